Background: an optimization exercise with open tools, aiming at small area, a short achievable clock period and few clock cycles per item. Do not read the settings as production practice. RTL that was checked went through simulation tests only; none was proved equivalent to the original. Order is by start time. A run may have started before the one above it ended, and the first run may already hold edits. Not every run is shown, and edits may drop behaviour that the tests do not exercise. No functional check of the RTL was part of runs 3 to 6, 9 and 14. No activity file was given, so power comes from the tool's default toggle rates.

==> flow/design.v <==
package s2rd_pkg;
  localparam int MAG_W    = 64;               
  localparam int RADIX_W  = 6;                
  localparam int CHAR_W   = 8;                
  localparam int IN_TDATA_W  = 72;            
  localparam int OUT_TDATA_W = 8;
  localparam int DIV_STEP   = 8;
  localparam int DIV_CYCLES = MAG_W / DIV_STEP;
  localparam int DIV_CNT_W  = $clog2(DIV_CYCLES);
  localparam logic [RADIX_W-1:0] RADIX_MIN = 6'd2;
  localparam logic [RADIX_W-1:0] RADIX_MAX = 6'd36;
  localparam logic [RADIX_W-1:0] DEC_DIGITS = 6'd10;
  localparam logic [CHAR_W-1:0] ASCII_ZERO  = 8'h30;   
  localparam logic [CHAR_W-1:0] ASCII_A     = 8'h41;   
  localparam logic [CHAR_W-1:0] ASCII_MINUS = 8'h2D;   
  localparam logic [MAG_W-1:0] MAG_MAX = {1'b0, {(MAG_W-1){1'b1}}};
  typedef struct packed {
    logic               done;
    logic [MAG_W-1:0]   quot;
    logic [RADIX_W-1:0] rem;
  } div_res_t;
endpackage
import s2rd_pkg::*;
module s2rd_divider
(
  input  logic               clk,
  input  logic               rst_n,
  input  logic               start,
  input  logic [MAG_W-1:0]   dividend,
  input  logic [RADIX_W-1:0] divisor,
  output s2rd_pkg::div_res_t res
);
  logic [MAG_W-1:0]     quot_r, quot_nxt;
  logic [RADIX_W-1:0]   rem_r, rem_nxt;
  logic [RADIX_W-1:0]   dsor_r;
  logic [DIV_CNT_W-1:0] step_r;
  logic                 busy_r;
  logic                 done_r;
  always_comb begin
    logic [RADIX_W:0]    t;
    logic [RADIX_W-1:0]  rem_v;
    logic [DIV_STEP-1:0] qbits;
    rem_v = rem_r;
    qbits = '0;
    for (int k = 0; k < DIV_STEP; k++) begin
      t = {rem_v, quot_r[MAG_W-1-k]};
      if (t >= {1'b0, dsor_r}) begin
        t = t - {1'b0, dsor_r};
        qbits[DIV_STEP-1-k] = 1'b1;
      end
      rem_v = t[RADIX_W-1:0];
    end
    rem_nxt  = rem_v;
    quot_nxt = {quot_r[MAG_W-DIV_STEP-1:0], qbits};
  end
  always_ff @(posedge clk) begin
    if (!rst_n) begin
      busy_r <= 1'b0;
      done_r <= 1'b0;
      step_r <= '0;
    end else begin
      done_r <= !start && busy_r && (step_r == DIV_CNT_W'(DIV_CYCLES - 1));
      if (start) begin
        busy_r <= 1'b1;
        step_r <= '0;
      end else if (busy_r) begin
        step_r <= step_r + 1'b1;
        if (step_r == DIV_CNT_W'(DIV_CYCLES - 1)) begin
          busy_r <= 1'b0;
        end
      end
    end
  end
  always_ff @(posedge clk) begin
    if (start) begin
      quot_r <= dividend;
      rem_r  <= '0;
      dsor_r <= divisor;
    end else if (busy_r) begin
      quot_r <= quot_nxt;
      rem_r  <= rem_nxt;
    end
  end
  assign res.done = done_r;
  assign res.quot = quot_r;
  assign res.rem  = rem_r;
endmodule
import s2rd_pkg::*;
module signed_to_radix_digits
#(
  parameter int MAX_DIGITS = 64
) (
  input  logic                   clk,
  input  logic                   rst_n,
  input  logic                   in_tvalid,
  output logic                   in_tready,
  input  logic [IN_TDATA_W-1:0]  in_tdata,    
  output logic                   out_tvalid,
  input  logic                   out_tready,
  output logic [OUT_TDATA_W-1:0] out_tdata,   
  output logic                   out_tlast    
);
  function automatic logic [CHAR_W-1:0] digit_to_ascii(input logic [RADIX_W-1:0] d);
    logic [CHAR_W-1:0] c;
    if (d < DEC_DIGITS) begin
      c = ASCII_ZERO + CHAR_W'(d);
    end else begin
      c = ASCII_A + CHAR_W'(d - DEC_DIGITS);
    end
    digit_to_ascii = c;
  endfunction
  localparam int ADDR_W = $clog2(MAX_DIGITS);
  localparam logic [ADDR_W-1:0] LAST_SLOT = ADDR_W'(MAX_DIGITS - 2);
  typedef enum logic [2:0] {
    S_IDLE,
    S_ZERO,
    S_DIV,
    S_SIGN,
    S_RD,
    S_EMIT
  } state_t;
  state_t               state_r;
  logic [MAG_W-1:0]     mag_r;
  logic [RADIX_W-1:0]   radix_r;
  logic                 neg_r;
  logic [ADDR_W-1:0]    cnt_r;
  logic [ADDR_W-1:0]    rd_idx_r;
  logic [RADIX_W-1:0]   rd_data_r;
  logic                 div_start_r;
  logic                 out_tvalid_r;
  logic [CHAR_W-1:0]    out_char_r;
  logic                 out_last_r;
  logic [RADIX_W-1:0]   digit_mem [MAX_DIGITS];
  s2rd_pkg::div_res_t   div_res;
  logic [MAG_W-1:0]     in_value;
  logic [RADIX_W-1:0]   in_radix_raw;
  logic [RADIX_W-1:0]   in_radix;
  logic [MAG_W-1:0]     in_neg_mag;
  logic [MAG_W-1:0]     in_mag;
  logic                 slot_free;
  logic                 div_last;
  logic                 div_go;
  logic                 out_load;
  assign in_value     = in_tdata[MAG_W-1:0];
  assign in_radix_raw = in_tdata[MAG_W+RADIX_W-1:MAG_W];
  always_comb begin
    in_radix = in_radix_raw;
    if (in_radix_raw < RADIX_MIN) begin
      in_radix = RADIX_MIN;
    end else if (in_radix_raw > RADIX_MAX) begin
      in_radix = RADIX_MAX;
    end
  end
  assign in_neg_mag = ~in_value + 1'b1;
  assign in_mag = !in_value[MAG_W-1]       ? in_value :
                  in_neg_mag[MAG_W-1]      ? MAG_MAX  : in_neg_mag;
  assign slot_free = !out_tvalid_r || out_tready;
  assign div_last = (div_res.quot == '0) || (cnt_r == LAST_SLOT);
  assign div_go = (state_r == S_IDLE && in_tvalid && in_mag != '0) ||
                  (state_r == S_DIV && div_res.done && !div_last);
  assign out_load = slot_free && (state_r == S_ZERO || state_r == S_EMIT ||
                                  (state_r == S_SIGN && neg_r));
  s2rd_divider u_div (
    .clk      (clk),
    .rst_n    (rst_n),
    .start    (div_start_r),
    .dividend (mag_r),
    .divisor  (radix_r),
    .res      (div_res)
  );
  always_ff @(posedge clk) begin
    if (!rst_n) begin
      state_r      <= S_IDLE;
      div_start_r  <= 1'b0;
      out_tvalid_r <= 1'b0;
      cnt_r        <= '0;
      rd_idx_r     <= '0;
      mag_r        <= '0;
      radix_r      <= RADIX_MIN;
      neg_r        <= 1'b0;
    end else begin
      div_start_r <= div_go;
      if (out_load) begin
        out_tvalid_r <= 1'b1;
      end else if (out_tready) begin
        out_tvalid_r <= 1'b0;
      end
      case (state_r)
        S_IDLE: begin
          if (in_tvalid) begin
            radix_r <= in_radix;
            neg_r   <= in_value[MAG_W-1];
            mag_r   <= in_mag;
            cnt_r   <= '0;
            if (in_mag == '0) begin
              state_r <= S_ZERO;
            end else begin
              state_r <= S_DIV;
            end
          end
        end
        S_ZERO: begin
          if (slot_free) begin
            out_char_r <= ASCII_ZERO;
            out_last_r <= 1'b1;
            state_r    <= S_IDLE;
          end
        end
        S_DIV: begin
          if (div_res.done) begin
            mag_r <= div_res.quot;
            cnt_r <= cnt_r + 1'b1;
            if (div_last) begin
              rd_idx_r <= cnt_r;
              state_r  <= S_SIGN;
            end
          end
        end
        S_SIGN: begin
          if (!neg_r) begin
            state_r <= S_RD;
          end else if (slot_free) begin
            out_char_r <= ASCII_MINUS;
            out_last_r <= 1'b0;
            state_r    <= S_RD;
          end
        end
        S_RD: begin
          state_r <= S_EMIT;
        end
        S_EMIT: begin
          if (slot_free) begin
            out_char_r <= digit_to_ascii(rd_data_r);
            out_last_r <= (rd_idx_r == '0);
            if (rd_idx_r == '0) begin
              state_r <= S_IDLE;
            end else begin
              rd_idx_r <= rd_idx_r - 1'b1;
              state_r  <= S_RD;
            end
          end
        end
        default: begin
          state_r <= S_IDLE;
        end
      endcase
    end
  end
  always_ff @(posedge clk) begin
    if (state_r == S_DIV && div_res.done) begin
      digit_mem[cnt_r] <= div_res.rem;
    end
    rd_data_r <= digit_mem[rd_idx_r];
  end
  assign in_tready  = (state_r == S_IDLE);
  assign out_tvalid = out_tvalid_r;
  assign out_tdata  = out_char_r;
  assign out_tlast  = out_last_r;
endmodule
==> flow/run.sh <==
#!/bin/bash
# synth_recipe.tcl (not shown) runs the flow's synth.tcl, then flattens the netlist and writes it again
# the make line also repeats each setting of config.mk as NAME=value (left out here)
make -C /OpenROAD-flow-scripts/flow DESIGN_CONFIG=/design/flow/config.mk WORK_HOME=/design/flow/orfs CLKGATE_MAP_FILE= SYNTH_SCRIPT=/design/flow/synth_recipe.tcl finish
==> flow/config.mk <==
export PLATFORM = sky130hd
export DESIGN_NAME = signed_to_radix_digits
export DESIGN_NICKNAME = signed_to_radix_digits
export VERILOG_FILES = /design/flow/design.v
export SDC_FILE = /design/flow/constraint.sdc
export NUM_CORES = 4
export LEC_CHECK = 0
export CAP_MARGIN = 20
export CORE_MARGIN = 2
export CORE_UTILIZATION = 40
export SLEW_MARGIN = 20
==> flow/constraint.sdc <==
create_clock -name core_clock -period 16.0 [get_ports {clk}]
set_input_delay 3.2000 -clock core_clock [delete_from_list [all_inputs] [get_ports {clk}]]
set_output_delay 3.2000 -clock core_clock [all_outputs]
set_load 0.01 [all_outputs]
==> results by group, run 1 <==
Worst setup path
  – RR Startpoint: u_div.dsor_r[0]
  – Arrival @ worst endpoint: 15.67 ns
  – Crit-path most repeated cell: a21o_1
  – Worst Path Required: 16.50 ns
  – Worst R2R Setup Slack: 0.84 ns
  – Slowest-stage cell, CP: or4_4
  – Crit end category: flip-flop
  – CP Launch Type: flip-flop
  – WS Path Type: flip-flop to flip-flop
  – Max incr delay on CP: 0.52 ns
  – Critical path fanouts, max: 8
  – FF-to-FF End: u_div.rem_r[0]
  – Length in cells of the worst reg-to-reg path: 76

GRT
  – Gr ovfl total: 0
  – Initial antenna violation count: 0
  – Vias in the first global route: 17690
  – GRT Total Usage: 19.35%
  – First-pass GRT wire length: 106000 um
  – Largest net degree at the start of global routing: 97

Worst hold path
  – Worst Hold Class: flip-flop to flip-flop
  – Hold depth: 0
  – WHS Endpoint: u_div.dsor_r[5]
  – HP Start: radix_r[5]

CTS
  – TritonCTS clock tree: done
  – # H-tree levels: 2
  – Clk sinks: 568
  – Clk slew on worst S/H paths: 0.06 ns
  – Skew-Pair Late Insertion Delay: 0.64 ns
  – TritonCTS buffer count: 57
  – Clock root cell: clkbuf_16
  – Hold_buf cts: 0
  – Clock Path Buffers: 3

Logic synthesis
  – Post-synthesis xor/xnor area fraction: 3.142%
  – Async SR Flop Fraction: 0%
  – Yosys reg bits: 568
  – Main combinational cell family by area after synthesis: multiplexers
  – Adder-Cell Fraction of Synth Area: 3.292%
  – Multiplexer area fraction after synthesis: 13.84%
  – Mapped Area: 27590 um2
  – Simple-gate share of the synthesized area: 9.382%
  – Mean post-synth cell area: 13.27 um2
  – Yosys cell types: 91
  – Compound-Gate Fraction of Synth Area: 10.04%
  – Synth area leader: edfxtp_1
  – Largest cells by area after synthesis: edfxtp_1 (50%), mux4_2 (9.1%), dfxtp_1 (7.6%)
  – Ys Warns: 2
  – Synth top area share: 50.39%
  – Seq/Total Area, Yosys: 58.01%
  – Mapped Nets: 2222
  – Main synth FF type: edfxtp_1
  – Post-synth EDFFs: 463
  – Post-synth top cells: edfxtp_1 (463), nor2_1 (207), nand2_1 (137)
  – Most frequent cell after synthesis: edfxtp_1
  – Mapped Cells: 2079

Detailed routing
  – Drt wl/cell: 22.23 um
  – DR vias/cell: 5.746
  – First-pass DRT Iterations: 5
  – Via count: 17900
  – Drt drc: 0
  – Routed Wire Length: 69250 um
  – Initial drt markers: 1352
  – Detail Route Antenna Nets: 0

STA
  – Crit path time final: 15.16 ns
  – Fmax achieved: 65.95 MHz
  – Hold Vio Cnt, Final: 0
  – Slew Limit Fails: 0
  – Final Cycle Share: 94.77%
  – Final setup skew: 0.03855 ns
  – Tightest Pin Transition: 1.026 ns
  – Min Hold Slack: 0.4327 ns
  – Rel. slew slack: 31.62%
  – Final setup vio count: 0

Finish
  – Fraction of layout cells with a size suffix above 1: 20.42%
  – Final instance area: 31860 um2
  – Post-layout util: 46.54%
  – Final net count: 2328
  – Ant diodes: 0
  – Area Overhead vs Synth: 15.47%
  – Non-Filler Instances: 3115

Status
  – Status: complete, no violations

Die
  – FP Rows: 96
  – Die X: 266.6 um
  – Area of the die: 71100 um2
  – Initial Util: 40.30%
  – Ports: 87
  – Core area: 68470 um2
  – Die Y: 266.6 um

Job
  – Max_cap viols: 0

Placement
  – Inst Count DP: 2999
  – Detailed Place HPWL: 46200 um
  – Port bufs: 84
  – Routability congestion estimate: 0.9369
  – Placed instance area: 29630 um2
[layout by cell type (no fill, tap or decap), drive strengths merged, types with 32 or more instances in the layout]
cell type,count
a211oi,39
a21oi,102
buf,72
clkbuf,70
clkdlybuf4s50,83
dfxtp,105
edfxtp,463
ha,59
inv,57
mux2,85
mux2i,32
mux4,112
nand2,137
nor2,207
nor4,34
o21ai,99
xnor2,60
xor2,39
[layer usage]
layer | track usage [%] | share of wire [%]
met5 | 0 | 0
met4 | 5.709 | 2.7
met3 | 2.399 | 5.5
met2 | 32.02 | 48
met1 | 26.77 | 43
[logic make-up (layout without fill, tap and decap cells)]
group	Yosys count	in the layout
and+or+nand+nor	543	543
buffers and inverters	162	316
muxes	229	229
AOI/OAI and AO/OA	410	410
xor gates and xnor gates	99	99
DFF	568	568
adders and majority gates	68	68
[worst max-delay path, delay by kind of cell, from the launching register on]
family / cells / cell delay, ns
AOI/OAI and AO/OA: 37 / 6.73
and+or+nand+nor: 16 / 2.97
muxes: 8 / 2.28
adders and majority gates: 8 / 2.01
buffers and inverters: 7 / 0.57
DFF: 1 / 0.48
[registers in the layout (all words and copies together), names as in the netlist, 6 cells and up]
signal / cells
cnt_r: 6
digit_mem: 384
mag_r: 64
out_char_r: 8
radix_r: 6
rd_data_r: 6
rd_idx_r: 6
u_div.dsor_r: 6
u_div.quot_r: 64
u_div.rem_r: 6
[worst max path at each step]
| stage | end | slack [ns] | startpoint |
|---|---|---|---|
| floorplan | u_div.quot_r[0] | 0.09 | u_div.dsor_r[1] |
| global placement | u_div.rem_r[0] | 0.10 | u_div.dsor_r[5] |
| detailed placement | u_div.rem_r[0] | -0.21 | u_div.dsor_r[5] |
| CTS | u_div.rem_r[0] | 0.02 | u_div.dsor_r[2] |
| global route | u_div.rem_r[0] | -0.01 | u_div.dsor_r[0] |
| finish | u_div.rem_r[0] | 0.84 | u_div.dsor_r[0] |
[timing repair]
| item | 4_1_cts | 5_1_grt |
|---|---|---|
| endpoints found under the setup margin | 7 | 7 |
| setup buffers | 0 | 8 |
| pin swaps | 0 | 12 |
| hold endpoints to repair | 0 | 0 |
| resized for setup | 9 | 43 |
[stage by stage]
step           setup slack [ns]  TNS [ns]
2_1_floorplan           0.08861         0
3_3_place_gp             0.1043         0
3_5_place_dp            -0.2144    -1.090
4_1_cts                 0.01684         0
5_1_grt                -0.01304  -0.01786
6_report                 0.8367         0
[cell type report]
type | count | area [um2]
repair buffers | 155 | 1396
well taps | 882 | 1104
multi-input cells | 1349 | 11180
flip-flops and latches | 568 | 16030
inverters | 54 | 202.7
clock buffers | 70 | 1515
fillers | 6026 | 36610
clock inverters | 37 | 430.4
Testbench counts, summed over its fixed seeds: cycles 95,412, numbers 512.
Power of run 1 is left out: the tool's default activity adds up to more than one toggle a clock period on the data nets, which glitch-free logic cannot reach.
==> run 2: changes to the inputs <==
==> flow/design.v (replaced) <==
package s2rd_pkg;
  localparam int MAG_W       = 64;    
  localparam int RADIX_W     = 6;     
  localparam int CHAR_W      = 8;     
  localparam int IN_TDATA_W  = 72;
  localparam int OUT_TDATA_W = 8;
  localparam int NCELL  = 20;
  localparam int CELL_W = 6;
  localparam int PTR_W  = 5;
  localparam logic [CHAR_W-1:0] ASCII_ZERO  = 8'h30;   
  localparam logic [CHAR_W-1:0] ASCII_MINUS = 8'h2D;   
endpackage
import s2rd_pkg::*;
module s2rd_divider
(
  input  logic [NCELL*CELL_W-1:0] d_in,
  input  logic [1:0]              bits,      
  input  logic [6:0]              radix,     
  input  logic [5:0]              half,      
  input  logic                    odd,       
  output logic [NCELL*CELL_W-1:0] d_out
);
  function automatic logic [NCELL*CELL_W-1:0] dbl(input logic [NCELL*CELL_W-1:0] d,
                                                 input logic b,
                                                 input logic [6:0] rr,
                                                 input logic [5:0] hh,
                                                 input logic oo);
    logic [NCELL-1:0] g, p, gn, pn;
    logic [NCELL:0]   c;
    logic [CELL_W-1:0] di;
    logic [CELL_W:0]   t;
    logic [NCELL*CELL_W-1:0] r;
    for (int i = 0; i < NCELL; i++) begin
      di   = d[i*CELL_W +: CELL_W];
      g[i] = (di >= hh);
      p[i] = oo && (di == hh - 6'd1);
    end
    g[0] = g[0] | (p[0] & b);
    p[0] = 1'b0;
    for (int s = 1; s < NCELL; s = s * 2) begin
      gn = g;
      pn = p;
      for (int i = s; i < NCELL; i++) begin
        gn[i] = g[i] | (p[i] & g[i-s]);
        pn[i] = p[i] & p[i-s];
      end
      g = gn;
      p = pn;
    end
    c[0] = b;
    for (int i = 0; i < NCELL; i++) c[i+1] = g[i];
    for (int i = 0; i < NCELL; i++) begin
      t = {d[i*CELL_W +: CELL_W], c[i]};
      if (c[i+1]) t = t - rr;
      r[i*CELL_W +: CELL_W] = t[CELL_W-1:0];
    end
    dbl = r;
  endfunction
  logic [NCELL*CELL_W-1:0] d_mid;
  assign d_mid = dbl(d_in,  bits[1], radix, half, odd);
  assign d_out = dbl(d_mid, bits[0], radix, half, odd);
endmodule
import s2rd_pkg::*;
module signed_to_radix_digits
(
  input  logic                   clk,
  input  logic                   rst_n,
  input  logic                   in_tvalid,
  output logic                   in_tready,
  input  logic [IN_TDATA_W-1:0]  in_tdata,    
  output logic                   out_tvalid,
  input  logic                   out_tready,
  output logic [OUT_TDATA_W-1:0] out_tdata,   
  output logic                   out_tlast    
);
  localparam logic [2:0] K_M1 = 3'd0;   
  localparam logic [2:0] K_P2 = 3'd1;   
  localparam logic [2:0] K_P4 = 3'd2;   
  localparam logic [2:0] K_P8 = 3'd3;   
  localparam logic [2:0] K_SQ = 3'd4;   
  typedef enum logic [1:0] {
    S_IDLE,
    S_CONV,
    S_FIND,
    S_EMIT
  } state_t;
  function automatic logic [CHAR_W-1:0] digit_to_ascii(input logic [5:0] d);
    logic [CHAR_W-1:0] c;
    if (d < 6'd10) c = ASCII_ZERO + CHAR_W'(d);
    else           c = 8'h37 + CHAR_W'(d);
    digit_to_ascii = c;
  endfunction
  state_t                  state_r;
  logic [MAG_W-1:0]        val_r;       
  logic                    neg_r;
  logic                    min_r;       
  logic                    first_r;     
  logic                    started_r;   
  logic [4:0]              pairs_r;     
  logic [5:0]              rraw_r;      
  logic [6:0]              big_r;       
  logic [5:0]              half_r;      
  logic                    odd_r;
  logic [2:0]              kind_r;
  logic [1:0]              sq_r;        
  logic [5:0]              rad_r;       
  logic [NCELL*CELL_W-1:0] cells_r;
  logic [PTR_W-1:0]        ptr_r;
  logic [2:0]              sub_r;
  logic                    out_tvalid_r;
  logic [CHAR_W-1:0]       out_char_r;
  logic                    out_last_r;
  logic [5:0] rad_c;
  logic [6:0] big_c;
  logic [2:0] kind_c;
  logic [1:0] sq_c;
  always_comb begin
    rad_c = rraw_r;
    if (rraw_r < 6'd2)       rad_c = 6'd2;
    else if (rraw_r > 6'd36) rad_c = 6'd36;
    big_c  = {1'b0, rad_c};
    kind_c = K_M1;
    sq_c   = 2'd0;
    case (rad_c)
      6'd2: begin big_c = 7'd64; kind_c = K_P2; end
      6'd3: begin big_c = 7'd9;  kind_c = K_SQ; sq_c = 2'd0; end
      6'd4: begin big_c = 7'd64; kind_c = K_P4; end
      6'd5: begin big_c = 7'd25; kind_c = K_SQ; sq_c = 2'd1; end
      6'd6: begin big_c = 7'd36; kind_c = K_SQ; sq_c = 2'd2; end
      6'd7: begin big_c = 7'd49; kind_c = K_SQ; sq_c = 2'd3; end
      6'd8: begin big_c = 7'd64; kind_c = K_P8; end
      default: ;
    endcase
  end
  logic z55, z61, z62;    
  logic inc;              
  logic m63, m62;         
  logic top8_zero;        
  logic skip;
  logic val_zero;
  logic [NCELL*CELL_W-1:0] cells_dbl;
  assign z55 = (val_r[55:0] == '0);
  assign z61 = z55 && (val_r[61:56] == '0);
  assign z62 = z61 && !val_r[62];
  assign inc = neg_r && !(first_r ? z62 : min_r);
  assign m63 = val_r[63] ^ neg_r ^ (inc && z62);
  assign m62 = val_r[62] ^ neg_r ^ (inc && z61);
  assign top8_zero = (val_r[63:56] == {8{neg_r}}) && !(inc && z55);
  assign skip      = !started_r && top8_zero;
  assign val_zero  = !started_r && !neg_r && (val_r == '0);
  s2rd_divider u_cells (
    .d_in  (cells_r),
    .bits  ({m63, m62}),
    .radix (big_r),
    .half  (half_r),
    .odd   (odd_r),
    .d_out (cells_dbl)
  );
  logic [NCELL-1:0]  nz;
  logic [PTR_W-1:0]  top_c;
  logic [CELL_W-1:0] top_cell;
  logic [2:0]        top_sub;
  logic [CELL_W-1:0] cur_cell;
  logic [5:0]        digit;
  logic [2:0]        sub_max;
  logic [5:0]        sq_hi, sq_lo;
  logic              slot_free;
  logic              out_load;
  logic [CHAR_W-1:0] out_char_c;
  logic              out_last_c;
  always_comb begin
    top_c = '0;
    for (int i = 0; i < NCELL; i++) begin
      nz[i] = (cells_r[i*CELL_W +: CELL_W] != '0);
      if (nz[i]) top_c = PTR_W'(i);
    end
  end
  assign top_cell = cells_r[top_c*CELL_W +: CELL_W];
  assign cur_cell = cells_r[ptr_r*CELL_W +: CELL_W];
  always_comb begin
    top_sub = 3'd0;
    case (kind_r)
      K_P2: begin
        for (int k = 1; k < 6; k++) if (top_cell[k]) top_sub = 3'(k);
      end
      K_P4: top_sub = (top_cell[5:4] != 0) ? 3'd2 : (top_cell[3:2] != 0) ? 3'd1 : 3'd0;
      K_P8: top_sub = (top_cell[5:3] != 0) ? 3'd1 : 3'd0;
      K_SQ: top_sub = (top_cell >= rad_r) ? 3'd1 : 3'd0;
      default: top_sub = 3'd0;
    endcase
  end
  always_comb begin
    case (kind_r)
      K_P2:    sub_max = 3'd5;
      K_P4:    sub_max = 3'd2;
      K_P8:    sub_max = 3'd1;
      K_SQ:    sub_max = 3'd1;
      default: sub_max = 3'd0;
    endcase
  end
  always_comb begin
    case (sq_r)
      2'd0:    begin sq_hi = cur_cell / 6'd3; sq_lo = cur_cell % 6'd3; end
      2'd1:    begin sq_hi = cur_cell / 6'd5; sq_lo = cur_cell % 6'd5; end
      2'd2:    begin sq_hi = cur_cell / 6'd6; sq_lo = cur_cell % 6'd6; end
      default: begin sq_hi = cur_cell / 6'd7; sq_lo = cur_cell % 6'd7; end
    endcase
  end
  always_comb begin
    case (kind_r)
      K_P2:    digit = {5'd0, cur_cell[sub_r]};
      K_P4:    digit = {4'd0, cur_cell[sub_r*2 +: 2]};
      K_P8:    digit = {3'd0, cur_cell[sub_r*3 +: 3]};
      K_SQ:    digit = sub_r[0] ? sq_hi : sq_lo;
      default: digit = cur_cell;
    endcase
  end
  assign slot_free = !out_tvalid_r || out_tready;
  assign out_load  = slot_free && ((state_r == S_FIND && neg_r) || state_r == S_EMIT);
  assign out_char_c = (state_r == S_FIND) ? ASCII_MINUS : digit_to_ascii(digit);
  assign out_last_c = (state_r == S_EMIT) && (ptr_r == '0) && (sub_r == '0);
  always_ff @(posedge clk) begin
    if (!rst_n) begin
      state_r      <= S_IDLE;
      out_tvalid_r <= 1'b0;
    end else begin
      if (out_load) begin
        out_tvalid_r <= 1'b1;
      end else if (out_tready) begin
        out_tvalid_r <= 1'b0;
      end
      case (state_r)
        S_IDLE: begin
          if (in_tvalid) state_r <= S_CONV;
        end
        S_CONV: begin
          if (val_zero || (skip ? pairs_r == 5'd4 : pairs_r == 5'd1)) state_r <= S_FIND;
        end
        S_FIND: begin
          if (!neg_r || slot_free) state_r <= S_EMIT;
        end
        S_EMIT: begin
          if (slot_free && out_last_c) state_r <= S_IDLE;
        end
        default: state_r <= S_IDLE;
      endcase
    end
  end
  always_ff @(posedge clk) begin
    rad_r  <= rad_c;
    big_r  <= big_c;
    half_r <= 6'(({1'b0, big_c} + 8'd1) >> 1);
    odd_r  <= big_c[0];
    kind_r <= kind_c;
    sq_r   <= sq_c;
    if (state_r == S_IDLE) begin
      val_r     <= in_tdata[MAG_W-1:0];
      neg_r     <= in_tdata[MAG_W-1];
      rraw_r    <= in_tdata[MAG_W +: RADIX_W];
      first_r   <= 1'b1;
      started_r <= 1'b0;
      pairs_r   <= 5'd0;    
      cells_r   <= '0;
    end else if (state_r == S_CONV) begin
      first_r <= 1'b0;
      if (first_r) min_r <= neg_r && z62;
      if (skip) begin
        val_r   <= {val_r[MAG_W-9:0], 8'd0};
        pairs_r <= pairs_r - 5'd4;
      end else begin
        val_r     <= {val_r[MAG_W-3:0], 2'd0};
        pairs_r   <= pairs_r - 5'd1;
        started_r <= started_r || m63 || m62;
        cells_r   <= cells_dbl;
      end
    end
  end
  always_ff @(posedge clk) begin
    if (state_r == S_FIND) begin
      ptr_r <= top_c;
      sub_r <= top_sub;
    end else if (state_r == S_EMIT && slot_free) begin
      if (sub_r == '0) begin
        ptr_r <= ptr_r - 1'b1;
        sub_r <= sub_max;
      end else begin
        sub_r <= sub_r - 1'b1;
      end
    end
    if (out_load) begin
      out_char_r <= out_char_c;
      out_last_r <= out_last_c;
    end
  end
  assign in_tready  = (state_r == S_IDLE);
  assign out_tvalid = out_tvalid_r;
  assign out_tdata  = out_char_r;
  assign out_tlast  = out_last_r;
endmodule
==> run 2 against run 1 <==
Net effect: still clean; clock skew fell by 0.0071 ns; non-clock buffer count rose by 14; first-iteration DRC count rose by 78%.
==> results by group, run 2 <==
Status
  – Status: complete, no violations (unchanged)

CTS
  – PostCTS Resize Cnt: 0 (was 9)
  – Clock Path Buffers: 3 (unchanged)
  – Clk sinks: 241 (was 568)
  – TritonCTS buffer count: 36 (was 57)
  – Hold_buf cts: 0 (unchanged)
  – Clock root cell: clkbuf_16 (unchanged)
  – Setup bufs post-CTS: 0 (unchanged)
  – TritonCTS clock tree: done (unchanged)
  – Clk slew on worst S/H paths: 0.06 ns (about the same)
  – # H-tree levels: 2 (unchanged)
  – Skew-Pair Late Insertion Delay: 0.59 ns (was 0.64 ns)

GRT
  – GRT Total Usage: 25.08% (was 19.35%)
  – Gr ovfl total: 0 (unchanged)
  – First-pass GRT wire length: 165700 um (was 106000 um)
  – Largest net degree at the start of global routing: 76 (was 97)
  – Initial antenna violation count: 0 (unchanged)
  – Vias in the first global route: 28260 (was 17690)

STA
  – Slew Limit Fails: 0 (unchanged)
  – Final Cycle Share: 70.41% (was 94.77%)
  – Final setup vio count: 0 (unchanged)
  – Crit path time final: 11.27 ns (was 15.16 ns)
  – Fmax achieved: 88.77 MHz (was 65.95 MHz)
  – Final setup skew: 0.03142 ns (was 0.03855 ns)
  – Hold Vio Cnt, Final: 0 (unchanged)
  – Tightest Pin Transition: 1.061 ns (was 1.026 ns)
  – Setup TNS: 0 ns (unchanged)
  – Rel. slew slack: 29.28% (was 31.62%)
  – RSZ-0062 raised after global routing: false

Detailed routing
  – Drt wl/cell: 21.16 um (was 22.23 um)
  – Via count: 29400 (was 17900)
  – Routed Wire Length: 105700 um (was 69250 um)
  – DR vias/cell: 5.884 (was 5.746)
  – Drt drc: 0 (unchanged)
  – Detail Route Antenna Nets: 0 (unchanged)
  – First-pass DRT Iterations: 5 (unchanged)
  – Initial drt markers: 2403 (was 1352)

Logic synthesis
  – Mapped Area: 32570 um2 (was 27590 um2)
  – Compound-Gate Fraction of Synth Area: 21.07% (was 10.04%)
  – Multiplexer area fraction after synthesis: 8.862% (was 13.84%)
  – Post-synth EDFFs: 88 (was 463)
  – Post-synthesis xor/xnor area fraction: 11.37% (was 3.142%)
  – Largest cells by area after synthesis: ha_1 (18%), dfxtp_1 (9.4%), edfxtp_1 (8.1%) (was edfxtp_1 (50%), mux4_2 (9.1%), dfxtp_1 (7.6%))
  – Seq/Total Area, Yosys: 17.52% (was 58.01%)
  – Ys Warns: 2 (unchanged)
  – Most frequent cell after synthesis: ha_1 (was edfxtp_1)
  – Mapped Cells: 3880 (was 2079)
  – Yosys cell types: 96 (was 91)
  – Main combinational cell family by area after synthesis: compound AO/OA/AOI/OAI gates (was multiplexers)
  – Post-synth top cells: ha_1 (479), a21oi_1 (302), nand2_1 (300) (was edfxtp_1 (463), nor2_1 (207), nand2_1 (137))
  – Main synth FF type: dfxtp_1 (was edfxtp_1)
  – Synth area leader: ha_1 (was edfxtp_1)
  – Adder-Cell Fraction of Synth Area: 20.95% (was 3.292%)
  – Mean post-synth cell area: 8.395 um2 (was 13.27 um2)
  – Async SR Flop Fraction: 0% (unchanged)
  – Synth top area share: 18.40% (was 50.39%)
  – Mapped Nets: 4476 (was 2222)
  – Simple-gate share of the synthesized area: 15.38% (was 9.382%)
  – Yosys reg bits: 241 (was 568)

Die
  – Die Y: 289.4 um (was 266.6 um)
  – Core area: 80550 um2 (was 68470 um2)
  – Ports: 87 (unchanged)
  – Die X: 289.4 um (was 266.6 um)
  – Initial Util: 40.44% (was 40.30%)
  – FP Rows: 104 (was 96)
  – Area of the die: 83730 um2 (was 71100 um2)

Worst setup path
  – RR Startpoint: ptr_r[1] (was u_div.dsor_r[0])
  – Worst R2R Setup Slack: 4.73 ns (was 0.84 ns)
  – WS Path Type: flip-flop to flip-flop (unchanged)
  – Arrival @ worst endpoint: 11.54 ns (was 15.67 ns)
  – FF-to-FF End: out_char_r[4] (was u_div.rem_r[0])
  – CP Launch Type: flip-flop (unchanged)
  – Max incr delay on CP: 0.67 ns (was 0.52 ns)
  – Length in cells of the worst reg-to-reg path: 39 (was 76)
  – Critical path fanouts, max: 22 (was 8)
  – Crit end category: flip-flop (unchanged)
  – Slowest-stage cell, CP: edfxtp_1 (was or4_4)
  – Worst Path Required: 16.27 ns (was 16.50 ns)

Finish
  – Area Overhead vs Synth: 10.75% (was 15.47%)
  – Ant diodes: 0 (unchanged)
  – Non-Filler Instances: 4996 (was 3115)
  – Post-layout util: 44.79% (was 46.54%)
  – Commonest non-fill, non-tap cell in the layout: ha_1 (was edfxtp_1)
  – Fraction of layout cells with a size suffix above 1: 7.724% (was 20.42%)
  – # fillers: 7868 (was 6026)
  – Final net count: 4506 (was 2328)
  – FF+latch area: 5712 um2 (was 16030 um2)
  – Max reg flops: 120 (was 384)
  – Multi-input combinational cell area: 25420 um2 (was 11180 um2)
  – Most frequent cells in the layout: ha_1 (477), a21oi_1 (302), nand2_1 (299) (was edfxtp_1 (463), nor2_1 (206), nand2_1 (134))

Placement
  – Routability congestion estimate: 0.9063 (was 0.9369)
  – Detailed Place HPWL: 75400 um (was 46200 um)
  – Inst Count DP: 4932 (was 2999)
  – Port bufs: 83 (was 84)

Worst hold path
  – Hold depth: 2 (was 0)
  – WHS Endpoint: pairs_r[1] (was u_div.dsor_r[5])
  – HP Start: pairs_r[1] (was radix_r[5])
  – Worst Hold Class: flip-flop to flip-flop (unchanged)

Job
  – Max_cap viols: 0 (unchanged)
-- run 2: cell count changes in the layout (fill, tap and decap cells not counted), moves of 49 or more --
cell | previous run | this run
a21o_1 | 23 | 189
a21oi_1 | 96 | 302
dfxtp_1 | 95 | 150
edfxtp_1 | 463 | 88
ha_1 | 54 | 477
inv_1 | 49 | 211
mux2i_1 | 28 | 159
mux4_2 | 112 | 40
nand2_1 | 134 | 299
nand2b_1 | 22 | 94
o21ai_0 | 87 | 198
xnor2_1 | 60 | 286
xor2_1 | 39 | 88
-- run 2: how the worst max path moves through the flow --
stage	depth (start not counted)	slack [ns]	to	start
final	39	4.73	out_char_r[4]	ptr_r[1]
after global routing	41	3.85	out_char_r[5]	ptr_r[0]
after CTS	39	4.71	out_char_r[4]	ptr_r[0]
after detailed placement	39	4.81	out_char_r[4]	ptr_r[0]
after global placement	38	4.84	out_char_r[4]	ptr_r[0]
after floorplan	43	6.14	out_char_r[5]	ptr_r[0]
-- run 2: area by class of cell --
cell class                 instances  share of cell area, %
multi-input combinational       3230                  70.47
sequential                       241                  15.83
timing repair buffer             169                  4.093
tap                             1060                  3.676
clock buffer                      47                  2.750
inverter                         232                  2.428
clock inverter                    17                 0.7492
-- run 2: layer usage --
| layer | part of all wire, % | vias to the layer above | GRT usage (%) |
|---|---|---|---|
| li1 | - | 14230 | - |
| met1 | 44 | 14030 | 33.99 |
| met2 | 46 | 936 | 41.42 |
| met3 | 6.1 | 208 | 2.622 |
| met4 | 3.6 | 0 | 8.660 |
| met5 | 0 | - | 0 |
-- run 2: kinds of logic (layout without fill, tap and decap cells) --
| logic type | after synthesis | after routing |
|---|---|---|
| buffers and inverters | 409 | 465 |
| and+or+nand+nor | 1028 | 1028 |
| muxes | 234 | 234 |
| DFF | 241 | 241 |
| AOI/OAI and AO/OA | 1050 | 1050 |
| other | 1 | 1 |
| adders and majority gates | 521 | 521 |
| xor gates and xnor gates | 396 | 396 |
-- run 2: critical path, delay by kind of cell (launching register included) --
family,cells,cell delay [ns]
AO/OA/AOI/OAI,16,3.99
XOR/XNOR,1,0.16
adder cells (fa/ha/maj),5,1.77
buffers and inverters,3,0.54
flip-flops,1,0.67
multiplexers,5,1.85
AND/OR/NAND/NOR,9,1.95
-- run 2: metrics by stage --
| step | hold slack (ns) | setup WS [ns] | instance area (um2) |
|---|---|---|---|
| global route | 0.5582 | 3.851 | 36070 |
| finish | 0.5136 | 4.735 | 36070 |
| CTS | 0.5178 | 4.715 | 36070 |
| floorplan | 0.4594 | 6.135 | 32570 |
| detailed placement | 0.5048 | 4.809 | 34810 |
| global placement | 0.4843 | 4.842 | 34810 |
Testbench counts for the RTL of run 2, summed over its fixed seeds: cycles 21,690, numbers 512.
Power of run 2 is left out for the same reason.
==> run 3: changes to the inputs <==
==> flow/design.v (replaced) <==
package s2rd_pkg;
  localparam int MAG_W       = 63;    
  localparam int RADIX_W     = 6;     
  localparam int CHAR_W      = 8;     
  localparam int IN_TDATA_W  = 72;
  localparam int OUT_TDATA_W = 8;
  localparam int NCELL = 20;
  localparam int PTR_W = 5;
  localparam logic [6*NCELL-1:0] CELL_MASK = {
    6'h07, {4{6'h0F}}, {3{6'h1F}}, {12{6'h3F}}
  };
  localparam logic [CHAR_W-1:0] ASCII_MINUS = 8'h2D;   
endpackage
import s2rd_pkg::*;
module s2rd_divider
(
  input  logic [6*NCELL-1:0] d_in,
  input  logic               b,         
  input  logic [5:0]         hneg,      
  input  logic [5:0]         hm1,       
  input  logic               odd,       
  output logic [6*NCELL-1:0] d_out
);
  logic [5:0]       d [NCELL];
  logic [NCELL-1:0] g0, p0;
  logic [NCELL:0]   c;
  for (genvar i = 0; i < NCELL; i++) begin : g_in
    logic [6:0] sum;
    assign d[i]  = d_in[6*i +: 6];
    assign sum   = {1'b0, d[i]} + {1'b0, hneg};
    assign g0[i] = sum[6];
    assign p0[i] = odd && (d[i] == hm1);
  end
  always_comb begin
    logic [NCELL-1:0] g, p, gn, pn;
    g = g0;
    p = p0;
    g[0] = g0[0] | (p0[0] & b);
    p[0] = 1'b0;
    for (int s = 1; s < NCELL; s = s + s) begin
      gn = g;
      pn = p;
      for (int i = 0; i < NCELL; i++) begin
        if ((i & s) != 0) begin
          gn[i] = g[i] | (p[i] & g[(i & ~(s - 1)) - 1]);
          pn[i] = p[i] & p[(i & ~(s - 1)) - 1];
        end
      end
      g = gn;
      p = pn;
    end
    c[0] = b;
    for (int i = 0; i < NCELL; i++) c[i+1] = g[i];
  end
  for (genvar i = 0; i < NCELL; i++) begin : g_out
    logic [5:0] s;
    logic [5:0] n;
    assign s = d[i] + hneg + 6'(c[i] & odd);
    assign n = c[i+1] ? {s[4:0], c[i] ^ odd} : {d[i][4:0], c[i]};
    assign d_out[6*i +: 6] = n & CELL_MASK[6*i +: 6];
  end
endmodule
import s2rd_pkg::*;
module signed_to_radix_digits
(
  input  logic                   clk,
  input  logic                   rst_n,
  input  logic                   in_tvalid,
  output logic                   in_tready,
  input  logic [IN_TDATA_W-1:0]  in_tdata,    
  output logic                   out_tvalid,
  input  logic                   out_tready,
  output logic [OUT_TDATA_W-1:0] out_tdata,   
  output logic                   out_tlast    
);
  localparam logic [2:0] K_M1 = 3'd0;   
  localparam logic [2:0] K_P2 = 3'd1;   
  localparam logic [2:0] K_P4 = 3'd2;   
  localparam logic [2:0] K_P8 = 3'd3;   
  localparam logic [2:0] K_SQ = 3'd4;   
  typedef enum logic [1:0] {
    C_IDLE,
    C_CONV,
    C_DONE
  } cstate_t;
  typedef enum logic [1:0] {
    O_IDLE,
    O_FIND,
    O_LOAD,
    O_EMIT
  } ostate_t;
  function automatic logic [CHAR_W-1:0] digit_to_ascii(input logic [5:0] d);
    logic [CHAR_W-1:0] c;
    if (d < 6'd10) c = {4'h3, d[3:0]};
    else           c = 8'h37 + CHAR_W'(d);
    digit_to_ascii = c;
  endfunction
  function automatic logic [5:0] sq_split(input logic [1:0] sel, input logic [5:0] c);
    case ({sel, c})
      {2'd0, 6'd0}: sq_split = 6'o00;
      {2'd0, 6'd1}: sq_split = 6'o01;
      {2'd0, 6'd2}: sq_split = 6'o02;
      {2'd0, 6'd3}: sq_split = 6'o10;
      {2'd0, 6'd4}: sq_split = 6'o11;
      {2'd0, 6'd5}: sq_split = 6'o12;
      {2'd0, 6'd6}: sq_split = 6'o20;
      {2'd0, 6'd7}: sq_split = 6'o21;
      {2'd0, 6'd8}: sq_split = 6'o22;
      {2'd1, 6'd0}: sq_split = 6'o00;
      {2'd1, 6'd1}: sq_split = 6'o01;
      {2'd1, 6'd2}: sq_split = 6'o02;
      {2'd1, 6'd3}: sq_split = 6'o03;
      {2'd1, 6'd4}: sq_split = 6'o04;
      {2'd1, 6'd5}: sq_split = 6'o10;
      {2'd1, 6'd6}: sq_split = 6'o11;
      {2'd1, 6'd7}: sq_split = 6'o12;
      {2'd1, 6'd8}: sq_split = 6'o13;
      {2'd1, 6'd9}: sq_split = 6'o14;
      {2'd1, 6'd10}: sq_split = 6'o20;
      {2'd1, 6'd11}: sq_split = 6'o21;
      {2'd1, 6'd12}: sq_split = 6'o22;
      {2'd1, 6'd13}: sq_split = 6'o23;
      {2'd1, 6'd14}: sq_split = 6'o24;
      {2'd1, 6'd15}: sq_split = 6'o30;
      {2'd1, 6'd16}: sq_split = 6'o31;
      {2'd1, 6'd17}: sq_split = 6'o32;
      {2'd1, 6'd18}: sq_split = 6'o33;
      {2'd1, 6'd19}: sq_split = 6'o34;
      {2'd1, 6'd20}: sq_split = 6'o40;
      {2'd1, 6'd21}: sq_split = 6'o41;
      {2'd1, 6'd22}: sq_split = 6'o42;
      {2'd1, 6'd23}: sq_split = 6'o43;
      {2'd1, 6'd24}: sq_split = 6'o44;
      {2'd2, 6'd0}: sq_split = 6'o00;
      {2'd2, 6'd1}: sq_split = 6'o01;
      {2'd2, 6'd2}: sq_split = 6'o02;
      {2'd2, 6'd3}: sq_split = 6'o03;
      {2'd2, 6'd4}: sq_split = 6'o04;
      {2'd2, 6'd5}: sq_split = 6'o05;
      {2'd2, 6'd6}: sq_split = 6'o10;
      {2'd2, 6'd7}: sq_split = 6'o11;
      {2'd2, 6'd8}: sq_split = 6'o12;
      {2'd2, 6'd9}: sq_split = 6'o13;
      {2'd2, 6'd10}: sq_split = 6'o14;
      {2'd2, 6'd11}: sq_split = 6'o15;
      {2'd2, 6'd12}: sq_split = 6'o20;
      {2'd2, 6'd13}: sq_split = 6'o21;
      {2'd2, 6'd14}: sq_split = 6'o22;
      {2'd2, 6'd15}: sq_split = 6'o23;
      {2'd2, 6'd16}: sq_split = 6'o24;
      {2'd2, 6'd17}: sq_split = 6'o25;
      {2'd2, 6'd18}: sq_split = 6'o30;
      {2'd2, 6'd19}: sq_split = 6'o31;
      {2'd2, 6'd20}: sq_split = 6'o32;
      {2'd2, 6'd21}: sq_split = 6'o33;
      {2'd2, 6'd22}: sq_split = 6'o34;
      {2'd2, 6'd23}: sq_split = 6'o35;
      {2'd2, 6'd24}: sq_split = 6'o40;
      {2'd2, 6'd25}: sq_split = 6'o41;
      {2'd2, 6'd26}: sq_split = 6'o42;
      {2'd2, 6'd27}: sq_split = 6'o43;
      {2'd2, 6'd28}: sq_split = 6'o44;
      {2'd2, 6'd29}: sq_split = 6'o45;
      {2'd2, 6'd30}: sq_split = 6'o50;
      {2'd2, 6'd31}: sq_split = 6'o51;
      {2'd2, 6'd32}: sq_split = 6'o52;
      {2'd2, 6'd33}: sq_split = 6'o53;
      {2'd2, 6'd34}: sq_split = 6'o54;
      {2'd2, 6'd35}: sq_split = 6'o55;
      {2'd3, 6'd0}: sq_split = 6'o00;
      {2'd3, 6'd1}: sq_split = 6'o01;
      {2'd3, 6'd2}: sq_split = 6'o02;
      {2'd3, 6'd3}: sq_split = 6'o03;
      {2'd3, 6'd4}: sq_split = 6'o04;
      {2'd3, 6'd5}: sq_split = 6'o05;
      {2'd3, 6'd6}: sq_split = 6'o06;
      {2'd3, 6'd7}: sq_split = 6'o10;
      {2'd3, 6'd8}: sq_split = 6'o11;
      {2'd3, 6'd9}: sq_split = 6'o12;
      {2'd3, 6'd10}: sq_split = 6'o13;
      {2'd3, 6'd11}: sq_split = 6'o14;
      {2'd3, 6'd12}: sq_split = 6'o15;
      {2'd3, 6'd13}: sq_split = 6'o16;
      {2'd3, 6'd14}: sq_split = 6'o20;
      {2'd3, 6'd15}: sq_split = 6'o21;
      {2'd3, 6'd16}: sq_split = 6'o22;
      {2'd3, 6'd17}: sq_split = 6'o23;
      {2'd3, 6'd18}: sq_split = 6'o24;
      {2'd3, 6'd19}: sq_split = 6'o25;
      {2'd3, 6'd20}: sq_split = 6'o26;
      {2'd3, 6'd21}: sq_split = 6'o30;
      {2'd3, 6'd22}: sq_split = 6'o31;
      {2'd3, 6'd23}: sq_split = 6'o32;
      {2'd3, 6'd24}: sq_split = 6'o33;
      {2'd3, 6'd25}: sq_split = 6'o34;
      {2'd3, 6'd26}: sq_split = 6'o35;
      {2'd3, 6'd27}: sq_split = 6'o36;
      {2'd3, 6'd28}: sq_split = 6'o40;
      {2'd3, 6'd29}: sq_split = 6'o41;
      {2'd3, 6'd30}: sq_split = 6'o42;
      {2'd3, 6'd31}: sq_split = 6'o43;
      {2'd3, 6'd32}: sq_split = 6'o44;
      {2'd3, 6'd33}: sq_split = 6'o45;
      {2'd3, 6'd34}: sq_split = 6'o46;
      {2'd3, 6'd35}: sq_split = 6'o50;
      {2'd3, 6'd36}: sq_split = 6'o51;
      {2'd3, 6'd37}: sq_split = 6'o52;
      {2'd3, 6'd38}: sq_split = 6'o53;
      {2'd3, 6'd39}: sq_split = 6'o54;
      {2'd3, 6'd40}: sq_split = 6'o55;
      {2'd3, 6'd41}: sq_split = 6'o56;
      {2'd3, 6'd42}: sq_split = 6'o60;
      {2'd3, 6'd43}: sq_split = 6'o61;
      {2'd3, 6'd44}: sq_split = 6'o62;
      {2'd3, 6'd45}: sq_split = 6'o63;
      {2'd3, 6'd46}: sq_split = 6'o64;
      {2'd3, 6'd47}: sq_split = 6'o65;
      {2'd3, 6'd48}: sq_split = 6'o66;
      default: sq_split = 6'o00;
    endcase
  endfunction
  cstate_t                 cst_r;
  logic [MAG_W-1:0]        val_r;       
  logic                    neg_r;
  logic                    min_r;       
  logic                    first_r;     
  logic                    started_r;   
  logic [5:0]              left_r;      
  logic [5:0]              rraw_r;      
  logic [5:0]              hneg_r;      
  logic [5:0]              hm1_r;       
  logic                    odd_r;       
  logic [6*NCELL-1:0]      cells_r;
  ostate_t                 ost_r;
  logic                    oneg_r;
  logic [2:0]              okind_r;
  logic [1:0]              osq_r;
  logic [5:0]              orad_r;
  logic [PTR_W-1:0]        ptr_r;       
  logic [6:0]              cur_r;       
  logic [2:0]              sub_r;       
  logic                    lastcell_r;  
  logic                    out_tvalid_r;
  logic [CHAR_W-1:0]       out_char_r;
  logic                    out_last_r;
  logic [5:0] rad_c;
  logic [6:0] big_c;
  logic [5:0] half_c;
  logic [2:0] kind_c;
  logic [1:0] sq_c;
  always_comb begin
    rad_c = rraw_r;
    if (rraw_r < 6'd2)       rad_c = 6'd2;
    else if (rraw_r > 6'd36) rad_c = 6'd36;
    big_c  = {1'b0, rad_c};
    kind_c = K_M1;
    sq_c   = 2'd0;
    case (rad_c)
      6'd2: begin big_c = 7'd64; kind_c = K_P2; end
      6'd3: begin big_c = 7'd9;  kind_c = K_SQ; sq_c = 2'd0; end
      6'd4: begin big_c = 7'd64; kind_c = K_P4; end
      6'd5: begin big_c = 7'd25; kind_c = K_SQ; sq_c = 2'd1; end
      6'd6: begin big_c = 7'd36; kind_c = K_SQ; sq_c = 2'd2; end
      6'd7: begin big_c = 7'd49; kind_c = K_SQ; sq_c = 2'd3; end
      6'd8: begin big_c = 7'd64; kind_c = K_P8; end
      default: ;
    endcase
    half_c = 6'((big_c + 7'd1) >> 1);
  end
  logic z54, z61;         
  logic min_c;
  logic inc;              
  logic mbit;             
  logic top8_zero;        
  logic cells_free;
  logic skip, step, zero_exit, last_step, handoff;
  logic [6*NCELL-1:0] cells_dbl;
  assign z54       = (val_r[54:0] == '0);
  assign z61       = z54 && (val_r[61:55] == '0);
  assign min_c     = neg_r && !val_r[62] && z61;
  assign inc       = neg_r && !(first_r ? min_c : min_r);
  assign mbit      = val_r[62] ^ neg_r ^ (inc && z61);
  assign top8_zero = (val_r[62:55] == {8{neg_r}}) && !(inc && z54);
  assign cells_free = (ost_r == O_IDLE) || (ost_r == O_EMIT && lastcell_r);
  assign skip      = (cst_r == C_CONV) && !started_r && top8_zero && (left_r >= 6'd8);
  assign zero_exit = !started_r && !neg_r && z61 && !val_r[62];
  assign step      = (cst_r == C_CONV) && !skip && cells_free;
  assign last_step = step && (zero_exit || left_r == 6'd1);
  assign handoff   = (ost_r == O_IDLE) && ((cst_r == C_DONE) || last_step);
  s2rd_divider u_cells (
    .d_in  (cells_r),
    .b     (mbit),
    .hneg  (hneg_r),
    .hm1   (hm1_r),
    .odd   (odd_r),
    .d_out (cells_dbl)
  );
  logic [5:0]        cell_v [NCELL];
  logic [PTR_W-1:0]  top_c;
  logic [5:0]        ptr_cell;
  logic [6:0]        load_v;
  logic [2:0]        top_sub;
  logic [2:0]        sub_max;
  logic [2:0]        digit;
  logic [CHAR_W-1:0] out_char_c;
  logic              slot_free;
  logic              emit_last;
  logic              emit;
  logic              out_load;
  for (genvar i = 0; i < NCELL; i++) begin : g_cell
    assign cell_v[i] = cells_r[6*i +: 6] & CELL_MASK[6*i +: 6];
  end
  always_comb begin
    top_c = '0;
    for (int i = 1; i < NCELL; i++) begin
      if (cell_v[i] != '0) top_c = PTR_W'(i);
    end
  end
  assign ptr_cell = cell_v[ptr_r];
  always_comb begin
    case (okind_r)
      K_M1:    load_v = {1'b0, digit_to_ascii(ptr_cell)};
      K_SQ:    load_v = {1'b0, sq_split(osq_r, ptr_cell)};
      default: load_v = {1'b0, ptr_cell};
    endcase
  end
  always_comb begin
    top_sub = 3'd0;
    case (okind_r)
      K_P2: begin
        for (int k = 1; k < 6; k++) if (load_v[k]) top_sub = 3'(k);
      end
      K_P4: top_sub = (load_v[5:4] != 0) ? 3'd2 : (load_v[3:2] != 0) ? 3'd1 : 3'd0;
      K_P8, K_SQ: top_sub = (load_v[5:3] != 0) ? 3'd1 : 3'd0;
      default: top_sub = 3'd0;
    endcase
  end
  always_comb begin
    case (okind_r)
      K_P2:       sub_max = 3'd5;
      K_P4:       sub_max = 3'd2;
      K_P8, K_SQ: sub_max = 3'd1;
      default:    sub_max = 3'd0;
    endcase
  end
  always_comb begin
    digit = 3'd0;
    case (okind_r)
      K_P2: begin
        case (sub_r)
          3'd0: digit = {2'd0, cur_r[0]};
          3'd1: digit = {2'd0, cur_r[1]};
          3'd2: digit = {2'd0, cur_r[2]};
          3'd3: digit = {2'd0, cur_r[3]};
          3'd4: digit = {2'd0, cur_r[4]};
          default: digit = {2'd0, cur_r[5]};
        endcase
      end
      K_P4: begin
        case (sub_r)
          3'd0:    digit = {1'b0, cur_r[1:0]};
          3'd1:    digit = {1'b0, cur_r[3:2]};
          default: digit = {1'b0, cur_r[5:4]};
        endcase
      end
      default: digit = sub_r[0] ? cur_r[5:3] : cur_r[2:0];
    endcase
  end
  assign out_char_c = (okind_r == K_M1) ? {1'b0, cur_r} : {5'b00110, digit};
  assign slot_free = !out_tvalid_r || out_tready;
  assign emit      = (ost_r == O_EMIT) && slot_free;
  assign emit_last = lastcell_r && (sub_r == '0);
  assign out_load  = emit || ((ost_r == O_FIND) && oneg_r && slot_free);
  always_ff @(posedge clk) begin
    if (!rst_n) begin
      cst_r        <= C_IDLE;
      ost_r        <= O_IDLE;
      out_tvalid_r <= 1'b0;
    end else begin
      if (out_load) begin
        out_tvalid_r <= 1'b1;
      end else if (out_tready) begin
        out_tvalid_r <= 1'b0;
      end
      case (cst_r)
        C_IDLE:  if (in_tvalid) cst_r <= C_CONV;
        C_CONV:  if (handoff) cst_r <= C_IDLE; else if (last_step) cst_r <= C_DONE;
        default: if (handoff) cst_r <= C_IDLE;
      endcase
      case (ost_r)
        O_IDLE: if (handoff) ost_r <= O_FIND;
        O_FIND: if (!oneg_r || slot_free) ost_r <= O_LOAD;
        O_LOAD: ost_r <= O_EMIT;
        default: if (emit && emit_last) ost_r <= O_IDLE;
      endcase
    end
  end
  always_ff @(posedge clk) begin
    hneg_r <= 6'(7'd64 - 7'(half_c));
    hm1_r  <= half_c - 6'd1;
    odd_r  <= big_c[0];
    if (cst_r == C_IDLE) begin
      val_r     <= in_tdata[MAG_W-1:0];
      neg_r     <= in_tdata[63];
      rraw_r    <= in_tdata[64 +: RADIX_W];
      first_r   <= 1'b1;
      started_r <= 1'b0;
      left_r    <= 6'd63;
    end else begin
      if (first_r) min_r <= min_c;
      if (skip) begin
        val_r   <= {val_r[MAG_W-9:0], 8'd0};
        left_r  <= left_r - 6'd8;
        first_r <= 1'b0;
      end else if (step) begin
        val_r     <= {val_r[MAG_W-2:0], 1'b0};
        left_r    <= left_r - 6'd1;
        first_r   <= 1'b0;
        started_r <= started_r || mbit;
      end
    end
    if (step) begin
      cells_r <= started_r ? cells_dbl : {{(6*NCELL-1){1'b0}}, mbit};
    end
  end
  always_ff @(posedge clk) begin
    if (handoff) begin
      oneg_r  <= neg_r;
      okind_r <= kind_c;
      osq_r   <= sq_c;
      orad_r  <= rad_c;
    end
    case (ost_r)
      O_FIND: ptr_r <= top_c;
      O_LOAD: begin
        cur_r      <= load_v;
        sub_r      <= top_sub;
        lastcell_r <= (ptr_r == '0);
        ptr_r      <= ptr_r - 1'b1;
      end
      O_EMIT: begin
        if (slot_free) begin
          if (sub_r == '0) begin
            cur_r      <= load_v;
            sub_r      <= sub_max;
            lastcell_r <= (ptr_r == '0);
            ptr_r      <= ptr_r - 1'b1;
          end else begin
            sub_r <= sub_r - 1'b1;
          end
        end
      end
      default: ;
    endcase
    if (out_load) begin
      out_char_r <= (ost_r == O_FIND) ? ASCII_MINUS : out_char_c;
      out_last_r <= (ost_r == O_EMIT) && emit_last;
    end
  end
  assign in_tready  = (cst_r == C_IDLE);
  assign out_tvalid = out_tvalid_r;
  assign out_tdata  = out_char_r;
  assign out_tlast  = out_last_r;
endmodule
==> run 3 against run 2 <==
Net effect: still clean on timing, DRC and antenna; count of clock-buffer cells in the layout down 12; sequential share of layout area up 15 points; utilization up 0.33 points; first-iteration DRC count down 36%; worst hold slack better by 0.0023 ns; die area down 39%; setup slack better by 4.5 ns; highest routed layer unchanged; synthesized cell count down 47%.
==> results by group, run 3 <==
CTS
  – Clock Path Buffers: 3 (unchanged)
  – # H-tree levels: 1 (was 2)
  – Clk sinks: 233 (was 241)
  – Hold_buf cts: 0 (unchanged)
  – Clk slew on worst S/H paths: 0.07 ns (was 0.06 ns)
  – Setup bufs post-CTS: 0 (unchanged)
  – TritonCTS buffer count: 28 (was 36)
  – PostCTS Resize Cnt: 0 (unchanged)
  – TritonCTS clock tree: done (unchanged)
  – Clock root cell: clkbuf_16 (unchanged)
  – Skew-Pair Late Insertion Delay: 0.61 ns (was 0.59 ns)

Detailed routing
  – First-pass DRT Iterations: 7 (was 5)
  – Drt wl/cell: 20.37 um (was 21.16 um)
  – Initial drt markers: 1543 (was 2403)
  – Detail Route Antenna Nets: 0 (unchanged)
  – Routed Wire Length: 56890 um (was 105700 um)
  – DR vias/cell: 5.825 (was 5.884)
  – Drt drc: 0 (unchanged)
  – Via count: 16270 (was 29400)

STA
  – Tightest Pin Transition: 1.090 ns (was 1.061 ns)
  – Crit path time final: 6.748 ns (was 11.27 ns)
  – Final Cycle Share: 42.18% (was 70.41%)
  – Final setup vio count: 0 (unchanged)
  – Hold Vio Cnt, Final: 0 (unchanged)
  – RSZ-0062 raised after global routing: false (unchanged)
  – Final setup skew: 0.04179 ns (was 0.03142 ns)
  – Slew Limit Fails: 0 (unchanged)
  – Fmax achieved: 148.2 MHz (was 88.77 MHz)
  – Rel. slew slack: 26.44% (was 29.28%)
  – Setup TNS: 0 ns (unchanged)

Finish
  – Multi-input combinational cell area: 12100 um2 (was 25420 um2)
  – Max reg flops: 106 (was 120)
  – Area Overhead vs Synth: 11.69% (was 10.75%)
  – Ant diodes: 0 (unchanged)
  – Final net count: 2371 (was 4506)
  – Fraction of layout cells with a size suffix above 1: 6.905% (was 7.724%)
  – Post-layout util: 45.12% (was 44.79%)
  – FF+latch area: 6738 um2 (was 5712 um2)
  – # fillers: 4726 (was 7868)
  – Commonest non-fill, non-tap cell in the layout: edfxtp_1 (was ha_1)
  – Most frequent cells in the layout: edfxtp_1 (207), nor2_1 (178), nand2_1 (168) (was ha_1 (477), a21oi_1 (302), nand2_1 (299))

Placement
  – Detailed Place HPWL: 39970 um (was 75400 um)
  – Port bufs: 83 (unchanged)
  – Routability congestion estimate: 0.9623 (was 0.9063)

Worst setup path
  – Crit end category: flip-flop (unchanged)
  – CP Launch Type: flip-flop (unchanged)
  – Arrival @ worst endpoint: 7.06 ns (was 11.54 ns)
  – Worst R2R Setup Slack: 9.25 ns (was 4.73 ns)
  – WS Path Type: flip-flop to flip-flop (unchanged)
  – Critical path origin: hneg_r[1] (was ptr_r[1])
  – Worst Path Required: 16.31 ns (was 16.27 ns)
  – FF-to-FF End: cell_v[18][3] (was out_char_r[4])
  – RR Startpoint: hneg_r[1] (was ptr_r[1])
  – Length in cells of the worst reg-to-reg path: 19 (was 39)
  – Critical path fanouts, max: 21 (was 22)

Logic synthesis
  – Largest cells by area after synthesis: edfxtp_1 (31%), ha_1 (9.4%), mux2i_1 (6.0%) (was ha_1 (18%), dfxtp_1 (9.4%), edfxtp_1 (8.1%))
  – Mapped Area: 19730 um2 (was 32570 um2)
  – Async SR Flop Fraction: 0% (unchanged)
  – Main combinational cell family by area after synthesis: compound AO/OA/AOI/OAI gates (unchanged)
  – Synth top area share: 31.50% (was 18.40%)
  – Seq/Total Area, Yosys: 34.14% (was 17.52%)
  – Main synth FF type: edfxtp_1 (was dfxtp_1)
  – Post-synth EDFFs: 207 (was 88)
  – Most frequent cell after synthesis: edfxtp_1 (was ha_1)
  – Yosys cell types: 100 (was 96)
  – Compound-Gate Fraction of Synth Area: 17.84% (was 21.07%)
  – Synth area leader: edfxtp_1 (was ha_1)
  – Yosys reg bits: 233 (was 241)
  – Adder-Cell Fraction of Synth Area: 13.45% (was 20.95%)
  – Simple-gate share of the synthesized area: 15.47% (was 15.38%)
  – Post-synth top cells: edfxtp_1 (207), nor2_1 (178), nand2_1 (169) (was ha_1 (479), a21oi_1 (302), nand2_1 (300))
  – Post-synthesis xor/xnor area fraction: 7.545% (was 11.37%)
  – Mean post-synth cell area: 9.529 um2 (was 8.395 um2)
  – Mapped Nets: 2335 (was 4476)
  – Multiplexer area fraction after synthesis: 6.968% (was 8.862%)
  – Ys Warns: 4 (was 2)
  – Mapped Cells: 2071 (was 3880)

GRT
  – First-pass GRT wire length: 90530 um (was 165700 um)
  – Largest net degree at the start of global routing: 127 (was 76)
  – Gr ovfl total: 0 (unchanged)
  – GRT Total Usage: 22.29% (was 25.08%)
  – Initial antenna violation count: 0 (unchanged)
  – Vias in the first global route: 16150 (was 28260)

Die
  – Die Y: 226.1 um (was 289.4 um)
  – FP Rows: 81 (was 104)
  – Area of the die: 51130 um2 (was 83730 um2)
  – Core area: 48850 um2 (was 80550 um2)
  – Ports: 87 (unchanged)
  – Die X: 226.1 um (was 289.4 um)
  – Initial Util: 40.40% (was 40.44%)

Power
  – Power Dens Cells: 111.9 nW/um2
  – LEAKAGE: 0.009052 uW
  – Peak VDD IR: 85.86 uV
  – Pwr Total: 2466 uW

Status
  – Status: complete, no violations (unchanged)

Worst hold path
  – Worst Hold Class: flip-flop to flip-flop (unchanged)
  – Hold depth: 2 (unchanged)
  – WHS Endpoint: cst_r[1] (was pairs_r[1])
  – HP Start: cst_r[0] (was pairs_r[1])

Job
  – Max_cap viols: 0 (unchanged)
-- run 3: cell count changes after synthesis, moves of 40 or more --
cell	change
a21o_1	-136
a21oi_1	-165
clkbuf_1	-84
dfxtp_1	-127
edfxtp_1	+119
ha_1	-330
inv_1	-119
mux2i_1	-40
mux4_2	-40
nand2_1	-131
nand2b_1	-77
nor2_1	-78
o21ai_0	-81
xnor2_1	-200
-- run 3: area by class of cell --
type                       count  share of cell area (%)
multi-input combinational   1630                   54.90
inverter                     105                   1.805
clock inverter                17                  0.6018
timing repair buffer         109                   4.672
sequential                   233                   30.57
clock buffer                  35                   3.684
tap                          664                   3.770
-- run 3: power breakdown --
part | total, uW | switching (uW) | internal (uW)
registers | 848 | 101 | 747
clock network | 656 | 291 | 366
logic | 962 | 567 | 394
-- run 3: worst max-delay path by stage --
stage,to,slack (ns),depth (start not counted)
finish,cell_v[18][3],9.25,19
global route,cell_v[18][3],8.78,19
CTS,cell_v[7][5],9.23,23
detailed placement,cell_v[7][5],9.29,23
global placement,cell_v[18][3],9.30,19
floorplan,cell_v[5][5],10.0,26
-- run 3: layer usage --
metal / vias to the layer above / part of all wire, % / global-route usage, %
met3: 101 / 5.3 / 2.498
met5: - / 0 / 0
met2: 493 / 47 / 36.32
met1: 7948 / 46 / 31.59
met4: 0 / 2.5 / 5.433
li1: 7727 / - / -
-- run 3: cells by family (layout without fill, tap and decap cells) --
family                   count (synthesis)  after routing
flip-flops                             233            233
AO/OA/AOI/OAI                          516            516
other                                    1              1
adder cells (fa/ha/maj)                189            189
multiplexers                           135            135
buffers and inverters                  208            266
XOR/XNOR                               170            170
AND/OR/NAND/NOR                        619            619
-- run 3: metrics by stage --
stage	area [um2]	worst slack (ns)	hold slack (ns)	cells
floorplan	19730	9.997	0.4729	2071
global placement	21090	9.300	0.4918	2741
detailed placement	21090	9.288	0.5078	2741
CTS	22040	9.229	0.5144	2793
global route	22040	8.784	0.5394	2793
finish	22040	9.252	0.5159	2793
-- run 3: critical path, stage by stage (launching register included) --
cell and delay (ns):
dfxtp_2 0.86, ha_1 0.37, nand4_1 0.10, a21oi_1 0.07
a2111o_1 0.39, a311o_1 0.28, a21o_1 0.32, a21oi_2 0.56
o41ai_4 0.15, buf_4 0.22, a31oi_2 0.60, o21ai_1 0.56
a21boi_2 0.51, inv_1 0.11, ha_1 0.21, fa_1 0.39
fa_1 0.38, xor2_1 0.17, mux2i_1 0.13, nor2_1 0.05
==> run 4: changes to the inputs <==
--- a/flow/design.v
+++ b/flow/design.v
@@ -1,5 +1,5 @@
 package s2rd_pkg;
-  localparam int MAG_W       = 63;    
+  localparam int MAG_W       = 64;    
   localparam int RADIX_W     = 6;     
   localparam int CHAR_W      = 8;     
   localparam int IN_TDATA_W  = 72;
@@ -24,12 +24,16 @@
   logic [5:0]       d [NCELL];
   logic [NCELL-1:0] g0, p0;
   logic [NCELL:0]   c;
+  logic [4:0]       s0 [NCELL];    
+  logic [4:0]       s1 [NCELL];    
   for (genvar i = 0; i < NCELL; i++) begin : g_in
     logic [6:0] sum;
     assign d[i]  = d_in[6*i +: 6];
     assign sum   = {1'b0, d[i]} + {1'b0, hneg};
     assign g0[i] = sum[6];
     assign p0[i] = odd && (d[i] == hm1);
+    assign s0[i] = sum[4:0];
+    assign s1[i] = sum[4:0] + 5'(odd);
   end
   always_comb begin
     logic [NCELL-1:0] g, p, gn, pn;
@@ -53,10 +57,12 @@
     for (int i = 0; i < NCELL; i++) c[i+1] = g[i];
   end
   for (genvar i = 0; i < NCELL; i++) begin : g_out
-    logic [5:0] s;
     logic [5:0] n;
-    assign s = d[i] + hneg + 6'(c[i] & odd);
-    assign n = c[i+1] ? {s[4:0], c[i] ^ odd} : {d[i][4:0], c[i]};
+    always_comb begin
+      if (!c[i+1])   n = {d[i][4:0], c[i]};
+      else if (c[i]) n = {s1[i], !odd};
+      else           n = {s0[i], odd};
+    end
     assign d_out[6*i +: 6] = n & CELL_MASK[6*i +: 6];
   end
 endmodule
@@ -225,7 +231,7 @@
   logic                    min_r;       
   logic                    first_r;     
   logic                    started_r;   
-  logic [5:0]              left_r;      
+  logic [6:0]              left_r;      
   logic [5:0]              rraw_r;      
   logic [5:0]              hneg_r;      
   logic [5:0]              hm1_r;       
@@ -267,26 +273,45 @@
     endcase
     half_c = 6'((big_c + 7'd1) >> 1);
   end
-  logic z54, z61;         
+  logic [7:0] zb;         
   logic min_c;
   logic inc;              
+  logic [7:0] m8;         
   logic mbit;             
-  logic top8_zero;        
+  logic fast64, fast16;   
   logic cells_free;
-  logic skip, step, zero_exit, last_step, handoff;
+  logic skip, bulk, step, zero_exit, last_step, handoff;
   logic [6*NCELL-1:0] cells_dbl;
-  assign z54       = (val_r[54:0] == '0);
-  assign z61       = z54 && (val_r[61:55] == '0);
-  assign min_c     = neg_r && !val_r[62] && z61;
-  assign inc       = neg_r && !(first_r ? min_c : min_r);
-  assign mbit      = val_r[62] ^ neg_r ^ (inc && z61);
-  assign top8_zero = (val_r[62:55] == {8{neg_r}}) && !(inc && z54);
+  logic [6*NCELL-1:0] cells_base;
+  logic [6*NCELL-1:0] cells_bulk;
+  assign zb[0] = (val_r[55:0] == '0);
+  for (genvar k = 1; k < 8; k++) begin : g_zb
+    assign zb[k] = zb[k-1] && !val_r[55+k];
+  end
+  assign min_c = neg_r && zb[7];
+  assign inc   = neg_r && !(first_r ? min_c : min_r);
+  for (genvar k = 0; k < 8; k++) begin : g_m8
+    assign m8[k] = val_r[56+k] ^ neg_r ^ (inc && zb[k]);
+  end
+  assign mbit   = m8[7];
+  assign fast64 = (rraw_r < 6'd3) || (rraw_r == 6'd4) || (rraw_r == 6'd8);
+  assign fast16 = (rraw_r == 6'd16);
   assign cells_free = (ost_r == O_IDLE) || (ost_r == O_EMIT && lastcell_r);
-  assign skip      = (cst_r == C_CONV) && !started_r && top8_zero && (left_r >= 6'd8);
-  assign zero_exit = !started_r && !neg_r && z61 && !val_r[62];
-  assign step      = (cst_r == C_CONV) && !skip && cells_free;
-  assign last_step = step && (zero_exit || left_r == 6'd1);
+  assign skip      = (cst_r == C_CONV) && !started_r && (m8 == '0) && !zero_exit && !(fast64 || fast16);
+  assign bulk      = (cst_r == C_CONV) && (fast64 || fast16) && cells_free;
+  assign zero_exit = !started_r && !neg_r && zb[7] && !val_r[63];
+  assign step      = (cst_r == C_CONV) && !skip && !(fast64 || fast16) && cells_free;
+  assign last_step = (step && (zero_exit || left_r == 7'd1)) || (bulk && (zero_exit || left_r == 7'd8));
   assign handoff   = (ost_r == O_IDLE) && ((cst_r == C_DONE) || last_step);
+  assign cells_base = started_r ? cells_r : '0;
+  always_comb begin
+    if (fast16) begin
+      cells_bulk = {cells_base[6*NCELL-13:0], 2'b00, m8[7:4], 2'b00, m8[3:0]};
+    end else begin
+      cells_bulk = {cells_base[6*NCELL-9:0], m8};
+    end
+    cells_bulk = cells_bulk & CELL_MASK;
+  end
   s2rd_divider u_cells (
     .d_in  (cells_r),
     .b     (mbit),
@@ -400,27 +425,30 @@
     hm1_r  <= half_c - 6'd1;
     odd_r  <= big_c[0];
     if (cst_r == C_IDLE) begin
-      val_r     <= in_tdata[MAG_W-1:0];
+      val_r     <= in_tdata[63:0];
       neg_r     <= in_tdata[63];
       rraw_r    <= in_tdata[64 +: RADIX_W];
       first_r   <= 1'b1;
       started_r <= 1'b0;
-      left_r    <= 6'd63;
+      left_r    <= 7'd64;
     end else begin
       if (first_r) min_r <= min_c;
-      if (skip) begin
-        val_r   <= {val_r[MAG_W-9:0], 8'd0};
-        left_r  <= left_r - 6'd8;
-        first_r <= 1'b0;
+      if (skip || bulk) begin
+        val_r     <= {val_r[MAG_W-9:0], 8'd0};
+        left_r    <= left_r - 7'd8;
+        first_r   <= 1'b0;
+        started_r <= started_r || (m8 != '0);
       end else if (step) begin
         val_r     <= {val_r[MAG_W-2:0], 1'b0};
-        left_r    <= left_r - 6'd1;
+        left_r    <= left_r - 7'd1;
         first_r   <= 1'b0;
         started_r <= started_r || mbit;
       end
     end
     if (step) begin
       cells_r <= started_r ? cells_dbl : {{(6*NCELL-1){1'b0}}, mbit};
+    end else if (bulk) begin
+      cells_r <= cells_bulk;
     end
   end
   always_ff @(posedge clk) begin
==> run 4 against run 3 <==
Net effect: still clean on timing, DRC and antenna; clock skew is 0.028 ns lower; sequential power increased by 9.8%; global-route usage rose by 2.5 points; clock power is 3.5% higher; sequential cell count up 2; register-to-register slack better by 1.1 ns; sequential share of layout area down 3.2 points; synthesized area rose by 14%; via count is 24% higher; largest power group unchanged.
==> results by group, run 4 <==
CTS
  – Clock root cell: clkbuf_16 (unchanged)
  – # H-tree levels: 1 (unchanged)
  – TritonCTS buffer count: 29 (was 28)
  – PostCTS Resize Cnt: 0 (unchanged)
  – Clk sinks: 235 (was 233)
  – Setup bufs post-CTS: 0 (unchanged)
  – Clk slew on worst S/H paths: 0.06 ns (was 0.07 ns)
  – Clock Path Buffers: 3 (unchanged)
  – Skew-Pair Late Insertion Delay: 0.60 ns (was 0.61 ns)
  – TritonCTS clock tree: done (unchanged)
  – Hold_buf cts: 0 (unchanged)

STA
  – Setup TNS: 0 ns (unchanged)
  – Crit path time final: 5.939 ns (was 6.748 ns)
  – Final setup vio count: 0 (unchanged)
  – Final Cycle Share: 37.12% (was 42.18%)
  – Rel. slew slack: 31.75% (was 26.44%)
  – Final setup skew: 0.01331 ns (was 0.04179 ns)
  – Hold Vio Cnt, Final: 0 (unchanged)
  – Fmax achieved: 168.4 MHz (was 148.2 MHz)
  – RSZ-0062 raised after global routing: false (unchanged)
  – Tightest Pin Transition: 1.024 ns (was 1.090 ns)
  – Slew Limit Fails: 0 (unchanged)

Logic synthesis
  – Synth area leader: edfxtp_1 (unchanged)
  – Yosys cell types: 105 (was 100)
  – Post-synth top cells: nand2_1 (276), edfxtp_1 (208), ha_1 (176) (was edfxtp_1 (207), nor2_1 (178), nand2_1 (169))
  – Async SR Flop Fraction: 0% (unchanged)
  – Main synth FF type: edfxtp_1 (unchanged)
  – Most frequent cell after synthesis: nand2_1 (was edfxtp_1)
  – Ys Warns: 6 (was 4)
  – Mapped Nets: 2754 (was 2335)
  – Seq/Total Area, Yosys: 30.28% (was 34.14%)
  – Yosys reg bits: 235 (was 233)
  – Mapped Cells: 2482 (was 2071)
  – Mean post-synth cell area: 9.030 um2 (was 9.529 um2)
  – Largest cells by area after synthesis: edfxtp_1 (28%), ha_1 (9.8%), mux2i_1 (7.5%) (was edfxtp_1 (31%), ha_1 (9.4%), mux2i_1 (6.0%))
  – Post-synth EDFFs: 208 (was 207)
  – Mapped Area: 22410 um2 (was 19730 um2)
  – Synth top area share: 27.87% (was 31.50%)

Placement
  – Port bufs: 83 (unchanged)
  – Detailed Place HPWL: 50040 um (was 39970 um)
  – Placed instance area: 23810 um2 (was 21090 um2)
  – Routability congestion estimate: 0.9287 (was 0.9623)

Die
  – FP Rows: 86 (was 81)
  – Core area: 55200 um2 (was 48850 um2)
  – Area of the die: 57940 um2 (was 51130 um2)
  – Die Y: 240.7 um (was 226.1 um)
  – Die X: 240.7 um (was 226.1 um)
  – Initial Util: 40.60% (was 40.40%)
  – Ports: 87 (unchanged)

Status
  – Status: complete, no violations (unchanged)

Detailed routing
  – Routed Wire Length: 73270 um (was 56890 um)
  – First-pass DRT Iterations: 5 (was 7)
  – Drt wl/cell: 22.51 um (was 20.37 um)
  – Detail Route Antenna Nets: 0 (unchanged)
  – DR vias/cell: 6.176 (was 5.825)
  – Drt drc: 0 (unchanged)
  – Via count: 20100 (was 16270)
  – Initial drt markers: 1954 (was 1543)

Finish
  – Area Overhead vs Synth: 10.59% (was 11.69%)
  – Final net count: 2755 (was 2371)
  – Final instance area: 24790 um2 (was 22040 um2)
  – Max reg flops: 106 (unchanged)
  – Commonest non-fill, non-tap cell in the layout: nand2_1 (was edfxtp_1)
  – Most frequent cells in the layout: nand2_1 (275), edfxtp_1 (208), ha_1 (176) (was edfxtp_1 (207), nor2_1 (178), nand2_1 (168))
  – Fraction of layout cells with a size suffix above 1: 6.544% (was 6.905%)
  – Post-layout util: 44.90% (was 45.12%)

GRT
  – Gr ovfl total: 0 (unchanged)
  – Initial antenna violation count: 1 (was 0)
  – Vias in the first global route: 19820 (was 16150)
  – Largest net degree at the start of global routing: 75 (was 127)
  – GRT Total Usage: 24.84% (was 22.29%)
  – First-pass GRT wire length: 114000 um (was 90530 um)

Worst setup path
  – Critical path fanouts, max: 63 (was 21)
  – CP Launch Type: flip-flop (unchanged)
  – Worst Path Required: 12.80 ns (was 16.31 ns)
  – Crit end category: output pin (was flip-flop)
  – Worst path cell trace: or2_2, clkinv_2, clkdlybuf4s50_1 (was ha_1, nand4_1, a21oi_1, a2111o_1, a311o_1, a21o_1, a21oi_2, o41ai_4, buf_4, a31oi_2, o21ai_1, a21boi_2, inv_1, ha_1, fa_1, fa_1, xor2_1, mux2i_1, nor2_1)
  – Worst R2R Setup Slack: 10.31 ns (was 9.25 ns)
  – Arrival @ worst endpoint: 2.74 ns (was 7.06 ns)
  – WS Path Type: flip-flop to output pin (was flip-flop to flip-flop)
  – Slowest-stage cell, CP: clkinv_2 (was dfxtp_2)
  – Max incr delay on CP: 0.71 ns (was 0.86 ns)

Power
  – Peak VDD IR: 90.98 uV (was 85.86 uV)
  – LEAKAGE: 0.009937 uW (was 0.009052 uW)
  – Power Dens Cells: 122.1 nW/um2 (was 111.9 nW/um2)

Worst hold path
  – Worst Hold Class: flip-flop to flip-flop (unchanged)

Job
  – Max_cap viols: 0 (unchanged)
run 4: through the flow:
step / worst slack (ns) / power, uW / hold WS, ns / std cells
detailed placement: 10.41 / 2327 / 0.4888 / 3199
global route: 9.909 / 3213 / 0.5274 / 3255
CTS: 10.05 / 3013 / 0.5071 / 3253
global placement: 10.34 / 2287 / 0.4814 / 3199
floorplan: 10.51 / 1962 / 0.4244 / 2482
finish: 10.06 / 3027 / 0.5051 / 3255
run 4: cell type report:
class | instances | area (um2)
inverter | 68 | 256.5
antenna | 1 | 2.502
fill | 5318 | 30420
clock buffer | 39 | 847.1
multi-input combinational | 2027 | 14720
clock inverter | 15 | 117.6
timing repair buffer | 122 | 1121
tap | 748 | 935.9
sequential | 235 | 6789
run 4: kinds of logic (layout without fill, tap and decap cells):
family | Yosys count | count (layout) | share of synthesized area, %
xor+xnor | 224 | 224 | 8.754
flops | 235 | 235 | 30.28
other cells | 1 | 2 | 0.01673
mux | 184 | 184 | 8.380
simple gates | 746 | 746 | 16.31
fa+ha+maj | 197 | 197 | 11.66
compound gates | 675 | 675 | 20.35
buf+inv | 220 | 244 | 4.249
run 4: final timing paths:
kind | start | to | cells past startpoint
worst max-delay path | cst_r[0] | in_tready | 3
worst min-delay path | left_r[6] | left_r[6] | 2
worst max register to register | ptr_r[0] | sub_r[0] | 15
worst min register to register | left_r[6] | left_r[6] | 2
run 4: report_power, final:
| part | leakage, uW | internal (uW) | switching, uW |
|---|---|---|---|
| Sequential | 0.00227 | 773 | 158 |
| Clock | 0.000467 | 377 | 302 |
| Combinational | 0.00720 | 587 | 830 |
| Total | 0.00994 | 1740 | 1290 |
run 4: routing by layer:
layer / share of wire [%] / track usage, %
met5: 0 / 0
met4: 3.2 / 8.357
met2: 46 / 40.73
met3: 6.0 / 2.848
met1: 44 / 33.99
run 4: worst max-delay path: cells and delay by family, from the launching register on:
family	cells	cell delay, ns
buffers and inverters	2	1.41
DFF	1	0.38
and+or+nand+nor	1	0.33
==> run 5: changes to the inputs <==
--- a/flow/design.v
+++ b/flow/design.v
@@ -45,9 +45,9 @@
       gn = g;
       pn = p;
       for (int i = 0; i < NCELL; i++) begin
-        if ((i & s) != 0) begin
-          gn[i] = g[i] | (p[i] & g[(i & ~(s - 1)) - 1]);
-          pn[i] = p[i] & p[(i & ~(s - 1)) - 1];
+        if (i >= s) begin
+          gn[i] = g[i] | (p[i] & g[i-s]);
+          pn[i] = p[i] & p[i-s];
         end
       end
       g = gn;
@@ -226,6 +226,7 @@
     endcase
   endfunction
   cstate_t                 cst_r;
+  logic                    ready_r;     
   logic [MAG_W-1:0]        val_r;       
   logic                    neg_r;
   logic                    min_r;       
@@ -353,10 +354,11 @@
     top_sub = 3'd0;
     case (okind_r)
       K_P2: begin
-        for (int k = 1; k < 6; k++) if (load_v[k]) top_sub = 3'(k);
+        for (int k = 1; k < 6; k++) if (ptr_cell[k]) top_sub = 3'(k);
       end
-      K_P4: top_sub = (load_v[5:4] != 0) ? 3'd2 : (load_v[3:2] != 0) ? 3'd1 : 3'd0;
-      K_P8, K_SQ: top_sub = (load_v[5:3] != 0) ? 3'd1 : 3'd0;
+      K_P4: top_sub = (ptr_cell[5:4] != 0) ? 3'd2 : (ptr_cell[3:2] != 0) ? 3'd1 : 3'd0;
+      K_P8: top_sub = (ptr_cell[5:3] != 0) ? 3'd1 : 3'd0;
+      K_SQ: top_sub = (ptr_cell >= orad_r) ? 3'd1 : 3'd0;
       default: top_sub = 3'd0;
     endcase
   end
@@ -399,6 +401,7 @@
   always_ff @(posedge clk) begin
     if (!rst_n) begin
       cst_r        <= C_IDLE;
+      ready_r      <= 1'b1;
       ost_r        <= O_IDLE;
       out_tvalid_r <= 1'b0;
     end else begin
@@ -408,9 +411,26 @@
         out_tvalid_r <= 1'b0;
       end
       case (cst_r)
-        C_IDLE:  if (in_tvalid) cst_r <= C_CONV;
-        C_CONV:  if (handoff) cst_r <= C_IDLE; else if (last_step) cst_r <= C_DONE;
-        default: if (handoff) cst_r <= C_IDLE;
+        C_IDLE: begin
+          if (in_tvalid) begin
+            cst_r   <= C_CONV;
+            ready_r <= 1'b0;
+          end
+        end
+        C_CONV: begin
+          if (handoff) begin
+            cst_r   <= C_IDLE;
+            ready_r <= 1'b1;
+          end else if (last_step) begin
+            cst_r   <= C_DONE;
+          end
+        end
+        default: begin
+          if (handoff) begin
+            cst_r   <= C_IDLE;
+            ready_r <= 1'b1;
+          end
+        end
       endcase
       case (ost_r)
         O_IDLE: if (handoff) ost_r <= O_FIND;
@@ -445,10 +465,10 @@
         started_r <= started_r || mbit;
       end
     end
-    if (step) begin
-      cells_r <= started_r ? cells_dbl : {{(6*NCELL-1){1'b0}}, mbit};
-    end else if (bulk) begin
-      cells_r <= cells_bulk;
+    if (cst_r == C_CONV && cells_free) begin
+      if (fast64 || fast16) cells_r <= cells_bulk;
+      else if (started_r)   cells_r <= cells_dbl;
+      else                  cells_r <= {{(6*NCELL-1){1'b0}}, mbit};
     end
   end
   always_ff @(posedge clk) begin
@@ -485,7 +505,7 @@
       out_last_r <= (ost_r == O_EMIT) && emit_last;
     end
   end
-  assign in_tready  = (cst_r == C_IDLE);
+  assign in_tready  = ready_r;
   assign out_tvalid = out_tvalid_r;
   assign out_tdata  = out_char_r;
   assign out_tlast  = out_last_r;
==> run 5 against run 4 <==
Net effect: still clean on timing, DRC and antenna; first-iteration DRC count is 8.1% higher; critical path depth is 12 higher; final area is 1.4% higher; sequential cell count is 7 higher; critical endpoint is now cur_r[1]; largest power group unchanged.
==> results by group, run 5 <==
CTS
  – # H-tree levels: 1 (unchanged)
  – Clock root cell: clkbuf_16 (unchanged)
  – Setup bufs post-CTS: 0 (unchanged)
  – TritonCTS clock tree: done (unchanged)
  – Clk sinks: 242 (was 235)
  – Hold_buf cts: 0 (unchanged)
  – Clock Path Buffers: 3 (unchanged)
  – Skew-Pair Late Insertion Delay: 0.62 ns (was 0.60 ns)
  – Clk slew on worst S/H paths: 0.06 ns (about the same)
  – PostCTS Resize Cnt: 0 (unchanged)
  – TritonCTS buffer count: 30 (was 29)

Die
  – Area of the die: 58930 um2 (was 57940 um2)
  – Initial Util: 40.43% (was 40.60%)
  – Die X: 242.7 um (was 240.7 um)
  – Core area: 56390 um2 (was 55200 um2)
  – Die Y: 242.7 um (was 240.7 um)
  – FP Rows: 87 (was 86)
  – Ports: 87 (unchanged)

Worst setup path
  – Critical path fanouts, max: 16 (was 63)
  – Worst Path Required: 16.33 ns (was 12.80 ns)
  – WS Path Type: flip-flop to flip-flop (was flip-flop to output pin)
  – Arrival @ worst endpoint: 5.60 ns (was 2.74 ns)
  – Crit end category: flip-flop (was output pin)
  – CP Launch Type: flip-flop (unchanged)

Placement
  – Placed instance area: 24150 um2 (was 23810 um2)
  – Routability congestion estimate: 0.9273 (was 0.9287)
  – Port bufs: 83 (unchanged)
  – Detailed Place HPWL: 51840 um (was 50040 um)

Detailed routing
  – DR top layer: met5 (was met4)
  – Drt drc: 0 (unchanged)
  – Routed Wire Length: 75630 um (was 73270 um)
  – DR vias/cell: 6.247 (was 6.176)
  – Detail Route Antenna Nets: 0 (unchanged)
  – Drt wl/cell: 22.88 um (was 22.51 um)
  – WL met1: 32750 um (was 32600 um)
  – Initial drt markers: 2113 (was 1954)
  – Met3 WL post-DR: 5297 um (was 4374 um)
  – Via count: 20650 (was 20100)
  – Detail Route met2 WL: 35170 um (was 33970 um)
  – First-pass DRT Iterations: 6 (was 5)

GRT
  – Initial antenna violation count: 1 (unchanged)
  – GRT Total Usage: 24.91% (was 24.84%)
  – Vias in the first global route: 20330 (was 19820)
  – Largest net degree at the start of global routing: 86 (was 75)
  – Gr ovfl total: 0 (unchanged)
  – First-pass GRT wire length: 117600 um (was 114000 um)

Finish
  – Final net count: 2808 (was 2755)
  – Commonest non-fill, non-tap cell in the layout: nand2_1 (unchanged)
  – Final instance area: 25130 um2 (was 24790 um2)
  – Max reg flops: 106 (unchanged)
  – Area Overhead vs Synth: 10.23% (was 10.59%)
  – Most frequent cells in the layout: nand2_1 (265), edfxtp_1 (214), ha_1 (183) (was nand2_1 (275), edfxtp_1 (208), ha_1 (176))
  – Fraction of layout cells with a size suffix above 1: 5.686% (was 6.544%)
  – # fillers: 5544 (was 5318)
  – Ant diodes: 0 (was 1)

Power
  – Power Dens Cells: 125.1 nW/um2 (was 122.1 nW/um2)
  – Peak VDD IR: 83.80 uV (was 90.98 uV)
  – LEAKAGE: 0.009360 uW (was 0.009937 uW)

Logic synthesis
  – Largest cells by area after synthesis: edfxtp_1 (28%), ha_1 (10%), mux2i_1 (5.1%) (was edfxtp_1 (28%), ha_1 (9.8%), mux2i_1 (7.5%))
  – Main synth FF type: edfxtp_1 (unchanged)
  – Post-synth EDFFs: 214 (was 208)
  – Yosys cell types: 102 (was 105)
  – Synth top area share: 28.19% (was 27.87%)
  – Ys Warns: 6 (unchanged)
  – Post-synth top cells: nand2_1 (267), edfxtp_1 (214), ha_1 (183) (was nand2_1 (276), edfxtp_1 (208), ha_1 (176))
  – Yosys reg bits: 242 (was 235)
  – Seq/Total Area, Yosys: 30.64% (was 30.28%)
  – Synth area leader: edfxtp_1 (unchanged)
  – Mapped Nets: 2816 (was 2754)
  – Most frequent cell after synthesis: nand2_1 (unchanged)
  – Mean post-synth cell area: 8.987 um2 (was 9.030 um2)
  – Mapped Area: 22800 um2 (was 22410 um2)
  – Async SR Flop Fraction: 0% (unchanged)
  – Mapped Cells: 2537 (was 2482)

STA
  – Setup TNS: 0 ns (unchanged)
  – Tightest Pin Transition: 1.085 ns (was 1.024 ns)
  – Hold Vio Cnt, Final: 0 (unchanged)
  – Final Cycle Share: 32.92% (was 37.12%)
  – Fmax achieved: 189.9 MHz (was 168.4 MHz)
  – Final setup vio count: 0 (unchanged)
  – Crit path time final: 5.267 ns (was 5.939 ns)
  – Slew Limit Fails: 0 (unchanged)
  – Final setup skew: 0.04206 ns (was 0.01331 ns)
  – Min Hold Slack: 0.4840 ns (was 0.5051 ns)
  – RSZ-0062 raised after global routing: false (unchanged)
  – Rel. slew slack: 27.52% (was 31.75%)

Job
  – Max_cap viols: 0 (unchanged)

Worst hold path
  – Worst Hold Class: flip-flop to flip-flop (unchanged)

Status
  – Status: complete, no violations (unchanged)
-- run 5: layout make-up --
class | instances | area (um2) | area share, %
clock buffer | 38 | 780.7 | 3.107
clock inverter | 15 | 170.2 | 0.6771
multi-input combinational | 2077 | 14920 | 59.37
inverter | 62 | 235.2 | 0.9360
tap | 756 | 945.9 | 3.764
sequential | 242 | 6990 | 27.82
timing repair buffer | 116 | 1089 | 4.331
-- run 5: critical path: stages, from the launching register on --
cell and delay (ns):
edfxtp_1 0.44, inv_1 0.14, ha_1 0.61, nor4bb_1 0.72
a22oi_1 0.13, o211ai_1 0.17, or4_1 0.16, o21a_1 0.52
inv_1 0.37, ha_1 0.37, inv_1 0.17, o21ai_0 0.14
o21ai_0 0.30, a22oi_1 0.14, a211oi_1 0.47, o21ai_1 0.11
-- run 5: cells by family (layout without fill, tap and decap cells) --
logic type	Yosys count	in the layout	synth area share [%]
compound gates	784	784	22.81
xor+xnor	220	220	8.451
fa+ha+maj	205	205	11.89
buf+inv	218	231	4.154
flops	242	242	30.64
mux	141	141	6.426
other cells	1	1	0.01645
simple gates	726	726	15.61
-- run 5: report_power, final --
| group | switching, uW | internal (uW) | total (uW) |
|---|---|---|---|
| Clock | 296 | 392 | 688 |
| Sequential | 133 | 783 | 916 |
| Combinational | 913 | 627 | 1540 |
-- run 5: metal layers --
metal  vias to the layer above  GRT usage (%)
li1                       9555              -
met3                       157          3.627
met5                         -              0
met1                     10070          33.81
met4                         2          8.643
met2                       868          40.47
-- run 5: worst paths after layout --
| check | cells past startpoint | startpoint | endpoint | slack [ns] |
|---|---|---|---|---|
| setup / recovery | 15 | ptr_r[1] | cur_r[1] | 10.73 |
| hold reg to reg | 2 | ready_r | ready_r | 0.48 |
| setup reg to reg | 15 | ptr_r[1] | cur_r[1] | 10.73 |
| hold / removal | 2 | ready_r | ready_r | 0.48 |
-- run 5: per-stage QoR --
stage	util (%)	worst slack, ns	std cells	power, uW
2_1_floorplan	-	10.67	2537	2040
3_3_place_gp	42.83	10.50	3251	2390
3_5_place_dp	42.83	10.38	3251	2434
4_1_cts	44.52	10.37	3304	3132
5_1_grt	44.57	10.42	3306	3351
6_report	44.57	10.73	3306	3144
==> run 6: changes to the inputs <==
--- a/flow/design.v
+++ b/flow/design.v
@@ -39,8 +39,6 @@
     logic [NCELL-1:0] g, p, gn, pn;
     g = g0;
     p = p0;
-    g[0] = g0[0] | (p0[0] & b);
-    p[0] = 1'b0;
     for (int s = 1; s < NCELL; s = s + s) begin
       gn = g;
       pn = p;
@@ -54,7 +52,7 @@
       p = pn;
     end
     c[0] = b;
-    for (int i = 0; i < NCELL; i++) c[i+1] = g[i];
+    for (int i = 0; i < NCELL; i++) c[i+1] = g[i] | (p[i] & b);
   end
   for (genvar i = 0; i < NCELL; i++) begin : g_out
     logic [5:0] n;
@@ -84,10 +82,9 @@
   localparam logic [2:0] K_P4 = 3'd2;   
   localparam logic [2:0] K_P8 = 3'd3;   
   localparam logic [2:0] K_SQ = 3'd4;   
-  typedef enum logic [1:0] {
+  typedef enum logic {
     C_IDLE,
-    C_CONV,
-    C_DONE
+    C_CONV
   } cstate_t;
   typedef enum logic [1:0] {
     O_IDLE,
@@ -238,13 +235,20 @@
   logic [5:0]              hm1_r;       
   logic                    odd_r;       
   logic [6*NCELL-1:0]      cells_r;
+  logic                    full_r;      
+  logic                    cneg_r;      
+  logic [2:0]              ckind_r;
+  logic [1:0]              csq_r;
+  logic [5:0]              crad_r;
   ostate_t                 ost_r;
+  logic [6*NCELL-1:0]      obuf_r;      
+  logic                    pend_r;      
   logic                    oneg_r;
   logic [2:0]              okind_r;
   logic [1:0]              osq_r;
   logic [5:0]              orad_r;
-  logic [PTR_W-1:0]        ptr_r;       
-  logic [6:0]              cur_r;       
+  logic [NCELL-1:0]        ptr_r;       
+  logic [5:0]              cur_r;       
   logic [2:0]              sub_r;       
   logic                    lastcell_r;  
   logic                    out_tvalid_r;
@@ -281,7 +285,7 @@
   logic mbit;             
   logic fast64, fast16;   
   logic cells_free;
-  logic skip, bulk, step, zero_exit, last_step, handoff;
+  logic skip, bulk, step, zero_exit, last_step, copy, start;
   logic [6*NCELL-1:0] cells_dbl;
   logic [6*NCELL-1:0] cells_base;
   logic [6*NCELL-1:0] cells_bulk;
@@ -297,13 +301,14 @@
   assign mbit   = m8[7];
   assign fast64 = (rraw_r < 6'd3) || (rraw_r == 6'd4) || (rraw_r == 6'd8);
   assign fast16 = (rraw_r == 6'd16);
-  assign cells_free = (ost_r == O_IDLE) || (ost_r == O_EMIT && lastcell_r);
+  assign cells_free = !full_r;
   assign skip      = (cst_r == C_CONV) && !started_r && (m8 == '0) && !zero_exit && !(fast64 || fast16);
   assign bulk      = (cst_r == C_CONV) && (fast64 || fast16) && cells_free;
   assign zero_exit = !started_r && !neg_r && zb[7] && !val_r[63];
   assign step      = (cst_r == C_CONV) && !skip && !(fast64 || fast16) && cells_free;
   assign last_step = (step && (zero_exit || left_r == 7'd1)) || (bulk && (zero_exit || left_r == 7'd8));
-  assign handoff   = (ost_r == O_IDLE) && ((cst_r == C_DONE) || last_step);
+  assign copy  = full_r && !pend_r && ((ost_r == O_IDLE) || (emit && emit_last));
+  assign start = (pend_r || copy) && ((ost_r == O_IDLE) || (emit && emit_last));
   assign cells_base = started_r ? cells_r : '0;
   always_comb begin
     if (fast16) begin
@@ -322,9 +327,9 @@
     .d_out (cells_dbl)
   );
   logic [5:0]        cell_v [NCELL];
-  logic [PTR_W-1:0]  top_c;
+  logic [NCELL-1:0]  top_c;
   logic [5:0]        ptr_cell;
-  logic [6:0]        load_v;
+  logic [5:0]        load_v;
   logic [2:0]        top_sub;
   logic [2:0]        sub_max;
   logic [2:0]        digit;
@@ -334,22 +339,22 @@
   logic              emit;
   logic              out_load;
   for (genvar i = 0; i < NCELL; i++) begin : g_cell
-    assign cell_v[i] = cells_r[6*i +: 6] & CELL_MASK[6*i +: 6];
+    assign cell_v[i] = obuf_r[6*i +: 6] & CELL_MASK[6*i +: 6];
   end
   always_comb begin
-    top_c = '0;
-    for (int i = 1; i < NCELL; i++) begin
-      if (cell_v[i] != '0) top_c = PTR_W'(i);
+    logic above;
+    above = 1'b0;
+    for (int i = NCELL - 1; i > 0; i--) begin
+      top_c[i] = !above && (cell_v[i] != '0);
+      above    = above || (cell_v[i] != '0);
     end
+    top_c[0] = !above;
   end
-  assign ptr_cell = cell_v[ptr_r];
   always_comb begin
-    case (okind_r)
-      K_M1:    load_v = {1'b0, digit_to_ascii(ptr_cell)};
-      K_SQ:    load_v = {1'b0, sq_split(osq_r, ptr_cell)};
-      default: load_v = {1'b0, ptr_cell};
-    endcase
+    ptr_cell = '0;
+    for (int i = 0; i < NCELL; i++) ptr_cell = ptr_cell | (cell_v[i] & {6{ptr_r[i]}});
   end
+  assign load_v = (okind_r == K_SQ) ? sq_split(osq_r, ptr_cell) : ptr_cell;
   always_comb begin
     top_sub = 3'd0;
     case (okind_r)
@@ -393,7 +398,7 @@
       default: digit = sub_r[0] ? cur_r[5:3] : cur_r[2:0];
     endcase
   end
-  assign out_char_c = (okind_r == K_M1) ? {1'b0, cur_r} : {5'b00110, digit};
+  assign out_char_c = (okind_r == K_M1) ? digit_to_ascii(cur_r) : {5'b00110, digit};
   assign slot_free = !out_tvalid_r || out_tready;
   assign emit      = (ost_r == O_EMIT) && slot_free;
   assign emit_last = lastcell_r && (sub_r == '0);
@@ -402,7 +407,9 @@
     if (!rst_n) begin
       cst_r        <= C_IDLE;
       ready_r      <= 1'b1;
+      full_r       <= 1'b0;
       ost_r        <= O_IDLE;
+      pend_r       <= 1'b0;
       out_tvalid_r <= 1'b0;
     end else begin
       if (out_load) begin
@@ -417,26 +424,28 @@
             ready_r <= 1'b0;
           end
         end
-        C_CONV: begin
-          if (handoff) begin
-            cst_r   <= C_IDLE;
-            ready_r <= 1'b1;
-          end else if (last_step) begin
-            cst_r   <= C_DONE;
-          end
-        end
         default: begin
-          if (handoff) begin
+          if (last_step) begin
             cst_r   <= C_IDLE;
             ready_r <= 1'b1;
           end
         end
       endcase
+      if (last_step) begin
+        full_r <= 1'b1;
+      end else if (copy) begin
+        full_r <= 1'b0;
+      end
+      if (start) begin
+        pend_r <= 1'b0;
+      end else if (copy) begin
+        pend_r <= 1'b1;
+      end
       case (ost_r)
-        O_IDLE: if (handoff) ost_r <= O_FIND;
+        O_IDLE: if (start) ost_r <= O_FIND;
         O_FIND: if (!oneg_r || slot_free) ost_r <= O_LOAD;
         O_LOAD: ost_r <= O_EMIT;
-        default: if (emit && emit_last) ost_r <= O_IDLE;
+        default: if (emit && emit_last) ost_r <= start ? O_FIND : O_IDLE;
       endcase
     end
   end
@@ -472,27 +481,34 @@
     end
   end
   always_ff @(posedge clk) begin
-    if (handoff) begin
-      oneg_r  <= neg_r;
-      okind_r <= kind_c;
-      osq_r   <= sq_c;
-      orad_r  <= rad_c;
+    if (last_step) begin
+      cneg_r  <= neg_r;
+      ckind_r <= kind_c;
+      csq_r   <= sq_c;
+      crad_r  <= rad_c;
+    end
+    if (copy) begin
+      obuf_r  <= cells_r;
+      oneg_r  <= cneg_r;
+      okind_r <= ckind_r;
+      osq_r   <= csq_r;
+      orad_r  <= crad_r;
     end
     case (ost_r)
       O_FIND: ptr_r <= top_c;
       O_LOAD: begin
         cur_r      <= load_v;
         sub_r      <= top_sub;
-        lastcell_r <= (ptr_r == '0);
-        ptr_r      <= ptr_r - 1'b1;
+        lastcell_r <= ptr_r[0];
+        ptr_r      <= ptr_r >> 1;
       end
       O_EMIT: begin
         if (slot_free) begin
           if (sub_r == '0) begin
             cur_r      <= load_v;
             sub_r      <= sub_max;
-            lastcell_r <= (ptr_r == '0);
-            ptr_r      <= ptr_r - 1'b1;
+            lastcell_r <= ptr_r[0];
+            ptr_r      <= ptr_r >> 1;
           end else begin
             sub_r <= sub_r - 1'b1;
           end
==> run 6 against run 5 <==
Net effect: synthesized cell count up 1.4%; setup slack worse by 0.041 ns; critical endpoint is now obuf_r[58]; still clean; non-clock buffer count up 4; register-to-register slack better by 0.20 ns; global-route usage down 2.2 points; synthesized area up 15%; critical path depth down 9; maximum frequency down 0.77%; largest power group is now registers.
==> results by group, run 6 <==
Worst hold path
  – Worst Hold Class: flip-flop to flip-flop (unchanged)

STA
  – Final setup vio count: 0 (unchanged)
  – Final setup skew: 0.02577 ns (was 0.04206 ns)
  – Setup WS post-layout: 10.69 ns (was 10.73 ns)
  – Slew Limit Fails: 0 (unchanged)
  – Final Cycle Share: 33.17% (was 32.92%)
  – Tightest Pin Transition: 1.116 ns (was 1.085 ns)
  – Rel. slew slack: 25.60% (was 27.52%)
  – Crit path time final: 5.308 ns (was 5.267 ns)
  – Hold Vio Cnt, Final: 0 (unchanged)
  – RSZ-0062 raised after global routing: false (unchanged)
  – Fmax achieved: 188.4 MHz (was 189.9 MHz)
  – Setup TNS: 0 ns (unchanged)

CTS
  – Clock Path Buffers: 3 (unchanged)
  – Clock root cell: clkbuf_16 (unchanged)
  – Skew-Pair Late Insertion Delay: 0.59 ns (was 0.62 ns)
  – Setup bufs post-CTS: 0 (unchanged)
  – Hold_buf cts: 0 (unchanged)
  – Clk sinks: 375 (was 242)
  – Clk slew on worst S/H paths: 0.06 ns (about the same)
  – TritonCTS buffer count: 44 (was 30)
  – PostCTS Resize Cnt: 0 (unchanged)
  – TritonCTS clock tree: done (unchanged)
  – # H-tree levels: 2 (was 1)

Logic synthesis
  – Mapped Area: 26170 um2 (was 22800 um2)
  – Mapped Nets: 2845 (was 2816)
  – Main synth FF type: edfxtp_1 (unchanged)
  – Largest cells by area after synthesis: edfxtp_1 (40%), ha_1 (8.4%), mux2i_1 (7.1%) (was edfxtp_1 (28%), ha_1 (10%), mux2i_1 (5.1%))
  – Mapped Cells: 2573 (was 2537)
  – Post-synth EDFFs: 346 (was 214)
  – Mean post-synth cell area: 10.17 um2 (was 8.987 um2)
  – Seq/Total Area, Yosys: 41.93% (was 30.64%)
  – Post-synth top cells: edfxtp_1 (346), nand2_1 (208), a21oi_1 (191) (was nand2_1 (267), edfxtp_1 (214), ha_1 (183))
  – Yosys reg bits: 375 (was 242)
  – Synth top area share: 39.71% (was 28.19%)
  – Ys Warns: 6 (unchanged)
  – Async SR Flop Fraction: 0% (unchanged)
  – Yosys cell types: 87 (was 102)
  – Synth area leader: edfxtp_1 (unchanged)
  – Most frequent cell after synthesis: edfxtp_1 (was nand2_1)

Placement
  – Placed instance area: 27760 um2 (was 24150 um2)
  – Inst Count DP: 3402 (was 3251)
  – Detailed Place HPWL: 51750 um (was 51840 um)
  – Routability congestion estimate: 0.9577 (was 0.9273)
  – Worst slack, placed: 10.10 ns (was 10.38 ns)
  – Port bufs: 83 (unchanged)

Detailed routing
  – Drt drc: 0 (unchanged)
  – DR vias/cell: 6.086 (was 6.247)
  – Initial drt markers: 1983 (was 2113)
  – Drt wl/cell: 22.24 um (was 22.88 um)
  – Detail Route Antenna Nets: 0 (unchanged)
  – Via count: 21210 (was 20650)
  – First-pass DRT Iterations: 6 (unchanged)
  – Routed Wire Length: 77520 um (was 75630 um)

Power
  – Peak VDD IR: 70.92 uV (was 83.80 uV)
  – Int Power: 2205 uW (was 1802 uW)
  – Clock power frac: 31.1% (was 21.9%)
  – P_sw: 1174 uW (was 1342 uW)
  – Switching Share: 34.74% (was 42.69%)
  – Share of power burned in registers: 37.2% (was 29.1%)
  – Power Dens Cells: 115.4 nW/um2 (was 125.1 nW/um2)
  – LEAKAGE: 0.01112 uW (was 0.009360 uW)
  – Combinational Power Share: 31.7% (was 49.0%)

GRT
  – Initial antenna violation count: 1 (unchanged)
  – GRT Total Usage: 22.74% (was 24.91%)
  – Largest net degree at the start of global routing: 70 (was 86)
  – Vias in the first global route: 20650 (was 20330)
  – First-pass GRT wire length: 120900 um (was 117600 um)
  – Gr ovfl total: 0 (unchanged)

Finish
  – Non-Filler Instances: 3485 (was 3306)
  – Ant diodes: 0 (unchanged)
  – FF+latch area: 10980 um2 (was 6990 um2)
  – Area Overhead vs Synth: 11.91% (was 10.23%)
  – Final instance area: 29280 um2 (was 25130 um2)
  – Fraction of layout cells with a size suffix above 1: 6.122% (was 5.686%)
  – Most frequent cells in the layout: edfxtp_1 (346), nand2_1 (205), a21oi_1 (191) (was nand2_1 (265), edfxtp_1 (214), ha_1 (183))
  – Post-layout util: 45.34% (was 44.57%)
  – # fillers: 6054 (was 5544)
  – Multi-input combinational cell area: 14370 um2 (was 14920 um2)
  – Final net count: 2866 (was 2808)
  – Commonest non-fill, non-tap cell in the layout: edfxtp_1 (was nand2_1)

Status
  – Status: complete, no violations (unchanged)

Die
  – Initial Util: 40.52% (was 40.43%)
  – Die X: 259.8 um (was 242.7 um)
  – Ports: 87 (unchanged)
  – Core area: 64580 um2 (was 56390 um2)
  – FP Rows: 93 (was 87)
  – Area of the die: 67480 um2 (was 58930 um2)
  – Die Y: 259.8 um (was 242.7 um)

Worst setup path
  – Crit end category: flip-flop (unchanged)
  – WS Path Type: input pin to flip-flop (was flip-flop to flip-flop)
  – CP Launch Type: input pin (was flip-flop)
  – Arrival @ worst endpoint: 5.52 ns (was 5.60 ns)
  – Worst Path Required: 16.22 ns (was 16.33 ns)
  – Critical path fanouts, max: 60 (was 16)

Job
  – Max_cap viols: 0 (unchanged)
==> run 6: cell types whose count changed after synthesis, sizes merged, moves of 35 or more <==
| cell | delta |
|---|---|
| a22oi | -35 |
| edfxtp | +132 |
| mux2i | +69 |
| nand2 | -59 |
| nor2 | +43 |
| o21ai | -86 |
==> run 6: worst paths after layout <==
path / startpoint / depth (start not counted) / endpoint / slack [ns]
hold / removal: crad_r[4] / 0 / orad_r[4] / 0.42
setup reg to reg: odd_r / 12 / cells_r[116] / 10.93
hold reg to reg: crad_r[4] / 0 / orad_r[4] / 0.42
setup / recovery: out_tready / 6 / obuf_r[58] / 10.69
==> run 6: logic make-up after synthesis <==
kind of cell / count (synthesis) / share of synthesized area, %
AOI/OAI and AO/OA: 682 / 17.11
xor gates and xnor gates: 221 / 7.398
adders and majority gates: 199 / 10.06
buffers and inverters: 207 / 3.252
DFF: 375 / 41.93
muxes: 192 / 7.379
other: 1 / 0.01433
and+or+nand+nor: 696 / 12.86
==> run 6: layer usage <==
| layer | routed length [um] | track usage [%] | vias to the layer above |
|---|---|---|---|
| met5 | 0 | 0 | - |
| met3 | 5184 | 3.265 | 135 |
| met2 | 36540 | 37.39 | 858 |
| li1 | - | - | 9824 |
| met1 | 33520 | 30.67 | 10390 |
| met4 | 2278 | 7.663 | 0 |
==> run 6: area by class of cell <==
type                       count  area share [%]
timing repair buffer         120           3.777
clock inverter                30          0.9999
multi-input combinational   1991           49.09
tap                          855           3.654
sequential                   375           37.49
clock buffer                  52           4.183
inverter                      62          0.8034
==> run 6: power groups by stage <==
stage          clock, uW  sequential, uW  combinational (uW)
2_1_floorplan          0            1250                 797
5_1_grt             1110            1270                1190
4_1_cts             1060            1250                1060
6_report            1050            1260                1070
3_3_place_gp           0            1270                1020
3_5_place_dp           0            1270                1050
==> run 6: worst max-delay path, cell delays in order <==
cell	delay, ns
clkdlybuf4s50_1	0.47
nand2b_1	0.15
a21oi_1	0.14
nor3b_2	0.17
buf_4	0.60
buf_4	0.70
==> run 6: per-stage QoR <==
| step | hold slack [ns] | total power (uW) |
|---|---|---|
| final | 0.4166 | 3378 |
| after global placement | 0.4026 | 2291 |
| after detailed placement | 0.4045 | 2329 |
| after floorplan | 0.4003 | 2044 |
| after global routing | 0.4285 | 3558 |
| after CTS | 0.4166 | 3381 |
==> run 7: changes to the inputs <==
--- a/flow/design.v
+++ b/flow/design.v
@@ -39,6 +39,8 @@
     logic [NCELL-1:0] g, p, gn, pn;
     g = g0;
     p = p0;
+    g[0] = g0[0] | (p0[0] & b);
+    p[0] = 1'b0;
     for (int s = 1; s < NCELL; s = s + s) begin
       gn = g;
       pn = p;
@@ -52,7 +54,7 @@
       p = pn;
     end
     c[0] = b;
-    for (int i = 0; i < NCELL; i++) c[i+1] = g[i] | (p[i] & b);
+    for (int i = 0; i < NCELL; i++) c[i+1] = g[i];
   end
   for (genvar i = 0; i < NCELL; i++) begin : g_out
     logic [5:0] n;
@@ -247,8 +249,8 @@
   logic [2:0]              okind_r;
   logic [1:0]              osq_r;
   logic [5:0]              orad_r;
-  logic [NCELL-1:0]        ptr_r;       
-  logic [5:0]              cur_r;       
+  logic [PTR_W-1:0]        ptr_r;       
+  logic [6:0]              cur_r;       
   logic [2:0]              sub_r;       
   logic                    lastcell_r;  
   logic                    out_tvalid_r;
@@ -327,9 +329,9 @@
     .d_out (cells_dbl)
   );
   logic [5:0]        cell_v [NCELL];
-  logic [NCELL-1:0]  top_c;
+  logic [PTR_W-1:0]  top_c;
   logic [5:0]        ptr_cell;
-  logic [5:0]        load_v;
+  logic [6:0]        load_v;
   logic [2:0]        top_sub;
   logic [2:0]        sub_max;
   logic [2:0]        digit;
@@ -342,19 +344,19 @@
     assign cell_v[i] = obuf_r[6*i +: 6] & CELL_MASK[6*i +: 6];
   end
   always_comb begin
-    logic above;
-    above = 1'b0;
-    for (int i = NCELL - 1; i > 0; i--) begin
-      top_c[i] = !above && (cell_v[i] != '0);
-      above    = above || (cell_v[i] != '0);
+    top_c = '0;
+    for (int i = 1; i < NCELL; i++) begin
+      if (cell_v[i] != '0) top_c = PTR_W'(i);
     end
-    top_c[0] = !above;
   end
+  assign ptr_cell = cell_v[ptr_r];
   always_comb begin
-    ptr_cell = '0;
-    for (int i = 0; i < NCELL; i++) ptr_cell = ptr_cell | (cell_v[i] & {6{ptr_r[i]}});
+    case (okind_r)
+      K_M1:    load_v = {1'b0, digit_to_ascii(ptr_cell)};
+      K_SQ:    load_v = {1'b0, sq_split(osq_r, ptr_cell)};
+      default: load_v = {1'b0, ptr_cell};
+    endcase
   end
-  assign load_v = (okind_r == K_SQ) ? sq_split(osq_r, ptr_cell) : ptr_cell;
   always_comb begin
     top_sub = 3'd0;
     case (okind_r)
@@ -398,7 +400,7 @@
       default: digit = sub_r[0] ? cur_r[5:3] : cur_r[2:0];
     endcase
   end
-  assign out_char_c = (okind_r == K_M1) ? digit_to_ascii(cur_r) : {5'b00110, digit};
+  assign out_char_c = (okind_r == K_M1) ? {1'b0, cur_r} : {5'b00110, digit};
   assign slot_free = !out_tvalid_r || out_tready;
   assign emit      = (ost_r == O_EMIT) && slot_free;
   assign emit_last = lastcell_r && (sub_r == '0);
@@ -499,16 +501,16 @@
       O_LOAD: begin
         cur_r      <= load_v;
         sub_r      <= top_sub;
-        lastcell_r <= ptr_r[0];
-        ptr_r      <= ptr_r >> 1;
+        lastcell_r <= (ptr_r == '0);
+        ptr_r      <= ptr_r - 1'b1;
       end
       O_EMIT: begin
         if (slot_free) begin
           if (sub_r == '0) begin
             cur_r      <= load_v;
             sub_r      <= sub_max;
-            lastcell_r <= ptr_r[0];
-            ptr_r      <= ptr_r >> 1;
+            lastcell_r <= (ptr_r == '0);
+            ptr_r      <= ptr_r - 1'b1;
           end else begin
             sub_r <= sub_r - 1'b1;
           end
==> run 7 against run 6 <==
Net effect: critical path type is now flip-flop to flip-flop; highest routed layer unchanged; still clean on timing, DRC and antenna; maximum frequency decreased by 4.4%; worst hold slack got worse by 0.0022 ns; sequential power decreased by 5%.
==> results by group, run 7 <==
Status
  – Status: complete, no violations (unchanged)

GRT
  – First-pass GRT wire length: 122800 um (was 120900 um)
  – GRT Total Usage: 23.65% (was 22.74%)
  – Largest net degree at the start of global routing: 91 (was 70)
  – Initial antenna violation count: 0 (was 1)
  – Vias in the first global route: 20660 (was 20650)
  – Gr ovfl total: 0 (unchanged)

Worst setup path
  – WP buf/inv: 3 (unchanged)
  – Worst Setup EP: cur_r[4] (was obuf_r[58])
  – Critical path fanouts, max: 29 (was 60)
  – Worst R2R Setup Slack: 10.45 ns (was 10.93 ns)
  – Worst path cell trace: inv_1, ha_1, o31a_1, a311oi_1, inv_2, mux2_2, clkinv_1, ha_1, nor3_1, a311oi_1, a2111oi_0, a211oi_1, a221oi_1 (was clkdlybuf4s50_1, nand2b_1, a21oi_1, nor3b_2, buf_4, buf_4)
  – Max incr delay on CP: 0.83 ns (was 0.70 ns)
  – Critical path's top delay family: compound AO/OA/AOI/OAI gates (was buffers and inverters)
  – Crit end category: flip-flop (unchanged)
  – WS Path Type: flip-flop to flip-flop (was input pin to flip-flop)
  – RR Startpoint: ptr_r[0] (was odd_r)
  – Levels on crit path: 13 (was 6)
  – Arrival @ worst endpoint: 5.94 ns (was 5.52 ns)
  – Length in cells of the worst reg-to-reg path: 13 (was 12)
  – FF-to-FF End: cur_r[4] (was cells_r[116])
  – CP Launch Type: flip-flop (was input pin)
  – Worst Path Required: 16.38 ns (was 16.22 ns)
  – Slowest-stage cell, CP: clkinv_1 (was buf_4)
  – Critical path origin: ptr_r[0] (was out_tready)

STA
  – Final setup vio count: 0 (unchanged)
  – Hold Vio Cnt, Final: 0 (unchanged)
  – Final setup skew: 0.02306 ns (was 0.02577 ns)
  – Crit path time final: 5.552 ns (was 5.308 ns)
  – Setup TNS: 0 ns (unchanged)
  – RSZ-0062 raised after global routing: false (unchanged)
  – Rel. slew slack: 29.15% (was 25.60%)
  – Tightest Pin Transition: 1.063 ns (was 1.116 ns)
  – Slew Limit Fails: 0 (unchanged)
  – Fmax achieved: 180.1 MHz (was 188.4 MHz)
  – Final Cycle Share: 34.70% (was 33.17%)

Detailed routing
  – Initial drt markers: 2363 (was 1983)
  – Drt drc: 0 (unchanged)
  – Drt wl/cell: 23.30 um (was 22.24 um)
  – Via count: 21230 (was 21210)
  – Detail Route Antenna Nets: 0 (unchanged)
  – Routed Wire Length: 80530 um (was 77520 um)
  – DR vias/cell: 6.144 (was 6.086)
  – First-pass DRT Iterations: 6 (unchanged)

Logic synthesis
  – Post-synthesis xor/xnor area fraction: 7.649% (was 7.398%)
  – Compound-Gate Fraction of Synth Area: 19.24% (was 17.11%)
  – Main synth FF type: edfxtp_1 (unchanged)
  – Mean post-synth cell area: 10.15 um2 (was 10.17 um2)
  – Multiplexer area fraction after synthesis: 5.615% (was 7.379%)
  – Main combinational cell family by area after synthesis: compound AO/OA/AOI/OAI gates (unchanged)
  – Mapped Area: 25780 um2 (was 26170 um2)
  – Ys Warns: 6 (unchanged)
  – Synth area leader: edfxtp_1 (unchanged)
  – Largest cells by area after synthesis: edfxtp_1 (39%), ha_1 (8.8%), mux2i_1 (5.0%) (was edfxtp_1 (40%), ha_1 (8.4%), mux2i_1 (7.1%))
  – Yosys reg bits: 361 (was 375)
  – Adder-Cell Fraction of Synth Area: 10.46% (was 10.06%)
  – Post-synth EDFFs: 332 (was 346)
  – Async SR Flop Fraction: 0% (unchanged)
  – Mapped Nets: 2819 (was 2845)
  – Simple-gate share of the synthesized area: 12.62% (was 12.86%)
  – Yosys cell types: 96 (was 87)
  – Synth top area share: 38.67% (was 39.71%)
  – Post-synth top cells: edfxtp_1 (332), nor2_1 (199), a21oi_1 (187) (was edfxtp_1 (346), nand2_1 (208), a21oi_1 (191))
  – Most frequent cell after synthesis: edfxtp_1 (unchanged)
  – Seq/Total Area, Yosys: 40.92% (was 41.93%)
  – Mapped Cells: 2541 (was 2573)

Die
  – Area of the die: 66500 um2 (was 67480 um2)
  – FP Rows: 93 (unchanged)
  – Die Y: 257.9 um (was 259.8 um)
  – Die X: 257.9 um (was 259.8 um)
  – Ports: 87 (unchanged)
  – Initial Util: 40.21% (was 40.52%)
  – Core area: 64120 um2 (was 64580 um2)

Finish
  – Commonest non-fill, non-tap cell in the layout: edfxtp_1 (unchanged)
  – Most frequent cells in the layout: edfxtp_1 (332), nor2_1 (196), a21oi_1 (186) (was edfxtp_1 (346), nand2_1 (205), a21oi_1 (191))
  – Fraction of layout cells with a size suffix above 1: 6.613% (was 6.122%)
  – Ant diodes: 0 (unchanged)
  – Final net count: 2844 (was 2866)
  – Non-Filler Instances: 3456 (was 3485)
  – Area Overhead vs Synth: 11.87% (was 11.91%)

CTS
  – PostCTS Resize Cnt: 0 (unchanged)
  – Hold_buf cts: 0 (unchanged)
  – # H-tree levels: 2 (unchanged)
  – Skew-Pair Late Insertion Delay: 0.58 ns (was 0.59 ns)
  – Clk slew on worst S/H paths: 0.06 ns (about the same)
  – Clock Path Buffers: 3 (unchanged)
  – Setup bufs post-CTS: 0 (unchanged)
  – TritonCTS clock tree: done (unchanged)
  – Clock root cell: clkbuf_16 (unchanged)
  – Clk sinks: 361 (was 375)
  – TritonCTS buffer count: 43 (was 44)

Placement
  – Port bufs: 83 (unchanged)
  – Detailed Place HPWL: 55530 um (was 51750 um)
  – Inst Count DP: 3376 (was 3402)
  – Routability congestion estimate: 0.9439 (was 0.9577)

Power
  – Power Dens Cells: 119.3 nW/um2 (was 115.4 nW/um2)
  – Pwr Total: 3440 uW (was 3378 uW)
  – LEAKAGE: 0.01043 uW (was 0.01112 uW)
  – Peak VDD IR: 83.02 uV (was 70.92 uV)

Worst hold path
  – Worst Hold Class: flip-flop to flip-flop (unchanged)

Job
  – Max_cap viols: 0 (unchanged)
[run 7: logic make-up (layout without fill, tap and decap cells)]
| logic type | after synthesis | count (layout) |
|---|---|---|
| multiplexers | 142 | 142 |
| adder cells (fa/ha/maj) | 204 | 204 |
| AND/OR/NAND/NOR | 661 | 661 |
| XOR/XNOR | 223 | 223 |
| other | 1 | 1 |
| flip-flops | 361 | 361 |
| buffers and inverters | 210 | 270 |
| AO/OA/AOI/OAI | 739 | 739 |
[run 7: area by class of cell]
type / count / area (um2)
multi-input combinational: 1970 / 14400
fill: 5933 / 35270
tap: 855 / 1070
inverter: 67 / 254.0
clock buffer: 48 / 1136
sequential: 361 / 10560
timing repair buffer: 123 / 1131
clock inverter: 32 / 292.8
[run 7: report_power, final]
part / internal (uW) / switching [uW] / leakage, uW
logic: 507 / 741 / 0.00633
clock network: 568 / 424 / 0.000696
registers: 1110 / 93.8 / 0.00341
total: 2180 / 1260 / 0.0104
[run 7: layer usage]
metal / vias to the layer above / part of all wire, % / global-route usage [%]
li1: 9770 / - / -
met1: 10290 / 43 / 31.95
met2: 958 / 46 / 38.66
met3: 218 / 7.5 / 3.543
met4: 0 / 3.6 / 8.349
met5: - / 0 / 0
[run 7: worst min path at each step]
stage	endpoint	slack, ns	start	cells past startpoint
finish	okind_r[1]	0.41	ckind_r[1]	0
global route	orad_r[5]	0.43	crad_r[5]	0
CTS	okind_r[1]	0.42	ckind_r[1]	0
detailed placement	okind_r[1]	0.40	ckind_r[1]	0
global placement	orad_r[1]	0.41	crad_r[1]	0
floorplan	okind_r[0]	0.40	ckind_r[0]	0
[run 7: metrics by stage]
stage	utilization [%]	hold slack (ns)	worst slack [ns]	cell area, um2
after floorplan	-	0.4003	3.813	25780
after global placement	42.73	0.4107	10.06	27400
after detailed placement	42.73	0.4045	10.03	27400
after CTS	44.96	0.4151	10.53	28820
after global routing	44.98	0.4314	10.12	28840
final	44.98	0.4144	10.45	28840
Testbench counts for the RTL of run 7, summed over its fixed seeds: cycles 17,900, numbers 512.
==> run 8: changes to the inputs <==
--- a/flow/design.v
+++ b/flow/design.v
@@ -39,8 +39,6 @@
     logic [NCELL-1:0] g, p, gn, pn;
     g = g0;
     p = p0;
-    g[0] = g0[0] | (p0[0] & b);
-    p[0] = 1'b0;
     for (int s = 1; s < NCELL; s = s + s) begin
       gn = g;
       pn = p;
@@ -54,7 +52,7 @@
       p = pn;
     end
     c[0] = b;
-    for (int i = 0; i < NCELL; i++) c[i+1] = g[i];
+    for (int i = 0; i < NCELL; i++) c[i+1] = g[i] | (p[i] & b);
   end
   for (genvar i = 0; i < NCELL; i++) begin : g_out
     logic [5:0] n;
@@ -245,12 +243,16 @@
   ostate_t                 ost_r;
   logic [6*NCELL-1:0]      obuf_r;      
   logic                    pend_r;      
+  logic                    pneg_r;      
+  logic [2:0]              pkind_r;
+  logic [1:0]              psq_r;
+  logic [5:0]              prad_r;
   logic                    oneg_r;
   logic [2:0]              okind_r;
   logic [1:0]              osq_r;
   logic [5:0]              orad_r;
-  logic [PTR_W-1:0]        ptr_r;       
-  logic [6:0]              cur_r;       
+  logic [NCELL-1:0]        ptr_r;       
+  logic [5:0]              cur_r;       
   logic [2:0]              sub_r;       
   logic                    lastcell_r;  
   logic                    out_tvalid_r;
@@ -309,7 +311,7 @@
   assign zero_exit = !started_r && !neg_r && zb[7] && !val_r[63];
   assign step      = (cst_r == C_CONV) && !skip && !(fast64 || fast16) && cells_free;
   assign last_step = (step && (zero_exit || left_r == 7'd1)) || (bulk && (zero_exit || left_r == 7'd8));
-  assign copy  = full_r && !pend_r && ((ost_r == O_IDLE) || (emit && emit_last));
+  assign copy  = full_r && !pend_r && ((ost_r == O_IDLE) || (ost_r == O_EMIT && lastcell_r));
   assign start = (pend_r || copy) && ((ost_r == O_IDLE) || (emit && emit_last));
   assign cells_base = started_r ? cells_r : '0;
   always_comb begin
@@ -329,9 +331,9 @@
     .d_out (cells_dbl)
   );
   logic [5:0]        cell_v [NCELL];
-  logic [PTR_W-1:0]  top_c;
+  logic [NCELL-1:0]  top_c;
   logic [5:0]        ptr_cell;
-  logic [6:0]        load_v;
+  logic [5:0]        load_v;
   logic [2:0]        top_sub;
   logic [2:0]        sub_max;
   logic [2:0]        digit;
@@ -344,19 +346,19 @@
     assign cell_v[i] = obuf_r[6*i +: 6] & CELL_MASK[6*i +: 6];
   end
   always_comb begin
-    top_c = '0;
-    for (int i = 1; i < NCELL; i++) begin
-      if (cell_v[i] != '0) top_c = PTR_W'(i);
+    logic above;
+    above = 1'b0;
+    for (int i = NCELL - 1; i > 0; i--) begin
+      top_c[i] = !above && (cell_v[i] != '0);
+      above    = above || (cell_v[i] != '0);
     end
+    top_c[0] = !above;
   end
-  assign ptr_cell = cell_v[ptr_r];
   always_comb begin
-    case (okind_r)
-      K_M1:    load_v = {1'b0, digit_to_ascii(ptr_cell)};
-      K_SQ:    load_v = {1'b0, sq_split(osq_r, ptr_cell)};
-      default: load_v = {1'b0, ptr_cell};
-    endcase
+    ptr_cell = '0;
+    for (int i = 0; i < NCELL; i++) ptr_cell = ptr_cell | (cell_v[i] & {6{ptr_r[i]}});
   end
+  assign load_v = (okind_r == K_SQ) ? sq_split(osq_r, ptr_cell) : ptr_cell;
   always_comb begin
     top_sub = 3'd0;
     case (okind_r)
@@ -400,7 +402,7 @@
       default: digit = sub_r[0] ? cur_r[5:3] : cur_r[2:0];
     endcase
   end
-  assign out_char_c = (okind_r == K_M1) ? {1'b0, cur_r} : {5'b00110, digit};
+  assign out_char_c = (okind_r == K_M1) ? digit_to_ascii(cur_r) : {5'b00110, digit};
   assign slot_free = !out_tvalid_r || out_tready;
   assign emit      = (ost_r == O_EMIT) && slot_free;
   assign emit_last = lastcell_r && (sub_r == '0);
@@ -491,26 +493,32 @@
     end
     if (copy) begin
       obuf_r  <= cells_r;
-      oneg_r  <= cneg_r;
-      okind_r <= ckind_r;
-      osq_r   <= csq_r;
-      orad_r  <= crad_r;
+      pneg_r  <= cneg_r;
+      pkind_r <= ckind_r;
+      psq_r   <= csq_r;
+      prad_r  <= crad_r;
+    end
+    if (start) begin
+      oneg_r  <= copy ? cneg_r  : pneg_r;
+      okind_r <= copy ? ckind_r : pkind_r;
+      osq_r   <= copy ? csq_r   : psq_r;
+      orad_r  <= copy ? crad_r  : prad_r;
     end
     case (ost_r)
       O_FIND: ptr_r <= top_c;
       O_LOAD: begin
         cur_r      <= load_v;
         sub_r      <= top_sub;
-        lastcell_r <= (ptr_r == '0);
-        ptr_r      <= ptr_r - 1'b1;
+        lastcell_r <= ptr_r[0];
+        ptr_r      <= ptr_r >> 1;
       end
       O_EMIT: begin
         if (slot_free) begin
           if (sub_r == '0) begin
             cur_r      <= load_v;
             sub_r      <= sub_max;
-            lastcell_r <= (ptr_r == '0);
-            ptr_r      <= ptr_r - 1'b1;
+            lastcell_r <= ptr_r[0];
+            ptr_r      <= ptr_r >> 1;
           end else begin
             sub_r <= sub_r - 1'b1;
           end
==> run 8 against run 7 <==
Net effect: count of clock-buffer cells in the layout grew 18; combinational power fell by 14%; setup slack improved by 0.72 ns; clock skew down 0.0064 ns; die area grew 1.9%; critical path depth did not move; critical endpoint is now cur_r[1].
==> results by group, run 8 <==
Worst setup path
  – CP Launch Type: flip-flop (unchanged)
  – Crit end category: flip-flop (unchanged)
  – Worst path cell trace: a22o_1, a221oi_1, and3_1, and4_1, clkinv_1, ha_1, nand2_1, nand2_1, a21oi_1, o221ai_1, a31o_2, a21oi_1, a21oi_1 (was inv_1, ha_1, o31a_1, a311oi_1, inv_2, mux2_2, clkinv_1, ha_1, nor3_1, a311oi_1, a2111oi_0, a211oi_1, a221oi_1)
  – Worst Path Required: 16.29 ns (was 16.38 ns)
  – Arrival @ worst endpoint: 5.13 ns (was 5.94 ns)
  – WS Path Type: flip-flop to flip-flop (unchanged)
  – Max incr delay on CP: 0.99 ns (was 0.83 ns)
  – WP buf/inv: 1 (was 3)
  – Critical path's top delay family: compound AO/OA/AOI/OAI gates (unchanged)
  – Slowest-stage cell, CP: clkinv_1 (unchanged)
  – Crit-path most repeated cell: a21oi_1
  – Critical path fanouts, max: 30 (was 29)

Detailed routing
  – Via count: 21570 (was 21230)
  – Detail Route Antenna Nets: 0 (unchanged)
  – Drt wl/cell: 23.57 um (was 23.30 um)
  – DR vias/cell: 6.167 (was 6.144)
  – First-pass DRT Iterations: 6 (unchanged)
  – Routed Wire Length: 82430 um (was 80530 um)
  – Initial drt markers: 2135 (was 2363)
  – Drt drc: 0 (unchanged)

Logic synthesis
  – Yosys cell types: 86 (was 96)
  – Post-synth EDFFs: 346 (was 332)
  – Main synth FF type: edfxtp_1 (unchanged)
  – Async SR Flop Fraction: 0% (unchanged)
  – Synth top area share: 39.54% (was 38.67%)
  – Post-synthesis xor/xnor area fraction: 7.871% (was 7.649%)
  – Adder-Cell Fraction of Synth Area: 9.990% (was 10.46%)
  – Seq/Total Area, Yosys: 42.66% (was 40.92%)
  – Multiplexer area fraction after synthesis: 4.976% (was 5.615%)
  – Mean post-synth cell area: 10.22 um2 (was 10.15 um2)
  – Largest cells by area after synthesis: edfxtp_1 (40%), ha_1 (8.4%), xnor2_1 (5.0%) (was edfxtp_1 (39%), ha_1 (8.8%), mux2i_1 (5.0%))
  – Post-synth top cells: edfxtp_1 (346), nand2_1 (202), a21oi_1 (190) (was edfxtp_1 (332), nor2_1 (199), a21oi_1 (187))
  – Simple-gate share of the synthesized area: 12.31% (was 12.62%)
  – Main combinational cell family by area after synthesis: compound AO/OA/AOI/OAI gates (unchanged)
  – Most frequent cell after synthesis: edfxtp_1 (unchanged)
  – Ys Warns: 6 (unchanged)
  – Mapped Nets: 2845 (was 2819)
  – Mapped Cells: 2572 (was 2541)
  – Compound-Gate Fraction of Synth Area: 19.09% (was 19.24%)
  – Synth area leader: edfxtp_1 (unchanged)
  – Yosys reg bits: 387 (was 361)
  – Mapped Area: 26280 um2 (was 25780 um2)

Worst hold path
  – Worst Hold Class: flip-flop to flip-flop (unchanged)

Placement
  – Worst slack, placed: 10.83 ns (was 10.03 ns)
  – Routability congestion estimate: 0.9334 (was 0.9439)
  – Detailed Place HPWL: 56450 um (was 55530 um)
  – Port bufs: 83 (unchanged)
  – Inst Count DP: 3412 (was 3376)

Die
  – Die X: 260.3 um (was 257.9 um)
  – FP Rows: 93 (unchanged)
  – Initial Util: 40.61% (was 40.21%)
  – Die Y: 260.3 um (was 257.9 um)
  – Core area: 64700 um2 (was 64120 um2)
  – Ports: 87 (unchanged)
  – Area of the die: 67760 um2 (was 66500 um2)

STA
  – Min Hold Slack: 0.4753 ns (was 0.4144 ns)
  – Final Cycle Share: 30.22% (was 34.70%)
  – Hold Vio Cnt, Final: 0 (unchanged)
  – RSZ-0062 raised after global routing: false (unchanged)
  – Final setup vio count: 0 (unchanged)
  – Setup TNS: 0 ns (unchanged)
  – Final setup skew: 0.01666 ns (was 0.02306 ns)
  – Rel. slew slack: 29.72% (was 29.15%)
  – Crit path time final: 4.835 ns (was 5.552 ns)
  – Setup WS post-layout: 11.17 ns (was 10.45 ns)
  – Tightest Pin Transition: 1.049 ns (was 1.063 ns)
  – Fmax achieved: 206.8 MHz (was 180.1 MHz)
  – Slew Limit Fails: 0 (unchanged)

Finish
  – Ant diodes: 0 (unchanged)
  – Fraction of layout cells with a size suffix above 1: 6.319% (was 6.613%)
  – Non-Filler Instances: 3498 (was 3456)
  – Most frequent cells in the layout: edfxtp_1 (346), nand2_1 (200), a21oi_1 (188) (was edfxtp_1 (332), nor2_1 (196), a21oi_1 (186))
  – Commonest non-fill, non-tap cell in the layout: edfxtp_1 (unchanged)
  – Area Overhead vs Synth: 12.16% (was 11.87%)
  – Final net count: 2879 (was 2844)

GRT
  – First-pass GRT wire length: 125800 um (was 122800 um)
  – Largest net degree at the start of global routing: 90 (was 91)
  – Vias in the first global route: 21110 (was 20660)
  – Gr ovfl total: 0 (unchanged)
  – GRT Total Usage: 24.03% (was 23.65%)
  – Initial antenna violation count: 0 (unchanged)

CTS
  – PostCTS Resize Cnt: 0 (unchanged)
  – TritonCTS buffer count: 46 (was 43)
  – Skew-Pair Late Insertion Delay: 0.59 ns (was 0.58 ns)
  – Hold_buf cts: 0 (unchanged)
  – # H-tree levels: 2 (unchanged)
  – Clock root cell: clkbuf_16 (unchanged)
  – Clock Path Buffers: 3 (unchanged)
  – TritonCTS clock tree: done (unchanged)
  – Setup bufs post-CTS: 0 (unchanged)
  – Clk sinks: 387 (was 361)
  – Clk slew on worst S/H paths: 0.07 ns (was 0.06 ns)

Job
  – Max_cap viols: 0 (unchanged)

Power
  – Power Dens Cells: 117.2 nW/um2 (was 119.3 nW/um2)
  – Peak VDD IR: 79.89 uV (was 83.02 uV)
  – LEAKAGE: 0.01093 uW (was 0.01043 uW)

Status
  – Status: complete, no violations (unchanged)
[run 8: cell types whose count changed after synthesis, sizes merged, moves of 12 or more]
cell / previous run / this run
dfxtp: 29 / 41
a22oi: 65 / 97
a222oi: 17 / 3
mux2i: 130 / 116
inv: 66 / 54
nand3: 57 / 41
o21ai: 146 / 165
edfxtp: 332 / 346
xnor2: 137 / 151
nand2: 151 / 202
nor2: 201 / 189
a22o: 22 / 36
[run 8: kinds of logic after synthesis]
group | after synthesis
xor+xnor | 234
other cells | 1
compound gates | 767
fa+ha+maj | 198
simple gates | 666
mux | 129
buf+inv | 190
flops | 387
[run 8: metal layers]
metal  global-route usage [%]  part of all wire, %
met4                    9.746                  4.0
met2                    38.62                   46
met1                    32.10                   42
met3                    4.264                  8.1
met5                        0                    0
[run 8: final cells by class]
cell class	instances	area [um2]
Fill cell	6054	35230
Multi-Input combinational cell	1995	14350
Sequential cell	387	11220
Clock buffer	66	1297
Timing Repair Buffer	119	1121
Tap cell	855	1070
Inverter	57	214.0
Clock inverter	19	207.7
[run 8: worst paths after layout]
path                            slack (ns)  cells after the start      from  endpoint
worst max-delay path                 11.17                     13  ptr_r[8]  cur_r[1]
worst min-delay path                  0.48                      1    pneg_r    pneg_r
worst max register to register       11.17                     13  ptr_r[8]  cur_r[1]
worst min register to register        0.48                      1    pneg_r    pneg_r
[run 8: metrics by stage]
| stage | util [%] | total power [uW] | area (um2) |
|---|---|---|---|
| 6_report | 45.55 | 3454 | 29470 |
| 5_1_grt | 45.55 | 3627 | 29470 |
| 4_1_cts | 45.48 | 3453 | 29430 |
| 3_5_place_dp | 43.16 | 2390 | 27920 |
| 3_3_place_gp | 43.16 | 2355 | 27920 |
| 2_1_floorplan | - | 2091 | 26280 |
[run 8: where the power goes]
part           switching [uW]  leakage [uW]  internal (uW)
registers                 119       0.00365           1190
clock network             432      0.000735            629
logic                     629       0.00655            453
Testbench counts for the RTL of run 8, summed over its fixed seeds: cycles 17,821, numbers 512.
==> run 9: changes to the inputs <==
--- a/flow/design.v
+++ b/flow/design.v
@@ -15,11 +15,14 @@
 module s2rd_divider
 (
   input  logic [6*NCELL-1:0] d_in,
-  input  logic               b,         
+  input  logic               b1,        
+  input  logic               b0,        
   input  logic [5:0]         hneg,      
+  input  logic [5:0]         hneg1,     
   input  logic [5:0]         hm1,       
   input  logic               odd,       
-  output logic [6*NCELL-1:0] d_out
+  output logic [6*NCELL-1:0] d_one,     
+  output logic [6*NCELL-1:0] d_two      
 );
   logic [5:0]       d [NCELL];
   logic [NCELL-1:0] g0, p0;
@@ -28,12 +31,14 @@
   logic [4:0]       s1 [NCELL];    
   for (genvar i = 0; i < NCELL; i++) begin : g_in
     logic [6:0] sum;
+    logic [5:0] sum1;
     assign d[i]  = d_in[6*i +: 6];
     assign sum   = {1'b0, d[i]} + {1'b0, hneg};
+    assign sum1  = d[i] + hneg1;
     assign g0[i] = sum[6];
-    assign p0[i] = odd && (d[i] == hm1);
+    assign p0[i] = (d[i] == hm1);
     assign s0[i] = sum[4:0];
-    assign s1[i] = sum[4:0] + 5'(odd);
+    assign s1[i] = sum1[4:0];
   end
   always_comb begin
     logic [NCELL-1:0] g, p, gn, pn;
@@ -51,17 +56,27 @@
       g = gn;
       p = pn;
     end
-    c[0] = b;
-    for (int i = 0; i < NCELL; i++) c[i+1] = g[i] | (p[i] & b);
+    c[0] = b1;
+    for (int i = 0; i < NCELL; i++) c[i+1] = g[i] | (p[i] & b1);
   end
-  for (genvar i = 0; i < NCELL; i++) begin : g_out
+  for (genvar i = 0; i < NCELL; i++) begin : g_one
     logic [5:0] n;
     always_comb begin
       if (!c[i+1])   n = {d[i][4:0], c[i]};
       else if (c[i]) n = {s1[i], !odd};
       else           n = {s0[i], odd};
     end
-    assign d_out[6*i +: 6] = n & CELL_MASK[6*i +: 6];
+    assign d_one[6*i +: 6] = n & CELL_MASK[6*i +: 6];
+  end
+  logic [NCELL:0] e;
+  assign e[0] = b0;
+  for (genvar i = 0; i < NCELL; i++) begin : g_two
+    logic [6:0] sum;
+    logic [5:0] n;
+    assign sum    = {1'b0, d_one[6*i +: 6]} + {1'b0, hneg};
+    assign e[i+1] = sum[6];
+    assign n      = e[i+1] ? {sum[4:0], e[i]} : {d_one[6*i +: 5], e[i]};
+    assign d_two[6*i +: 6] = n & CELL_MASK[6*i +: 6];
   end
 endmodule
 import s2rd_pkg::*;
@@ -232,6 +247,7 @@
   logic [6:0]              left_r;      
   logic [5:0]              rraw_r;      
   logic [5:0]              hneg_r;      
+  logic [5:0]              hneg1_r;     
   logic [5:0]              hm1_r;       
   logic                    odd_r;       
   logic [6*NCELL-1:0]      cells_r;
@@ -286,11 +302,12 @@
   logic min_c;
   logic inc;              
   logic [7:0] m8;         
-  logic mbit;             
   logic fast64, fast16;   
+  logic one;              
   logic cells_free;
   logic skip, bulk, step, zero_exit, last_step, copy, start;
-  logic [6*NCELL-1:0] cells_dbl;
+  logic [6*NCELL-1:0] cells_one;
+  logic [6*NCELL-1:0] cells_two;
   logic [6*NCELL-1:0] cells_base;
   logic [6*NCELL-1:0] cells_bulk;
   assign zb[0] = (val_r[55:0] == '0);
@@ -302,15 +319,16 @@
   for (genvar k = 0; k < 8; k++) begin : g_m8
     assign m8[k] = val_r[56+k] ^ neg_r ^ (inc && zb[k]);
   end
-  assign mbit   = m8[7];
   assign fast64 = (rraw_r < 6'd3) || (rraw_r == 6'd4) || (rraw_r == 6'd8);
   assign fast16 = (rraw_r == 6'd16);
+  assign one    = rraw_r[0] && (rraw_r > 6'd2) && (rraw_r < 6'd36);
   assign cells_free = !full_r;
   assign skip      = (cst_r == C_CONV) && !started_r && (m8 == '0) && !zero_exit && !(fast64 || fast16);
   assign bulk      = (cst_r == C_CONV) && (fast64 || fast16) && cells_free;
   assign zero_exit = !started_r && !neg_r && zb[7] && !val_r[63];
   assign step      = (cst_r == C_CONV) && !skip && !(fast64 || fast16) && cells_free;
-  assign last_step = (step && (zero_exit || left_r == 7'd1)) || (bulk && (zero_exit || left_r == 7'd8));
+  assign last_step = (step && (zero_exit || left_r == (one ? 7'd1 : 7'd2))) ||
+                     (bulk && (zero_exit || left_r == 7'd8));
   assign copy  = full_r && !pend_r && ((ost_r == O_IDLE) || (ost_r == O_EMIT && lastcell_r));
   assign start = (pend_r || copy) && ((ost_r == O_IDLE) || (emit && emit_last));
   assign cells_base = started_r ? cells_r : '0;
@@ -324,11 +342,14 @@
   end
   s2rd_divider u_cells (
     .d_in  (cells_r),
-    .b     (mbit),
+    .b1    (m8[7]),
+    .b0    (m8[6]),
     .hneg  (hneg_r),
+    .hneg1 (hneg1_r),
     .hm1   (hm1_r),
     .odd   (odd_r),
-    .d_out (cells_dbl)
+    .d_one (cells_one),
+    .d_two (cells_two)
   );
   logic [5:0]        cell_v [NCELL];
   logic [NCELL-1:0]  top_c;
@@ -455,7 +476,8 @@
   end
   always_ff @(posedge clk) begin
     hneg_r <= 6'(7'd64 - 7'(half_c));
-    hm1_r  <= half_c - 6'd1;
+    hneg1_r <= 6'(7'd64 - 7'(half_c) + 7'(big_c[0]));
+    hm1_r  <= big_c[0] ? half_c - 6'd1 : 6'd63;
     odd_r  <= big_c[0];
     if (cst_r == C_IDLE) begin
       val_r     <= in_tdata[63:0];
@@ -471,17 +493,23 @@
         left_r    <= left_r - 7'd8;
         first_r   <= 1'b0;
         started_r <= started_r || (m8 != '0);
-      end else if (step) begin
+      end else if (step && one) begin
         val_r     <= {val_r[MAG_W-2:0], 1'b0};
         left_r    <= left_r - 7'd1;
         first_r   <= 1'b0;
-        started_r <= started_r || mbit;
+        started_r <= started_r || m8[7];
+      end else if (step) begin
+        val_r     <= {val_r[MAG_W-3:0], 2'b00};
+        left_r    <= left_r - 7'd2;
+        first_r   <= 1'b0;
+        started_r <= started_r || m8[7] || m8[6];
       end
     end
     if (cst_r == C_CONV && cells_free) begin
       if (fast64 || fast16) cells_r <= cells_bulk;
-      else if (started_r)   cells_r <= cells_dbl;
-      else                  cells_r <= {{(6*NCELL-1){1'b0}}, mbit};
+      else if (!started_r)  cells_r <= one ? {{(6*NCELL-1){1'b0}}, m8[7]} : {{(6*NCELL-2){1'b0}}, m8[7:6]};
+      else if (one)         cells_r <= cells_one;
+      else                  cells_r <= cells_two;
     end
   end
   always_ff @(posedge clk) begin
==> run 9 against run 8 <==
Net effect: clock power up 12%; synthesized cell count up 39%; die area rose by 25%; sequential power is 8% higher; sequential cell count is 5 higher; sequential share of layout area shrank 7.3 points; routed wire length is 33% higher; clock skew up 0.022 ns.
==> results by group, run 9 <==
CTS
  – TritonCTS buffer count: 48 (was 46)
  – PostCTS Resize Cnt: 0 (unchanged)
  – Setup bufs post-CTS: 0 (unchanged)
  – Skew-Pair Late Insertion Delay: 0.62 ns (was 0.59 ns)
  – Clk slew on worst S/H paths: 0.06 ns (was 0.07 ns)
  – TritonCTS clock tree: done (unchanged)
  – Clock root cell: clkbuf_16 (unchanged)
  – # H-tree levels: 2 (unchanged)
  – Clk sinks: 392 (was 387)
  – Hold_buf cts: 0 (unchanged)
  – Clock Path Buffers: 3 (unchanged)

Worst hold path
  – Hold depth: 1 (unchanged)
  – HP Start: prad_r[4] (was pneg_r)
  – WHS Endpoint: prad_r[4] (was pneg_r)
  – Worst Hold Class: flip-flop to flip-flop (unchanged)

GRT
  – First-pass GRT wire length: 168200 um (was 125800 um)
  – GRT Total Usage: 25.43% (was 24.03%)
  – Gr ovfl total: 0 (unchanged)
  – Vias in the first global route: 27270 (was 21110)
  – Largest net degree at the start of global routing: 108 (was 90)
  – Initial antenna violation count: 0 (unchanged)

Logic synthesis
  – Async SR Flop Fraction: 0% (unchanged)
  – Post-synth top cells: a21oi_1 (396), edfxtp_1 (346), nand2_1 (323) (was edfxtp_1 (346), nand2_1 (202), a21oi_1 (190))
  – Mapped Area: 33060 um2 (was 26280 um2)
  – Yosys cell types: 92 (was 86)
  – Main synth FF type: edfxtp_1 (unchanged)
  – Yosys reg bits: 392 (was 387)
  – Most frequent cell after synthesis: a21oi_1 (was edfxtp_1)
  – Synth area leader: edfxtp_1 (unchanged)
  – Post-synth EDFFs: 346 (unchanged)
  – Ys Warns: 6 (unchanged)
  – Mapped Nets: 4008 (was 2845)
  – Largest cells by area after synthesis: edfxtp_1 (31%), ha_1 (11%), a21oi_1 (6.0%) (was edfxtp_1 (40%), ha_1 (8.4%), xnor2_1 (5.0%))
  – Mean post-synth cell area: 9.262 um2 (was 10.22 um2)
  – Mapped Cells: 3570 (was 2572)
  – Seq/Total Area, Yosys: 34.21% (was 42.66%)
  – Synth top area share: 31.42% (was 39.54%)

Worst setup path
  – Max incr delay on CP: 0.89 ns (was 0.99 ns)
  – Worst Path Required: 16.37 ns (was 16.29 ns)
  – Critical path fanouts, max: 22 (was 30)
  – FF-to-FF End: cells_r[104] (was cur_r[1])
  – RR Startpoint: hneg_r[0] (was ptr_r[8])
  – Slowest-stage cell, CP: dfxtp_2 (was clkinv_1)
  – Worst path cell trace: buf_4, ha_1, fa_1, a21oi_1, o211ai_1, a32oi_1, o211ai_1, o2111ai_1, a21oi_1, nor4b_1, nor2_1, nand2_1, xor2_1, ha_1, inv_1, fa_1, nor2b_1, o21ai_0, a21oi_1, mux2i_1, a221o_1 (was a22o_1, a221oi_1, and3_1, and4_1, clkinv_1, ha_1, nand2_1, nand2_1, a21oi_1, o221ai_1, a31o_2, a21oi_1, a21oi_1)
  – Length in cells of the worst reg-to-reg path: 21 (was 13)
  – Crit-path most repeated cell: a21oi_1 (unchanged)
  – Arrival @ worst endpoint: 7.81 ns (was 5.13 ns)
  – Crit end category: flip-flop (unchanged)
  – WS Path Type: flip-flop to flip-flop (unchanged)
  – Worst R2R Setup Slack: 8.56 ns (was 11.17 ns)
  – CP Launch Type: flip-flop (unchanged)

STA
  – Final setup vio count: 0 (unchanged)
  – Final Cycle Share: 46.50% (was 30.22%)
  – Crit path time final: 7.441 ns (was 4.835 ns)
  – Setup WS post-layout: 8.559 ns (was 11.17 ns)
  – RSZ-0062 raised after global routing: false (unchanged)
  – Fmax achieved: 134.4 MHz (was 206.8 MHz)
  – Setup TNS: 0 ns (unchanged)
  – Final setup skew: 0.03840 ns (was 0.01666 ns)
  – Rel. slew slack: 31.23% (was 29.72%)
  – Slew Limit Fails: 0 (unchanged)
  – Tightest Pin Transition: 1.028 ns (was 1.049 ns)
  – Hold Vio Cnt, Final: 0 (unchanged)

Die
  – Initial Util: 40.33% (was 40.61%)
  – Die Y: 291.5 um (was 260.3 um)
  – Area of the die: 84980 um2 (was 67760 um2)
  – Die X: 291.5 um (was 260.3 um)
  – Core area: 81980 um2 (was 64700 um2)
  – FP Rows: 105 (was 93)
  – Ports: 87 (unchanged)

Placement
  – Routability congestion estimate: 0.9404 (was 0.9334)
  – Inst Count DP: 4603 (was 3412)
  – Detailed Place HPWL: 73690 um (was 56450 um)
  – Worst slack, placed: 8.638 ns (was 10.83 ns)
  – Port bufs: 83 (unchanged)

Detailed routing
  – Drt wl/cell: 23.41 um (was 23.57 um)
  – DR vias/cell: 6.080 (was 6.167)
  – Routed Wire Length: 109900 um (was 82430 um)
  – Via count: 28540 (was 21570)
  – Drt drc: 0 (unchanged)
  – First-pass DRT Iterations: 7 (was 6)
  – Detail Route Antenna Nets: 0 (unchanged)
  – Initial drt markers: 2681 (was 2135)

Finish
  – Commonest non-fill, non-tap cell in the layout: a21oi_1 (was edfxtp_1)
  – Final net count: 4021 (was 2879)
  – Non-Filler Instances: 4694 (was 3498)
  – Fraction of layout cells with a size suffix above 1: 6.459% (was 6.319%)
  – Area Overhead vs Synth: 11.27% (was 12.16%)
  – # fillers: 7944 (was 6054)
  – Most frequent cells in the layout: a21oi_1 (395), edfxtp_1 (346), nand2_1 (320) (was edfxtp_1 (346), nand2_1 (200), a21oi_1 (188))

Power
  – Peak VDD IR: 98.90 uV (was 79.89 uV)
  – LEAKAGE: 0.01417 uW (was 0.01093 uW)
  – Power Dens Cells: 136.8 nW/um2 (was 117.2 nW/um2)

Status
  – Status: complete, no violations (unchanged)

Job
  – Max_cap viols: 0 (unchanged)
[run 9: report_power, final]
group	leakage [uW]	internal (uW)	switching (uW)
registers	0.00366	1230	181
clock network	0.000812	702	486
logic	0.00970	1030	1410
[run 9: logic make-up (layout without fill, tap and decap cells)]
logic type	after synthesis	in the layout	synth area share [%]
compound gates	1144	1144	22.22
simple gates	952	952	13.13
flops	392	392	34.21
fa+ha+maj	363	363	15.07
buf+inv	298	351	3.591
xor+xnor	278	278	7.364
mux	142	142	4.412
other cells	1	2	0.01134
[run 9: worst max-delay path, delay by kind of cell, from the launching register on]
family | cells | cell delay (ns)
buf+inv | 2 | 0.60
fa+ha+maj | 4 | 1.09
flops | 1 | 0.89
compound gates | 9 | 2.79
simple gates | 4 | 1.34
mux | 1 | 0.15
xor+xnor | 1 | 0.27
[run 9: cell type report]
| cell class | instances | area [um2] | share of cell area, % |
|---|---|---|---|
| antenna | 1 | 2.502 | 0.006802 |
| clock buffer | 56 | 1262 | 3.432 |
| sequential | 392 | 11330 | 30.79 |
| inverter | 111 | 416.7 | 1.133 |
| timing repair buffer | 150 | 1346 | 3.659 |
| multi-input combinational | 2880 | 20650 | 56.14 |
| tap | 1070 | 1339 | 3.639 |
| clock inverter | 34 | 442.9 | 1.204 |
[run 9: per-layer routing]
metal	track usage, %	up-vias	part of all wire (%)
met5	0	-	0
met4	9.266	0	4.0
met3	3.558	246	7.8
met2	40.30	1189	45
met1	35.33	13710	44
li1	-	13390	-
[run 9: worst max path at each step]
stage,start,to,slack [ns],cells past startpoint
floorplan,cst_r,val_r[0],8.41,4
global placement,hneg_r[0],cells_r[104],8.66,21
detailed placement,hneg_r[0],cells_r[104],8.64,21
CTS,hneg_r[0],cells_r[104],8.62,21
global route,hneg_r[0],cells_r[59],8.05,22
finish,hneg_r[0],cells_r[104],8.56,21
[run 9: through the flow]
step | total power, uW | hold WS [ns] | area (um2) | util (%)
6_report | 5034 | 0.4726 | 36790 | 44.88
5_1_grt | 5398 | 0.4971 | 36790 | 44.87
4_1_cts | 5026 | 0.4763 | 36790 | 44.87
3_5_place_dp | 3831 | 0.4595 | 35080 | 42.79
3_3_place_gp | 3789 | 0.4564 | 35080 | 42.79
2_1_floorplan | 3196 | 0.4455 | 33060 | -
==> run 10: changes to the inputs <==
--- a/flow/design.v
+++ b/flow/design.v
@@ -18,27 +18,21 @@
   input  logic               b1,        
   input  logic               b0,        
   input  logic [5:0]         hneg,      
-  input  logic [5:0]         hneg1,     
   input  logic [5:0]         hm1,       
-  input  logic               odd,       
-  output logic [6*NCELL-1:0] d_one,     
-  output logic [6*NCELL-1:0] d_two      
+  output logic [6*NCELL-1:0] d_odd,     
+  output logic [6*NCELL-1:0] d_even     
 );
-  logic [5:0]       d [NCELL];
+  logic [5:0]       d  [NCELL];
+  logic [4:0]       s0 [NCELL];    
   logic [NCELL-1:0] g0, p0;
   logic [NCELL:0]   c;
-  logic [4:0]       s0 [NCELL];    
-  logic [4:0]       s1 [NCELL];    
   for (genvar i = 0; i < NCELL; i++) begin : g_in
     logic [6:0] sum;
-    logic [5:0] sum1;
     assign d[i]  = d_in[6*i +: 6];
     assign sum   = {1'b0, d[i]} + {1'b0, hneg};
-    assign sum1  = d[i] + hneg1;
     assign g0[i] = sum[6];
-    assign p0[i] = (d[i] == hm1);
     assign s0[i] = sum[4:0];
-    assign s1[i] = sum1[4:0];
+    assign p0[i] = (d[i] == hm1);
   end
   always_comb begin
     logic [NCELL-1:0] g, p, gn, pn;
@@ -59,24 +53,31 @@
     c[0] = b1;
     for (int i = 0; i < NCELL; i++) c[i+1] = g[i] | (p[i] & b1);
   end
-  for (genvar i = 0; i < NCELL; i++) begin : g_one
+  for (genvar i = 0; i < NCELL; i++) begin : g_odd
+    logic [4:0] s1;
     logic [5:0] n;
+    assign s1 = s0[i] + 5'd1;
     always_comb begin
       if (!c[i+1])   n = {d[i][4:0], c[i]};
-      else if (c[i]) n = {s1[i], !odd};
-      else           n = {s0[i], odd};
+      else if (c[i]) n = {s1, 1'b0};
+      else           n = {s0[i], 1'b1};
     end
-    assign d_one[6*i +: 6] = n & CELL_MASK[6*i +: 6];
+    assign d_odd[6*i +: 6] = n & CELL_MASK[6*i +: 6];
   end
-  logic [NCELL:0] e;
-  assign e[0] = b0;
-  for (genvar i = 0; i < NCELL; i++) begin : g_two
+  logic [NCELL:0]    e1, e2;
+  logic [6*NCELL-1:0] d_mid;
+  assign e1[0] = b1;
+  assign e2[0] = b0;
+  for (genvar i = 0; i < NCELL; i++) begin : g_even
+    logic [5:0] n1, n2;
     logic [6:0] sum;
-    logic [5:0] n;
-    assign sum    = {1'b0, d_one[6*i +: 6]} + {1'b0, hneg};
-    assign e[i+1] = sum[6];
-    assign n      = e[i+1] ? {sum[4:0], e[i]} : {d_one[6*i +: 5], e[i]};
-    assign d_two[6*i +: 6] = n & CELL_MASK[6*i +: 6];
+    assign e1[i+1] = g0[i];
+    assign n1      = g0[i] ? {s0[i], e1[i]} : {d[i][4:0], e1[i]};
+    assign d_mid[6*i +: 6] = n1 & CELL_MASK[6*i +: 6];
+    assign sum     = {1'b0, d_mid[6*i +: 6]} + {1'b0, hneg};
+    assign e2[i+1] = sum[6];
+    assign n2      = sum[6] ? {sum[4:0], e2[i]} : {d_mid[6*i +: 5], e2[i]};
+    assign d_even[6*i +: 6] = n2 & CELL_MASK[6*i +: 6];
   end
 endmodule
 import s2rd_pkg::*;
@@ -103,7 +104,6 @@
   } cstate_t;
   typedef enum logic [1:0] {
     O_IDLE,
-    O_FIND,
     O_LOAD,
     O_EMIT
   } ostate_t;
@@ -237,8 +237,8 @@
       default: sq_split = 6'o00;
     endcase
   endfunction
-  cstate_t                 cst_r;
   logic                    ready_r;     
+  cstate_t                 cst_r;
   logic [MAG_W-1:0]        val_r;       
   logic                    neg_r;
   logic                    min_r;       
@@ -246,10 +246,11 @@
   logic                    started_r;   
   logic [6:0]              left_r;      
   logic [5:0]              rraw_r;      
+  logic                    one_r;       
+  logic                    fast64_r;    
+  logic                    fast16_r;    
   logic [5:0]              hneg_r;      
-  logic [5:0]              hneg1_r;     
   logic [5:0]              hm1_r;       
-  logic                    odd_r;       
   logic [6*NCELL-1:0]      cells_r;
   logic                    full_r;      
   logic                    cneg_r;      
@@ -263,7 +264,7 @@
   logic [2:0]              pkind_r;
   logic [1:0]              psq_r;
   logic [5:0]              prad_r;
-  logic                    oneg_r;
+  logic                    oneg_r;      
   logic [2:0]              okind_r;
   logic [1:0]              osq_r;
   logic [5:0]              orad_r;
@@ -298,16 +299,21 @@
     endcase
     half_c = 6'((big_c + 7'd1) >> 1);
   end
+  logic [5:0] in_rf;
+  logic       in_one, in_fast64, in_fast16;
+  assign in_rf     = in_tdata[64 +: RADIX_W];
+  assign in_one    = in_rf[0] && (in_rf > 6'd2) && (in_rf < 6'd36);
+  assign in_fast64 = (in_rf < 6'd3) || (in_rf == 6'd4) || (in_rf == 6'd8);
+  assign in_fast16 = (in_rf == 6'd16);
   logic [7:0] zb;         
   logic min_c;
   logic inc;              
   logic [7:0] m8;         
-  logic fast64, fast16;   
-  logic one;              
-  logic cells_free;
-  logic skip, bulk, step, zero_exit, last_step, copy, start;
-  logic [6*NCELL-1:0] cells_one;
-  logic [6*NCELL-1:0] cells_two;
+  logic fast;
+  logic [6:0] size;       
+  logic act, skip, step, bulk, zero_exit, last_step, pre_last, copy, start;
+  logic [6*NCELL-1:0] cells_odd;
+  logic [6*NCELL-1:0] cells_even;
   logic [6*NCELL-1:0] cells_base;
   logic [6*NCELL-1:0] cells_bulk;
   assign zb[0] = (val_r[55:0] == '0);
@@ -319,21 +325,19 @@
   for (genvar k = 0; k < 8; k++) begin : g_m8
     assign m8[k] = val_r[56+k] ^ neg_r ^ (inc && zb[k]);
   end
-  assign fast64 = (rraw_r < 6'd3) || (rraw_r == 6'd4) || (rraw_r == 6'd8);
-  assign fast16 = (rraw_r == 6'd16);
-  assign one    = rraw_r[0] && (rraw_r > 6'd2) && (rraw_r < 6'd36);
-  assign cells_free = !full_r;
-  assign skip      = (cst_r == C_CONV) && !started_r && (m8 == '0) && !zero_exit && !(fast64 || fast16);
-  assign bulk      = (cst_r == C_CONV) && (fast64 || fast16) && cells_free;
+  assign fast      = fast64_r || fast16_r;
+  assign size      = fast ? 7'd8 : one_r ? 7'd1 : 7'd2;
   assign zero_exit = !started_r && !neg_r && zb[7] && !val_r[63];
-  assign step      = (cst_r == C_CONV) && !skip && !(fast64 || fast16) && cells_free;
-  assign last_step = (step && (zero_exit || left_r == (one ? 7'd1 : 7'd2))) ||
-                     (bulk && (zero_exit || left_r == 7'd8));
+  assign act       = (cst_r == C_CONV) && !full_r;
+  assign skip      = (cst_r == C_CONV) && !started_r && (m8 == '0) && !zero_exit && !fast;
+  assign step      = act && !skip && !fast;
+  assign bulk      = act && fast;
+  assign last_step = (step || bulk) && (zero_exit || left_r == size);
+  assign pre_last  = (step || bulk) && !zero_exit && (left_r == {size[5:0], 1'b0});
   assign copy  = full_r && !pend_r && ((ost_r == O_IDLE) || (ost_r == O_EMIT && lastcell_r));
-  assign start = (pend_r || copy) && ((ost_r == O_IDLE) || (emit && emit_last));
   assign cells_base = started_r ? cells_r : '0;
   always_comb begin
-    if (fast16) begin
+    if (fast16_r) begin
       cells_bulk = {cells_base[6*NCELL-13:0], 2'b00, m8[7:4], 2'b00, m8[3:0]};
     end else begin
       cells_bulk = {cells_base[6*NCELL-9:0], m8};
@@ -341,15 +345,13 @@
     cells_bulk = cells_bulk & CELL_MASK;
   end
   s2rd_divider u_cells (
-    .d_in  (cells_r),
-    .b1    (m8[7]),
-    .b0    (m8[6]),
-    .hneg  (hneg_r),
-    .hneg1 (hneg1_r),
-    .hm1   (hm1_r),
-    .odd   (odd_r),
-    .d_one (cells_one),
-    .d_two (cells_two)
+    .d_in   (cells_r),
+    .b1     (m8[7]),
+    .b0     (m8[6]),
+    .hneg   (hneg_r),
+    .hm1    (hm1_r),
+    .d_odd  (cells_odd),
+    .d_even (cells_even)
   );
   logic [5:0]        cell_v [NCELL];
   logic [NCELL-1:0]  top_c;
@@ -362,19 +364,22 @@
   logic              slot_free;
   logic              emit_last;
   logic              emit;
+  logic              load;
   logic              out_load;
-  for (genvar i = 0; i < NCELL; i++) begin : g_cell
-    assign cell_v[i] = obuf_r[6*i +: 6] & CELL_MASK[6*i +: 6];
-  end
   always_comb begin
     logic above;
+    logic nzc;
     above = 1'b0;
     for (int i = NCELL - 1; i > 0; i--) begin
-      top_c[i] = !above && (cell_v[i] != '0);
-      above    = above || (cell_v[i] != '0);
+      nzc      = ((cells_r[6*i +: 6] & CELL_MASK[6*i +: 6]) != '0);
+      top_c[i] = !above && nzc;
+      above    = above || nzc;
     end
     top_c[0] = !above;
   end
+  for (genvar i = 0; i < NCELL; i++) begin : g_cell
+    assign cell_v[i] = obuf_r[6*i +: 6] & CELL_MASK[6*i +: 6];
+  end
   always_comb begin
     ptr_cell = '0;
     for (int i = 0; i < NCELL; i++) ptr_cell = ptr_cell | (cell_v[i] & {6{ptr_r[i]}});
@@ -427,11 +432,13 @@
   assign slot_free = !out_tvalid_r || out_tready;
   assign emit      = (ost_r == O_EMIT) && slot_free;
   assign emit_last = lastcell_r && (sub_r == '0);
-  assign out_load  = emit || ((ost_r == O_FIND) && oneg_r && slot_free);
+  assign load      = (ost_r == O_LOAD) && (!oneg_r || slot_free);
+  assign out_load  = emit || (load && oneg_r);
+  assign start     = (pend_r || copy) && ((ost_r == O_IDLE) || (emit && emit_last));
   always_ff @(posedge clk) begin
     if (!rst_n) begin
-      cst_r        <= C_IDLE;
       ready_r      <= 1'b1;
+      cst_r        <= C_IDLE;
       full_r       <= 1'b0;
       ost_r        <= O_IDLE;
       pend_r       <= 1'b0;
@@ -442,20 +449,16 @@
       end else if (out_tready) begin
         out_tvalid_r <= 1'b0;
       end
-      case (cst_r)
-        C_IDLE: begin
-          if (in_tvalid) begin
-            cst_r   <= C_CONV;
-            ready_r <= 1'b0;
-          end
-        end
-        default: begin
-          if (last_step) begin
-            cst_r   <= C_IDLE;
-            ready_r <= 1'b1;
-          end
-        end
-      endcase
+      if (ready_r) begin
+        ready_r <= !in_tvalid;
+      end else begin
+        ready_r <= pre_last || last_step;
+      end
+      if (ready_r && in_tvalid) begin
+        cst_r <= C_CONV;
+      end else if (last_step) begin
+        cst_r <= C_IDLE;
+      end
       if (last_step) begin
         full_r <= 1'b1;
       end else if (copy) begin
@@ -467,22 +470,22 @@
         pend_r <= 1'b1;
       end
       case (ost_r)
-        O_IDLE: if (start) ost_r <= O_FIND;
-        O_FIND: if (!oneg_r || slot_free) ost_r <= O_LOAD;
-        O_LOAD: ost_r <= O_EMIT;
-        default: if (emit && emit_last) ost_r <= start ? O_FIND : O_IDLE;
+        O_IDLE:  if (start) ost_r <= O_LOAD;
+        O_LOAD:  if (load) ost_r <= O_EMIT;
+        default: if (emit && emit_last) ost_r <= start ? O_LOAD : O_IDLE;
       endcase
     end
   end
   always_ff @(posedge clk) begin
     hneg_r <= 6'(7'd64 - 7'(half_c));
-    hneg1_r <= 6'(7'd64 - 7'(half_c) + 7'(big_c[0]));
-    hm1_r  <= big_c[0] ? half_c - 6'd1 : 6'd63;
-    odd_r  <= big_c[0];
-    if (cst_r == C_IDLE) begin
+    hm1_r  <= half_c - 6'd1;
+    if (ready_r) begin
       val_r     <= in_tdata[63:0];
       neg_r     <= in_tdata[63];
-      rraw_r    <= in_tdata[64 +: RADIX_W];
+      rraw_r    <= in_rf;
+      one_r     <= in_one;
+      fast64_r  <= in_fast64;
+      fast16_r  <= in_fast16;
       first_r   <= 1'b1;
       started_r <= 1'b0;
       left_r    <= 7'd64;
@@ -493,7 +496,7 @@
         left_r    <= left_r - 7'd8;
         first_r   <= 1'b0;
         started_r <= started_r || (m8 != '0);
-      end else if (step && one) begin
+      end else if (step && one_r) begin
         val_r     <= {val_r[MAG_W-2:0], 1'b0};
         left_r    <= left_r - 7'd1;
         first_r   <= 1'b0;
@@ -505,22 +508,23 @@
         started_r <= started_r || m8[7] || m8[6];
       end
     end
-    if (cst_r == C_CONV && cells_free) begin
-      if (fast64 || fast16) cells_r <= cells_bulk;
-      else if (!started_r)  cells_r <= one ? {{(6*NCELL-1){1'b0}}, m8[7]} : {{(6*NCELL-2){1'b0}}, m8[7:6]};
-      else if (one)         cells_r <= cells_one;
-      else                  cells_r <= cells_two;
+    if (act) begin
+      if (fast)            cells_r <= cells_bulk;
+      else if (!started_r) cells_r <= one_r ? {{(6*NCELL-1){1'b0}}, m8[7]} : {{(6*NCELL-2){1'b0}}, m8[7:6]};
+      else if (one_r)      cells_r <= cells_odd;
+      else                 cells_r <= cells_even;
     end
-  end
-  always_ff @(posedge clk) begin
     if (last_step) begin
       cneg_r  <= neg_r;
       ckind_r <= kind_c;
       csq_r   <= sq_c;
       crad_r  <= rad_c;
     end
+  end
+  always_ff @(posedge clk) begin
     if (copy) begin
       obuf_r  <= cells_r;
+      ptr_r   <= top_c;
       pneg_r  <= cneg_r;
       pkind_r <= ckind_r;
       psq_r   <= csq_r;
@@ -532,30 +536,23 @@
       osq_r   <= copy ? csq_r   : psq_r;
       orad_r  <= copy ? crad_r  : prad_r;
     end
-    case (ost_r)
-      O_FIND: ptr_r <= top_c;
-      O_LOAD: begin
+    if (load) begin
+      cur_r      <= load_v;
+      sub_r      <= top_sub;
+      lastcell_r <= ptr_r[0];
+      ptr_r      <= ptr_r >> 1;
+    end else if (emit && !emit_last) begin
+      if (sub_r == '0) begin
         cur_r      <= load_v;
-        sub_r      <= top_sub;
+        sub_r      <= sub_max;
         lastcell_r <= ptr_r[0];
         ptr_r      <= ptr_r >> 1;
+      end else begin
+        sub_r <= sub_r - 1'b1;
       end
-      O_EMIT: begin
-        if (slot_free) begin
-          if (sub_r == '0) begin
-            cur_r      <= load_v;
-            sub_r      <= sub_max;
-            lastcell_r <= ptr_r[0];
-            ptr_r      <= ptr_r >> 1;
-          end else begin
-            sub_r <= sub_r - 1'b1;
-          end
-        end
-      end
-      default: ;
-    endcase
+    end
     if (out_load) begin
-      out_char_r <= (ost_r == O_FIND) ? ASCII_MINUS : out_char_c;
+      out_char_r <= (ost_r == O_LOAD) ? ASCII_MINUS : out_char_c;
       out_last_r <= (ost_r == O_EMIT) && emit_last;
     end
   end
==> run 10 against run 9 <==
Net effect: still clean on timing, DRC and antenna; sequential power is 6% lower; non-clock buffer count is 3 lower; critical path depth is 9 lower; power is 1.8% lower; critical path type unchanged; largest power group unchanged.
==> results by group, run 10 <==
Status
  – Status: complete, no violations (unchanged)

Placement
  – Routability congestion estimate: 0.9144 (was 0.9404)
  – Detailed Place HPWL: 69580 um (was 73690 um)
  – Port bufs: 83 (unchanged)
  – Inst Count DP: 4433 (was 4603)

Logic synthesis
  – Largest cells by area after synthesis: edfxtp_1 (31%), ha_1 (10%), nand2_1 (4.1%) (was edfxtp_1 (31%), ha_1 (11%), a21oi_1 (6.0%))
  – Synth area leader: edfxtp_1 (unchanged)
  – Mapped Area: 31810 um2 (was 33060 um2)
  – Mapped Nets: 3804 (was 4008)
  – Async SR Flop Fraction: 0% (unchanged)
  – Ys Warns: 5 (was 6)
  – Mapped Cells: 3435 (was 3570)
  – Synth top area share: 31.05% (was 31.42%)
  – Post-synth EDFFs: 329 (was 346)
  – Post-synth top cells: nand2_1 (349), edfxtp_1 (329), nor2_1 (255) (was a21oi_1 (396), edfxtp_1 (346), nand2_1 (323))
  – Most frequent cell after synthesis: nand2_1 (was a21oi_1)
  – Seq/Total Area, Yosys: 34.83% (was 34.21%)
  – Mean post-synth cell area: 9.261 um2 (was 9.262 um2)
  – Yosys reg bits: 389 (was 392)
  – Main synth FF type: edfxtp_1 (unchanged)
  – Yosys cell types: 96 (was 92)

Worst setup path
  – Slowest-stage cell, CP: nand3_1 (was dfxtp_2)
  – Critical path fanouts, max: 18 (was 22)
  – Worst R2R Setup Slack: 10.30 ns (was 8.56 ns)
  – Crit end category: flip-flop (unchanged)
  – CP Launch Type: flip-flop (unchanged)
  – Max incr delay on CP: 0.81 ns (was 0.89 ns)
  – Worst path cell trace: ha_1, fa_1, a211oi_1, o21bai_1, a21oi_1, o221ai_1, o2111ai_1, nand3_1, a211o_1, o31ai_1, a2bb2oi_1, a31oi_1 (was buf_4, ha_1, fa_1, a21oi_1, o211ai_1, a32oi_1, o211ai_1, o2111ai_1, a21oi_1, nor4b_1, nor2_1, nand2_1, xor2_1, ha_1, inv_1, fa_1, nor2b_1, o21ai_0, a21oi_1, mux2i_1, a221o_1)
  – Worst Path Required: 16.33 ns (was 16.37 ns)
  – WS Path Type: flip-flop to flip-flop (unchanged)
  – Arrival @ worst endpoint: 6.03 ns (was 7.81 ns)

STA
  – Crit path time final: 5.700 ns (was 7.441 ns)
  – Hold Vio Cnt, Final: 0 (unchanged)
  – Min Hold Slack: 0.4480 ns (was 0.4726 ns)
  – Setup TNS: 0 ns (unchanged)
  – Tightest Pin Transition: 1.066 ns (was 1.028 ns)
  – Rel. slew slack: 28.60% (was 31.23%)
  – Final Cycle Share: 35.62% (was 46.50%)
  – Final setup vio count: 0 (unchanged)
  – Final setup skew: 0.02822 ns (was 0.03840 ns)
  – RSZ-0062 raised after global routing: false (unchanged)
  – Fmax achieved: 175.5 MHz (was 134.4 MHz)
  – Slew Limit Fails: 0 (unchanged)

CTS
  – Clock root cell: clkbuf_16 (unchanged)
  – PostCTS Resize Cnt: 0 (unchanged)
  – Clk slew on worst S/H paths: 0.06 ns (about the same)
  – TritonCTS clock tree: done (unchanged)
  – Setup bufs post-CTS: 0 (unchanged)
  – Skew-Pair Late Insertion Delay: 0.60 ns (was 0.62 ns)
  – Clk sinks: 389 (was 392)
  – Clock Path Buffers: 3 (unchanged)
  – Hold_buf cts: 0 (unchanged)
  – # H-tree levels: 2 (unchanged)
  – TritonCTS buffer count: 47 (was 48)

Detailed routing
  – Routed Wire Length: 102500 um (was 109900 um)
  – Via count: 27740 (was 28540)
  – First-pass DRT Iterations: 9 (was 7)
  – Detail Route Antenna Nets: 0 (unchanged)
  – Drt wl/cell: 22.68 um (was 23.41 um)
  – DR vias/cell: 6.136 (was 6.080)
  – Drt drc: 0 (unchanged)
  – Initial drt markers: 3023 (was 2681)

GRT
  – GRT Total Usage: 24.54% (was 25.43%)
  – Vias in the first global route: 26280 (was 27270)
  – Gr ovfl total: 0 (unchanged)
  – Largest net degree at the start of global routing: 74 (was 108)
  – First-pass GRT wire length: 159200 um (was 168200 um)
  – Initial antenna violation count: 0 (unchanged)

Die
  – Die X: 286.0 um (was 291.5 um)
  – Core area: 78870 um2 (was 81980 um2)
  – Area of the die: 81800 um2 (was 84980 um2)
  – Initial Util: 40.34% (was 40.33%)
  – FP Rows: 103 (was 105)
  – Die Y: 286.0 um (was 291.5 um)
  – Ports: 87 (unchanged)

Finish
  – Ant diodes: 0 (was 1)
  – Non-Filler Instances: 4521 (was 4694)
  – Fraction of layout cells with a size suffix above 1: 7.174% (was 6.459%)
  – Commonest non-fill, non-tap cell in the layout: nand2_1 (was a21oi_1)
  – Area Overhead vs Synth: 10.73% (was 11.27%)
  – # fillers: 7741 (was 7944)
  – Final net count: 3802 (was 4021)
  – Most frequent cells in the layout: nand2_1 (347), edfxtp_1 (329), nor2_1 (253), ha_1 (253), o21ai_0 (229) (was a21oi_1 (395), edfxtp_1 (346), nand2_1 (320))

Worst hold path
  – Worst Hold Class: flip-flop to flip-flop (unchanged)

Power
  – Power Dens Cells: 140.4 nW/um2 (was 136.8 nW/um2)
  – LEAKAGE: 0.01352 uW (was 0.01417 uW)
  – Peak VDD IR: 113.1 uV (was 98.90 uV)

Job
  – Max_cap viols: 0 (unchanged)
-- run 10: worst max-delay path: cells and delay by family, from the launching register on --
family,cells,cell delay [ns]
compound gates,9,3.33
fa+ha+maj,2,0.73
flops,1,0.57
simple gates,1,0.81
-- run 10: worst paths after layout --
check              start           to  cells after the start
min reg2reg    prad_r[5]    prad_r[5]                      2
min            prad_r[5]    prad_r[5]                      2
max reg2reg  cells_r[12]  cells_r[81]                     12
max          cells_r[12]  cells_r[81]                     12
-- run 10: per-layer routing --
layer	GRT usage, %	wire (um)
met1	34.92	45760
met2	39.44	46510
met3	2.911	7833
met4	6.335	2428
met5	0	0
-- run 10: cell type report --
class                   instances  area [um2]  area share [%]
repair buffers                147        1311           3.723
multi-input cells            2728       19510           55.38
clock buffers                  64        1321           3.751
clock inverters                23       222.7          0.6323
inverters                     120       456.7           1.296
flip-flops and latches        389       11090           31.49
well taps                    1050        1314           3.730
-- run 10: where the power goes --
| group | internal [uW] | switching, uW | leakage [uW] | total [uW] |
|---|---|---|---|---|
| logic | 1060 | 1470 | 0.00915 | 2530 |
| registers | 1190 | 138 | 0.00362 | 1320 |
| clock network | 630 | 459 | 0.000754 | 1090 |
-- run 10: kinds of logic after synthesis --
logic type                 share of synthesized area, %
xor gates and xnor gates                          7.543
other                                           0.01179
buffers and inverters                             3.984
and+or+nand+nor                                   13.81
muxes                                             4.967
AOI/OAI and AO/OA                                 22.26
adders and majority gates                         12.59
DFF                                               34.83
-- run 10: per-stage QoR --
stage / total power, uW / setup WS, ns / utilization, % / area (um2)
after floorplan: 3238 / 10.38 / - / 31810
after global placement: 3802 / 10.33 / 42.69 / 33670
after detailed placement: 3833 / 10.37 / 42.69 / 33670
after CTS: 4930 / 10.35 / 44.65 / 35220
after global routing: 5305 / 9.976 / 44.66 / 35230
final: 4945 / 10.30 / 44.66 / 35230
Testbench counts for the RTL of run 10, summed over its fixed seeds: cycles 12,556, numbers 512.
==> run 11: changes to the inputs <==
--- a/flow/config.mk
+++ b/flow/config.mk
@@ -5,7 +5,7 @@
 export SDC_FILE = /design/flow/constraint.sdc
 export NUM_CORES = 4
 export LEC_CHECK = 0
-export CAP_MARGIN = 20
+export CAP_MARGIN = 80
 export CORE_MARGIN = 2
 export CORE_UTILIZATION = 40
-export SLEW_MARGIN = 20
+export SLEW_MARGIN = 80
==> run 11 against run 10 <==
Net effect: still clean on timing, DRC and antenna; critical path depth up 6; combinational power up 17%; final area up 14%; clock power up 7%; synthesized cell count unchanged; non-clock buffer count up 336; sequential share of layout area down 3.8 points; utilization up 6.3 points; synthesized area unchanged; register-to-register slack worse by 0.09 ns; sequential power down 5%; routed wire length up 3.4%; critical path type unchanged; critical endpoint is now left_r[4]; largest cell class unchanged.
==> results by group, run 11 <==
GRT
  – Met2 Resource Use GR: 40.91% (was 39.44%)
  – Met3 Use GR: 2.967% (was 2.911%)
  – GRT Total Usage: 25.46% (was 24.54%)
  – Gr ovfl total: 0 (unchanged)
  – Grt peak-use layer: met2 (unchanged)
  – First-pass GRT wire length: 166000 um (was 159200 um)
  – Grt met1 use: 35.47% (was 34.92%)
  – Largest net degree at the start of global routing: 55 (was 74)
  – Initial antenna violation count: 0 (unchanged)
  – Vias in the first global route: 28230 (was 26280)

Worst setup path
  – Critical path origin: val_r[0] (was cells_r[12])
  – WS Path Type: flip-flop to flip-flop (unchanged)
  – Critical path fanouts, max: 28 (was 18)
  – Worst Path Required: 16.47 ns (was 16.33 ns)
  – FF-to-FF End: left_r[4] (was cells_r[81])
  – Crit end category: flip-flop (unchanged)
  – RR Startpoint: val_r[0] (was cells_r[12])
  – CP Launch Type: flip-flop (unchanged)
  – Worst Setup EP: left_r[4] (was cells_r[81])
  – Worst R2R Setup Slack: 10.21 ns (was 10.30 ns)
  – Arrival @ worst endpoint: 6.26 ns (was 6.03 ns)
  – Length in cells of the worst reg-to-reg path: 18 (was 12)

CTS
  – TritonCTS clock tree: done (unchanged)
  – # H-tree levels: 2 (unchanged)
  – Hold_buf cts: 0 (unchanged)
  – Clk sinks: 389 (unchanged)
  – Setup bufs post-CTS: 0 (unchanged)
  – TritonCTS buffer count: 47 (unchanged)
  – PostCTS Resize Cnt: 0 (unchanged)
  – Skew-Pair Late Insertion Delay: 0.61 ns (was 0.60 ns)
  – Clock root cell: clkbuf_16 (unchanged)
  – Clock Path Buffers: 3 (unchanged)
  – Clk slew on worst S/H paths: 0.07 ns (was 0.06 ns)

STA
  – Final setup skew: 0.05052 ns (was 0.02822 ns)
  – Crit path time final: 5.786 ns (was 5.700 ns)
  – Fmax achieved: 172.8 MHz (was 175.5 MHz)
  – Final setup vio count: 0 (unchanged)
  – Setup TNS: 0 ns (unchanged)
  – Slew Limit Fails: 0 (unchanged)
  – Hold Vio Cnt, Final: 0 (unchanged)
  – Setup WS post-layout: 10.21 ns (was 10.30 ns)
  – Final Cycle Share: 36.16% (was 35.62%)
  – RSZ-0062 raised after global routing: false (unchanged)

Power
  – Clock power frac: 21.7% (was 22.0%)
  – Switching Share: 41.44% (was 41.82%)
  – Combinational Power Share: 54.9% (was 51.2%)
  – Int Power: 3157 uW (was 2877 uW)
  – P_sw: 2234 uW (was 2068 uW)
  – Peak VDD IR: 81.41 uV (was 113.1 uV)
  – Share of power burned in registers: 23.4% (was 26.8%)
  – Power Dens Cells: 134.1 nW/um2 (was 140.4 nW/um2)
  – LEAKAGE: 0.01556 uW (was 0.01352 uW)

Die
  – Die X: 286.0 um (unchanged)
  – Initial Util: 40.34% (unchanged)
  – Area of the die: 81800 um2 (unchanged)
  – Die Y: 286.0 um (unchanged)
  – Ports: 87 (unchanged)
  – Core area: 78870 um2 (unchanged)
  – FP Rows: 103 (unchanged)

Logic synthesis
  – Mean post-synth cell area: 9.261 um2 (unchanged)
  – Post-synth top cells: nand2_1 (349), edfxtp_1 (329), nor2_1 (255) (unchanged)
  – Synth area leader: edfxtp_1 (unchanged)
  – Main combinational cell family by area after synthesis: compound AO/OA/AOI/OAI gates (unchanged)
  – Most frequent cell after synthesis: nand2_1 (unchanged)
  – Largest cells by area after synthesis: edfxtp_1 (31%), ha_1 (10%), nand2_1 (4.1%) (unchanged)
  – Adder-Cell Fraction of Synth Area: 12.59% (unchanged)
  – Post-synthesis xor/xnor area fraction: 7.543% (unchanged)
  – Multiplexer area fraction after synthesis: 4.967% (unchanged)
  – Yosys cell types: 96 (unchanged)
  – Compound-Gate Fraction of Synth Area: 22.26% (unchanged)
  – Seq/Total Area, Yosys: 34.83% (unchanged)
  – Post-synth EDFFs: 329 (unchanged)
  – Mapped Nets: 3804 (unchanged)
  – Ys Warns: 5 (unchanged)
  – Mapped Area: 31810 um2 (unchanged)
  – Main synth FF type: edfxtp_1 (unchanged)
  – Mapped Cells: 3435 (unchanged)
  – Async SR Flop Fraction: 0% (unchanged)
  – Synth top area share: 31.05% (unchanged)
  – Simple-gate share of the synthesized area: 13.81% (unchanged)
  – Yosys reg bits: 389 (unchanged)

Detailed routing
  – Drt wl/cell: 21.82 um (was 22.68 um)
  – Via count: 29310 (was 27740)
  – First-pass DRT Iterations: 10 (was 9)
  – Initial drt markers: 3272 (was 3023)
  – Drt drc: 0 (unchanged)
  – DR vias/cell: 6.034 (was 6.136)
  – Detail Route Antenna Nets: 0 (unchanged)
  – Routed Wire Length: 106000 um (was 102500 um)

Job
  – Max_cap viols: 0 (unchanged)

Finish
  – Commonest non-fill, non-tap cell in the layout: nand2_1 (unchanged)
  – Final net count: 4138 (was 3802)
  – # fillers: 7127 (was 7741)
  – Ant diodes: 0 (unchanged)
  – Area Overhead vs Synth: 26.39% (was 10.73%)
  – Most frequent cells in the layout: nand2_1 (341), edfxtp_1 (329), ha_1 (251) (was nand2_1 (347), edfxtp_1 (329), nor2_1 (253), ha_1 (253), o21ai_0 (229))
  – Fraction of layout cells with a size suffix above 1: 20.14% (was 7.174%)

Worst hold path
  – Worst Hold Class: flip-flop to flip-flop (unchanged)
  – Hold depth: 0 (was 2)

Placement
  – Port bufs: 83 (unchanged)
  – Worst slack, placed: 10.72 ns (was 10.37 ns)
  – Routability congestion estimate: 0.9144 (unchanged)
  – Detailed Place HPWL: 77810 um (was 69580 um)

Status
  – Status: complete, no violations (unchanged)
[run 11: cells by family after synthesis]
| kind of cell | after synthesis |
|---|---|
| DFF | 389 |
| and+or+nand+nor | 952 |
| muxes | 150 |
| AOI/OAI and AO/OA | 1054 |
| adders and majority gates | 297 |
| xor gates and xnor gates | 274 |
| other | 1 |
| buffers and inverters | 318 |
[run 11: layout make-up]
class / instances / area (um2) / area share, %
Clock buffer: 69 / 1444 / 3.591
Sequential cell: 389 / 11130 / 27.67
Timing Repair Buffer: 483 / 4433 / 11.02
Inverter: 120 / 514.2 / 1.279
Clock inverter: 19 / 251.5 / 0.6254
Multi-Input combinational cell: 2728 / 21130 / 52.54
Tap cell: 1050 / 1314 / 3.267
[run 11: worst min-delay path by stage]
stage                startpoint    endpoint  slack (ns)
finish              cells_r[15]  obuf_r[15]        0.45
global route        cells_r[15]  obuf_r[15]        0.46
CTS                 cells_r[12]  obuf_r[12]        0.43
detailed placement   pkind_r[1]  pkind_r[1]        0.43
global placement     pkind_r[2]  pkind_r[2]        0.43
floorplan            pkind_r[0]  pkind_r[0]        0.41
[run 11: per-layer routing]
layer / vias to the layer above / routed length, um
li1: 13610 / -
met1: 14110 / 45570
met2: 1349 / 48350
met3: 244 / 8387
met4: 0 / 3698
met5: - / 0
[run 11: worst max-delay path: stages (launching register included)]
cell             delay (ns)
edfxtp_1               0.48
nor4_2                 0.30
clkdlybuf4s50_1        0.56
nand4_1                0.15
or3_1                  0.40
or3_1                  0.40
a2111o_1               0.46
a221oi_4               0.28
buf_2                  0.20
buf_1                  0.20
a2111oi_4              0.10
clkdlybuf4s50_1        0.48
clkdlybuf4s50_1        0.47
buf_8                  0.16
buf_16                 0.17
mux2i_2                0.18
or4_1                  0.47
o211ai_1               0.12
a221oi_2               0.07
[run 11: metrics by stage]
| step | power (uW) | utilization (%) | area [um2] | instances | hold slack (ns) |
|---|---|---|---|---|---|
| after floorplan | 3238 | - | 31810 | 3435 | 0.4143 |
| final | 5392 | 50.98 | 40210 | 4858 | 0.4456 |
| after global placement | 3802 | 42.69 | 33670 | 4433 | 0.4303 |
| after global routing | 5760 | 50.98 | 40210 | 4858 | 0.4590 |
| after CTS | 5301 | 50.01 | 39440 | 4830 | 0.4325 |
| after detailed placement | 4119 | 47.86 | 37750 | 4742 | 0.4313 |
[run 11: power groups by stage]
stage | Combinational, uW | Clock (uW) | Sequential [uW]
after floorplan | 1930 | 0 | 1310
after global placement | 2460 | 0 | 1340
after detailed placement | 2840 | 0 | 1280
after CTS | 2860 | 1180 | 1260
after global routing | 3270 | 1220 | 1270
final | 2960 | 1170 | 1260
==> run 12: changes to the inputs <==
==> flow/flow/run.sh (new file) <==
#!/bin/bash
# The standard layout (standard.sh: standard synthesis, floorplan, placement,
# CTS, routing), with ORFS's setup repair aiming for 11 ns of slack instead of 0, so
# that the resizer also works on paths that already meet the 16 ns clock.
# make's full output goes to standard_flow.log; ORFS keeps each step's log under orfs/logs.
set -euo pipefail
bash standard.sh SETUP_SLACK_MARGIN=11 finish > standard_flow.log 2>&1
==> flow/standard.sh (new file) <==
#!/bin/bash
# synth_recipe.tcl (not shown) runs the flow's synth.tcl, then flattens the netlist and writes it again
# the make line also repeats each setting of config.mk as NAME=value (left out here)
make -C /OpenROAD-flow-scripts/flow DESIGN_CONFIG=/design/flow/config.mk WORK_HOME=/design/flow/orfs CLKGATE_MAP_FILE= SYNTH_SCRIPT=/design/flow/synth_recipe.tcl "${@:-finish}"
--- a/flow/config.mk
+++ b/flow/config.mk
@@ -5,7 +5,7 @@
 export SDC_FILE = /design/flow/constraint.sdc
 export NUM_CORES = 4
 export LEC_CHECK = 0
-export CAP_MARGIN = 80
+export CAP_MARGIN = 50
 export CORE_MARGIN = 2
 export CORE_UTILIZATION = 40
-export SLEW_MARGIN = 80
+export SLEW_MARGIN = 50
removed: flow/run.sh
==> run 12 against run 11 <==
Net effect: still clean on timing, DRC and antenna; sequential power rose by 5%; power decreased by 6.0%; maximum frequency rose by 18%; critical path depth shrank 16; final cell count fell by 6.4%; global-route usage decreased by 0.93 points; via count shrank 5.3%; critical path type is now flip-flop to output pin; largest cell class unchanged; highest routed layer unchanged.
==> results by group, run 12 <==
Logic synthesis
  – Seq/Total Area, Yosys: 34.83% (unchanged)
  – Mapped Cells: 3435 (unchanged)
  – Main synth FF type: edfxtp_1 (unchanged)
  – Synth area leader: edfxtp_1 (unchanged)
  – Most frequent cell after synthesis: nand2_1 (unchanged)
  – Yosys reg bits: 389 (unchanged)
  – Synth top area share: 31.05% (unchanged)
  – Mapped Area: 31810 um2 (unchanged)
  – Post-synth EDFFs: 329 (unchanged)
  – Yosys cell types: 96 (unchanged)
  – Largest cells by area after synthesis: edfxtp_1 (31%), ha_1 (10%), nand2_1 (4.1%) (unchanged)
  – Ys Warns: 5 (unchanged)
  – Mean post-synth cell area: 9.261 um2 (unchanged)
  – Post-synth top cells: nand2_1 (349), edfxtp_1 (329), nor2_1 (255) (unchanged)
  – Mapped Nets: 3804 (unchanged)
  – Async SR Flop Fraction: 0% (unchanged)

Power
  – Combinational Power Share: 51.6% (was 54.9%)
  – Switching Share: 41.81% (was 41.44%)
  – LEAKAGE: 0.01371 uW (was 0.01556 uW)
  – P_sw: 2120 uW (was 2234 uW)
  – Share of power burned in registers: 26.0% (was 23.4%)
  – Power Dens Cells: 141.7 nW/um2 (was 134.1 nW/um2)
  – Pwr Total: 5070 uW (was 5392 uW)
  – Peak VDD IR: 80.22 uV (was 81.41 uV)
  – Int Power: 2951 uW (was 3157 uW)
  – Clock power frac: 22.3% (was 21.7%)

Detailed routing
  – DR vias/cell: 6.105 (was 6.034)
  – Routed Wire Length: 103000 um (was 106000 um)
  – Via count: 27770 (was 29310)
  – First-pass DRT Iterations: 8 (was 10)
  – Drt wl/cell: 22.64 um (was 21.82 um)
  – Initial drt markers: 3061 (was 3272)
  – Detail Route Antenna Nets: 0 (unchanged)
  – Drt drc: 0 (unchanged)

CTS
  – Clk sinks: 389 (unchanged)
  – # H-tree levels: 2 (unchanged)
  – Clock root cell: clkbuf_16 (unchanged)
  – Skew-Pair Late Insertion Delay: 0.61 ns (about the same)
  – Hold_buf cts: 0 (unchanged)
  – TritonCTS buffer count: 47 (unchanged)
  – Clock Path Buffers: 3 (unchanged)
  – Clk slew on worst S/H paths: 0.06 ns (was 0.07 ns)
  – TritonCTS clock tree: done (unchanged)

Finish
  – Multi-input combinational cell area: 19710 um2 (was 21130 um2)
  – Final net count: 3827 (was 4138)
  – Area Overhead vs Synth: 12.51% (was 26.39%)
  – Commonest non-fill, non-tap cell in the layout: nand2_1 (unchanged)
  – FF+latch area: 11100 um2 (was 11130 um2)
  – # fillers: 7646 (was 7127)
  – Final instance area: 35790 um2 (was 40210 um2)
  – Fraction of layout cells with a size suffix above 1: 9.065% (was 20.14%)
  – Non-Filler Instances: 4548 (was 4858)
  – Most frequent cells in the layout: nand2_1 (346), edfxtp_1 (329), ha_1 (253) (was nand2_1 (341), edfxtp_1 (329), ha_1 (251))

Worst setup path
  – CP Launch Type: flip-flop (unchanged)
  – FF-to-FF End: cells_r[63] (was left_r[4])
  – WS Path Type: flip-flop to output pin (was flip-flop to flip-flop)
  – Worst Path Required: 12.80 ns (was 16.47 ns)
  – Arrival @ worst endpoint: 1.71 ns (was 6.26 ns)
  – Crit end category: output pin (was flip-flop)
  – Critical path fanouts, max: 36 (was 28)
  – Length in cells of the worst reg-to-reg path: 13 (was 18)
  – RR Startpoint: hneg_r[0] (was val_r[0])
  – Worst R2R Setup Slack: 11.14 ns (was 10.21 ns)

Die
  – FP Rows: 103 (unchanged)
  – Core area: 78870 um2 (unchanged)
  – Die Y: 286.0 um (unchanged)
  – Initial Util: 40.34% (unchanged)
  – Die X: 286.0 um (unchanged)
  – Ports: 87 (unchanged)
  – Area of the die: 81800 um2 (unchanged)

STA
  – Final setup skew: 0.02575 ns (was 0.05052 ns)
  – Hold Vio Cnt, Final: 0 (unchanged)
  – Final setup vio count: 0 (unchanged)
  – Setup TNS: 0 ns (unchanged)
  – Fmax achieved: 203.5 MHz (was 172.8 MHz)
  – Crit path time final: 4.914 ns (was 5.786 ns)
  – Tightest Pin Transition: 0.7506 ns
  – RSZ-0062 raised after global routing: true (was false)
  – Final Cycle Share: 30.71% (was 36.16%)
  – Slew Limit Fails: 0 (unchanged)
  – Rel. slew slack: 49.96%

Status
  – Status: complete, no violations (unchanged)

GRT
  – First-pass GRT wire length: 158600 um (was 166000 um)
  – GRT Total Usage: 24.53% (was 25.46%)
  – Vias in the first global route: 26160 (was 28230)
  – Gr ovfl total: 0 (unchanged)
  – Initial antenna violation count: 1 (was 0)
  – Largest net degree at the start of global routing: 91 (was 55)

Worst hold path
  – Worst Hold Class: flip-flop to flip-flop (unchanged)
  – HP Start: crad_r[0] (was cells_r[15])
  – Hold depth: 2 (was 0)
  – WHS Endpoint: prad_r[0] (was obuf_r[15])

Placement
  – Port bufs: 83 (unchanged)
  – Inst Count DP: 4437 (was 4742)
  – Routability congestion estimate: 0.9008 (was 0.9144)
  – Detailed Place HPWL: 70330 um (was 77810 um)
  – Placed instance area: 33810 um2 (was 37750 um2)

Job
  – Max_cap viols: 0 (unchanged)
==> run 12: logic make-up after synthesis <==
kind of cell / synth area share, %
flip-flops: 34.83
XOR/XNOR: 7.543
AND/OR/NAND/NOR: 13.81
other: 0.01179
buffers and inverters: 3.984
AO/OA/AOI/OAI: 22.26
adder cells (fa/ha/maj): 12.59
multiplexers: 4.967
==> run 12: how the worst max path moves through the flow <==
stage | depth (start not counted) | startpoint | slack (ns) | to
after global placement | 12 | hneg_r[1] | 10.31 | cells_r[27]
after CTS | 20 | hneg_r[0] | 10.96 | cells_r[63]
after detailed placement | 8 | out_tready | 10.57 | ptr_r[15]
after floorplan | 3 | out_tready | 11.07 | okind_r[0]
final | 2 | ready_r | 11.09 | in_tready
after global routing | 20 | hneg_r[0] | 10.96 | cells_r[63]
==> run 12: power groups by stage <==
stage               Sequential [uW]  Combinational [uW]  Clock (uW)
floorplan                      1310                1930           0
global placement               1350                2450           0
detailed placement             1350                2500           0
CTS                            1330                2520        1140
global route                   1330                2920        1180
finish                         1320                2620        1130
==> run 12: final cells by class <==
| cell class | instances | area share [%] |
|---|---|---|
| sequential | 389 | 31.00 |
| multi-input combinational | 2728 | 55.08 |
| timing repair buffer | 172 | 4.436 |
| clock inverter | 32 | 1.028 |
| clock buffer | 56 | 3.464 |
| tap | 1050 | 3.670 |
| antenna | 1 | 0.006991 |
| inverter | 120 | 1.318 |
==> run 12: metrics by stage <==
stage,util (%),worst slack (ns),hold WS [ns]
after floorplan,-,11.07,0.4143
after global placement,42.68,10.31,0.4302
after detailed placement,42.87,10.57,0.4308
after CTS,44.97,10.96,0.4475
after global routing,45.38,10.96,0.4626
final,45.38,11.09,0.4465
==> run 12: worst max-delay path, stage by stage, from the launching register on <==
cell and delay (ns):
dfxtp_2 0.34, buf_12 0.20, clkdlybuf4s50_1 0.57
==> run 12: repair_timing <==
item | 4_1_cts | 5_1_grt
pin swaps | 0 | 5
endpoints found under the setup margin | 20 | 86
resized for setup | 13 | 23
setup buffers | 0 | 20
==> run 12: layer usage <==
| layer | up-vias | wire, um | GRT usage, % |
|---|---|---|---|
| met5 | - | 0 | 0 |
| met4 | 0 | 3054 | 7.369 |
| met3 | 210 | 7937 | 3.270 |
| met2 | 1225 | 45780 | 38.56 |
| met1 | 13350 | 46190 | 35.04 |
| li1 | 12980 | - | - |
==> run 13: changes to the inputs <==
==> flow/run.sh (new file) <==
#!/bin/bash
# synth_recipe.tcl (not shown) runs the flow's synth.tcl, then flattens the netlist and writes it again
# the make line also repeats each setting of config.mk as NAME=value (left out here)
make -C /OpenROAD-flow-scripts/flow DESIGN_CONFIG=/design/flow/config.mk WORK_HOME=/design/flow/orfs CLKGATE_MAP_FILE= SYNTH_SCRIPT=/design/flow/synth_recipe.tcl finish
removed: flow/flow/run.sh
removed: flow/standard.sh
==> run 13 against run 12 <==
Net effect: still clean; combinational power fell by 3%; via count fell by 0.31%; first-iteration DRC count rose by 8.8%; sequential power barely moved; sequential share of layout area rose by 0.26 points; utilization fell by 0.38 points; routed wire length fell by 0.87%; clock power barely moved; die area did not move; critical endpoint is now cells_r[63]; largest power group unchanged.
==> results by group, run 13 <==
Status
  – Status: complete, no violations (unchanged)

Worst setup path
  – Crit end category: flip-flop (was output pin)
  – Worst Path Required: 16.36 ns (was 12.80 ns)
  – Arrival @ worst endpoint: 5.94 ns (was 1.71 ns)
  – WS Path Type: flip-flop to flip-flop (was flip-flop to output pin)
  – CP Launch Type: flip-flop (unchanged)
  – Critical path fanouts, max: 21 (was 36)

CTS
  – PostCTS Resize Cnt: 0 (was 13)
  – TritonCTS clock tree: done (unchanged)
  – Hold_buf cts: 0 (unchanged)
  – Clk sinks: 389 (unchanged)
  – Clock root cell: clkbuf_16 (unchanged)
  – Clock Path Buffers: 3 (unchanged)
  – # H-tree levels: 2 (unchanged)
  – Setup bufs post-CTS: 0 (unchanged)
  – Skew-Pair Late Insertion Delay: 0.61 ns (about the same)
  – Clk slew on worst S/H paths: 0.06 ns (about the same)
  – TritonCTS buffer count: 47 (unchanged)

Finish
  – Fraction of layout cells with a size suffix above 1: 7.911% (was 9.065%)
  – Final net count: 3808 (was 3827)
  – Commonest non-fill, non-tap cell in the layout: nand2_1 (unchanged)
  – Final instance area: 35490 um2 (was 35790 um2)
  – Most frequent cells in the layout: nand2_1 (347), edfxtp_1 (329), ha_1 (253) (was nand2_1 (346), edfxtp_1 (329), ha_1 (253))
  – Ant diodes: 0 (was 1)
  – Area Overhead vs Synth: 11.56% (was 12.51%)

Detailed routing
  – Via count: 27680 (was 27770)
  – First-pass DRT Iterations: 9 (was 8)
  – DR vias/cell: 6.116 (was 6.105)
  – Routed Wire Length: 102100 um (was 103000 um)
  – Drt wl/cell: 22.55 um (was 22.64 um)
  – Drt drc: 0 (unchanged)
  – Initial drt markers: 3330 (was 3061)
  – Detail Route Antenna Nets: 0 (unchanged)

Logic synthesis
  – Yosys reg bits: 389 (unchanged)
  – Main synth FF type: edfxtp_1 (unchanged)
  – Mean post-synth cell area: 9.261 um2 (unchanged)
  – Most frequent cell after synthesis: nand2_1 (unchanged)
  – Mapped Area: 31810 um2 (unchanged)
  – Synth area leader: edfxtp_1 (unchanged)
  – Ys Warns: 5 (unchanged)
  – Seq/Total Area, Yosys: 34.83% (unchanged)
  – Mapped Nets: 3804 (unchanged)
  – Mapped Cells: 3435 (unchanged)
  – Post-synth EDFFs: 329 (unchanged)
  – Largest cells by area after synthesis: edfxtp_1 (31%), ha_1 (10%), nand2_1 (4.1%) (unchanged)
  – Synth top area share: 31.05% (unchanged)
  – Post-synth top cells: nand2_1 (349), edfxtp_1 (329), nor2_1 (255) (unchanged)
  – Yosys cell types: 96 (unchanged)
  – Async SR Flop Fraction: 0% (unchanged)

STA
  – RSZ-0062 raised after global routing: false (was true)
  – Slew Limit Fails: 0 (unchanged)
  – Tightest Pin Transition: 0.7151 ns (was 0.7506 ns)
  – Setup TNS: 0 ns (unchanged)
  – Rel. slew slack: 51.96% (was 49.96%)
  – Final setup skew: 0.03570 ns (was 0.02575 ns)
  – Crit path time final: 5.579 ns (was 4.914 ns)
  – Fmax achieved: 179.3 MHz (was 203.5 MHz)
  – Final Cycle Share: 34.87% (was 30.71%)
  – Hold Vio Cnt, Final: 0 (unchanged)
  – Final setup vio count: 0 (unchanged)

Power
  – Power Dens Cells: 141.1 nW/um2 (was 141.7 nW/um2)
  – Combinational Power Share: 50.8% (was 51.6%)
  – Clock power frac: 22.8% (was 22.3%)
  – Switching Share: 41.62% (was 41.81%)
  – Peak VDD IR: 83.22 uV (was 80.22 uV)
  – P_sw: 2084 uW (was 2120 uW)
  – LEAKAGE: 0.01360 uW (was 0.01371 uW)
  – Int Power: 2923 uW (was 2951 uW)
  – Share of power burned in registers: 26.4% (was 26.0%)

Die
  – Die Y: 286.0 um (unchanged)
  – FP Rows: 103 (unchanged)
  – Die X: 286.0 um (unchanged)
  – Ports: 87 (unchanged)
  – Area of the die: 81800 um2 (unchanged)
  – Core area: 78870 um2 (unchanged)
  – Initial Util: 40.34% (unchanged)

GRT
  – Initial antenna violation count: 1 (unchanged)
  – Largest net degree at the start of global routing: 74 (was 91)
  – GRT Total Usage: 24.50% (was 24.53%)
  – Gr ovfl total: 0 (unchanged)
  – Vias in the first global route: 26390 (was 26160)
  – First-pass GRT wire length: 159000 um (was 158600 um)

Placement
  – Detailed Place HPWL: 69770 um (was 70330 um)
  – Routability congestion estimate: 0.9144 (was 0.9008)
  – Placed instance area: 33820 um2 (was 33810 um2)
  – Port bufs: 83 (unchanged)

Worst hold path
  – Worst Hold Class: flip-flop to flip-flop (unchanged)

Job
  – Max_cap viols: 0 (unchanged)
==> run 13: changes by cell type in the layout (fill, tap and decap cells not counted), moves of 4 or more <==
cell,previous run,this run
a21oi_4,5,1
clkinv_2,13,6
buf_4,74,60
nor2_1,246,250
nor2_2,8,4
==> run 13: critical path, cell delays in order (launching register included) <==
cell and delay [ns]:
dfxtp_2 0.31, buf_4 0.23, buf_4 0.31, ha_1 0.28, fa_1 0.43, a211oi_1 0.24
o21ai_0 0.16, o21ai_1 0.36, inv_1 0.39, mux2i_1 0.25, fa_1 0.47, nor2b_1 0.12
o21ai_0 0.10, a21boi_0 0.26, o21ai_0 0.11, nand2b_1 0.34, mux2i_1 0.31, nor2_1 0.06
a311oi_1 0.25, a2111oi_0 0.10, a211o_1 0.26
==> run 13: power groups by stage <==
| stage | clock [uW] | combinational (uW) | sequential [uW] |
|---|---|---|---|
| 6_report | 1140 | 2540 | 1320 |
| 5_1_grt | 1190 | 2850 | 1330 |
| 4_1_cts | 1160 | 2520 | 1320 |
| 3_5_place_dp | 0 | 2500 | 1340 |
| 3_3_place_gp | 0 | 2460 | 1340 |
| 2_1_floorplan | 0 | 1930 | 1310 |
==> run 13: logic make-up (layout without fill, tap and decap cells) <==
logic type / count (synthesis) / in the layout / share of synthesized area (%)
buffers and inverters: 318 / 359 / 3.984
flip-flops: 389 / 389 / 34.83
adder cells (fa/ha/maj): 297 / 297 / 12.59
AO/OA/AOI/OAI: 1054 / 1054 / 22.26
AND/OR/NAND/NOR: 952 / 952 / 13.81
XOR/XNOR: 274 / 274 / 7.543
other: 1 / 1 / 0.01179
multiplexers: 150 / 150 / 4.967
==> run 13: metrics by stage <==
step	setup slack, ns	power, uW	utilization (%)	hold slack (ns)	cells
2_1_floorplan	10.38	3238	-	0.4143	3435
3_3_place_gp	10.33	3802	42.69	0.4303	4433
3_5_place_dp	10.51	3845	42.88	0.4359	4439
4_1_cts	10.49	4994	44.94	0.4499	4525
5_1_grt	10.11	5376	45.00	0.4654	4526
6_report	10.42	5008	45.00	0.4468	4526
==> run 13: per-layer routing <==
metal  routed length [um]  vias to the layer above  track usage (%)
met4                 2605                        0            7.317
met5                    0                        -                0
met1                45150                    13400            34.42
met3                 7858                      162            3.349
met2                46450                     1198            39.15
li1                     -                    12930                -
==> run 13: worst paths after layout <==
check / start / endpoint / cells past startpoint / slack, ns
worst max register to register: hneg_r[0] / cells_r[63] / 20 / 10.42
worst max-delay path: hneg_r[0] / cells_r[63] / 20 / 10.42
worst min-delay path: psq_r[1] / psq_r[1] / 2 / 0.45
worst min register to register: psq_r[1] / psq_r[1] / 2 / 0.45
==> run 13: final cells by class <==
cell class	instances	area, um2
clock inverter	26	342.8
fill	7635	43380
multi-input combinational	2728	19610
timing repair buffer	153	1385
sequential	389	11100
inverter	120	459.2
tap	1050	1314
clock buffer	60	1286
==> run 14: changes to the inputs <==
--- a/flow/design.v
+++ b/flow/design.v
@@ -15,6 +15,7 @@
 module s2rd_divider
 (
   input  logic [6*NCELL-1:0] d_in,
+  input  logic               b2,        
   input  logic               b1,        
   input  logic               b0,        
   input  logic [5:0]         hneg,      
@@ -50,8 +51,8 @@
       g = gn;
       p = pn;
     end
-    c[0] = b1;
-    for (int i = 0; i < NCELL; i++) c[i+1] = g[i] | (p[i] & b1);
+    c[0] = b2;
+    for (int i = 0; i < NCELL; i++) c[i+1] = g[i] | (p[i] & b2);
   end
   for (genvar i = 0; i < NCELL; i++) begin : g_odd
     logic [4:0] s1;
@@ -64,20 +65,25 @@
     end
     assign d_odd[6*i +: 6] = n & CELL_MASK[6*i +: 6];
   end
-  logic [NCELL:0]    e1, e2;
-  logic [6*NCELL-1:0] d_mid;
+  logic [NCELL:0]     e2, e1, e0;
+  logic [6*NCELL-1:0] d_mid1, d_mid2;
+  assign e2[0] = b2;
   assign e1[0] = b1;
-  assign e2[0] = b0;
+  assign e0[0] = b0;
   for (genvar i = 0; i < NCELL; i++) begin : g_even
-    logic [5:0] n1, n2;
-    logic [6:0] sum;
-    assign e1[i+1] = g0[i];
-    assign n1      = g0[i] ? {s0[i], e1[i]} : {d[i][4:0], e1[i]};
-    assign d_mid[6*i +: 6] = n1 & CELL_MASK[6*i +: 6];
-    assign sum     = {1'b0, d_mid[6*i +: 6]} + {1'b0, hneg};
-    assign e2[i+1] = sum[6];
-    assign n2      = sum[6] ? {sum[4:0], e2[i]} : {d_mid[6*i +: 5], e2[i]};
-    assign d_even[6*i +: 6] = n2 & CELL_MASK[6*i +: 6];
+    logic [5:0] n2, n1, n0;
+    logic [6:0] sum1, sum0;
+    assign e2[i+1] = g0[i];
+    assign n2      = g0[i] ? {s0[i], e2[i]} : {d[i][4:0], e2[i]};
+    assign d_mid1[6*i +: 6] = n2 & CELL_MASK[6*i +: 6];
+    assign sum1    = {1'b0, d_mid1[6*i +: 6]} + {1'b0, hneg};
+    assign e1[i+1] = sum1[6];
+    assign n1      = sum1[6] ? {sum1[4:0], e1[i]} : {d_mid1[6*i +: 5], e1[i]};
+    assign d_mid2[6*i +: 6] = n1 & CELL_MASK[6*i +: 6];
+    assign sum0    = {1'b0, d_mid2[6*i +: 6]} + {1'b0, hneg};
+    assign e0[i+1] = sum0[6];
+    assign n0      = sum0[6] ? {sum0[4:0], e0[i]} : {d_mid2[6*i +: 5], e0[i]};
+    assign d_even[6*i +: 6] = n0 & CELL_MASK[6*i +: 6];
   end
 endmodule
 import s2rd_pkg::*;
@@ -311,6 +317,7 @@
   logic [7:0] m8;         
   logic fast;
   logic [6:0] size;       
+  logic [1:0] lmod3;      
   logic act, skip, step, bulk, zero_exit, last_step, pre_last, copy, start;
   logic [6*NCELL-1:0] cells_odd;
   logic [6*NCELL-1:0] cells_even;
@@ -326,14 +333,22 @@
     assign m8[k] = val_r[56+k] ^ neg_r ^ (inc && zb[k]);
   end
   assign fast      = fast64_r || fast16_r;
-  assign size      = fast ? 7'd8 : one_r ? 7'd1 : 7'd2;
+  always_comb begin
+    case (left_r[6:3])
+      4'd1, 4'd4, 4'd7: lmod3 = 2'd2;   
+      4'd2, 4'd5, 4'd8: lmod3 = 2'd1;   
+      default:          lmod3 = 2'd0;   
+    endcase
+    if (left_r[2:0] != 3'd0) lmod3 = 2'd0;   
+  end
+  assign size      = fast ? 7'd8 : one_r ? 7'd1 : (lmod3 == 2'd0) ? 7'd3 : 7'(lmod3);
   assign zero_exit = !started_r && !neg_r && zb[7] && !val_r[63];
   assign act       = (cst_r == C_CONV) && !full_r;
   assign skip      = (cst_r == C_CONV) && !started_r && (m8 == '0) && !zero_exit && !fast;
   assign step      = act && !skip && !fast;
   assign bulk      = act && fast;
   assign last_step = (step || bulk) && (zero_exit || left_r == size);
-  assign pre_last  = (step || bulk) && !zero_exit && (left_r == {size[5:0], 1'b0});
+  assign pre_last  = (step || bulk) && !zero_exit && (left_r == size + (fast ? 7'd8 : one_r ? 7'd1 : 7'd3));
   assign copy  = full_r && !pend_r && ((ost_r == O_IDLE) || (ost_r == O_EMIT && lastcell_r));
   assign cells_base = started_r ? cells_r : '0;
   always_comb begin
@@ -346,8 +361,9 @@
   end
   s2rd_divider u_cells (
     .d_in   (cells_r),
-    .b1     (m8[7]),
-    .b0     (m8[6]),
+    .b2     (m8[7]),
+    .b1     (m8[6]),
+    .b0     (m8[5]),
     .hneg   (hneg_r),
     .hm1    (hm1_r),
     .d_odd  (cells_odd),
@@ -496,21 +512,28 @@
         left_r    <= left_r - 7'd8;
         first_r   <= 1'b0;
         started_r <= started_r || (m8 != '0);
-      end else if (step && one_r) begin
+      end else if (step && size == 7'd1) begin
         val_r     <= {val_r[MAG_W-2:0], 1'b0};
         left_r    <= left_r - 7'd1;
         first_r   <= 1'b0;
         started_r <= started_r || m8[7];
-      end else if (step) begin
+      end else if (step && size == 7'd2) begin
         val_r     <= {val_r[MAG_W-3:0], 2'b00};
         left_r    <= left_r - 7'd2;
         first_r   <= 1'b0;
         started_r <= started_r || m8[7] || m8[6];
+      end else if (step) begin
+        val_r     <= {val_r[MAG_W-4:0], 3'b000};
+        left_r    <= left_r - 7'd3;
+        first_r   <= 1'b0;
+        started_r <= started_r || m8[7] || m8[6] || m8[5];
       end
     end
     if (act) begin
       if (fast)            cells_r <= cells_bulk;
-      else if (!started_r) cells_r <= one_r ? {{(6*NCELL-1){1'b0}}, m8[7]} : {{(6*NCELL-2){1'b0}}, m8[7:6]};
+      else if (!started_r) cells_r <= (size == 7'd1) ? {{(6*NCELL-1){1'b0}}, m8[7]} :
+                                      (size == 7'd2) ? {{(6*NCELL-2){1'b0}}, m8[7:6]} :
+                                                       {{(6*NCELL-3){1'b0}}, m8[7:5]};
       else if (one_r)      cells_r <= cells_odd;
       else                 cells_r <= cells_even;
     end
==> flow/flow/run.sh (new file) <==
#!/bin/bash
# The standard layout (standard.sh: standard synthesis, floorplan, placement,
# CTS, routing), with ORFS's setup repair aiming for 11 ns of slack instead of 0, so
# that the resizer also works on paths that already meet the 16 ns clock.
# make's full output goes to standard_flow.log; ORFS keeps each step's log under orfs/logs.
set -euo pipefail
bash standard.sh SETUP_SLACK_MARGIN=11 finish > standard_flow.log 2>&1
==> flow/standard.sh (new file) <==
#!/bin/bash
# synth_recipe.tcl (not shown) runs the flow's synth.tcl, then flattens the netlist and writes it again
# the make line also repeats each setting of config.mk as NAME=value (left out here)
make -C /OpenROAD-flow-scripts/flow DESIGN_CONFIG=/design/flow/config.mk WORK_HOME=/design/flow/orfs CLKGATE_MAP_FILE= SYNTH_SCRIPT=/design/flow/synth_recipe.tcl "${@:-finish}"
removed: flow/run.sh
==> run 14 against run 13 <==
Net effect: utilization rose by 8.8 points; via count increased by 27%; first-iteration DRC count is 9.4% higher; power grew 94%; count of clock-buffer cells in the layout decreased by 4; setup slack worse by 0.056 ns; maximum frequency shrank 1.0%; critical path depth up 5; die area increased by 14%; clock power down 4%; sequential power is essentially flat; global-route usage rose by 2.3 points; largest cell class unchanged; largest power group unchanged.
==> results by group, run 14 <==
Status
  – Status: complete, no violations (unchanged)

STA
  – Final setup skew: 0.02244 ns (was 0.03570 ns)
  – Final setup vio count: 0 (unchanged)
  – Hold Vio Cnt, Final: 0 (unchanged)
  – RSZ-0062 raised after global routing: true (was false)
  – Setup TNS: 0 ns (unchanged)
  – Min Hold Slack: 0.4455 ns (was 0.4468 ns)
  – Fmax achieved: 177.5 MHz (was 179.3 MHz)
  – Slew Limit Fails: 0 (unchanged)
  – Final Cycle Share: 35.22% (was 34.87%)
  – Tightest Pin Transition: 0.7619 ns (was 0.7151 ns)
  – Rel. slew slack: 49.03% (was 51.96%)
  – Crit path time final: 5.635 ns (was 5.579 ns)

CTS
  – # H-tree levels: 2 (unchanged)
  – Clock Path Buffers: 3 (unchanged)
  – Clk slew on worst S/H paths: 0.06 ns (about the same)
  – Skew-Pair Late Insertion Delay: 0.61 ns (about the same)
  – Clk sinks: 389 (unchanged)
  – TritonCTS clock tree: done (unchanged)
  – TritonCTS buffer count: 47 (unchanged)
  – Clock root cell: clkbuf_16 (unchanged)

Power
  – Pwr Total: 9721 uW (was 5008 uW)
  – Power Dens Cells: 200.8 nW/um2 (was 141.1 nW/um2)
  – LEAKAGE: 0.01899 uW (was 0.01360 uW)
  – Peak VDD IR: 103.3 uV (was 83.22 uV)

Worst setup path
  – Critical path fanouts, max: 8 (was 21)
  – Crit end category: flip-flop (unchanged)
  – Worst Path Required: 16.31 ns (was 16.36 ns)
  – CP Launch Type: flip-flop (unchanged)
  – Arrival @ worst endpoint: 5.95 ns (was 5.94 ns)
  – WS Path Type: flip-flop to flip-flop (unchanged)

Finish
  – Commonest non-fill, non-tap cell in the layout: buf_4 (was nand2_1)
  – Final net count: 5030 (was 3808)
  – Most frequent cells in the layout: buf_4 (450), nand2_1 (332), edfxtp_1 (329) (was nand2_1 (347), edfxtp_1 (329), ha_1 (253))
  – Fraction of layout cells with a size suffix above 1: 29.28% (was 7.911%)
  – # fillers: 7921 (was 7635)
  – Area Overhead vs Synth: 33.13% (was 11.56%)
  – Ant diodes: 0 (unchanged)

Logic synthesis
  – Adder-Cell Fraction of Synth Area: 15.80% (was 12.59%)
  – Most frequent cell after synthesis: ha_1 (was nand2_1)
  – Multiplexer area fraction after synthesis: 5.960% (was 4.967%)
  – Largest cells by area after synthesis: edfxtp_1 (27%), ha_1 (12%), a21oi_1 (4.4%) (was edfxtp_1 (31%), ha_1 (10%), nand2_1 (4.1%))
  – Mapped Nets: 4513 (was 3804)
  – Main combinational cell family by area after synthesis: compound AO/OA/AOI/OAI gates (unchanged)
  – Async SR Flop Fraction: 0% (unchanged)
  – Compound-Gate Fraction of Synth Area: 22.49% (was 22.26%)
  – Synth top area share: 27.17% (was 31.05%)
  – Post-synth top cells: ha_1 (360), nand2_1 (345), edfxtp_1 (329) (was nand2_1 (349), edfxtp_1 (329), nor2_1 (255))
  – Yosys reg bits: 389 (unchanged)
  – Seq/Total Area, Yosys: 30.47% (was 34.83%)
  – Post-synth EDFFs: 329 (unchanged)
  – Main synth FF type: edfxtp_1 (unchanged)
  – Mapped Area: 36360 um2 (was 31810 um2)
  – Mapped Cells: 4017 (was 3435)
  – Yosys cell types: 94 (was 96)
  – Ys Warns: 5 (unchanged)
  – Synth area leader: edfxtp_1 (unchanged)
  – Simple-gate share of the synthesized area: 13.13% (was 13.81%)
  – Mean post-synth cell area: 9.052 um2 (was 9.261 um2)
  – Post-synthesis xor/xnor area fraction: 7.997% (was 7.543%)

Die
  – Die X: 305.5 um (was 286.0 um)
  – FP Rows: 110 (was 103)
  – Ports: 87 (unchanged)
  – Initial Util: 40.40% (was 40.34%)
  – Area of the die: 93330 um2 (was 81800 um2)
  – Die Y: 305.5 um (was 286.0 um)
  – Core area: 90010 um2 (was 78870 um2)

GRT
  – Gr ovfl total: 0 (unchanged)
  – GRT Total Usage: 26.78% (was 24.50%)
  – Initial antenna violation count: 2 (was 1)
  – First-pass GRT wire length: 197600 um (was 159000 um)
  – Largest net degree at the start of global routing: 77 (was 74)
  – Vias in the first global route: 33170 (was 26390)

Detailed routing
  – DR vias/cell: 6.120 (was 6.116)
  – Initial drt markers: 3644 (was 3330)
  – Via count: 35160 (was 27680)
  – Drt wl/cell: 23.31 um (was 22.55 um)
  – Drt drc: 0 (unchanged)
  – Routed Wire Length: 134000 um (was 102100 um)
  – Detail Route Antenna Nets: 0 (unchanged)
  – First-pass DRT Iterations: 9 (unchanged)

Job
  – Max_cap viols: 0 (unchanged)

Worst hold path
  – Worst Hold Class: flip-flop to flip-flop (unchanged)

Placement
  – Routability congestion estimate: 0.9194 (was 0.9144)
  – Port bufs: 83 (unchanged)
  – Detailed Place HPWL: 81550 um (was 69770 um)
==> run 14: cell count changes after synthesis, moves of 57 or more <==
cell / previous run / this run
o21ai_0: 229 / 309
a221o_1: 6 / 65
a22oi_1: 122 / 59
ha_1: 253 / 360
a31oi_1: 82 / 25
o21ai_1: 10 / 69
a21oi_1: 197 / 323
==> run 14: final timing paths <==
| path | start | end | slack (ns) | cells past startpoint |
|---|---|---|---|---|
| setup / recovery | hneg_r[0] | cells_r[41] | 10.37 | 25 |
| hold / removal | psq_r[0] | psq_r[0] | 0.45 | 2 |
| setup reg to reg | hneg_r[0] | cells_r[41] | 10.37 | 25 |
| hold reg to reg | psq_r[0] | psq_r[0] | 0.45 | 2 |
==> run 14: metal layers <==
metal	global-route usage, %	vias up	routed length (um)
met1	36.35	17010	54790
met2	43.77	1720	62200
met5	0	-	25
met3	3.882	375	11620
li1	-	16060	-
met4	8.752	4	5333
==> run 14: cell type report <==
| class | instances | area (um2) | area share (%) |
|---|---|---|---|
| multi-input combinational | 3240 | 27310 | 56.43 |
| sequential | 389 | 11100 | 22.93 |
| timing repair buffer | 697 | 6332 | 13.08 |
| tap | 1176 | 1471 | 3.040 |
| clock buffer | 56 | 1260 | 2.603 |
| inverter | 159 | 645.6 | 1.334 |
| clock inverter | 29 | 281.5 | 0.5816 |
==> run 14: what timing repair did <==
action / in CTS / in global routing
pin swaps: 228 / 284
setup buffers: 385 / 161
hold buffers: 0 / 0
setup endpoints to repair: 107 / 106
cloned: 2 / 1
gates resized for setup: 534 / 320
==> run 14: worst max-delay path: stages (launching register included) <==
cell	delay [ns]
dfxtp_4	0.43
buf_16	0.20
buf_6	0.12
ha_4	0.16
fa_2	0.37
a211oi_2	0.29
o21bai_2	0.13
a21oi_4	0.23
buf_12	0.13
mux2_4	0.31
ha_4	0.22
nor2b_4	0.12
o21ai_1	0.11
nand2b_1	0.09
a21o_1	0.18
a21o_4	0.26
mux2i_2	0.21
ha_1	0.28
nor2b_4	0.13
o21ai_1	0.14
nand2b_1	0.11
a21o_1	0.20
a21o_4	0.25
mux2_2	0.30
a222oi_1	0.27
o21ai_1	0.11
==> run 14: cells by family after synthesis <==
| kind of cell | Yosys count |
|---|---|
| other | 1 |
| muxes | 208 |
| AOI/OAI and AO/OA | 1262 |
| xor gates and xnor gates | 332 |
| buffers and inverters | 388 |
| adders and majority gates | 424 |
| and+or+nand+nor | 1013 |
| DFF | 389 |
==> run 14: report_power, final <==
part	switching [uW]	internal, uW	total [uW]	leakage, uW
registers	157	1190	1350	0.00363
clock network	465	629	1090	0.000743
logic	3490	3790	7280	0.0146
==> run 14: metrics by stage <==
stage / util, % / cells / area, um2 / worst slack (ns)
6_report: 53.78 / 5746 / 48410 / 10.37
5_1_grt: 53.78 / 5746 / 48410 / 10.18
4_1_cts: 50.60 / 5583 / 45550 / 10.46
3_5_place_dp: 43.03 / 5111 / 38730 / 9.229
3_3_place_gp: 42.82 / 5106 / 38550 / 9.225
2_1_floorplan: - / 4017 / 36830 / 10.12
==> run 15: changes to the inputs <==
==> flow/design.v: back to that of run 10 <==
==> flow/flow/run.sh (replaced) <==
#!/bin/bash
# The standard layout (standard.sh: standard synthesis, floorplan, placement,
# CTS, routing), with ORFS's setup repair aiming for 11.5 ns of slack instead of 0, so
# that the resizer also works on paths that already meet the 16 ns clock.
# make's full output goes to standard_flow.log; ORFS keeps each step's log under orfs/logs.
set -euo pipefail
bash standard.sh SETUP_SLACK_MARGIN=11.5 finish > standard_flow.log 2>&1
==> run 15 against run 14 <==
Net effect: setup slack better by 1.2 ns; still clean on timing, DRC and antenna; synthesized cell count down 14%; count of clock-buffer cells in the layout up 4; largest power group unchanged; sequential share of layout area up 7.1 points; non-clock buffer count down 449.
==> results by group, run 15 <==
Die
  – Ports: 87 (unchanged)
  – Area of the die: 81800 um2 (was 93330 um2)
  – Die X: 286.0 um (was 305.5 um)
  – Die Y: 286.0 um (was 305.5 um)
  – Core area: 78870 um2 (was 90010 um2)
  – FP Rows: 103 (was 110)
  – Initial Util: 40.34% (was 40.40%)

Worst setup path
  – Arrival @ worst endpoint: 1.26 ns (was 5.95 ns)
  – RR Startpoint: hneg_r[0] (unchanged)
  – CP Launch Type: flip-flop (unchanged)
  – Crit end category: output pin (was flip-flop)
  – FF-to-FF End: cells_r[9] (was cells_r[41])
  – Critical path fanouts, max: 2 (was 8)
  – Worst R2R Setup Slack: 11.58 ns (was 10.37 ns)
  – Length in cells of the worst reg-to-reg path: 19 (was 25)
  – WS Path Type: flip-flop to output pin (was flip-flop to flip-flop)
  – Worst Path Required: 12.80 ns (was 16.31 ns)

GRT
  – Largest net degree at the start of global routing: 116 (was 77)
  – Vias in the first global route: 26730 (was 33170)
  – Initial antenna violation count: 0 (was 2)
  – Gr ovfl total: 0 (unchanged)
  – First-pass GRT wire length: 162600 um (was 197600 um)
  – GRT Total Usage: 25.28% (was 26.78%)

Logic synthesis
  – Post-synth EDFFs: 329 (unchanged)
  – Synth top area share: 31.05% (was 27.17%)
  – Most frequent cell after synthesis: nand2_1 (was ha_1)
  – Ys Warns: 5 (unchanged)
  – Yosys cell types: 96 (was 94)
  – Post-synth top cells: nand2_1 (349), edfxtp_1 (329), nor2_1 (255) (was ha_1 (360), nand2_1 (345), edfxtp_1 (329))
  – Mapped Cells: 3435 (was 4017)
  – Mean post-synth cell area: 9.261 um2 (was 9.052 um2)
  – Largest cells by area after synthesis: edfxtp_1 (31%), ha_1 (10%), nand2_1 (4.1%) (was edfxtp_1 (27%), ha_1 (12%), a21oi_1 (4.4%))
  – Synth area leader: edfxtp_1 (unchanged)
  – Mapped Area: 31810 um2 (was 36360 um2)
  – Async SR Flop Fraction: 0% (unchanged)
  – Seq/Total Area, Yosys: 34.83% (was 30.47%)
  – Main synth FF type: edfxtp_1 (unchanged)
  – Yosys reg bits: 389 (unchanged)
  – Mapped Nets: 3804 (was 4513)

Finish
  – Final net count: 3904 (was 5030)
  – Commonest non-fill, non-tap cell in the layout: nand2_1 (was buf_4)
  – Fraction of layout cells with a size suffix above 1: 13.23% (was 29.28%)
  – Ant diodes: 0 (unchanged)
  – Area Overhead vs Synth: 16.27% (was 33.13%)
  – Post-layout util: 46.90% (was 53.78%)
  – Most frequent cells in the layout: nand2_1 (344), edfxtp_1 (329), nor2_1 (244) (was buf_4 (450), nand2_1 (332), edfxtp_1 (329))
  – Non-Filler Instances: 4624 (was 5746)

Detailed routing
  – Routed Wire Length: 107600 um (was 134000 um)
  – Drt drc: 0 (unchanged)
  – Drt wl/cell: 23.27 um (was 23.31 um)
  – First-pass DRT Iterations: 10 (was 9)
  – Initial drt markers: 3245 (was 3644)
  – Via count: 28490 (was 35160)
  – DR vias/cell: 6.162 (was 6.120)
  – Detail Route Antenna Nets: 0 (unchanged)

STA
  – Slew Limit Fails: 0 (unchanged)
  – Final Cycle Share: 27.85% (was 35.22%)
  – RSZ-0062 raised after global routing: true (unchanged)
  – Final setup vio count: 0 (unchanged)
  – Tightest Pin Transition: 0.7390 ns (was 0.7619 ns)
  – Final setup skew: 0.03024 ns (was 0.02244 ns)
  – Setup TNS: 0 ns (unchanged)
  – Fmax achieved: 224.4 MHz (was 177.5 MHz)
  – Crit path time final: 4.457 ns (was 5.635 ns)
  – Rel. slew slack: 50.56% (was 49.03%)
  – Hold Vio Cnt, Final: 0 (unchanged)

Power
  – Power Dens Cells: 142.8 nW/um2 (was 200.8 nW/um2)
  – Peak VDD IR: 99.54 uV (was 103.3 uV)
  – LEAKAGE: 0.01422 uW (was 0.01899 uW)

CTS
  – TritonCTS clock tree: done (unchanged)
  – Clock root cell: clkbuf_16 (unchanged)
  – Hold_buf cts: 0 (unchanged)
  – Clk sinks: 389 (unchanged)
  – Skew-Pair Late Insertion Delay: 0.61 ns (about the same)
  – TritonCTS buffer count: 47 (unchanged)
  – Clk slew on worst S/H paths: 0.06 ns (about the same)
  – Clock Path Buffers: 3 (unchanged)
  – # H-tree levels: 2 (unchanged)

Worst hold path
  – Worst Hold Class: flip-flop to flip-flop (unchanged)
  – Hold depth: 2 (unchanged)
  – WHS Endpoint: prad_r[3] (was psq_r[0])
  – HP Start: prad_r[3] (was psq_r[0])

Status
  – Status: complete, no violations (unchanged)

Placement
  – Inst Count DP: 4432 (was 5111)
  – Routability congestion estimate: 0.9440 (was 0.9194)
  – Port bufs: 83 (unchanged)
  – Detailed Place HPWL: 69480 um (was 81550 um)

Job
  – Max_cap viols: 0 (unchanged)
-- run 15: changes by cell type in the layout (fill, tap and decap cells not counted), moves of 58 or more --
cell     change
buf_6      -122
a22oi_1     +64
a31oi_1     +58
buf_4      -315
ha_4        -63
o21ai_1    -137
a221o_1     -59
-- run 15: layer usage --
metal	part of all wire [%]	GRT usage, %
met1	43	35.62
met2	45	39.97
met3	8.5	3.389
met4	3.6	8.259
met5	0	0
-- run 15: worst max-delay path by stage --
stage                             end      start  cells after the start  slack [ns]
after floorplan           cells_r[63]  hneg_r[0]                     20       11.49
after detailed placement  cells_r[63]  hneg_r[2]                     18       10.48
after global placement    cells_r[50]  hneg_r[0]                     13       10.06
final                       in_tready    ready_r                      2       11.54
after CTS                 cells_r[63]  hneg_r[0]                     18       11.43
after global routing       cells_r[9]  hneg_r[0]                     22       11.39
-- run 15: kinds of logic (layout without fill, tap and decap cells) --
logic type	after synthesis	after routing	share of synthesized area, %
and+or+nand+nor	952	953	13.81
other	1	1	0.01179
muxes	150	150	4.967
buffers and inverters	318	456	3.984
DFF	389	389	34.83
xor gates and xnor gates	274	274	7.543
AOI/OAI and AO/OA	1054	1054	22.26
adders and majority gates	297	297	12.59
-- run 15: what timing repair did --
item                       in CTS  in global routing
pin swaps                       8                 42
setup buffers                  37                 62
gates cloned                    3                  1
hold endpoints to repair        0                  0
setup endpoints to repair     240                166
gates resized for setup        77                119
-- run 15: power breakdown --
part / internal, uW / switching [uW]
clock network: 648 / 479
registers: 1190 / 126
logic: 1250 / 1600
-- run 15: layout make-up --
cell class | instances | area, um2
repair buffers | 248 | 2326
inverters | 120 | 471.7
flip-flops and latches | 389 | 11100
fillers | 7533 | 41880
clock buffers | 60 | 1265
well taps | 1050 | 1314
multi-input cells | 2729 | 20180
clock inverters | 28 | 326.6
-- run 15: worst max-delay path, cell delays in order, from the launching register on --
cell and delay [ns]:
dfxtp_2 0.33, buf_12 0.12, clkdlybuf4s15_2 0.21
-- run 15: per-stage QoR --
| step | setup slack (ns) | total power (uW) | hold slack, ns | area [um2] |
|---|---|---|---|---|
| global route | 11.39 | 5627 | 0.4677 | 36990 |
| floorplan | 11.49 | 3240 | 0.4143 | 31840 |
| finish | 11.54 | 5284 | 0.4466 | 36990 |
| detailed placement | 10.48 | 3839 | 0.4308 | 33780 |
| global placement | 10.06 | 3794 | 0.4316 | 33660 |
| CTS | 11.43 | 5074 | 0.4502 | 36000 |
Testbench counts for the RTL of run 15, summed over its fixed seeds: cycles 12,556, numbers 512.
==> run 16: changes to the inputs <==
==> flow/flow/run.sh (replaced) <==
#!/bin/bash
# The standard layout (standard.sh: standard synthesis, floorplan, placement,
# CTS, routing), with ORFS's setup repair aiming for 12 ns of slack instead of 0, so
# that the resizer also works on paths that already meet the 16 ns clock.
# make's full output goes to standard_flow.log; ORFS keeps each step's log under orfs/logs.
set -euo pipefail
bash standard.sh SETUP_SLACK_MARGIN=12 finish > standard_flow.log 2>&1
==> run 16 against run 15 <==
Net effect: combinational power grew 35%; routed wire length grew 11%; count of clock-buffer cells in the layout rose by 2; final cell count grew 6.5%; synthesized area did not move; global-route usage grew 1.2 points; worst hold slack worse by 0.0033 ns; die area is the same; final area increased by 14%; sequential share of layout area down 3.8 points; critical endpoint is now out_tdata[5].
==> results by group, run 16 <==
Worst setup path
  – FF-to-FF End: cells_r[4] (was cells_r[9])
  – Arrival @ worst endpoint: 1.10 ns (was 1.26 ns)
  – Worst R2R Setup Slack: 11.73 ns (was 11.58 ns)
  – Crit end category: output pin (unchanged)
  – WP buf/inv: 1 (was 2)
  – Max incr delay on CP: 0.36 ns (was 0.33 ns)
  – WS Path Type: flip-flop to output pin (unchanged)
  – Slowest-stage cell, CP: edfxtp_1 (was dfxtp_2)
  – Critical path fanouts, max: 1 (was 2)
  – RR Startpoint: val_r[33] (was hneg_r[0])
  – Length in cells of the worst reg-to-reg path: 18 (was 19)
  – Worst Path Required: 12.80 ns (about the same)
  – Critical path's top delay family: flip-flops (unchanged)
  – Worst path cell trace: buf_2 (was buf_12, clkdlybuf4s15_2)
  – CP Launch Type: flip-flop (unchanged)
  – Critical path origin: out_tdata[5] (was ready_r)

Logic synthesis
  – Post-synth top cells: nand2_1 (349), edfxtp_1 (329), nor2_1 (255) (unchanged)
  – Mapped Area: 31810 um2 (unchanged)
  – Yosys reg bits: 389 (unchanged)
  – Post-synth EDFFs: 329 (unchanged)
  – Synth top area share: 31.05% (unchanged)
  – Seq/Total Area, Yosys: 34.83% (unchanged)
  – Synth area leader: edfxtp_1 (unchanged)
  – Ys Warns: 5 (unchanged)
  – Mapped Cells: 3435 (unchanged)
  – Yosys cell types: 96 (unchanged)
  – Main synth FF type: edfxtp_1 (unchanged)
  – Most frequent cell after synthesis: nand2_1 (unchanged)
  – Async SR Flop Fraction: 0% (unchanged)
  – Mean post-synth cell area: 9.261 um2 (unchanged)
  – Mapped Nets: 3804 (unchanged)
  – Largest cells by area after synthesis: edfxtp_1 (31%), ha_1 (10%), nand2_1 (4.1%) (unchanged)

CTS
  – Clock Path Buffers: 3 (unchanged)
  – Skew-Pair Late Insertion Delay: 0.62 ns (was 0.61 ns)
  – Clock root cell: clkbuf_16 (unchanged)
  – Clk slew on worst S/H paths: 0.06 ns (about the same)
  – TritonCTS clock tree: done (unchanged)
  – TritonCTS buffer count: 47 (unchanged)
  – # H-tree levels: 2 (unchanged)
  – Clk sinks: 389 (unchanged)

GRT
  – First-pass GRT wire length: 169700 um (was 162600 um)
  – Initial antenna violation count: 2 (was 0)
  – Vias in the first global route: 28080 (was 26730)
  – Largest net degree at the start of global routing: 83 (was 116)
  – Gr ovfl total: 0 (unchanged)
  – GRT Total Usage: 26.47% (was 25.28%)

Finish
  – FF+latch area: 11110 um2 (was 11100 um2)
  – Commonest non-fill, non-tap cell in the layout: edfxtp_1 (was nand2_1)
  – Final net count: 4203 (was 3904)
  – Post-layout util: 53.67% (was 46.90%)
  – # fillers: 6876 (was 7533)
  – Most frequent cells in the layout: edfxtp_1 (329), buf_4 (302), nand2_1 (272) (was nand2_1 (344), edfxtp_1 (329), nor2_1 (244))
  – Multi-input combinational cell area: 22420 um2 (was 20180 um2)
  – Area Overhead vs Synth: 33.07% (was 16.27%)
  – Fraction of layout cells with a size suffix above 1: 28.58% (was 13.23%)

Placement
  – Port bufs: 83 (unchanged)
  – Worst slack, placed: 10.64 ns (was 10.48 ns)
  – Routability congestion estimate: 0.9393 (was 0.9440)
  – Detailed Place HPWL: 70010 um (was 69480 um)

Die
  – Ports: 87 (unchanged)
  – Die Y: 286.0 um (unchanged)
  – FP Rows: 103 (unchanged)
  – Initial Util: 40.34% (unchanged)
  – Die X: 286.0 um (unchanged)
  – Area of the die: 81800 um2 (unchanged)
  – Core area: 78870 um2 (unchanged)

Power
  – LEAKAGE: 0.01635 uW (was 0.01422 uW)
  – Power Dens Cells: 147.9 nW/um2 (was 142.8 nW/um2)
  – Peak VDD IR: 83.80 uV (was 99.54 uV)

Detailed routing
  – Via count: 30750 (was 28490)
  – Initial drt markers: 3747 (was 3245)
  – Drt wl/cell: 24.17 um (was 23.27 um)
  – Drt drc: 0 (unchanged)
  – First-pass DRT Iterations: 9 (was 10)
  – DR vias/cell: 6.245 (was 6.162)
  – Detail Route Antenna Nets: 0 (unchanged)
  – Routed Wire Length: 119000 um (was 107600 um)

STA
  – Final setup skew: 0.02816 ns (was 0.03024 ns)
  – Hold Vio Cnt, Final: 0 (unchanged)
  – Crit path time final: 4.304 ns (was 4.457 ns)
  – Final Cycle Share: 26.90% (was 27.85%)
  – Tightest Pin Transition: 1.001 ns (was 0.7390 ns)
  – Setup WS post-layout: 11.70 ns (was 11.54 ns)
  – Final setup vio count: 0 (unchanged)
  – Fmax achieved: 232.3 MHz (was 224.4 MHz)
  – Slew Limit Fails: 0 (unchanged)
  – Rel. slew slack: 32.77% (was 50.56%)
  – Setup TNS: 0 ns (unchanged)
  – RSZ-0062 raised after global routing: true (unchanged)

Status
  – Status: complete, no violations (unchanged)

Worst hold path
  – HP Start: prad_r[4] (was prad_r[3])
  – WHS Endpoint: prad_r[4] (was prad_r[3])
  – Hold depth: 2 (unchanged)
  – Worst Hold Class: flip-flop to flip-flop (unchanged)

Job
  – Max_cap viols: 0 (unchanged)
-- run 16: cell count changes in the layout (fill, tap and decap cells not counted), sizes merged, moves of 4 or more --
cell,previous run,this run
clkbuf,61,77
dlygate4sd2,5,0
a21o,86,90
clkdlybuf4s15,5,0
buf,162,454
-- run 16: metal layers --
| metal | vias to the layer above | part of all wire (%) | global-route usage, % |
|---|---|---|---|
| met1 | 14940 | 40 | 36.17 |
| met5 | - | 0.011 | 0 |
| met2 | 1689 | 46 | 41.88 |
| met4 | 2 | 4.5 | 10.89 |
| li1 | 13780 | - | - |
| met3 | 346 | 9.3 | 3.931 |
-- run 16: report_power, final --
| group | switching [uW] | leakage, uW | total, uW | internal, uW |
|---|---|---|---|---|
| registers | 127 | 0.00362 | 1310 | 1190 |
| clock network | 484 | 0.000747 | 1100 | 613 |
| logic | 1990 | 0.0120 | 3850 | 1860 |
-- run 16: layout make-up --
type	count	area share [%]
repair inverters	1	0.01773
flip-flops and latches	389	26.23
well taps	1050	3.103
repair buffers	542	12.90
multi-input cells	2733	52.96
diodes	1	0.005911
inverters	120	1.135
clock inverters	26	0.5675
clock buffers	62	3.083
-- run 16: worst max path at each step --
stage                        end  cells after the start
finish              out_tdata[5]                      1
global route          cells_r[4]                     18
global placement     cells_r[81]                     15
detailed placement  cells_r[109]                     13
CTS                 out_tdata[5]                      1
floorplan             okind_r[0]                      3
-- run 16: cells by family after synthesis --
group           Yosys count  synth area share [%]
flops                   389                 34.83
buf+inv                 318                 3.984
other cells               1               0.01179
xor+xnor                274                 7.543
fa+ha+maj               297                 12.59
simple gates            952                 13.81
compound gates         1054                 22.26
mux                     150                 4.967
-- run 16: what timing repair did --
| action | 4_1_cts | 5_1_grt |
|---|---|---|
| hold buffers | 0 | 0 |
| resized for setup | 260 | 558 |
| gates cloned | 8 | 21 |
| setup buffers | 156 | 219 |
| endpoints found under the setup margin | 282 | 265 |
| pin swaps | 68 | 296 |
-- run 16: per-stage QoR --
stage               cell area [um2]  total power [uW]  hold slack [ns]  instances
global route                  42330              6597           0.4676       4924
CTS                           38010              5413           0.4488       4680
detailed placement            34090              3898           0.4308       4428
floorplan                     32300              3308           0.4143       3435
finish                        42330              6261           0.4433       4924
global placement              34020              3860           0.4263       4428
==> run 17: changes to the inputs <==
==> flow/flow/run.sh (replaced) <==
#!/bin/bash
# The standard layout (standard.sh: standard synthesis, floorplan, placement,
# CTS, routing), with ORFS's setup repair aiming for 11.75 ns of slack instead of 0, so
# that the resizer also works on paths that already meet the 16 ns clock.
# make's full output goes to standard_flow.log; ORFS keeps each step's log under orfs/logs.
set -euo pipefail
bash standard.sh SETUP_SLACK_MARGIN=11.75 finish > standard_flow.log 2>&1
--- a/flow/config.mk
+++ b/flow/config.mk
@@ -7,5 +7,6 @@
 export LEC_CHECK = 0
 export CAP_MARGIN = 50
 export CORE_MARGIN = 2
-export CORE_UTILIZATION = 40
+export CORE_UTILIZATION = 60
+export PLACE_DENSITY = 0.75
 export SLEW_MARGIN = 50
==> run 17 against run 16 <==
Net effect: via count is 0.34% lower; global-route usage is 11 points higher; synthesized cell count stayed put; sequential cell count stayed put; routed wire length is 8.8% lower; sequential share of layout area is 3.4 points higher; clock power hardly changed.
==> results by group, run 17 <==
Logic synthesis
  – Post-synth EDFFs: 329 (unchanged)
  – Post-synth top cells: nand2_1 (349), edfxtp_1 (329), nor2_1 (255) (unchanged)
  – Mapped Area: 31810 um2 (unchanged)
  – Seq/Total Area, Yosys: 34.83% (unchanged)
  – Synth top area share: 31.05% (unchanged)
  – Synth area leader: edfxtp_1 (unchanged)
  – Mapped Nets: 3804 (unchanged)
  – Mapped Cells: 3435 (unchanged)
  – Mean post-synth cell area: 9.261 um2 (unchanged)
  – Main synth FF type: edfxtp_1 (unchanged)
  – Async SR Flop Fraction: 0% (unchanged)
  – Largest cells by area after synthesis: edfxtp_1 (31%), ha_1 (10%), nand2_1 (4.1%) (unchanged)
  – Most frequent cell after synthesis: nand2_1 (unchanged)
  – Ys Warns: 5 (unchanged)
  – Yosys reg bits: 389 (unchanged)
  – Yosys cell types: 96 (unchanged)

Worst setup path
  – Max incr delay on CP: 0.42 ns (was 0.36 ns)
  – Worst path cell trace: buf_12, ha_4, fa_2, a211oi_2, o21bai_2, a21oi_4, buf_12, clkinvlp_4, ha_4, inv_2, fa_2, nor2b_2, o21ai_1, a21boi_1, o21ai_1, nand2b_1, buf_4, mux2_2, a222oi_1, o21ai_1 (was buf_2)
  – WP buf/inv: 5 (was 1)
  – Worst Path Required: 16.32 ns (was 12.80 ns)
  – Slowest-stage cell, CP: fa_2 (was edfxtp_1)
  – Critical path fanouts, max: 6 (was 1)
  – Crit end category: flip-flop (was output pin)
  – Crit-path most repeated cell: o21ai_1
  – Arrival @ worst endpoint: 4.64 ns (was 1.10 ns)
  – Critical path's top delay family: compound AO/OA/AOI/OAI gates (was flip-flops)
  – CP Launch Type: flip-flop (unchanged)
  – WS Path Type: flip-flop to flip-flop (was flip-flop to output pin)

CTS
  – # H-tree levels: 2 (unchanged)
  – Clk sinks: 389 (unchanged)
  – Clk slew on worst S/H paths: 0.06 ns (about the same)
  – Hold_buf cts: 0 (unchanged)
  – Clock Path Buffers: 3 (unchanged)
  – Skew-Pair Late Insertion Delay: 0.59 ns (was 0.62 ns)
  – Clock root cell: clkbuf_16 (unchanged)
  – TritonCTS buffer count: 44 (was 47)
  – TritonCTS clock tree: done (unchanged)

Die
  – Ports: 87 (unchanged)
  – Die X: 234.3 um (was 286.0 um)
  – Die Y: 234.3 um (was 286.0 um)
  – Core area: 52450 um2 (was 78870 um2)
  – FP Rows: 84 (was 103)
  – Initial Util: 60.66% (was 40.34%)
  – Area of the die: 54880 um2 (was 81800 um2)

GRT
  – GRT Total Usage: 37.63% (was 26.47%)
  – Initial antenna violation count: 0 (was 2)
  – Gr ovfl total: 0 (unchanged)
  – Vias in the first global route: 28790 (was 28080)
  – First-pass GRT wire length: 161700 um (was 169700 um)
  – Largest net degree at the start of global routing: 116 (was 83)

Detailed routing
  – Detail Route met2 WL: 48040 um (was 54470 um)
  – First-pass DRT Iterations: 10 (was 9)
  – WL met1: 40390 um (was 48080 um)
  – Met3 WL post-DR: 14240 um (was 11080 um)
  – Drt drc: 0 (unchanged)
  – DR vias/cell: 7.090 (was 6.245)
  – Initial drt markers: 5045 (was 3747)
  – DR top layer: met4 (was met5)
  – Detail Route Antenna Nets: 0 (unchanged)
  – Drt wl/cell: 25.10 um (was 24.17 um)
  – Routed Wire Length: 108500 um (was 119000 um)
  – Via count: 30650 (was 30750)

Finish
  – Commonest non-fill, non-tap cell in the layout: nand2_1 (was edfxtp_1)
  – Most frequent cells in the layout: nand2_1 (341), edfxtp_1 (329), nor2_1 (240) (was edfxtp_1 (329), buf_4 (302), nand2_1 (272))
  – Post-layout util: 71.43% (was 53.67%)
  – Area Overhead vs Synth: 17.75% (was 33.07%)
  – Final net count: 3966 (was 4203)
  – Fraction of layout cells with a size suffix above 1: 16.54% (was 28.58%)

Placement
  – Routability congestion estimate: 0.9749 (was 0.9393)
  – Port bufs: 83 (unchanged)
  – Detailed Place HPWL: 67370 um (was 70010 um)
  – Worst slack, placed: 10.65 ns (was 10.64 ns)

Power
  – Peak VDD IR: 117.2 uV (was 83.80 uV)
  – Pwr Total: 5530 uW (was 6261 uW)
  – Power Dens Cells: 147.6 nW/um2 (was 147.9 nW/um2)
  – LEAKAGE: 0.01459 uW (was 0.01635 uW)

STA
  – Setup WS post-layout: 11.68 ns (was 11.70 ns)
  – Final setup vio count: 0 (unchanged)
  – Tightest Pin Transition: 0.8137 ns (was 1.001 ns)
  – Fmax achieved: 231.5 MHz (was 232.3 MHz)
  – Rel. slew slack: 45.75% (was 32.77%)
  – Hold Vio Cnt, Final: 0 (unchanged)
  – Setup TNS: 0 ns (unchanged)
  – Slew Limit Fails: 0 (unchanged)
  – Crit path time final: 4.320 ns (was 4.304 ns)
  – Final setup skew: 0.02906 ns (was 0.02816 ns)
  – Final Cycle Share: 27.00% (was 26.90%)
  – RSZ-0062 raised after global routing: true (unchanged)

Job
  – Max_cap viols: 0 (unchanged)

Status
  – Status: complete, no violations (unchanged)

Worst hold path
  – Worst Hold Class: flip-flop to flip-flop (unchanged)
==> run 17: cell counts after synthesis <==
Identical to the previous run, type by type.
==> run 17: path summary, 6_finish.rpt <==
| kind | from | end | slack [ns] | cells after the start |
|---|---|---|---|---|
| setup reg to reg | hneg_r[0] | cells_r[65] | 11.68 | 20 |
| hold reg to reg | prad_r[1] | prad_r[1] | 0.45 | 2 |
| hold / removal | prad_r[1] | prad_r[1] | 0.45 | 2 |
| setup / recovery | hneg_r[0] | cells_r[65] | 11.68 | 20 |
==> run 17: area by class of cell <==
cell class,instances,area [um2]
tap,688,860.8
clock inverter,18,210.2
multi-input combinational,2733,20590
clock buffer,64,1310
timing repair buffer,308,2898
inverter,120,484.2
sequential,389,11100
fill,3771,14980
antenna,1,2.502
timing repair inverter,1,5.005
==> run 17: report_power, final <==
group	total, uW	internal (uW)	switching, uW
clock network	1080	635	442
registers	1310	1190	119
logic	3150	1390	1760
total	5530	3210	2320
==> run 17: timing repair <==
action / in CTS / in global routing
setup buffers: 89 / 74
setup endpoints to repair: 218 / 171
cloned: 4 / 8
gates resized for setup: 155 / 192
pin swaps: 23 / 87
==> run 17: metrics by stage <==
| stage | instance area, um2 | hold slack (ns) | instances |
|---|---|---|---|
| detailed placement | 33320 | 0.4302 | 4063 |
| CTS | 36060 | 0.4515 | 4238 |
| finish | 37460 | 0.4531 | 4322 |
| global placement | 33190 | 0.4268 | 4058 |
| floorplan | 31910 | 0.4143 | 3435 |
| global route | 37460 | 0.4637 | 4321 |
==> run 17: cell families after synthesis <==
| kind of cell | after synthesis | share of synthesized area (%) |
|---|---|---|
| adder cells (fa/ha/maj) | 297 | 12.59 |
| other | 1 | 0.01179 |
| AO/OA/AOI/OAI | 1054 | 22.26 |
| buffers and inverters | 318 | 3.984 |
| XOR/XNOR | 274 | 7.543 |
| multiplexers | 150 | 4.967 |
| AND/OR/NAND/NOR | 952 | 13.81 |
| flip-flops | 389 | 34.83 |
==> run 17: routing by layer <==
layer  vias up  GRT usage [%]
li1      13270              -
met1     14520          50.24
met2      2368          58.35
met3       493          8.329
met4         0          17.42
met5         -              0
==> run 17: worst reg2reg max path: cells and delay by family (launching register included) <==
| kind | cells | cell delay [ns] |
|---|---|---|
| adder cells (fa/ha/maj) | 4 | 1.00 |
| AO/OA/AOI/OAI | 8 | 1.46 |
| multiplexers | 1 | 0.29 |
| buffers and inverters | 5 | 0.67 |
| flip-flops | 1 | 0.41 |
| AND/OR/NAND/NOR | 2 | 0.22 |
==> run 18: changes to the inputs <==
--- a/flow/config.mk
+++ b/flow/config.mk
@@ -7,6 +7,5 @@
 export LEC_CHECK = 0
 export CAP_MARGIN = 50
 export CORE_MARGIN = 2
-export CORE_UTILIZATION = 60
-export PLACE_DENSITY = 0.75
+export CORE_UTILIZATION = 40
 export SLEW_MARGIN = 50
==> run 18 against run 17 <==
Net effect: clock power grew 7%; first-iteration DRC count fell by 36%; die area is 49% higher; synthesized area is the same; still clean on timing, DRC and antenna; critical path depth fell by 19; setup slack improved by 0.0048 ns; sequential share of layout area shrank 0.42 points; sequential power about the same; via count decreased by 6.1%; synthesized cell count did not move; highest routed layer unchanged.
==> results by group, run 18 <==
Logic synthesis
  – Synth area leader: edfxtp_1 (unchanged)
  – Mapped Cells: 3435 (unchanged)
  – Largest cells by area after synthesis: edfxtp_1 (31%), ha_1 (10%), nand2_1 (4.1%) (unchanged)
  – Ys Warns: 5 (unchanged)
  – Async SR Flop Fraction: 0% (unchanged)
  – Mapped Nets: 3804 (unchanged)
  – Main synth FF type: edfxtp_1 (unchanged)
  – Yosys reg bits: 389 (unchanged)
  – Post-synth EDFFs: 329 (unchanged)
  – Mapped Area: 31810 um2 (unchanged)
  – Most frequent cell after synthesis: nand2_1 (unchanged)
  – Yosys cell types: 96 (unchanged)
  – Seq/Total Area, Yosys: 34.83% (unchanged)
  – Post-synth top cells: nand2_1 (349), edfxtp_1 (329), nor2_1 (255) (unchanged)
  – Synth top area share: 31.05% (unchanged)
  – Mean post-synth cell area: 9.261 um2 (unchanged)

Worst setup path
  – Arrival @ worst endpoint: 1.12 ns (was 4.64 ns)
  – FF-to-FF End: cells_r[9] (was cells_r[65])
  – Levels on crit path: 1 (was 20)
  – RR Startpoint: hneg_r[0] (unchanged)
  – Worst Path Required: 12.80 ns (was 16.32 ns)
  – CP Launch Type: flip-flop (unchanged)
  – Slowest-stage cell, CP: edfxtp_1 (was fa_2)
  – WS Path Type: flip-flop to output pin (was flip-flop to flip-flop)
  – Length in cells of the worst reg-to-reg path: 16 (was 20)
  – Worst Setup EP: out_tlast (was cells_r[65])
  – WP buf/inv: 1 (was 5)
  – Critical path fanouts, max: 1 (was 6)
  – Crit end category: output pin (was flip-flop)
  – Worst R2R Setup Slack: 11.86 ns (was 11.68 ns)
  – Worst path cell trace: buf_2 (was buf_12, ha_4, fa_2, a211oi_2, o21bai_2, a21oi_4, buf_12, clkinvlp_4, ha_4, inv_2, fa_2, nor2b_2, o21ai_1, a21boi_1, o21ai_1, nand2b_1, buf_4, mux2_2, a222oi_1, o21ai_1)
  – Critical path's top delay family: flip-flops (was compound AO/OA/AOI/OAI gates)
  – Max incr delay on CP: 0.36 ns (was 0.42 ns)
  – Critical path origin: out_last_r (was hneg_r[0])

Finish
  – Fraction of layout cells with a size suffix above 1: 16.40% (was 16.54%)
  – Non-Filler Instances: 4685 (was 4322)
  – Final net count: 3966 (unchanged)
  – Area Overhead vs Synth: 19.44% (was 17.75%)
  – Commonest non-fill, non-tap cell in the layout: nand2_1 (unchanged)
  – Final instance area: 38000 um2 (was 37460 um2)
  – Most frequent cells in the layout: nand2_1 (342), edfxtp_1 (329), nor2_1 (246) (was nand2_1 (341), edfxtp_1 (329), nor2_1 (240))

STA
  – Hold Vio Cnt, Final: 0 (unchanged)
  – Setup TNS: 0 ns (unchanged)
  – Fmax achieved: 231.7 MHz (was 231.5 MHz)
  – Crit path time final: 4.315 ns (was 4.320 ns)
  – Min Hold Slack: 0.4458 ns (was 0.4531 ns)
  – Rel. slew slack: 50.40% (was 45.75%)
  – Tightest Pin Transition: 0.7394 ns (was 0.8137 ns)
  – Slew Limit Fails: 0 (unchanged)
  – Final Cycle Share: 26.97% (was 27.00%)
  – Final setup vio count: 0 (unchanged)
  – Final setup skew: 0.03364 ns (was 0.02906 ns)
  – RSZ-0062 raised after global routing: true (unchanged)

CTS
  – # H-tree levels: 2 (unchanged)
  – Clk sinks: 389 (unchanged)
  – Clk slew on worst S/H paths: 0.06 ns (about the same)
  – TritonCTS buffer count: 46 (was 44)
  – Skew-Pair Late Insertion Delay: 0.61 ns (was 0.59 ns)
  – Clock Path Buffers: 3 (unchanged)
  – Hold_buf cts: 0 (unchanged)
  – TritonCTS clock tree: done (unchanged)
  – Clock root cell: clkbuf_16 (unchanged)

Die
  – Core area: 78870 um2 (was 52450 um2)
  – FP Rows: 103 (was 84)
  – Ports: 87 (unchanged)
  – Die Y: 286.0 um (was 234.3 um)
  – Initial Util: 40.34% (was 60.66%)
  – Area of the die: 81800 um2 (was 54880 um2)
  – Die X: 286.0 um (was 234.3 um)

GRT
  – Gr ovfl total: 0 (unchanged)
  – Vias in the first global route: 26950 (was 28790)
  – Largest net degree at the start of global routing: 116 (unchanged)
  – Initial antenna violation count: 1 (was 0)
  – GRT Total Usage: 25.52% (was 37.63%)
  – First-pass GRT wire length: 163900 um (was 161700 um)

Detailed routing
  – First-pass DRT Iterations: 7 (was 10)
  – Via count: 28780 (was 30650)
  – Drt wl/cell: 23.15 um (was 25.10 um)
  – Initial drt markers: 3213 (was 5045)
  – DR vias/cell: 6.143 (was 7.090)
  – Drt drc: 0 (unchanged)
  – Detail Route Antenna Nets: 0 (unchanged)
  – Routed Wire Length: 108500 um (about the same)

Placement
  – Detailed Place HPWL: 69670 um (was 67370 um)
  – Inst Count DP: 4428 (was 4063)
  – Routability congestion estimate: 0.9138 (was 0.9749)
  – Port bufs: 83 (unchanged)
  – Placed instance area: 33800 um2 (was 33320 um2)

Power
  – Power Dens Cells: 143.3 nW/um2 (was 147.6 nW/um2)
  – Pwr Total: 5444 uW (was 5530 uW)
  – Peak VDD IR: 94.79 uV (was 117.2 uV)
  – LEAKAGE: 0.01466 uW (was 0.01459 uW)

Worst hold path
  – Worst Hold Class: flip-flop to flip-flop (unchanged)

Status
  – Status: complete, no violations (unchanged)

Job
  – Max_cap viols: 0 (unchanged)
## run 18: cell counts after synthesis
No cell type changed its count.
## run 18: logic make-up (layout without fill, tap and decap cells)
kind of cell / Yosys count / in the layout / share of synthesized area [%]
AOI/OAI and AO/OA: 1054 / 1054 / 22.26
other: 1 / 2 / 0.01179
and+or+nand+nor: 952 / 953 / 13.81
buffers and inverters: 318 / 516 / 3.984
muxes: 150 / 150 / 4.967
adders and majority gates: 297 / 297 / 12.59
xor gates and xnor gates: 274 / 274 / 7.543
DFF: 389 / 389 / 34.83
## run 18: what timing repair did
item	in CTS	in global routing
gates resized for setup	150	166
hold endpoints to repair	0	0
pin swaps	22	62
setup buffers	78	87
cloned	4	1
setup endpoints to repair	260	203
## run 18: worst min path at each step
stage	startpoint	endpoint	slack (ns)	depth (start not counted)
floorplan	pkind_r[0]	pkind_r[0]	0.41	2
global placement	pneg_r	pneg_r	0.43	2
detailed placement	prad_r[0]	prad_r[0]	0.43	2
CTS	pkind_r[2]	pkind_r[2]	0.45	2
global route	pkind_r[2]	pkind_r[2]	0.46	2
finish	pkind_r[0]	pkind_r[0]	0.45	2
## run 18: layout make-up
cell class | count | area, um2
antenna | 1 | 2.502
clock buffer | 67 | 1429
clock inverter | 18 | 240.2
fill | 7390 | 40870
inverter | 120 | 471.7
multi-input combinational | 2729 | 20610
sequential | 389 | 11100
tap | 1050 | 1314
timing repair buffer | 311 | 2828
## run 18: metal layers
metal	part of all wire, %	vias up	global-route usage [%]
met2	46	1350	39.98
li1	-	13270	-
met3	8.4	220	4.067
met5	0	-	0
met1	43	13940	35.49
met4	3.3	0	9.385
## run 18: power breakdown
part | internal (uW) | leakage, uW | total, uW | switching, uW
Clock | 690 | 0.000807 | 1160 | 467
Sequential | 1190 | 0.00362 | 1310 | 122
Combinational | 1330 | 0.0102 | 2980 | 1650
Total | 3210 | 0.0147 | 5440 | 2230
## run 18: per-stage QoR
stage	utilization [%]	setup WS, ns
finish	48.18	11.68
global route	48.17	11.63
CTS	46.41	11.66
detailed placement	42.86	10.68
global placement	42.70	10.57
floorplan	-	11.75

[static timing again, ports no longer ideal]
No port has a modelled driver above. Below, the same layouts with a new extraction and two added sets of constraints. Step 1 assumes that a clkbuf_16 drives the clock port and a buf_2 every other input. Step 2 adds t to the input delays and takes it off the output delays; t is the mean of the earliest and latest rising clock arrival at the registers after step 1. Input paths then give back, and output paths get back, about the clock's delay inside the block. a / b / c = no drivers / after step 1 / after step 2; a / b = the first two.
run | t (ns) | slack for setup (ns) | worst setup path at the end | clock arrival spread, ns | worst data-port slew with drivers (ns)
run 1 | 0.681 | 0.837 / 0.837 / 0.837 | register to register | 0.043 / 0.042 | 0.05
run 2 | 0.637 | 4.735 / 4.735 / 4.735 | register to register | 0.031 / 0.032 | 0.07
run 3 | 0.649 | 9.252 / 9.252 / 9.252 | register to register | 0.043 / 0.043 | 0.08
run 4 | 0.657 | 10.061 / 10.000 / 10.308 | register to register | 0.014 / 0.013 | 0.10
run 5 | 0.663 | 10.733 / 10.733 / 10.733 | register to register | 0.042 / 0.043 | 0.06
run 6 | 0.643 | 10.692 / 10.720 / 10.077 | input to register | 0.027 / 0.027 | 0.07
run 7 | 0.635 | 10.448 / 10.448 / 10.009 | input to register | 0.023 / 0.024 | 0.06
run 8 | 0.641 | 11.165 / 11.165 / 10.848 | input to register | 0.017 / 0.017 | 0.06
run 9 | 0.665 | 8.559 / 8.559 / 8.559 | register to register | 0.039 / 0.039 | 0.05
run 10 | 0.653 | 10.300 / 10.300 / 10.300 | register to register | 0.029 / 0.029 | 0.10
run 11 | 0.655 | 10.214 / 10.214 / 10.214 | register to register | 0.051 / 0.051 | 0.08
run 12 | 0.661 | 11.086 / 11.023 / 10.714 | input to register | 0.026 / 0.025 | 0.10
run 13 | 0.663 | 10.421 / 10.421 / 10.421 | register to register | 0.039 / 0.039 | 0.09
run 14 | 0.663 | 10.365 / 10.365 / 10.365 | register to register | 0.025 / 0.025 | 0.07
run 15 | 0.656 | 11.543 / 11.480 / 10.949 | input to register | 0.030 / 0.030 | 0.09
run 16 | 0.675 | 11.696 / 11.628 / 11.416 | input to register | 0.029 / 0.028 | 0.07
run 17 | 0.641 | 11.680 / 11.651 / 11.266 | input to register | 0.029 / 0.030 | 0.07
run 18 | 0.662 | 11.685 / 11.617 / 11.263 | input to register | 0.034 / 0.034 | 0.08
After both steps setup and hold are still met in every run listed. For run 6, which loses most, drivers alone change the setup slack by +0.028 ns; drivers and shift together by -0.615 ns.
